This design comes from an exercise in tuning for small area, a short achievable clock period and few clock cycles per item on the open sky130 flow, not from production work.
Function was checked by simulation only, so behaviour that the tests miss may differ from the original.
Order is by start time. A run may have started before the one above it ended, and the first run may already hold edits.
Not every run is shown, and edits may drop behaviour that the tests do not exercise.

### flow/design.v
package mult_pkg;
    localparam int MULT_W = 32;
    localparam int PROD_W = 64;
    localparam logic [1:0] IDLE = 2'd0;
    localparam logic [1:0] CALC = 2'd1;
    localparam logic [1:0] RESP = 2'd2;
endpackage
module booth_radix4_multiplier_32 (
    input  logic signed [31:0]   a,
    input  logic signed [31:0]   b,
    output logic signed [63:0]   p,
    output logic [16*64-1:0]     pp
);
    logic [32:0]        b_ext;
    logic signed [63:0] a_ext;
    logic signed [63:0] pp_arr [16];
    assign b_ext = {b, 1'b0};
    assign a_ext = {{32{a[31]}}, a};
    for (genvar gi = 0; gi < 16; gi++) begin : g_pp
        logic [2:0]         sel;
        logic signed [63:0] mag;
        assign sel = b_ext[2*gi+2 : 2*gi];
        always_comb begin
            case (sel)
                3'b001, 3'b010: mag = a_ext;
                3'b011:         mag = a_ext <<< 1;
                3'b100:         mag = -(a_ext <<< 1);
                3'b101, 3'b110: mag = -a_ext;
                default:        mag = '0;
            endcase
        end
        assign pp_arr[gi]       = mag <<< (2*gi);
        assign pp[gi*64 +: 64]  = pp_arr[gi];
    end
    always_comb begin
        p = '0;
        for (int k = 0; k < 16; k++) begin
            p = p + pp_arr[k];
        end
    end
endmodule
module mult_rr_pick #(
    parameter int N_REQ = 4,
    parameter int ID_W  = 2
) (
    input  logic [N_REQ-1:0] valid,
    input  logic [ID_W-1:0]  ptr,
    output logic [N_REQ-1:0] grant,
    output logic [ID_W-1:0]  idx,
    output logic             any
);
    logic [N_REQ-1:0] upper_valid;
    logic [N_REQ-1:0] search_vec;
    for (genvar gi = 0; gi < N_REQ; gi++) begin : g_mask
        assign upper_valid[gi] = valid[gi] && (ID_W'(gi) >= ptr);
    end
    assign search_vec = (|upper_valid) ? upper_valid : valid;
    assign any        = |valid;
    always_comb begin
        grant = '0;
        idx   = '0;
        for (int k = N_REQ - 1; k >= 0; k--) begin
            if (search_vec[k]) begin
                grant    = '0;
                grant[k] = 1'b1;
                idx      = ID_W'(k);
            end
        end
    end
endmodule
module mult_share_arbiter #(
    parameter int N_REQ = 4,
    parameter int ID_W  = 2
) (
    input  logic                      clk,
    input  logic                      rst,
    input  logic [N_REQ-1:0]          req_valid,
    input  logic [N_REQ*mult_pkg::MULT_W-1:0] req_a,
    input  logic [N_REQ*mult_pkg::MULT_W-1:0] req_b,
    output logic [N_REQ-1:0]          req_ready,
    output logic                      rsp_valid,
    output logic [ID_W-1:0]           rsp_id,
    output logic [mult_pkg::PROD_W-1:0] rsp_p,
    input  logic                      rsp_ready,
    output logic [15:0]               ops_done
);
    logic [1:0]              state_reg;
    logic [mult_pkg::MULT_W-1:0]       op_a_reg;
    logic [mult_pkg::MULT_W-1:0]       op_b_reg;
    logic [ID_W-1:0]         op_id_reg;
    logic [mult_pkg::PROD_W-1:0]       rsp_p_reg;
    logic [ID_W-1:0]         rsp_id_reg;
    logic [ID_W-1:0]         rr_ptr_reg;
    logic [15:0]             ops_done_reg;
    logic [N_REQ-1:0]        pick_grant;
    logic [ID_W-1:0]         pick_idx;
    logic                    pick_any;
    logic                    accept_window;
    logic                    accept;
    logic [ID_W-1:0]         rr_ptr_next;
    logic signed [mult_pkg::PROD_W-1:0] product;
    logic [mult_pkg::MULT_W-1:0]       lane_a [N_REQ];
    logic [mult_pkg::MULT_W-1:0]       lane_b [N_REQ];
    for (genvar gi = 0; gi < N_REQ; gi++) begin : g_lane
        assign lane_a[gi] = req_a[gi*mult_pkg::MULT_W +: mult_pkg::MULT_W];
        assign lane_b[gi] = req_b[gi*mult_pkg::MULT_W +: mult_pkg::MULT_W];
    end
    mult_rr_pick #(
        .N_REQ (N_REQ),
        .ID_W  (ID_W)
    ) u_pick (
        .valid (req_valid),
        .ptr   (rr_ptr_reg),
        .grant (pick_grant),
        .idx   (pick_idx),
        .any   (pick_any)
    );
    booth_radix4_multiplier_32 u_mult (
        .a  (op_a_reg),
        .b  (op_b_reg),
        .p  (product),
        .pp ()
    );
    assign accept_window = !rst && ((state_reg == mult_pkg::IDLE) ||
                                    ((state_reg == mult_pkg::RESP) && rsp_ready));
    assign accept        = accept_window && pick_any;
    assign rr_ptr_next   = (pick_idx == ID_W'(N_REQ - 1)) ? '0 : pick_idx + 1'b1;
    assign req_ready = accept_window ? pick_grant : '0;
    assign rsp_valid = (state_reg == mult_pkg::RESP);
    assign rsp_id    = rsp_id_reg;
    assign rsp_p     = rsp_p_reg;
    assign ops_done  = ops_done_reg;
    always_ff @(posedge clk or posedge rst) begin
        if (rst) begin
            state_reg    <= mult_pkg::IDLE;
            op_a_reg     <= '0;
            op_b_reg     <= '0;
            op_id_reg    <= '0;
            rsp_p_reg    <= '0;
            rsp_id_reg   <= '0;
            rr_ptr_reg   <= '0;
            ops_done_reg <= '0;
        end else begin
            if (accept) begin
                op_a_reg   <= lane_a[pick_idx];
                op_b_reg   <= lane_b[pick_idx];
                op_id_reg  <= pick_idx;
                rr_ptr_reg <= rr_ptr_next;
            end
            case (state_reg)
                mult_pkg::IDLE: begin
                    if (accept) begin
                        state_reg <= mult_pkg::CALC;
                    end
                end
                mult_pkg::CALC: begin
                    rsp_p_reg  <= product;
                    rsp_id_reg <= op_id_reg;
                    state_reg  <= mult_pkg::RESP;
                end
                mult_pkg::RESP: begin
                    if (rsp_ready) begin
                        ops_done_reg <= ops_done_reg + 16'd1;
                        state_reg    <= accept ? mult_pkg::CALC : mult_pkg::IDLE;
                    end
                end
                default: state_reg <= mult_pkg::IDLE;
            endcase
        end
    end
endmodule
### flow/config.mk
export PLATFORM = sky130hd
export DESIGN_NAME = mult_share_arbiter
export DESIGN_NICKNAME = mult_share_arbiter
export VERILOG_FILES = /design/flow/design.v
export SDC_FILE = /design/flow/constraint.sdc
export NUM_CORES = 4
export LEC_CHECK = 0
export CAP_MARGIN = 20
export CORE_MARGIN = 2
export CORE_UTILIZATION = 50
export CTS_CLUSTER_DIAMETER = 60
export CTS_CLUSTER_SIZE = 10
export SLEW_MARGIN = 20
### flow/run.sh
#!/bin/bash
# synth_recipe.tcl (not shown) runs the flow's synth.tcl, then flattens the netlist and writes it again
# the make line also repeats each setting of config.mk as NAME=value (left out here)
make -C /OpenROAD-flow-scripts/flow DESIGN_CONFIG=/design/flow/config.mk WORK_HOME=/design/flow/orfs CLKGATE_MAP_FILE= SYNTH_SCRIPT=/design/flow/synth_recipe.tcl finish
### flow/constraint.sdc
create_clock -name core_clock -period 12.0 [get_ports {clk}]
set_input_delay 2.4000 -clock core_clock [delete_from_list [all_inputs] [get_ports {clk}]]
set_output_delay 2.4000 -clock core_clock [all_outputs]
set_load 0.01 [all_outputs]
==> impl_metrics.ini, run 1 <==
[sta]
fin_setup_tns_ns = 0
skew_ns = 0.0198
fin_crit_sh_pct = 94.5
rsz0062_at_grt = false
drv_slew = 0
fin_crit_ns = 11.34
setup_viol = 0
tightest_slew_ns = 1.28
max-slew-margin-rel_pct = 14.6
max_freq_mhz = 88.2
finalHoldViolCount = 0
hold_slack_ns = 0.479
setup_slack_ns = 0.663

[cells_and_area]
final_cell_mix = nand2_1 (922), a21oi_1 (776), inv_1 (678), fa_1 (637), o21ai_0 (547)
drive_gt1_share_pct = 7.38
final_common_cell = nand2_1
largest_reg_flops = 64
fin_cells = 8243
synthToLayoutAreaGrowth_pct = 10.1
nNetsFinal = 7895

[worst_hold_path]
hold_class = reg -> reg

[grt]
grt_pass1_wl_um = 370000
grt_use_total_pct = 48.6
grt.busiest_layer = met2
antenna_found_initial = 4
use_met3_pct = 15.5
grt_pass1_vias = 52108
grt_max_degree = 95
grtUsageMet2_pct = 68.9
grt-ovfl-total = 0
grt_use_met1_pct = 61.9

[worst_setup_path]
worstSetupPathType = reg -> reg
crit_arrival_ns = 11.70
slowest_delay_ns = 0.67
path_max_fanout = 20
path_common_cell = fa_1
crit_path_top_delay_cell = or3_1
crit_required_ns = 12.36
end_kind = flip-flop
cp-start-kind = flip-flop

[detailed_routing]
ant_nets = 0
first_pass_iters = 9
wl_per_cell_um = 31.4
route.detailed.drc = 0
avgViaCountPerCell = 6.89
vias = 56792
drt_iter0_drc = 9229
drt-total-wl_um = 259000

[clock_tree]
clock_sinks = 152
cts_hold_buf = 0
clk_latency_ns = 0.51
post_cts_buffers = 0
path_clk_slew_ns = 0.08
cts_made_buffers = 17
clockRootBuffer = clkbuf_16
cts_resized = 0
cts_tree = done
cts.path.max_buffers = 2
cts_max_level = 4

[yosys]
seq_area_frac_synth_pct = 7.44
yosys_register_bits = 152
synthCells = 7005
synth_top_area_cell = fa_1
synth_fp_nets = 8040
synth_top_area_share_pct = 25.0
synth.distinct_cells = 74
synth_area_leaders = fa_1 (25%), a21oi_1 (7.6%), dfrtp_1 (7.4%)
netlist_area_sq_um = 51100
async_flop_share_pct = 100
avgSynthCellArea_sq_um = 7.29
synth_edf_count = 0
synth_flop_cell = dfrtp_1
yosys_warnings = 6

[floorplanning]
die_h_um = 324
rows = 117
die_w_um = 324
pin_count = 350
die_area_sq_um = 105000
core_sq_um = 102000
start_util_pct = 50.3

[outcome]
outcome = complete, no violations

[placement]
io_buffers = 349
dp_slack_ns = 0.770
gp_congestion = 1.04
dp_cells = 8208
hpwlAfterDp_um = 190000

[flow_run]
cap_violations = 0
-- cell usage after synthesis, drive strengths merged (27+ instances only) --
cell	count
fa	637
nand2	922
a21oi	776
a211oi	117
xor2	106
inv	684
a22oi	39
nor2	532
o221ai	33
a221oi	182
mux2	55
a31oi	65
mux2i	107
buf	131
xnor2	247
dfrtp	152
a221o	58
clkbuf	621
a21o	122
nand3	30
o21ai	562
o211ai	73
a222oi	64
o22ai	126
ha	135
or2	27
-- metrics by stage --
stage               cell area (sq um)  utilization, %
floorplan                       51100               -
global placement                55600            54.7
detailed placement              55600            54.7
CTS                             56200            55.3
global route                    56200            55.4
finish                          56300            55.4
-- worst paths after layout --
path	depth (start not counted)	startpoint	endpoint	slack, ns
worst max-delay path	38	op_a_reg[0]$_DFFE_PP0P_	rsp_p_reg[57]$_DFFE_PP0N_	0.66
worst min-delay path	2	op_id_reg[0]$_DFFE_PP0P_	op_id_reg[0]$_DFFE_PP0P_	0.48
worst max register to register	38	op_a_reg[0]$_DFFE_PP0P_	rsp_p_reg[57]$_DFFE_PP0N_	0.66
worst min register to register	2	op_id_reg[0]$_DFFE_PP0P_	op_id_reg[0]$_DFFE_PP0P_	0.48
max in group asynchronous	3	rst	op_b_reg[30]$_DFFE_PP0P_	7.98
min in group asynchronous	2	rst	ops_done_reg[8]$_DFFE_PP0P_	2.49
-- metal layers --
metal  share of wire (%)  wire, um  vias up
met5               0.051       132        -
met1                  36     92800    27179
li1                    -         -    23817
met4                 9.3     24000       10
met2                  41    106000     4596
met3                  14     35800     1190
-- worst max-delay path: cells and delay by family, from the launching register on --
kind	cells	cell delay [ns]
AOI/OAI and AO/OA	13	2.74
xor gates and xnor gates	2	0.43
adders and majority gates	8	3.74
buffers and inverters	9	1.38
DFF	1	0.55
and+or+nand+nor	6	2.32
-- layout make-up --
| cell class | instances | area, sq um |
|---|---|---|
| fill | 9914 | 45300 |
| clock inverter | 15 | 205 |
| antenna | 2 | 5.00 |
| sequential | 152 | 3900 |
| multi-input combinational | 5398 | 42000 |
| tap | 1368 | 1710 |
| clock buffer | 17 | 425 |
| inverter | 703 | 2640 |
| timing repair buffer | 588 | 5320 |
-- cell families after synthesis --
family	count (synthesis)	synth area share (%)
adder cells (fa/ha/maj)	772	28.3
XOR/XNOR	354	6.10
AO/OA/AOI/OAI	2428	30.4
flip-flops	152	7.44
multiplexers	173	3.79
AND/OR/NAND/NOR	1671	13.3
buffers and inverters	1455	10.7
Testbench counts, summed over its fixed seeds: cycles 4,104, items 2,048.
Power of run 1 is left out: the tool's default activity adds up to more than one toggle a clock period on the data nets, which glitch-free logic cannot reach.
==> run 2: changes to the inputs <==
==> flow/design.v (replaced) <==
package mult_pkg;
    localparam int MULT_W = 32;
    localparam int PROD_W = 64;
    localparam logic [1:0] IDLE = 2'd0;
    localparam logic [1:0] CALC = 2'd1;
    localparam logic [1:0] RESP = 2'd2;
endpackage
module booth_radix4_multiplier_32 (
    input  logic [31:0] a,
    input  logic [15:0] one,    
    input  logic [15:0] two,    
    input  logic [15:0] neg,    
    output logic [63:0] p
);
    logic [32:0] ax;
    assign ax = {a[31], a};
    logic [32:0] e0;
    assign e0[0] = (one[0] & ax[0]) ^ neg[0];
    for (genvar j = 1; j < 33; j++) begin : g_r0
        assign e0[j] = ((one[0] & ax[j]) | (two[0] & ax[j-1])) ^ neg[0];
    end
    logic [32:0] e1;
    assign e1[0] = (one[1] & ax[0]) ^ neg[1];
    for (genvar j = 1; j < 33; j++) begin : g_r1
        assign e1[j] = ((one[1] & ax[j]) | (two[1] & ax[j-1])) ^ neg[1];
    end
    logic [32:0] e2;
    assign e2[0] = (one[2] & ax[0]) ^ neg[2];
    for (genvar j = 1; j < 33; j++) begin : g_r2
        assign e2[j] = ((one[2] & ax[j]) | (two[2] & ax[j-1])) ^ neg[2];
    end
    logic [32:0] e3;
    assign e3[0] = (one[3] & ax[0]) ^ neg[3];
    for (genvar j = 1; j < 33; j++) begin : g_r3
        assign e3[j] = ((one[3] & ax[j]) | (two[3] & ax[j-1])) ^ neg[3];
    end
    logic [32:0] e4;
    assign e4[0] = (one[4] & ax[0]) ^ neg[4];
    for (genvar j = 1; j < 33; j++) begin : g_r4
        assign e4[j] = ((one[4] & ax[j]) | (two[4] & ax[j-1])) ^ neg[4];
    end
    logic [32:0] e5;
    assign e5[0] = (one[5] & ax[0]) ^ neg[5];
    for (genvar j = 1; j < 33; j++) begin : g_r5
        assign e5[j] = ((one[5] & ax[j]) | (two[5] & ax[j-1])) ^ neg[5];
    end
    logic [32:0] e6;
    assign e6[0] = (one[6] & ax[0]) ^ neg[6];
    for (genvar j = 1; j < 33; j++) begin : g_r6
        assign e6[j] = ((one[6] & ax[j]) | (two[6] & ax[j-1])) ^ neg[6];
    end
    logic [32:0] e7;
    assign e7[0] = (one[7] & ax[0]) ^ neg[7];
    for (genvar j = 1; j < 33; j++) begin : g_r7
        assign e7[j] = ((one[7] & ax[j]) | (two[7] & ax[j-1])) ^ neg[7];
    end
    logic [32:0] e8;
    assign e8[0] = (one[8] & ax[0]) ^ neg[8];
    for (genvar j = 1; j < 33; j++) begin : g_r8
        assign e8[j] = ((one[8] & ax[j]) | (two[8] & ax[j-1])) ^ neg[8];
    end
    logic [32:0] e9;
    assign e9[0] = (one[9] & ax[0]) ^ neg[9];
    for (genvar j = 1; j < 33; j++) begin : g_r9
        assign e9[j] = ((one[9] & ax[j]) | (two[9] & ax[j-1])) ^ neg[9];
    end
    logic [32:0] e10;
    assign e10[0] = (one[10] & ax[0]) ^ neg[10];
    for (genvar j = 1; j < 33; j++) begin : g_r10
        assign e10[j] = ((one[10] & ax[j]) | (two[10] & ax[j-1])) ^ neg[10];
    end
    logic [32:0] e11;
    assign e11[0] = (one[11] & ax[0]) ^ neg[11];
    for (genvar j = 1; j < 33; j++) begin : g_r11
        assign e11[j] = ((one[11] & ax[j]) | (two[11] & ax[j-1])) ^ neg[11];
    end
    logic [32:0] e12;
    assign e12[0] = (one[12] & ax[0]) ^ neg[12];
    for (genvar j = 1; j < 33; j++) begin : g_r12
        assign e12[j] = ((one[12] & ax[j]) | (two[12] & ax[j-1])) ^ neg[12];
    end
    logic [32:0] e13;
    assign e13[0] = (one[13] & ax[0]) ^ neg[13];
    for (genvar j = 1; j < 33; j++) begin : g_r13
        assign e13[j] = ((one[13] & ax[j]) | (two[13] & ax[j-1])) ^ neg[13];
    end
    logic [32:0] e14;
    assign e14[0] = (one[14] & ax[0]) ^ neg[14];
    for (genvar j = 1; j < 33; j++) begin : g_r14
        assign e14[j] = ((one[14] & ax[j]) | (two[14] & ax[j-1])) ^ neg[14];
    end
    logic [32:0] e15;
    assign e15[0] = (one[15] & ax[0]) ^ neg[15];
    for (genvar j = 1; j < 33; j++) begin : g_r15
        assign e15[j] = ((one[15] & ax[j]) | (two[15] & ax[j-1])) ^ neg[15];
    end
    logic w1, w2, w3, w4, w5, w6, w7, w8, w9, w10, w11, w12, w13, w14, w15, w16;
    logic w17, w18, w19, w20, w21, w22, w23, w24, w25, w26, w27, w28, w29, w30, w31, w32;
    logic w33, w34, w35, w36, w37, w38, w39, w40, w41, w42, w43, w44, w45, w46, w47, w48;
    logic w49, w50, w51, w52, w53, w54, w55, w56, w57, w58, w59, w60, w61, w62, w63, w64;
    logic w65, w66, w67, w68, w69, w70, w71, w72, w73, w74, w75, w76, w77, w78, w79, w80;
    logic w81, w82, w83, w84, w85, w86, w87, w88, w89, w90, w91, w92, w93, w94, w95, w96;
    logic w97, w98, w99, w100, w101, w102, w103, w104, w105, w106, w107, w108, w109, w110, w111, w112;
    logic w113, w114, w115, w116, w117, w118, w119, w120, w121, w122, w123, w124, w125, w126, w127, w128;
    logic w129, w130, w131, w132, w133, w134, w135, w136, w137, w138, w139, w140, w141, w142, w143, w144;
    logic w145, w146, w147, w148, w149, w150, w151, w152, w153, w154, w155, w156, w157, w158, w159, w160;
    logic w161, w162, w163, w164, w165, w166, w167, w168, w169, w170, w171, w172, w173, w174, w175, w176;
    logic w177, w178, w179, w180, w181, w182, w183, w184, w185, w186, w187, w188, w189, w190, w191, w192;
    logic w193, w194, w195, w196, w197, w198, w199, w200, w201, w202, w203, w204, w205, w206, w207, w208;
    logic w209, w210, w211, w212, w213, w214, w215, w216, w217, w218, w219, w220, w221, w222, w223, w224;
    logic w225, w226, w227, w228, w229, w230, w231, w232, w233, w234, w235, w236, w237, w238, w239, w240;
    logic w241, w242, w243, w244, w245, w246, w247, w248, w249, w250, w251, w252, w253, w254, w255, w256;
    logic w257, w258, w259, w260, w261, w262, w263, w264, w265, w266, w267, w268, w269, w270, w271, w272;
    logic w273, w274, w275, w276, w277, w278, w279, w280, w281, w282, w283, w284, w285, w286, w287, w288;
    logic w289, w290, w291, w292, w293, w294, w295, w296, w297, w298, w299, w300, w301, w302, w303, w304;
    logic w305, w306, w307, w308, w309, w310, w311, w312, w313, w314, w315, w316, w317, w318, w319, w320;
    logic w321, w322, w323, w324, w325, w326, w327, w328, w329, w330, w331, w332, w333, w334, w335, w336;
    logic w337, w338, w339, w340, w341, w342, w343, w344, w345, w346, w347, w348, w349, w350, w351, w352;
    logic w353, w354, w355, w356, w357, w358, w359, w360, w361, w362, w363, w364, w365, w366, w367, w368;
    logic w369, w370, w371, w372, w373, w374, w375, w376, w377, w378, w379, w380, w381, w382, w383, w384;
    logic w385, w386, w387, w388, w389, w390, w391, w392, w393, w394, w395, w396, w397, w398, w399, w400;
    logic w401, w402, w403, w404, w405, w406, w407, w408, w409, w410, w411, w412, w413, w414, w415, w416;
    logic w417, w418, w419, w420, w421, w422, w423, w424, w425, w426, w427, w428, w429, w430, w431, w432;
    logic w433, w434, w435, w436, w437, w438, w439, w440, w441, w442, w443, w444, w445, w446, w447, w448;
    logic w449, w450, w451, w452, w453, w454, w455, w456, w457, w458, w459, w460, w461, w462, w463, w464;
    logic w465, w466, w467, w468, w469, w470, w471, w472, w473, w474, w475, w476, w477, w478, w479, w480;
    logic w481, w482, w483, w484, w485, w486, w487, w488, w489, w490, w491, w492, w493, w494, w495, w496;
    logic w497, w498, w499, w500, w501, w502, w503, w504, w505, w506, w507, w508, w509, w510, w511, w512;
    logic w513, w514, w515, w516, w517, w518, w519, w520, w521, w522, w523, w524, w525, w526, w527, w528;
    logic w529, w530, w531, w532, w533, w534, w535, w536, w537, w538, w539, w540, w541, w542, w543, w544;
    logic w545, w546, w547, w548, w549, w550, w551, w552, w553, w554, w555, w556, w557, w558, w559, w560;
    logic w561, w562, w563, w564, w565, w566, w567, w568, w569, w570, w571, w572, w573, w574, w575, w576;
    logic w577, w578, w579, w580, w581, w582, w583, w584, w585, w586, w587, w588, w589, w590, w591, w592;
    logic w593, w594, w595, w596, w597, w598, w599, w600, w601, w602, w603, w604, w605, w606, w607, w608;
    logic w609, w610, w611, w612, w613, w614, w615, w616, w617, w618, w619, w620, w621, w622, w623, w624;
    logic w625, w626, w627, w628, w629, w630, w631, w632, w633, w634, w635, w636, w637, w638, w639, w640;
    logic w641, w642, w643, w644, w645, w646, w647, w648, w649, w650, w651, w652, w653, w654, w655, w656;
    logic w657, w658, w659, w660, w661, w662, w663, w664, w665, w666, w667, w668, w669, w670, w671, w672;
    logic w673, w674, w675, w676, w677, w678, w679, w680, w681, w682, w683, w684, w685, w686, w687, w688;
    logic w689, w690, w691, w692, w693, w694, w695, w696, w697, w698, w699, w700, w701, w702, w703, w704;
    logic w705, w706, w707, w708, w709, w710, w711, w712, w713, w714, w715, w716, w717, w718, w719, w720;
    logic w721, w722, w723, w724, w725, w726, w727, w728, w729, w730, w731, w732, w733, w734, w735, w736;
    logic w737, w738, w739, w740, w741, w742, w743, w744, w745, w746, w747, w748, w749, w750, w751, w752;
    logic w753, w754, w755, w756, w757, w758, w759, w760, w761, w762, w763, w764, w765, w766, w767, w768;
    logic w769, w770, w771, w772, w773, w774, w775, w776, w777, w778, w779, w780, w781, w782, w783, w784;
    logic w785, w786, w787, w788, w789, w790, w791, w792, w793, w794, w795, w796, w797, w798, w799, w800;
    logic w801, w802, w803, w804, w805, w806, w807, w808, w809, w810, w811, w812, w813, w814, w815, w816;
    logic w817, w818, w819, w820, w821, w822, w823, w824, w825, w826, w827, w828, w829, w830, w831, w832;
    logic w833, w834, w835, w836, w837, w838, w839, w840, w841, w842, w843, w844, w845, w846, w847, w848;
    logic w849, w850, w851, w852, w853, w854, w855, w856, w857, w858, w859, w860, w861, w862, w863, w864;
    logic w865, w866, w867, w868, w869, w870, w871, w872, w873, w874, w875, w876, w877, w878, w879, w880;
    logic w881, w882, w883, w884, w885, w886, w887, w888, w889, w890, w891, w892, w893, w894, w895, w896;
    logic w897, w898, w899, w900, w901, w902, w903, w904, w905, w906, w907, w908, w909, w910, w911, w912;
    logic w913, w914, w915, w916, w917, w918, w919, w920, w921, w922, w923, w924, w925, w926, w927, w928;
    logic w929, w930, w931, w932, w933, w934, w935, w936, w937, w938, w939, w940, w941, w942, w943, w944;
    logic w945, w946, w947, w948, w949, w950, w951, w952, w953, w954, w955, w956, w957, w958, w959, w960;
    logic w961, w962, w963, w964, w965, w966, w967, w968, w969, w970, w971, w972, w973, w974, w975, w976;
    logic w977, w978, w979, w980, w981, w982, w983, w984, w985, w986, w987, w988, w989, w990, w991, w992;
    logic w993, w994, w995, w996, w997, w998, w999, w1000, w1001, w1002, w1003, w1004, w1005, w1006, w1007, w1008;
    logic w1009, w1010, w1011, w1012, w1013, w1014, w1015, w1016, w1017, w1018, w1019, w1020, w1021, w1022, w1023, w1024;
    logic w1025, w1026, w1027, w1028, w1029, w1030, w1031, w1032, w1033, w1034, w1035, w1036, w1037, w1038, w1039, w1040;
    logic w1041, w1042, w1043, w1044, w1045, w1046, w1047, w1048, w1049, w1050, w1051, w1052, w1053, w1054, w1055, w1056;
    logic w1057, w1058, w1059, w1060, w1061, w1062, w1063, w1064, w1065, w1066, w1067, w1068, w1069, w1070, w1071, w1072;
    logic w1073, w1074, w1075, w1076, w1077, w1078, w1079, w1080, w1081, w1082, w1083, w1084, w1085, w1086, w1087, w1088;
    logic w1089, w1090, w1091, w1092, w1093, w1094, w1095, w1096, w1097, w1098, w1099, w1100, w1101, w1102, w1103, w1104;
    logic w1105, w1106, w1107, w1108, w1109, w1110, w1111, w1112, w1113, w1114, w1115, w1116, w1117, w1118, w1119, w1120;
    logic w1121, w1122, w1123, w1124, w1125, w1126, w1127, w1128, w1129, w1130, w1131, w1132, w1133, w1134, w1135, w1136;
    logic w1137, w1138, w1139, w1140, w1141, w1142, w1143, w1144, w1145, w1146, w1147, w1148, w1149, w1150, w1151, w1152;
    logic w1153, w1154, w1155, w1156, w1157, w1158, w1159, w1160, w1161, w1162, w1163, w1164, w1165, w1166, w1167, w1168;
    logic w1169, w1170, w1171, w1172, w1173, w1174, w1175, w1176, w1177, w1178, w1179, w1180, w1181, w1182, w1183, w1184;
    logic w1185, w1186, w1187, w1188, w1189, w1190, w1191, w1192, w1193, w1194, w1195, w1196, w1197, w1198, w1199, w1200;
    logic w1201, w1202, w1203, w1204, w1205, w1206, w1207, w1208, w1209, w1210, w1211, w1212, w1213, w1214, w1215, w1216;
    logic w1217, w1218, w1219, w1220, w1221, w1222, w1223;
    mult_ha u_w1 (.a(neg[12]), .b(e0[24]), .s(w1), .co(w2));
    mult_ha u_w3 (.a(e0[25]), .b(e1[23]), .s(w3), .co(w4));
    mult_fa u_w5 (.a(neg[13]), .b(e0[26]), .c(e1[24]), .s(w5), .co(w6));
    mult_ha u_w7 (.a(e2[22]), .b(e3[20]), .s(w7), .co(w8));
    mult_fa u_w9 (.a(e0[27]), .b(e1[25]), .c(e2[23]), .s(w9), .co(w10));
    mult_ha u_w11 (.a(e3[21]), .b(e4[19]), .s(w11), .co(w12));
    mult_fa u_w13 (.a(neg[14]), .b(e0[28]), .c(e1[26]), .s(w13), .co(w14));
    mult_fa u_w15 (.a(e2[24]), .b(e3[22]), .c(e4[20]), .s(w15), .co(w16));
    mult_ha u_w17 (.a(e5[18]), .b(e6[16]), .s(w17), .co(w18));
    mult_fa u_w19 (.a(e0[29]), .b(e1[27]), .c(e2[25]), .s(w19), .co(w20));
    mult_fa u_w21 (.a(e3[23]), .b(e4[21]), .c(e5[19]), .s(w21), .co(w22));
    mult_ha u_w23 (.a(e6[17]), .b(e7[15]), .s(w23), .co(w24));
    mult_fa u_w25 (.a(neg[15]), .b(e0[30]), .c(e1[28]), .s(w25), .co(w26));
    mult_fa u_w27 (.a(e2[26]), .b(e3[24]), .c(e4[22]), .s(w27), .co(w28));
    mult_fa u_w29 (.a(e5[20]), .b(e6[18]), .c(e7[16]), .s(w29), .co(w30));
    mult_ha u_w31 (.a(e8[14]), .b(e9[12]), .s(w31), .co(w32));
    mult_fa u_w33 (.a(e0[31]), .b(e1[29]), .c(e2[27]), .s(w33), .co(w34));
    mult_fa u_w35 (.a(e3[25]), .b(e4[23]), .c(e5[21]), .s(w35), .co(w36));
    mult_fa u_w37 (.a(e6[19]), .b(e7[17]), .c(e8[15]), .s(w37), .co(w38));
    mult_ha u_w39 (.a(e9[13]), .b(e10[11]), .s(w39), .co(w40));
    mult_fa u_w41 (.a(e0[32]), .b(e1[30]), .c(e2[28]), .s(w41), .co(w42));
    mult_fa u_w43 (.a(e3[26]), .b(e4[24]), .c(e5[22]), .s(w43), .co(w44));
    mult_fa u_w45 (.a(e6[20]), .b(e7[18]), .c(e8[16]), .s(w45), .co(w46));
    mult_ha u_w47 (.a(e9[14]), .b(e10[12]), .s(w47), .co(w48));
    mult_fa u_w49 (.a(e0[32]), .b(e1[31]), .c(e2[29]), .s(w49), .co(w50));
    mult_fa u_w51 (.a(e3[27]), .b(e4[25]), .c(e5[23]), .s(w51), .co(w52));
    mult_fa u_w53 (.a(e6[21]), .b(e7[19]), .c(e8[17]), .s(w53), .co(w54));
    mult_ha u_w55 (.a(e9[15]), .b(e10[13]), .s(w55), .co(w56));
    mult_fa u_w57 (.a(~e0[32]), .b(~e1[32]), .c(e2[30]), .s(w57), .co(w58));
    mult_fa u_w59 (.a(e3[28]), .b(e4[26]), .c(e5[24]), .s(w59), .co(w60));
    mult_fa u_w61 (.a(e6[22]), .b(e7[20]), .c(e8[18]), .s(w61), .co(w62));
    mult_ha u_w63 (.a(e9[16]), .b(e10[14]), .s(w63), .co(w64));
    assign w65 = ~(e2[31] ^ e3[29]);
    assign w66 = e2[31] | e3[29];
    mult_fa u_w67 (.a(e4[27]), .b(e5[25]), .c(e6[23]), .s(w67), .co(w68));
    mult_fa u_w69 (.a(e7[21]), .b(e8[19]), .c(e9[17]), .s(w69), .co(w70));
    mult_fa u_w71 (.a(~e2[32]), .b(e3[30]), .c(e4[28]), .s(w71), .co(w72));
    mult_fa u_w73 (.a(e5[26]), .b(e6[24]), .c(e7[22]), .s(w73), .co(w74));
    assign w75 = ~(e3[31] ^ e4[29]);
    assign w76 = e3[31] | e4[29];
    mult_ha u_w77 (.a(e5[27]), .b(e6[25]), .s(w77), .co(w78));
    mult_fa u_w79 (.a(~e3[32]), .b(e4[30]), .c(e5[28]), .s(w79), .co(w80));
    assign w81 = ~e4[31];
    assign w82 = e4[31];
    mult_ha u_w83 (.a(neg[8]), .b(e0[16]), .s(w83), .co(w84));
    mult_ha u_w85 (.a(e0[17]), .b(e1[15]), .s(w85), .co(w86));
    mult_fa u_w87 (.a(neg[9]), .b(e0[18]), .c(e1[16]), .s(w87), .co(w88));
    mult_ha u_w89 (.a(e2[14]), .b(e3[12]), .s(w89), .co(w90));
    mult_fa u_w91 (.a(e0[19]), .b(e1[17]), .c(e2[15]), .s(w91), .co(w92));
    mult_ha u_w93 (.a(e3[13]), .b(e4[11]), .s(w93), .co(w94));
    mult_fa u_w95 (.a(neg[10]), .b(e0[20]), .c(e1[18]), .s(w95), .co(w96));
    mult_fa u_w97 (.a(e2[16]), .b(e3[14]), .c(e4[12]), .s(w97), .co(w98));
    mult_ha u_w99 (.a(e5[10]), .b(e6[8]), .s(w99), .co(w100));
    mult_fa u_w101 (.a(e0[21]), .b(e1[19]), .c(e2[17]), .s(w101), .co(w102));
    mult_fa u_w103 (.a(e3[15]), .b(e4[13]), .c(e5[11]), .s(w103), .co(w104));
    mult_ha u_w105 (.a(e6[9]), .b(e7[7]), .s(w105), .co(w106));
    mult_fa u_w107 (.a(neg[11]), .b(e0[22]), .c(e1[20]), .s(w107), .co(w108));
    mult_fa u_w109 (.a(e2[18]), .b(e3[16]), .c(e4[14]), .s(w109), .co(w110));
    mult_fa u_w111 (.a(e5[12]), .b(e6[10]), .c(e7[8]), .s(w111), .co(w112));
    mult_ha u_w113 (.a(e8[6]), .b(e9[4]), .s(w113), .co(w114));
    mult_fa u_w115 (.a(e0[23]), .b(e1[21]), .c(e2[19]), .s(w115), .co(w116));
    mult_fa u_w117 (.a(e3[17]), .b(e4[15]), .c(e5[13]), .s(w117), .co(w118));
    mult_fa u_w119 (.a(e6[11]), .b(e7[9]), .c(e8[7]), .s(w119), .co(w120));
    mult_ha u_w121 (.a(e9[5]), .b(e10[3]), .s(w121), .co(w122));
    mult_fa u_w123 (.a(e1[22]), .b(e2[20]), .c(e3[18]), .s(w123), .co(w124));
    mult_fa u_w125 (.a(e4[16]), .b(e5[14]), .c(e6[12]), .s(w125), .co(w126));
    mult_fa u_w127 (.a(e7[10]), .b(e8[8]), .c(e9[6]), .s(w127), .co(w128));
    mult_fa u_w129 (.a(e10[4]), .b(e11[2]), .c(e12[0]), .s(w129), .co(w130));
    mult_fa u_w131 (.a(e2[21]), .b(e3[19]), .c(e4[17]), .s(w131), .co(w132));
    mult_fa u_w133 (.a(e5[15]), .b(e6[13]), .c(e7[11]), .s(w133), .co(w134));
    mult_fa u_w135 (.a(e8[9]), .b(e9[7]), .c(e10[5]), .s(w135), .co(w136));
    mult_fa u_w137 (.a(e11[3]), .b(e12[1]), .c(w2), .s(w137), .co(w138));
    mult_fa u_w139 (.a(e4[18]), .b(e5[16]), .c(e6[14]), .s(w139), .co(w140));
    mult_fa u_w141 (.a(e7[12]), .b(e8[10]), .c(e9[8]), .s(w141), .co(w142));
    mult_fa u_w143 (.a(e10[6]), .b(e11[4]), .c(e12[2]), .s(w143), .co(w144));
    mult_fa u_w145 (.a(e13[0]), .b(w4), .c(w7), .s(w145), .co(w146));
    mult_fa u_w147 (.a(e5[17]), .b(e6[15]), .c(e7[13]), .s(w147), .co(w148));
    mult_fa u_w149 (.a(e8[11]), .b(e9[9]), .c(e10[7]), .s(w149), .co(w150));
    mult_fa u_w151 (.a(e11[5]), .b(e12[3]), .c(e13[1]), .s(w151), .co(w152));
    mult_fa u_w153 (.a(w8), .b(w11), .c(w6), .s(w153), .co(w154));
    mult_fa u_w155 (.a(e7[14]), .b(e8[12]), .c(e9[10]), .s(w155), .co(w156));
    mult_fa u_w157 (.a(e10[8]), .b(e11[6]), .c(e12[4]), .s(w157), .co(w158));
    mult_fa u_w159 (.a(e13[2]), .b(e14[0]), .c(w12), .s(w159), .co(w160));
    mult_fa u_w161 (.a(w17), .b(w10), .c(w13), .s(w161), .co(w162));
    mult_fa u_w163 (.a(e8[13]), .b(e9[11]), .c(e10[9]), .s(w163), .co(w164));
    mult_fa u_w165 (.a(e11[7]), .b(e12[5]), .c(e13[3]), .s(w165), .co(w166));
    mult_fa u_w167 (.a(e14[1]), .b(w18), .c(w23), .s(w167), .co(w168));
    mult_fa u_w169 (.a(w14), .b(w16), .c(w19), .s(w169), .co(w170));
    mult_fa u_w171 (.a(e10[10]), .b(e11[8]), .c(e12[6]), .s(w171), .co(w172));
    mult_fa u_w173 (.a(e13[4]), .b(e14[2]), .c(e15[0]), .s(w173), .co(w174));
    mult_fa u_w175 (.a(w24), .b(w31), .c(w20), .s(w175), .co(w176));
    mult_fa u_w177 (.a(w22), .b(w25), .c(w27), .s(w177), .co(w178));
    mult_fa u_w179 (.a(e11[9]), .b(e12[7]), .c(e13[5]), .s(w179), .co(w180));
    mult_fa u_w181 (.a(e14[3]), .b(e15[1]), .c(w32), .s(w181), .co(w182));
    mult_fa u_w183 (.a(w39), .b(w26), .c(w28), .s(w183), .co(w184));
    mult_fa u_w185 (.a(w30), .b(w33), .c(w35), .s(w185), .co(w186));
    mult_fa u_w187 (.a(e11[10]), .b(e12[8]), .c(e13[6]), .s(w187), .co(w188));
    mult_fa u_w189 (.a(e14[4]), .b(e15[2]), .c(w40), .s(w189), .co(w190));
    mult_fa u_w191 (.a(w47), .b(w34), .c(w36), .s(w191), .co(w192));
    mult_fa u_w193 (.a(w38), .b(w41), .c(w43), .s(w193), .co(w194));
    mult_fa u_w195 (.a(e11[11]), .b(e12[9]), .c(e13[7]), .s(w195), .co(w196));
    mult_fa u_w197 (.a(e14[5]), .b(e15[3]), .c(w48), .s(w197), .co(w198));
    mult_fa u_w199 (.a(w55), .b(w42), .c(w44), .s(w199), .co(w200));
    mult_fa u_w201 (.a(w46), .b(w49), .c(w51), .s(w201), .co(w202));
    mult_fa u_w203 (.a(e11[12]), .b(e12[10]), .c(e13[8]), .s(w203), .co(w204));
    mult_fa u_w205 (.a(e14[6]), .b(e15[4]), .c(w56), .s(w205), .co(w206));
    mult_fa u_w207 (.a(w63), .b(w50), .c(w52), .s(w207), .co(w208));
    mult_fa u_w209 (.a(w54), .b(w57), .c(w59), .s(w209), .co(w210));
    mult_fa u_w211 (.a(e10[15]), .b(e11[13]), .c(e12[11]), .s(w211), .co(w212));
    mult_fa u_w213 (.a(e13[9]), .b(e14[7]), .c(e15[5]), .s(w213), .co(w214));
    mult_fa u_w215 (.a(w64), .b(w58), .c(w60), .s(w215), .co(w216));
    mult_fa u_w217 (.a(w62), .b(w65), .c(w67), .s(w217), .co(w218));
    mult_fa u_w219 (.a(e8[20]), .b(e9[18]), .c(e10[16]), .s(w219), .co(w220));
    mult_fa u_w221 (.a(e11[14]), .b(e12[12]), .c(e13[10]), .s(w221), .co(w222));
    mult_fa u_w223 (.a(e14[8]), .b(e15[6]), .c(w66), .s(w223), .co(w224));
    mult_fa u_w225 (.a(w68), .b(w70), .c(w71), .s(w225), .co(w226));
    mult_fa u_w227 (.a(e7[23]), .b(e8[21]), .c(e9[19]), .s(w227), .co(w228));
    mult_fa u_w229 (.a(e10[17]), .b(e11[15]), .c(e12[13]), .s(w229), .co(w230));
    mult_fa u_w231 (.a(e13[11]), .b(e14[9]), .c(e15[7]), .s(w231), .co(w232));
    mult_fa u_w233 (.a(w77), .b(w72), .c(w74), .s(w233), .co(w234));
    mult_fa u_w235 (.a(e6[26]), .b(e7[24]), .c(e8[22]), .s(w235), .co(w236));
    mult_fa u_w237 (.a(e9[20]), .b(e10[18]), .c(e11[16]), .s(w237), .co(w238));
    mult_fa u_w239 (.a(e12[14]), .b(e13[12]), .c(e14[10]), .s(w239), .co(w240));
    mult_fa u_w241 (.a(e15[8]), .b(w78), .c(w76), .s(w241), .co(w242));
    mult_fa u_w243 (.a(e5[29]), .b(e6[27]), .c(e7[25]), .s(w243), .co(w244));
    mult_fa u_w245 (.a(e8[23]), .b(e9[21]), .c(e10[19]), .s(w245), .co(w246));
    mult_fa u_w247 (.a(e11[17]), .b(e12[15]), .c(e13[13]), .s(w247), .co(w248));
    mult_fa u_w249 (.a(e14[11]), .b(e15[9]), .c(w81), .s(w249), .co(w250));
    mult_fa u_w251 (.a(~e4[32]), .b(e5[30]), .c(e6[28]), .s(w251), .co(w252));
    mult_fa u_w253 (.a(e7[26]), .b(e8[24]), .c(e9[22]), .s(w253), .co(w254));
    mult_fa u_w255 (.a(e10[20]), .b(e11[18]), .c(e12[16]), .s(w255), .co(w256));
    mult_fa u_w257 (.a(e13[14]), .b(e14[12]), .c(e15[10]), .s(w257), .co(w258));
    assign w259 = ~(e5[31] ^ e6[29]);
    assign w260 = e5[31] | e6[29];
    mult_fa u_w261 (.a(e7[27]), .b(e8[25]), .c(e9[23]), .s(w261), .co(w262));
    mult_fa u_w263 (.a(e10[21]), .b(e11[19]), .c(e12[17]), .s(w263), .co(w264));
    mult_ha u_w265 (.a(e13[15]), .b(e14[13]), .s(w265), .co(w266));
    mult_fa u_w267 (.a(~e5[32]), .b(e6[30]), .c(e7[28]), .s(w267), .co(w268));
    mult_fa u_w269 (.a(e8[26]), .b(e9[24]), .c(e10[22]), .s(w269), .co(w270));
    mult_fa u_w271 (.a(e11[20]), .b(e12[18]), .c(e13[16]), .s(w271), .co(w272));
    assign w273 = ~(e6[31] ^ e7[29]);
    assign w274 = e6[31] | e7[29];
    mult_fa u_w275 (.a(e8[27]), .b(e9[25]), .c(e10[23]), .s(w275), .co(w276));
    mult_ha u_w277 (.a(e11[21]), .b(e12[19]), .s(w277), .co(w278));
    mult_fa u_w279 (.a(~e6[32]), .b(e7[30]), .c(e8[28]), .s(w279), .co(w280));
    mult_fa u_w281 (.a(e9[26]), .b(e10[24]), .c(e11[22]), .s(w281), .co(w282));
    assign w283 = ~(e7[31] ^ e8[29]);
    assign w284 = e7[31] | e8[29];
    mult_ha u_w285 (.a(e9[27]), .b(e10[25]), .s(w285), .co(w286));
    mult_fa u_w287 (.a(~e7[32]), .b(e8[30]), .c(e9[28]), .s(w287), .co(w288));
    assign w289 = ~e8[31];
    assign w290 = e8[31];
    mult_ha u_w291 (.a(neg[5]), .b(e0[10]), .s(w291), .co(w292));
    mult_ha u_w293 (.a(e0[11]), .b(e1[9]), .s(w293), .co(w294));
    mult_fa u_w295 (.a(neg[6]), .b(e0[12]), .c(e1[10]), .s(w295), .co(w296));
    mult_ha u_w297 (.a(e2[8]), .b(e3[6]), .s(w297), .co(w298));
    mult_fa u_w299 (.a(e0[13]), .b(e1[11]), .c(e2[9]), .s(w299), .co(w300));
    mult_ha u_w301 (.a(e3[7]), .b(e4[5]), .s(w301), .co(w302));
    mult_fa u_w303 (.a(neg[7]), .b(e0[14]), .c(e1[12]), .s(w303), .co(w304));
    mult_fa u_w305 (.a(e2[10]), .b(e3[8]), .c(e4[6]), .s(w305), .co(w306));
    mult_ha u_w307 (.a(e5[4]), .b(e6[2]), .s(w307), .co(w308));
    mult_fa u_w309 (.a(e0[15]), .b(e1[13]), .c(e2[11]), .s(w309), .co(w310));
    mult_fa u_w311 (.a(e3[9]), .b(e4[7]), .c(e5[5]), .s(w311), .co(w312));
    mult_ha u_w313 (.a(e6[3]), .b(e7[1]), .s(w313), .co(w314));
    mult_fa u_w315 (.a(e1[14]), .b(e2[12]), .c(e3[10]), .s(w315), .co(w316));
    mult_fa u_w317 (.a(e4[8]), .b(e5[6]), .c(e6[4]), .s(w317), .co(w318));
    mult_fa u_w319 (.a(e7[2]), .b(e8[0]), .c(w83), .s(w319), .co(w320));
    mult_fa u_w321 (.a(e2[13]), .b(e3[11]), .c(e4[9]), .s(w321), .co(w322));
    mult_fa u_w323 (.a(e5[7]), .b(e6[5]), .c(e7[3]), .s(w323), .co(w324));
    mult_fa u_w325 (.a(e8[1]), .b(w84), .c(w85), .s(w325), .co(w326));
    mult_fa u_w327 (.a(e4[10]), .b(e5[8]), .c(e6[6]), .s(w327), .co(w328));
    mult_fa u_w329 (.a(e7[4]), .b(e8[2]), .c(e9[0]), .s(w329), .co(w330));
    mult_fa u_w331 (.a(w86), .b(w89), .c(w87), .s(w331), .co(w332));
    mult_fa u_w333 (.a(e5[9]), .b(e6[7]), .c(e7[5]), .s(w333), .co(w334));
    mult_fa u_w335 (.a(e8[3]), .b(e9[1]), .c(w90), .s(w335), .co(w336));
    mult_fa u_w337 (.a(w93), .b(w88), .c(w91), .s(w337), .co(w338));
    mult_fa u_w339 (.a(e7[6]), .b(e8[4]), .c(e9[2]), .s(w339), .co(w340));
    mult_fa u_w341 (.a(e10[0]), .b(w94), .c(w99), .s(w341), .co(w342));
    mult_fa u_w343 (.a(w92), .b(w95), .c(w97), .s(w343), .co(w344));
    mult_fa u_w345 (.a(e8[5]), .b(e9[3]), .c(e10[1]), .s(w345), .co(w346));
    mult_fa u_w347 (.a(w100), .b(w105), .c(w96), .s(w347), .co(w348));
    mult_fa u_w349 (.a(w98), .b(w101), .c(w103), .s(w349), .co(w350));
    mult_fa u_w351 (.a(e10[2]), .b(e11[0]), .c(w106), .s(w351), .co(w352));
    mult_fa u_w353 (.a(w113), .b(w102), .c(w104), .s(w353), .co(w354));
    mult_fa u_w355 (.a(w107), .b(w109), .c(w111), .s(w355), .co(w356));
    mult_fa u_w357 (.a(e11[1]), .b(w114), .c(w121), .s(w357), .co(w358));
    mult_fa u_w359 (.a(w108), .b(w110), .c(w112), .s(w359), .co(w360));
    mult_fa u_w361 (.a(w115), .b(w117), .c(w119), .s(w361), .co(w362));
    mult_fa u_w363 (.a(w122), .b(w1), .c(w116), .s(w363), .co(w364));
    mult_fa u_w365 (.a(w118), .b(w120), .c(w123), .s(w365), .co(w366));
    mult_fa u_w367 (.a(w125), .b(w127), .c(w129), .s(w367), .co(w368));
    mult_fa u_w369 (.a(w3), .b(w124), .c(w126), .s(w369), .co(w370));
    mult_fa u_w371 (.a(w128), .b(w130), .c(w131), .s(w371), .co(w372));
    mult_fa u_w373 (.a(w133), .b(w135), .c(w137), .s(w373), .co(w374));
    mult_fa u_w375 (.a(w132), .b(w134), .c(w136), .s(w375), .co(w376));
    mult_fa u_w377 (.a(w139), .b(w141), .c(w143), .s(w377), .co(w378));
    mult_fa u_w379 (.a(w5), .b(w138), .c(w145), .s(w379), .co(w380));
    mult_fa u_w381 (.a(w140), .b(w142), .c(w144), .s(w381), .co(w382));
    mult_fa u_w383 (.a(w147), .b(w149), .c(w151), .s(w383), .co(w384));
    mult_fa u_w385 (.a(w9), .b(w146), .c(w153), .s(w385), .co(w386));
    mult_fa u_w387 (.a(w148), .b(w150), .c(w152), .s(w387), .co(w388));
    mult_fa u_w389 (.a(w155), .b(w157), .c(w15), .s(w389), .co(w390));
    mult_fa u_w391 (.a(w159), .b(w154), .c(w161), .s(w391), .co(w392));
    mult_fa u_w393 (.a(w156), .b(w158), .c(w163), .s(w393), .co(w394));
    mult_fa u_w395 (.a(w165), .b(w21), .c(w160), .s(w395), .co(w396));
    mult_fa u_w397 (.a(w167), .b(w162), .c(w169), .s(w397), .co(w398));
    mult_fa u_w399 (.a(w164), .b(w166), .c(w171), .s(w399), .co(w400));
    mult_fa u_w401 (.a(w173), .b(w29), .c(w168), .s(w401), .co(w402));
    mult_fa u_w403 (.a(w175), .b(w170), .c(w177), .s(w403), .co(w404));
    mult_fa u_w405 (.a(w172), .b(w174), .c(w179), .s(w405), .co(w406));
    mult_fa u_w407 (.a(w37), .b(w181), .c(w176), .s(w407), .co(w408));
    mult_fa u_w409 (.a(w183), .b(w178), .c(w185), .s(w409), .co(w410));
    mult_fa u_w411 (.a(w180), .b(w187), .c(w45), .s(w411), .co(w412));
    mult_fa u_w413 (.a(w182), .b(w189), .c(w184), .s(w413), .co(w414));
    mult_fa u_w415 (.a(w191), .b(w186), .c(w193), .s(w415), .co(w416));
    mult_fa u_w417 (.a(w188), .b(w195), .c(w53), .s(w417), .co(w418));
    mult_fa u_w419 (.a(w190), .b(w197), .c(w192), .s(w419), .co(w420));
    mult_fa u_w421 (.a(w199), .b(w194), .c(w201), .s(w421), .co(w422));
    mult_fa u_w423 (.a(w196), .b(w203), .c(w61), .s(w423), .co(w424));
    mult_fa u_w425 (.a(w198), .b(w205), .c(w200), .s(w425), .co(w426));
    mult_fa u_w427 (.a(w207), .b(w202), .c(w209), .s(w427), .co(w428));
    mult_fa u_w429 (.a(w204), .b(w211), .c(w213), .s(w429), .co(w430));
    mult_fa u_w431 (.a(w69), .b(w206), .c(w208), .s(w431), .co(w432));
    mult_fa u_w433 (.a(w215), .b(w210), .c(w217), .s(w433), .co(w434));
    mult_fa u_w435 (.a(w212), .b(w214), .c(w219), .s(w435), .co(w436));
    mult_fa u_w437 (.a(w221), .b(w73), .c(w216), .s(w437), .co(w438));
    mult_fa u_w439 (.a(w223), .b(w218), .c(w225), .s(w439), .co(w440));
    mult_fa u_w441 (.a(w220), .b(w222), .c(w227), .s(w441), .co(w442));
    mult_fa u_w443 (.a(w229), .b(w231), .c(w75), .s(w443), .co(w444));
    mult_fa u_w445 (.a(w224), .b(w233), .c(w226), .s(w445), .co(w446));
    mult_fa u_w447 (.a(w228), .b(w230), .c(w232), .s(w447), .co(w448));
    mult_fa u_w449 (.a(w235), .b(w237), .c(w239), .s(w449), .co(w450));
    mult_fa u_w451 (.a(w79), .b(w234), .c(w241), .s(w451), .co(w452));
    mult_fa u_w453 (.a(w236), .b(w238), .c(w240), .s(w453), .co(w454));
    mult_fa u_w455 (.a(w80), .b(w243), .c(w245), .s(w455), .co(w456));
    mult_fa u_w457 (.a(w247), .b(w249), .c(w242), .s(w457), .co(w458));
    mult_fa u_w459 (.a(w82), .b(w244), .c(w246), .s(w459), .co(w460));
    mult_fa u_w461 (.a(w248), .b(w251), .c(w253), .s(w461), .co(w462));
    mult_fa u_w463 (.a(w255), .b(w257), .c(w250), .s(w463), .co(w464));
    mult_fa u_w465 (.a(e15[11]), .b(w265), .c(w252), .s(w465), .co(w466));
    mult_fa u_w467 (.a(w254), .b(w256), .c(w258), .s(w467), .co(w468));
    mult_fa u_w469 (.a(w259), .b(w261), .c(w263), .s(w469), .co(w470));
    mult_fa u_w471 (.a(e14[14]), .b(e15[12]), .c(w266), .s(w471), .co(w472));
    mult_fa u_w473 (.a(w260), .b(w262), .c(w264), .s(w473), .co(w474));
    mult_fa u_w475 (.a(w267), .b(w269), .c(w271), .s(w475), .co(w476));
    mult_fa u_w477 (.a(e13[17]), .b(e14[15]), .c(e15[13]), .s(w477), .co(w478));
    mult_fa u_w479 (.a(w277), .b(w268), .c(w270), .s(w479), .co(w480));
    mult_fa u_w481 (.a(w272), .b(w273), .c(w275), .s(w481), .co(w482));
    mult_fa u_w483 (.a(e12[20]), .b(e13[18]), .c(e14[16]), .s(w483), .co(w484));
    mult_fa u_w485 (.a(e15[14]), .b(w278), .c(w274), .s(w485), .co(w486));
    mult_fa u_w487 (.a(w276), .b(w279), .c(w281), .s(w487), .co(w488));
    mult_fa u_w489 (.a(e11[23]), .b(e12[21]), .c(e13[19]), .s(w489), .co(w490));
    mult_fa u_w491 (.a(e14[17]), .b(e15[15]), .c(w285), .s(w491), .co(w492));
    mult_fa u_w493 (.a(w280), .b(w282), .c(w283), .s(w493), .co(w494));
    mult_fa u_w495 (.a(e10[26]), .b(e11[24]), .c(e12[22]), .s(w495), .co(w496));
    mult_fa u_w497 (.a(e13[20]), .b(e14[18]), .c(e15[16]), .s(w497), .co(w498));
    mult_fa u_w499 (.a(w286), .b(w284), .c(w287), .s(w499), .co(w500));
    mult_fa u_w501 (.a(e9[29]), .b(e10[27]), .c(e11[25]), .s(w501), .co(w502));
    mult_fa u_w503 (.a(e12[23]), .b(e13[21]), .c(e14[19]), .s(w503), .co(w504));
    mult_fa u_w505 (.a(e15[17]), .b(w289), .c(w288), .s(w505), .co(w506));
    mult_fa u_w507 (.a(~e8[32]), .b(e9[30]), .c(e10[28]), .s(w507), .co(w508));
    mult_fa u_w509 (.a(e11[26]), .b(e12[24]), .c(e13[22]), .s(w509), .co(w510));
    mult_fa u_w511 (.a(e14[20]), .b(e15[18]), .c(w290), .s(w511), .co(w512));
    assign w513 = ~(e9[31] ^ e10[29]);
    assign w514 = e9[31] | e10[29];
    mult_fa u_w515 (.a(e11[27]), .b(e12[25]), .c(e13[23]), .s(w515), .co(w516));
    mult_ha u_w517 (.a(e14[21]), .b(e15[19]), .s(w517), .co(w518));
    mult_fa u_w519 (.a(~e9[32]), .b(e10[30]), .c(e11[28]), .s(w519), .co(w520));
    mult_fa u_w521 (.a(e12[26]), .b(e13[24]), .c(e14[22]), .s(w521), .co(w522));
    assign w523 = ~(e10[31] ^ e11[29]);
    assign w524 = e10[31] | e11[29];
    mult_ha u_w525 (.a(e12[27]), .b(e13[25]), .s(w525), .co(w526));
    mult_fa u_w527 (.a(~e10[32]), .b(e11[30]), .c(e12[28]), .s(w527), .co(w528));
    assign w529 = ~e11[31];
    assign w530 = e11[31];
    mult_ha u_w531 (.a(neg[3]), .b(e0[6]), .s(w531), .co(w532));
    mult_ha u_w533 (.a(e0[7]), .b(e1[5]), .s(w533), .co(w534));
    mult_fa u_w535 (.a(neg[4]), .b(e0[8]), .c(e1[6]), .s(w535), .co(w536));
    mult_ha u_w537 (.a(e2[4]), .b(e3[2]), .s(w537), .co(w538));
    mult_fa u_w539 (.a(e0[9]), .b(e1[7]), .c(e2[5]), .s(w539), .co(w540));
    mult_ha u_w541 (.a(e3[3]), .b(e4[1]), .s(w541), .co(w542));
    mult_fa u_w543 (.a(e1[8]), .b(e2[6]), .c(e3[4]), .s(w543), .co(w544));
    mult_fa u_w545 (.a(e4[2]), .b(e5[0]), .c(w291), .s(w545), .co(w546));
    mult_fa u_w547 (.a(e2[7]), .b(e3[5]), .c(e4[3]), .s(w547), .co(w548));
    mult_fa u_w549 (.a(e5[1]), .b(w292), .c(w293), .s(w549), .co(w550));
    mult_fa u_w551 (.a(e4[4]), .b(e5[2]), .c(e6[0]), .s(w551), .co(w552));
    mult_fa u_w553 (.a(w294), .b(w297), .c(w295), .s(w553), .co(w554));
    mult_fa u_w555 (.a(e5[3]), .b(e6[1]), .c(w298), .s(w555), .co(w556));
    mult_fa u_w557 (.a(w301), .b(w296), .c(w299), .s(w557), .co(w558));
    mult_fa u_w559 (.a(e7[0]), .b(w302), .c(w307), .s(w559), .co(w560));
    mult_fa u_w561 (.a(w300), .b(w303), .c(w305), .s(w561), .co(w562));
    mult_fa u_w563 (.a(w308), .b(w313), .c(w304), .s(w563), .co(w564));
    mult_fa u_w565 (.a(w306), .b(w309), .c(w311), .s(w565), .co(w566));
    mult_fa u_w567 (.a(w314), .b(w310), .c(w312), .s(w567), .co(w568));
    mult_fa u_w569 (.a(w315), .b(w317), .c(w319), .s(w569), .co(w570));
    mult_fa u_w571 (.a(w316), .b(w318), .c(w321), .s(w571), .co(w572));
    mult_fa u_w573 (.a(w323), .b(w320), .c(w325), .s(w573), .co(w574));
    mult_fa u_w575 (.a(w322), .b(w324), .c(w327), .s(w575), .co(w576));
    mult_fa u_w577 (.a(w329), .b(w326), .c(w331), .s(w577), .co(w578));
    mult_fa u_w579 (.a(w328), .b(w330), .c(w333), .s(w579), .co(w580));
    mult_fa u_w581 (.a(w335), .b(w332), .c(w337), .s(w581), .co(w582));
    mult_fa u_w583 (.a(w334), .b(w339), .c(w336), .s(w583), .co(w584));
    mult_fa u_w585 (.a(w341), .b(w338), .c(w343), .s(w585), .co(w586));
    mult_fa u_w587 (.a(w340), .b(w345), .c(w342), .s(w587), .co(w588));
    mult_fa u_w589 (.a(w347), .b(w344), .c(w349), .s(w589), .co(w590));
    mult_fa u_w591 (.a(w346), .b(w351), .c(w348), .s(w591), .co(w592));
    mult_fa u_w593 (.a(w353), .b(w350), .c(w355), .s(w593), .co(w594));
    mult_fa u_w595 (.a(w352), .b(w357), .c(w354), .s(w595), .co(w596));
    mult_fa u_w597 (.a(w359), .b(w356), .c(w361), .s(w597), .co(w598));
    mult_fa u_w599 (.a(w358), .b(w360), .c(w363), .s(w599), .co(w600));
    mult_fa u_w601 (.a(w362), .b(w365), .c(w367), .s(w601), .co(w602));
    mult_fa u_w603 (.a(w364), .b(w369), .c(w366), .s(w603), .co(w604));
    mult_fa u_w605 (.a(w368), .b(w371), .c(w373), .s(w605), .co(w606));
    mult_fa u_w607 (.a(w370), .b(w375), .c(w372), .s(w607), .co(w608));
    mult_fa u_w609 (.a(w377), .b(w374), .c(w379), .s(w609), .co(w610));
    mult_fa u_w611 (.a(w376), .b(w381), .c(w378), .s(w611), .co(w612));
    mult_fa u_w613 (.a(w383), .b(w380), .c(w385), .s(w613), .co(w614));
    mult_fa u_w615 (.a(w382), .b(w387), .c(w384), .s(w615), .co(w616));
    mult_fa u_w617 (.a(w389), .b(w386), .c(w391), .s(w617), .co(w618));
    mult_fa u_w619 (.a(w388), .b(w390), .c(w393), .s(w619), .co(w620));
    mult_fa u_w621 (.a(w395), .b(w392), .c(w397), .s(w621), .co(w622));
    mult_fa u_w623 (.a(w394), .b(w399), .c(w396), .s(w623), .co(w624));
    mult_fa u_w625 (.a(w401), .b(w398), .c(w403), .s(w625), .co(w626));
    mult_fa u_w627 (.a(w400), .b(w405), .c(w402), .s(w627), .co(w628));
    mult_fa u_w629 (.a(w407), .b(w404), .c(w409), .s(w629), .co(w630));
    mult_fa u_w631 (.a(w406), .b(w411), .c(w408), .s(w631), .co(w632));
    mult_fa u_w633 (.a(w413), .b(w410), .c(w415), .s(w633), .co(w634));
    mult_fa u_w635 (.a(w412), .b(w417), .c(w414), .s(w635), .co(w636));
    mult_fa u_w637 (.a(w419), .b(w416), .c(w421), .s(w637), .co(w638));
    mult_fa u_w639 (.a(w418), .b(w423), .c(w420), .s(w639), .co(w640));
    mult_fa u_w641 (.a(w425), .b(w422), .c(w427), .s(w641), .co(w642));
    mult_fa u_w643 (.a(w424), .b(w429), .c(w426), .s(w643), .co(w644));
    mult_fa u_w645 (.a(w431), .b(w428), .c(w433), .s(w645), .co(w646));
    mult_fa u_w647 (.a(w430), .b(w435), .c(w432), .s(w647), .co(w648));
    mult_fa u_w649 (.a(w437), .b(w434), .c(w439), .s(w649), .co(w650));
    mult_fa u_w651 (.a(w436), .b(w441), .c(w443), .s(w651), .co(w652));
    mult_fa u_w653 (.a(w438), .b(w440), .c(w445), .s(w653), .co(w654));
    mult_fa u_w655 (.a(w447), .b(w442), .c(w444), .s(w655), .co(w656));
    mult_fa u_w657 (.a(w449), .b(w446), .c(w451), .s(w657), .co(w658));
    mult_fa u_w659 (.a(w448), .b(w453), .c(w450), .s(w659), .co(w660));
    mult_fa u_w661 (.a(w455), .b(w452), .c(w457), .s(w661), .co(w662));
    mult_fa u_w663 (.a(w454), .b(w459), .c(w456), .s(w663), .co(w664));
    mult_fa u_w665 (.a(w461), .b(w463), .c(w458), .s(w665), .co(w666));
    mult_fa u_w667 (.a(w460), .b(w465), .c(w467), .s(w667), .co(w668));
    mult_fa u_w669 (.a(w462), .b(w469), .c(w464), .s(w669), .co(w670));
    mult_fa u_w671 (.a(w471), .b(w466), .c(w468), .s(w671), .co(w672));
    mult_fa u_w673 (.a(w473), .b(w470), .c(w475), .s(w673), .co(w674));
    mult_fa u_w675 (.a(w477), .b(w472), .c(w474), .s(w675), .co(w676));
    mult_fa u_w677 (.a(w479), .b(w476), .c(w481), .s(w677), .co(w678));
    mult_fa u_w679 (.a(w478), .b(w483), .c(w480), .s(w679), .co(w680));
    mult_fa u_w681 (.a(w485), .b(w482), .c(w487), .s(w681), .co(w682));
    mult_fa u_w683 (.a(w484), .b(w489), .c(w491), .s(w683), .co(w684));
    mult_fa u_w685 (.a(w486), .b(w488), .c(w493), .s(w685), .co(w686));
    mult_fa u_w687 (.a(w490), .b(w495), .c(w497), .s(w687), .co(w688));
    mult_fa u_w689 (.a(w492), .b(w494), .c(w499), .s(w689), .co(w690));
    mult_fa u_w691 (.a(w496), .b(w498), .c(w501), .s(w691), .co(w692));
    mult_fa u_w693 (.a(w503), .b(w505), .c(w500), .s(w693), .co(w694));
    mult_fa u_w695 (.a(w502), .b(w504), .c(w507), .s(w695), .co(w696));
    mult_fa u_w697 (.a(w509), .b(w511), .c(w506), .s(w697), .co(w698));
    mult_fa u_w699 (.a(w517), .b(w508), .c(w510), .s(w699), .co(w700));
    mult_fa u_w701 (.a(w513), .b(w515), .c(w512), .s(w701), .co(w702));
    mult_fa u_w703 (.a(e15[20]), .b(w518), .c(w514), .s(w703), .co(w704));
    mult_fa u_w705 (.a(w516), .b(w519), .c(w521), .s(w705), .co(w706));
    mult_fa u_w707 (.a(e14[23]), .b(e15[21]), .c(w525), .s(w707), .co(w708));
    mult_fa u_w709 (.a(w520), .b(w522), .c(w523), .s(w709), .co(w710));
    mult_fa u_w711 (.a(e13[26]), .b(e14[24]), .c(e15[22]), .s(w711), .co(w712));
    mult_fa u_w713 (.a(w526), .b(w524), .c(w527), .s(w713), .co(w714));
    mult_fa u_w715 (.a(e12[29]), .b(e13[27]), .c(e14[25]), .s(w715), .co(w716));
    mult_fa u_w717 (.a(e15[23]), .b(w529), .c(w528), .s(w717), .co(w718));
    mult_fa u_w719 (.a(~e11[32]), .b(e12[30]), .c(e13[28]), .s(w719), .co(w720));
    mult_fa u_w721 (.a(e14[26]), .b(e15[24]), .c(w530), .s(w721), .co(w722));
    assign w723 = ~(e12[31] ^ e13[29]);
    assign w724 = e12[31] | e13[29];
    mult_ha u_w725 (.a(e14[27]), .b(e15[25]), .s(w725), .co(w726));
    mult_fa u_w727 (.a(~e12[32]), .b(e13[30]), .c(e14[28]), .s(w727), .co(w728));
    assign w729 = ~e13[31];
    assign w730 = e13[31];
    mult_ha u_w731 (.a(neg[2]), .b(e0[4]), .s(w731), .co(w732));
    mult_ha u_w733 (.a(e0[5]), .b(e1[3]), .s(w733), .co(w734));
    mult_fa u_w735 (.a(e1[4]), .b(e2[2]), .c(e3[0]), .s(w735), .co(w736));
    mult_fa u_w737 (.a(e2[3]), .b(e3[1]), .c(w532), .s(w737), .co(w738));
    mult_fa u_w739 (.a(e4[0]), .b(w534), .c(w537), .s(w739), .co(w740));
    mult_fa u_w741 (.a(w538), .b(w541), .c(w536), .s(w741), .co(w742));
    mult_fa u_w743 (.a(w542), .b(w540), .c(w543), .s(w743), .co(w744));
    mult_fa u_w745 (.a(w544), .b(w547), .c(w546), .s(w745), .co(w746));
    mult_fa u_w747 (.a(w548), .b(w551), .c(w550), .s(w747), .co(w748));
    mult_fa u_w749 (.a(w552), .b(w555), .c(w554), .s(w749), .co(w750));
    mult_fa u_w751 (.a(w556), .b(w559), .c(w558), .s(w751), .co(w752));
    mult_fa u_w753 (.a(w560), .b(w563), .c(w562), .s(w753), .co(w754));
    mult_fa u_w755 (.a(w564), .b(w567), .c(w566), .s(w755), .co(w756));
    mult_fa u_w757 (.a(w568), .b(w571), .c(w570), .s(w757), .co(w758));
    mult_fa u_w759 (.a(w572), .b(w575), .c(w574), .s(w759), .co(w760));
    mult_fa u_w761 (.a(w576), .b(w579), .c(w578), .s(w761), .co(w762));
    mult_fa u_w763 (.a(w580), .b(w583), .c(w582), .s(w763), .co(w764));
    mult_fa u_w765 (.a(w584), .b(w587), .c(w586), .s(w765), .co(w766));
    mult_fa u_w767 (.a(w588), .b(w591), .c(w590), .s(w767), .co(w768));
    mult_fa u_w769 (.a(w592), .b(w595), .c(w594), .s(w769), .co(w770));
    mult_fa u_w771 (.a(w596), .b(w598), .c(w599), .s(w771), .co(w772));
    mult_fa u_w773 (.a(w600), .b(w602), .c(w603), .s(w773), .co(w774));
    mult_fa u_w775 (.a(w604), .b(w607), .c(w606), .s(w775), .co(w776));
    mult_fa u_w777 (.a(w608), .b(w611), .c(w610), .s(w777), .co(w778));
    mult_fa u_w779 (.a(w612), .b(w615), .c(w614), .s(w779), .co(w780));
    mult_fa u_w781 (.a(w616), .b(w619), .c(w618), .s(w781), .co(w782));
    mult_fa u_w783 (.a(w620), .b(w623), .c(w622), .s(w783), .co(w784));
    mult_fa u_w785 (.a(w624), .b(w627), .c(w626), .s(w785), .co(w786));
    mult_fa u_w787 (.a(w628), .b(w631), .c(w630), .s(w787), .co(w788));
    mult_fa u_w789 (.a(w632), .b(w635), .c(w634), .s(w789), .co(w790));
    mult_fa u_w791 (.a(w636), .b(w639), .c(w638), .s(w791), .co(w792));
    mult_fa u_w793 (.a(w640), .b(w643), .c(w642), .s(w793), .co(w794));
    mult_fa u_w795 (.a(w644), .b(w647), .c(w646), .s(w795), .co(w796));
    mult_fa u_w797 (.a(w651), .b(w648), .c(w650), .s(w797), .co(w798));
    mult_fa u_w799 (.a(w652), .b(w655), .c(w654), .s(w799), .co(w800));
    mult_fa u_w801 (.a(w656), .b(w659), .c(w658), .s(w801), .co(w802));
    mult_fa u_w803 (.a(w660), .b(w663), .c(w662), .s(w803), .co(w804));
    mult_fa u_w805 (.a(w664), .b(w667), .c(w669), .s(w805), .co(w806));
    mult_fa u_w807 (.a(w668), .b(w671), .c(w673), .s(w807), .co(w808));
    mult_fa u_w809 (.a(w672), .b(w675), .c(w674), .s(w809), .co(w810));
    mult_fa u_w811 (.a(w676), .b(w679), .c(w678), .s(w811), .co(w812));
    mult_fa u_w813 (.a(w680), .b(w683), .c(w682), .s(w813), .co(w814));
    mult_fa u_w815 (.a(w687), .b(w684), .c(w686), .s(w815), .co(w816));
    mult_fa u_w817 (.a(w688), .b(w691), .c(w690), .s(w817), .co(w818));
    mult_fa u_w819 (.a(w692), .b(w695), .c(w694), .s(w819), .co(w820));
    mult_fa u_w821 (.a(w699), .b(w696), .c(w701), .s(w821), .co(w822));
    mult_fa u_w823 (.a(w700), .b(w703), .c(w705), .s(w823), .co(w824));
    mult_fa u_w825 (.a(w707), .b(w704), .c(w706), .s(w825), .co(w826));
    mult_fa u_w827 (.a(w711), .b(w708), .c(w710), .s(w827), .co(w828));
    mult_fa u_w829 (.a(w712), .b(w715), .c(w717), .s(w829), .co(w830));
    mult_fa u_w831 (.a(w716), .b(w719), .c(w721), .s(w831), .co(w832));
    mult_fa u_w833 (.a(w725), .b(w720), .c(w723), .s(w833), .co(w834));
    mult_fa u_w835 (.a(e15[26]), .b(w726), .c(w724), .s(w835), .co(w836));
    mult_fa u_w837 (.a(e14[29]), .b(e15[27]), .c(w729), .s(w837), .co(w838));
    mult_fa u_w839 (.a(~e13[32]), .b(e14[30]), .c(e15[28]), .s(w839), .co(w840));
    assign w841 = ~e14[31];
    assign w842 = e14[31];
    mult_ha u_w843 (.a(neg[1]), .b(e0[2]), .s(w843), .co(w844));
    mult_ha u_w845 (.a(e0[3]), .b(e1[1]), .s(w845), .co(w846));
    mult_fa u_w847 (.a(e1[2]), .b(e2[0]), .c(w731), .s(w847), .co(w848));
    mult_fa u_w849 (.a(e2[1]), .b(w732), .c(w733), .s(w849), .co(w850));
    mult_fa u_w851 (.a(w734), .b(w531), .c(w735), .s(w851), .co(w852));
    mult_fa u_w853 (.a(w533), .b(w736), .c(w737), .s(w853), .co(w854));
    mult_fa u_w855 (.a(w535), .b(w738), .c(w739), .s(w855), .co(w856));
    mult_fa u_w857 (.a(w539), .b(w740), .c(w741), .s(w857), .co(w858));
    mult_fa u_w859 (.a(w545), .b(w742), .c(w743), .s(w859), .co(w860));
    mult_fa u_w861 (.a(w549), .b(w744), .c(w745), .s(w861), .co(w862));
    mult_fa u_w863 (.a(w553), .b(w746), .c(w747), .s(w863), .co(w864));
    mult_fa u_w865 (.a(w557), .b(w748), .c(w749), .s(w865), .co(w866));
    mult_fa u_w867 (.a(w561), .b(w750), .c(w751), .s(w867), .co(w868));
    mult_fa u_w869 (.a(w565), .b(w752), .c(w753), .s(w869), .co(w870));
    mult_fa u_w871 (.a(w569), .b(w754), .c(w755), .s(w871), .co(w872));
    mult_fa u_w873 (.a(w573), .b(w756), .c(w757), .s(w873), .co(w874));
    mult_fa u_w875 (.a(w577), .b(w758), .c(w759), .s(w875), .co(w876));
    mult_fa u_w877 (.a(w581), .b(w760), .c(w761), .s(w877), .co(w878));
    mult_fa u_w879 (.a(w585), .b(w762), .c(w763), .s(w879), .co(w880));
    mult_fa u_w881 (.a(w589), .b(w764), .c(w765), .s(w881), .co(w882));
    mult_fa u_w883 (.a(w593), .b(w766), .c(w767), .s(w883), .co(w884));
    mult_fa u_w885 (.a(w597), .b(w768), .c(w769), .s(w885), .co(w886));
    mult_fa u_w887 (.a(w601), .b(w770), .c(w771), .s(w887), .co(w888));
    mult_fa u_w889 (.a(w605), .b(w772), .c(w773), .s(w889), .co(w890));
    mult_fa u_w891 (.a(w609), .b(w774), .c(w775), .s(w891), .co(w892));
    mult_fa u_w893 (.a(w613), .b(w776), .c(w777), .s(w893), .co(w894));
    mult_fa u_w895 (.a(w617), .b(w778), .c(w779), .s(w895), .co(w896));
    mult_fa u_w897 (.a(w621), .b(w780), .c(w781), .s(w897), .co(w898));
    mult_fa u_w899 (.a(w625), .b(w782), .c(w783), .s(w899), .co(w900));
    mult_fa u_w901 (.a(w629), .b(w784), .c(w785), .s(w901), .co(w902));
    mult_fa u_w903 (.a(w633), .b(w786), .c(w787), .s(w903), .co(w904));
    mult_fa u_w905 (.a(w637), .b(w788), .c(w789), .s(w905), .co(w906));
    mult_fa u_w907 (.a(w641), .b(w790), .c(w791), .s(w907), .co(w908));
    mult_fa u_w909 (.a(w645), .b(w792), .c(w793), .s(w909), .co(w910));
    mult_fa u_w911 (.a(w649), .b(w794), .c(w795), .s(w911), .co(w912));
    mult_fa u_w913 (.a(w653), .b(w796), .c(w797), .s(w913), .co(w914));
    mult_fa u_w915 (.a(w657), .b(w798), .c(w799), .s(w915), .co(w916));
    mult_fa u_w917 (.a(w661), .b(w800), .c(w801), .s(w917), .co(w918));
    mult_fa u_w919 (.a(w665), .b(w802), .c(w803), .s(w919), .co(w920));
    mult_fa u_w921 (.a(w666), .b(w805), .c(w804), .s(w921), .co(w922));
    mult_fa u_w923 (.a(w670), .b(w807), .c(w806), .s(w923), .co(w924));
    mult_fa u_w925 (.a(w677), .b(w808), .c(w809), .s(w925), .co(w926));
    mult_fa u_w927 (.a(w681), .b(w810), .c(w811), .s(w927), .co(w928));
    mult_fa u_w929 (.a(w685), .b(w812), .c(w813), .s(w929), .co(w930));
    mult_fa u_w931 (.a(w689), .b(w814), .c(w815), .s(w931), .co(w932));
    mult_fa u_w933 (.a(w693), .b(w816), .c(w817), .s(w933), .co(w934));
    mult_fa u_w935 (.a(w697), .b(w818), .c(w819), .s(w935), .co(w936));
    mult_fa u_w937 (.a(w698), .b(w821), .c(w820), .s(w937), .co(w938));
    mult_fa u_w939 (.a(w702), .b(w823), .c(w822), .s(w939), .co(w940));
    mult_fa u_w941 (.a(w709), .b(w824), .c(w825), .s(w941), .co(w942));
    mult_fa u_w943 (.a(w713), .b(w826), .c(w827), .s(w943), .co(w944));
    mult_fa u_w945 (.a(w714), .b(w828), .c(w829), .s(w945), .co(w946));
    mult_fa u_w947 (.a(w718), .b(w831), .c(w830), .s(w947), .co(w948));
    mult_fa u_w949 (.a(w722), .b(w833), .c(w832), .s(w949), .co(w950));
    mult_fa u_w951 (.a(w727), .b(w835), .c(w834), .s(w951), .co(w952));
    mult_fa u_w953 (.a(w728), .b(w837), .c(w836), .s(w953), .co(w954));
    mult_fa u_w955 (.a(w730), .b(w839), .c(w838), .s(w955), .co(w956));
    mult_fa u_w957 (.a(e15[29]), .b(w841), .c(w840), .s(w957), .co(w958));
    mult_fa u_w959 (.a(~e14[32]), .b(e15[30]), .c(w842), .s(w959), .co(w960));
    assign w961 = ~e15[31];
    assign w962 = e15[31];
    logic [63:0] x, y;
    assign x[0] = neg[0];
    assign y[0] = e0[0];
    assign x[1] = e0[1];
    assign y[1] = 1'b0;
    assign x[2] = e1[0];
    assign y[2] = w843;
    assign x[3] = w844;
    assign y[3] = w845;
    assign x[4] = w846;
    assign y[4] = w847;
    assign x[5] = w848;
    assign y[5] = w849;
    assign x[6] = w850;
    assign y[6] = w851;
    assign x[7] = w852;
    assign y[7] = w853;
    assign x[8] = w854;
    assign y[8] = w855;
    assign x[9] = w856;
    assign y[9] = w857;
    assign x[10] = w858;
    assign y[10] = w859;
    assign x[11] = w860;
    assign y[11] = w861;
    assign x[12] = w862;
    assign y[12] = w863;
    assign x[13] = w864;
    assign y[13] = w865;
    assign x[14] = w866;
    assign y[14] = w867;
    assign x[15] = w868;
    assign y[15] = w869;
    assign x[16] = w870;
    assign y[16] = w871;
    assign x[17] = w872;
    assign y[17] = w873;
    assign x[18] = w874;
    assign y[18] = w875;
    assign x[19] = w876;
    assign y[19] = w877;
    assign x[20] = w878;
    assign y[20] = w879;
    assign x[21] = w880;
    assign y[21] = w881;
    assign x[22] = w882;
    assign y[22] = w883;
    assign x[23] = w884;
    assign y[23] = w885;
    assign x[24] = w886;
    assign y[24] = w887;
    assign x[25] = w888;
    assign y[25] = w889;
    assign x[26] = w890;
    assign y[26] = w891;
    assign x[27] = w892;
    assign y[27] = w893;
    assign x[28] = w894;
    assign y[28] = w895;
    assign x[29] = w896;
    assign y[29] = w897;
    assign x[30] = w898;
    assign y[30] = w899;
    assign x[31] = w900;
    assign y[31] = w901;
    assign x[32] = w902;
    assign y[32] = w903;
    assign x[33] = w904;
    assign y[33] = w905;
    assign x[34] = w906;
    assign y[34] = w907;
    assign x[35] = w908;
    assign y[35] = w909;
    assign x[36] = w910;
    assign y[36] = w911;
    assign x[37] = w912;
    assign y[37] = w913;
    assign x[38] = w914;
    assign y[38] = w915;
    assign x[39] = w916;
    assign y[39] = w917;
    assign x[40] = w918;
    assign y[40] = w919;
    assign x[41] = w920;
    assign y[41] = w921;
    assign x[42] = w923;
    assign y[42] = w922;
    assign x[43] = w925;
    assign y[43] = w924;
    assign x[44] = w926;
    assign y[44] = w927;
    assign x[45] = w928;
    assign y[45] = w929;
    assign x[46] = w930;
    assign y[46] = w931;
    assign x[47] = w932;
    assign y[47] = w933;
    assign x[48] = w934;
    assign y[48] = w935;
    assign x[49] = w936;
    assign y[49] = w937;
    assign x[50] = w939;
    assign y[50] = w938;
    assign x[51] = w941;
    assign y[51] = w940;
    assign x[52] = w942;
    assign y[52] = w943;
    assign x[53] = w944;
    assign y[53] = w945;
    assign x[54] = w946;
    assign y[54] = w947;
    assign x[55] = w949;
    assign y[55] = w948;
    assign x[56] = w951;
    assign y[56] = w950;
    assign x[57] = w952;
    assign y[57] = w953;
    assign x[58] = w955;
    assign y[58] = w954;
    assign x[59] = w957;
    assign y[59] = w956;
    assign x[60] = w959;
    assign y[60] = w958;
    assign x[61] = w961;
    assign y[61] = w960;
    assign x[62] = ~e15[32];
    assign y[62] = w962;
    assign x[63] = 1'b1;
    assign y[63] = 1'b0;
    logic [63:0] g, t;
    assign g = x & y;
    assign t = x ^ y;
    assign w963 = g[0] | (t[0] & 1'b0);
    assign w964 = g[1] | (t[1] & w963);
    assign w965 = g[2] | (t[2] & w964);
    assign w966 = g[3] | (t[3] & w965);
    assign w967 = g[4] | (t[4] & w966);
    assign w968 = g[5] | (t[5] & w967);
    assign w969 = g[6] | (t[6] & w968);
    assign w970 = g[7] | (t[7] & w969);
    assign w971 = g[9] | (t[9] & g[8]);
    assign w972 = t[9] & t[8];
    assign w973 = g[11] | (t[11] & g[10]);
    assign w974 = t[11] & t[10];
    assign w975 = g[13] | (t[13] & g[12]);
    assign w976 = t[13] & t[12];
    assign w977 = g[15] | (t[15] & g[14]);
    assign w978 = t[15] & t[14];
    assign w979 = g[17] | (t[17] & g[16]);
    assign w980 = t[17] & t[16];
    assign w981 = g[19] | (t[19] & g[18]);
    assign w982 = t[19] & t[18];
    assign w983 = g[21] | (t[21] & g[20]);
    assign w984 = t[21] & t[20];
    assign w985 = g[23] | (t[23] & g[22]);
    assign w986 = t[23] & t[22];
    assign w987 = g[25] | (t[25] & g[24]);
    assign w988 = t[25] & t[24];
    assign w989 = g[27] | (t[27] & g[26]);
    assign w990 = t[27] & t[26];
    assign w991 = g[29] | (t[29] & g[28]);
    assign w992 = t[29] & t[28];
    assign w993 = g[31] | (t[31] & g[30]);
    assign w994 = t[31] & t[30];
    assign w995 = g[33] | (t[33] & g[32]);
    assign w996 = t[33] & t[32];
    assign w997 = g[35] | (t[35] & g[34]);
    assign w998 = t[35] & t[34];
    assign w999 = g[37] | (t[37] & g[36]);
    assign w1000 = t[37] & t[36];
    assign w1001 = g[39] | (t[39] & g[38]);
    assign w1002 = t[39] & t[38];
    assign w1003 = g[41] | (t[41] & g[40]);
    assign w1004 = t[41] & t[40];
    assign w1005 = g[43] | (t[43] & g[42]);
    assign w1006 = t[43] & t[42];
    assign w1007 = g[45] | (t[45] & g[44]);
    assign w1008 = t[45] & t[44];
    assign w1009 = g[47] | (t[47] & g[46]);
    assign w1010 = t[47] & t[46];
    assign w1011 = g[49] | (t[49] & g[48]);
    assign w1012 = t[49] & t[48];
    assign w1013 = g[51] | (t[51] & g[50]);
    assign w1014 = t[51] & t[50];
    assign w1015 = g[53] | (t[53] & g[52]);
    assign w1016 = t[53] & t[52];
    assign w1017 = g[55] | (t[55] & g[54]);
    assign w1018 = t[55] & t[54];
    assign w1019 = g[57] | (t[57] & g[56]);
    assign w1020 = t[57] & t[56];
    assign w1021 = g[59] | (t[59] & g[58]);
    assign w1022 = t[59] & t[58];
    assign w1023 = g[61] | (t[61] & g[60]);
    assign w1024 = t[61] & t[60];
    assign w1025 = w973 | (w974 & w971);
    assign w1026 = w974 & w972;
    assign w1027 = w977 | (w978 & w975);
    assign w1028 = w978 & w976;
    assign w1029 = w981 | (w982 & w979);
    assign w1030 = w982 & w980;
    assign w1031 = w985 | (w986 & w983);
    assign w1032 = w986 & w984;
    assign w1033 = w989 | (w990 & w987);
    assign w1034 = w990 & w988;
    assign w1035 = w993 | (w994 & w991);
    assign w1036 = w994 & w992;
    assign w1037 = w997 | (w998 & w995);
    assign w1038 = w998 & w996;
    assign w1039 = w1001 | (w1002 & w999);
    assign w1040 = w1002 & w1000;
    assign w1041 = w1005 | (w1006 & w1003);
    assign w1042 = w1006 & w1004;
    assign w1043 = w1009 | (w1010 & w1007);
    assign w1044 = w1010 & w1008;
    assign w1045 = w1013 | (w1014 & w1011);
    assign w1046 = w1014 & w1012;
    assign w1047 = w1017 | (w1018 & w1015);
    assign w1048 = w1018 & w1016;
    assign w1049 = w1021 | (w1022 & w1019);
    assign w1050 = w1022 & w1020;
    assign w1051 = w1027 | (w1028 & w1025);
    assign w1052 = w1028 & w1026;
    assign w1053 = w1031 | (w1032 & w1029);
    assign w1054 = w1032 & w1030;
    assign w1055 = w1035 | (w1036 & w1033);
    assign w1056 = w1036 & w1034;
    assign w1057 = w1039 | (w1040 & w1037);
    assign w1058 = w1040 & w1038;
    assign w1059 = w1043 | (w1044 & w1041);
    assign w1060 = w1044 & w1042;
    assign w1061 = w1047 | (w1048 & w1045);
    assign w1062 = w1048 & w1046;
    assign w1063 = w1053 | (w1054 & w1051);
    assign w1064 = w1054 & w1052;
    assign w1065 = w1057 | (w1058 & w1055);
    assign w1066 = w1058 & w1056;
    assign w1067 = w1061 | (w1062 & w1059);
    assign w1068 = w1062 & w1060;
    assign w1069 = w1065 | (w1066 & w1063);
    assign w1070 = w1066 & w1064;
    assign w1071 = w1067 | (w1068 & w1069);
    assign w1072 = w1068 & w1070;
    assign w1073 = w1055 | (w1056 & w1063);
    assign w1074 = w1056 & w1064;
    assign w1075 = w1059 | (w1060 & w1069);
    assign w1076 = w1060 & w1070;
    assign w1077 = w1029 | (w1030 & w1051);
    assign w1078 = w1030 & w1052;
    assign w1079 = w1033 | (w1034 & w1063);
    assign w1080 = w1034 & w1064;
    assign w1081 = w1037 | (w1038 & w1073);
    assign w1082 = w1038 & w1074;
    assign w1083 = w1041 | (w1042 & w1069);
    assign w1084 = w1042 & w1070;
    assign w1085 = w1045 | (w1046 & w1075);
    assign w1086 = w1046 & w1076;
    assign w1087 = w1049 | (w1050 & w1071);
    assign w1088 = w1050 & w1072;
    assign w1089 = w975 | (w976 & w1025);
    assign w1090 = w976 & w1026;
    assign w1091 = w979 | (w980 & w1051);
    assign w1092 = w980 & w1052;
    assign w1093 = w983 | (w984 & w1077);
    assign w1094 = w984 & w1078;
    assign w1095 = w987 | (w988 & w1063);
    assign w1096 = w988 & w1064;
    assign w1097 = w991 | (w992 & w1079);
    assign w1098 = w992 & w1080;
    assign w1099 = w995 | (w996 & w1073);
    assign w1100 = w996 & w1074;
    assign w1101 = w999 | (w1000 & w1081);
    assign w1102 = w1000 & w1082;
    assign w1103 = w1003 | (w1004 & w1069);
    assign w1104 = w1004 & w1070;
    assign w1105 = w1007 | (w1008 & w1083);
    assign w1106 = w1008 & w1084;
    assign w1107 = w1011 | (w1012 & w1075);
    assign w1108 = w1012 & w1076;
    assign w1109 = w1015 | (w1016 & w1085);
    assign w1110 = w1016 & w1086;
    assign w1111 = w1019 | (w1020 & w1071);
    assign w1112 = w1020 & w1072;
    assign w1113 = w1023 | (w1024 & w1087);
    assign w1114 = w1024 & w1088;
    assign w1115 = g[10] | (t[10] & w971);
    assign w1116 = t[10] & w972;
    assign w1117 = g[12] | (t[12] & w1025);
    assign w1118 = t[12] & w1026;
    assign w1119 = g[14] | (t[14] & w1089);
    assign w1120 = t[14] & w1090;
    assign w1121 = g[16] | (t[16] & w1051);
    assign w1122 = t[16] & w1052;
    assign w1123 = g[18] | (t[18] & w1091);
    assign w1124 = t[18] & w1092;
    assign w1125 = g[20] | (t[20] & w1077);
    assign w1126 = t[20] & w1078;
    assign w1127 = g[22] | (t[22] & w1093);
    assign w1128 = t[22] & w1094;
    assign w1129 = g[24] | (t[24] & w1063);
    assign w1130 = t[24] & w1064;
    assign w1131 = g[26] | (t[26] & w1095);
    assign w1132 = t[26] & w1096;
    assign w1133 = g[28] | (t[28] & w1079);
    assign w1134 = t[28] & w1080;
    assign w1135 = g[30] | (t[30] & w1097);
    assign w1136 = t[30] & w1098;
    assign w1137 = g[32] | (t[32] & w1073);
    assign w1138 = t[32] & w1074;
    assign w1139 = g[34] | (t[34] & w1099);
    assign w1140 = t[34] & w1100;
    assign w1141 = g[36] | (t[36] & w1081);
    assign w1142 = t[36] & w1082;
    assign w1143 = g[38] | (t[38] & w1101);
    assign w1144 = t[38] & w1102;
    assign w1145 = g[40] | (t[40] & w1069);
    assign w1146 = t[40] & w1070;
    assign w1147 = g[42] | (t[42] & w1103);
    assign w1148 = t[42] & w1104;
    assign w1149 = g[44] | (t[44] & w1083);
    assign w1150 = t[44] & w1084;
    assign w1151 = g[46] | (t[46] & w1105);
    assign w1152 = t[46] & w1106;
    assign w1153 = g[48] | (t[48] & w1075);
    assign w1154 = t[48] & w1076;
    assign w1155 = g[50] | (t[50] & w1107);
    assign w1156 = t[50] & w1108;
    assign w1157 = g[52] | (t[52] & w1085);
    assign w1158 = t[52] & w1086;
    assign w1159 = g[54] | (t[54] & w1109);
    assign w1160 = t[54] & w1110;
    assign w1161 = g[56] | (t[56] & w1071);
    assign w1162 = t[56] & w1072;
    assign w1163 = g[58] | (t[58] & w1111);
    assign w1164 = t[58] & w1112;
    assign w1165 = g[60] | (t[60] & w1087);
    assign w1166 = t[60] & w1088;
    assign w1167 = g[62] | (t[62] & w1113);
    assign w1168 = t[62] & w1114;
    assign w1169 = g[8] | (t[8] & w970);
    assign w1170 = w971 | (w972 & w970);
    assign w1171 = w1115 | (w1116 & w970);
    assign w1172 = w1025 | (w1026 & w970);
    assign w1173 = w1117 | (w1118 & w970);
    assign w1174 = w1089 | (w1090 & w970);
    assign w1175 = w1119 | (w1120 & w970);
    assign w1176 = w1051 | (w1052 & w970);
    assign w1177 = w1121 | (w1122 & w970);
    assign w1178 = w1091 | (w1092 & w970);
    assign w1179 = w1123 | (w1124 & w970);
    assign w1180 = w1077 | (w1078 & w970);
    assign w1181 = w1125 | (w1126 & w970);
    assign w1182 = w1093 | (w1094 & w970);
    assign w1183 = w1127 | (w1128 & w970);
    assign w1184 = w1063 | (w1064 & w970);
    assign w1185 = w1129 | (w1130 & w970);
    assign w1186 = w1095 | (w1096 & w970);
    assign w1187 = w1131 | (w1132 & w970);
    assign w1188 = w1079 | (w1080 & w970);
    assign w1189 = w1133 | (w1134 & w970);
    assign w1190 = w1097 | (w1098 & w970);
    assign w1191 = w1135 | (w1136 & w970);
    assign w1192 = w1073 | (w1074 & w970);
    assign w1193 = w1137 | (w1138 & w970);
    assign w1194 = w1099 | (w1100 & w970);
    assign w1195 = w1139 | (w1140 & w970);
    assign w1196 = w1081 | (w1082 & w970);
    assign w1197 = w1141 | (w1142 & w970);
    assign w1198 = w1101 | (w1102 & w970);
    assign w1199 = w1143 | (w1144 & w970);
    assign w1200 = w1069 | (w1070 & w970);
    assign w1201 = w1145 | (w1146 & w970);
    assign w1202 = w1103 | (w1104 & w970);
    assign w1203 = w1147 | (w1148 & w970);
    assign w1204 = w1083 | (w1084 & w970);
    assign w1205 = w1149 | (w1150 & w970);
    assign w1206 = w1105 | (w1106 & w970);
    assign w1207 = w1151 | (w1152 & w970);
    assign w1208 = w1075 | (w1076 & w970);
    assign w1209 = w1153 | (w1154 & w970);
    assign w1210 = w1107 | (w1108 & w970);
    assign w1211 = w1155 | (w1156 & w970);
    assign w1212 = w1085 | (w1086 & w970);
    assign w1213 = w1157 | (w1158 & w970);
    assign w1214 = w1109 | (w1110 & w970);
    assign w1215 = w1159 | (w1160 & w970);
    assign w1216 = w1071 | (w1072 & w970);
    assign w1217 = w1161 | (w1162 & w970);
    assign w1218 = w1111 | (w1112 & w970);
    assign w1219 = w1163 | (w1164 & w970);
    assign w1220 = w1087 | (w1088 & w970);
    assign w1221 = w1165 | (w1166 & w970);
    assign w1222 = w1113 | (w1114 & w970);
    assign w1223 = w1167 | (w1168 & w970);
    assign p[0] = t[0] ^ 1'b0;
    assign p[1] = t[1] ^ w963;
    assign p[2] = t[2] ^ w964;
    assign p[3] = t[3] ^ w965;
    assign p[4] = t[4] ^ w966;
    assign p[5] = t[5] ^ w967;
    assign p[6] = t[6] ^ w968;
    assign p[7] = t[7] ^ w969;
    assign p[8] = t[8] ^ w970;
    assign p[9] = t[9] ^ w1169;
    assign p[10] = t[10] ^ w1170;
    assign p[11] = t[11] ^ w1171;
    assign p[12] = t[12] ^ w1172;
    assign p[13] = t[13] ^ w1173;
    assign p[14] = t[14] ^ w1174;
    assign p[15] = t[15] ^ w1175;
    assign p[16] = t[16] ^ w1176;
    assign p[17] = t[17] ^ w1177;
    assign p[18] = t[18] ^ w1178;
    assign p[19] = t[19] ^ w1179;
    assign p[20] = t[20] ^ w1180;
    assign p[21] = t[21] ^ w1181;
    assign p[22] = t[22] ^ w1182;
    assign p[23] = t[23] ^ w1183;
    assign p[24] = t[24] ^ w1184;
    assign p[25] = t[25] ^ w1185;
    assign p[26] = t[26] ^ w1186;
    assign p[27] = t[27] ^ w1187;
    assign p[28] = t[28] ^ w1188;
    assign p[29] = t[29] ^ w1189;
    assign p[30] = t[30] ^ w1190;
    assign p[31] = t[31] ^ w1191;
    assign p[32] = t[32] ^ w1192;
    assign p[33] = t[33] ^ w1193;
    assign p[34] = t[34] ^ w1194;
    assign p[35] = t[35] ^ w1195;
    assign p[36] = t[36] ^ w1196;
    assign p[37] = t[37] ^ w1197;
    assign p[38] = t[38] ^ w1198;
    assign p[39] = t[39] ^ w1199;
    assign p[40] = t[40] ^ w1200;
    assign p[41] = t[41] ^ w1201;
    assign p[42] = t[42] ^ w1202;
    assign p[43] = t[43] ^ w1203;
    assign p[44] = t[44] ^ w1204;
    assign p[45] = t[45] ^ w1205;
    assign p[46] = t[46] ^ w1206;
    assign p[47] = t[47] ^ w1207;
    assign p[48] = t[48] ^ w1208;
    assign p[49] = t[49] ^ w1209;
    assign p[50] = t[50] ^ w1210;
    assign p[51] = t[51] ^ w1211;
    assign p[52] = t[52] ^ w1212;
    assign p[53] = t[53] ^ w1213;
    assign p[54] = t[54] ^ w1214;
    assign p[55] = t[55] ^ w1215;
    assign p[56] = t[56] ^ w1216;
    assign p[57] = t[57] ^ w1217;
    assign p[58] = t[58] ^ w1218;
    assign p[59] = t[59] ^ w1219;
    assign p[60] = t[60] ^ w1220;
    assign p[61] = t[61] ^ w1221;
    assign p[62] = t[62] ^ w1222;
    assign p[63] = t[63] ^ w1223;
endmodule
module mult_fa (
    input  logic a,
    input  logic b,
    input  logic c,
    output logic s,
    output logic co
);
    assign s  = a ^ b ^ c;
    assign co = (a & b) | (a & c) | (b & c);
endmodule
module mult_ha (
    input  logic a,
    input  logic b,
    output logic s,
    output logic co
);
    assign s  = a ^ b;
    assign co = a & b;
endmodule
module booth_enc_32 (
    input  logic [31:0] b,
    output logic [15:0] one,
    output logic [15:0] two,
    output logic [15:0] neg
);
    logic [32:0] bx;
    assign bx = {b, 1'b0};
    for (genvar i = 0; i < 16; i++) begin : g_enc
        assign one[i] = bx[2*i+1] ^ bx[2*i];
        assign two[i] = (bx[2*i+2] & ~bx[2*i+1] & ~bx[2*i]) | (~bx[2*i+2] & bx[2*i+1] & bx[2*i]);
        assign neg[i] = bx[2*i+2];
    end
endmodule
module mult_rr_pick #(
    parameter int N_REQ = 4,
    parameter int ID_W  = 2
) (
    input  logic [N_REQ-1:0] valid,
    input  logic [N_REQ-1:0] ptr_oh,
    output logic [N_REQ-1:0] grant,
    output logic [ID_W-1:0]  idx,
    output logic             any
);
    always_comb begin
        for (int i = 0; i < N_REQ; i++) begin
            logic blocked;
            blocked = 1'b0;
            for (int k = 1; k < N_REQ; k++) begin
                logic all_idle;
                all_idle = 1'b1;
                for (int m = 1; m <= k; m++) begin
                    all_idle = all_idle & !valid[(i - m + N_REQ) % N_REQ];
                end
                blocked = blocked | (ptr_oh[(i - k + N_REQ) % N_REQ] & !all_idle);
            end
            grant[i] = valid[i] & !blocked;
        end
    end
    assign any = |valid;
    always_comb begin
        idx = '0;
        for (int k = 0; k < N_REQ; k++) begin
            if (grant[k]) idx = idx | ID_W'(k);
        end
    end
endmodule
module mult_share_arbiter #(
    parameter int N_REQ = 4,
    parameter int ID_W  = 2
) (
    input  logic                      clk,
    input  logic                      rst,
    input  logic [N_REQ-1:0]          req_valid,
    input  logic [N_REQ*mult_pkg::MULT_W-1:0] req_a,
    input  logic [N_REQ*mult_pkg::MULT_W-1:0] req_b,
    output logic [N_REQ-1:0]          req_ready,
    output logic                      rsp_valid,
    output logic [ID_W-1:0]           rsp_id,
    output logic [mult_pkg::PROD_W-1:0] rsp_p,
    input  logic                      rsp_ready,
    output logic [15:0]               ops_done
);
    localparam int W = mult_pkg::MULT_W;
    logic                    s1_valid;
    logic [ID_W-1:0]         s1_id;
    logic [W-1:0]            s1_a;
    logic [W/2-1:0]          s1_one;    
    logic [W/2-1:0]          s1_two;
    logic [W/2-1:0]          s1_neg;
    logic                    s2_valid;
    logic [ID_W-1:0]         s2_id;
    logic [mult_pkg::PROD_W-1:0] s2_p;
    logic [N_REQ-1:0]        rr_ptr_oh;
    logic [15:0]             ops_done_reg;
    logic [N_REQ-1:0]        pick_grant;
    logic [ID_W-1:0]         pick_idx;
    logic                    pick_any;
    logic                    s2_adv;
    logic                    s1_adv;
    logic                    accept_window;
    logic                    accept;
    logic [W-1:0]            sel_a;
    logic [W-1:0]            sel_b;
    logic [W/2-1:0]          enc_one;
    logic [W/2-1:0]          enc_two;
    logic [W/2-1:0]          enc_neg;
    logic [mult_pkg::PROD_W-1:0] product;
    mult_rr_pick #(
        .N_REQ (N_REQ),
        .ID_W  (ID_W)
    ) u_pick (
        .valid  (req_valid),
        .ptr_oh (rr_ptr_oh),
        .grant  (pick_grant),
        .idx    (pick_idx),
        .any    (pick_any)
    );
    always_comb begin
        sel_a = '0;
        sel_b = '0;
        for (int i = 0; i < N_REQ; i++) begin
            sel_a = sel_a | ({W{pick_grant[i]}} & req_a[i*W +: W]);
            sel_b = sel_b | ({W{pick_grant[i]}} & req_b[i*W +: W]);
        end
    end
    booth_enc_32 u_enc (
        .b   (sel_b),
        .one (enc_one),
        .two (enc_two),
        .neg (enc_neg)
    );
    booth_radix4_multiplier_32 u_mult (
        .a   (s1_a),
        .one (s1_one),
        .two (s1_two),
        .neg (s1_neg),
        .p   (product)
    );
    assign s2_adv        = !s2_valid || rsp_ready;
    assign s1_adv        = !s1_valid || s2_adv;
    assign accept_window = !rst && s1_adv;
    assign accept        = accept_window && pick_any;
    assign req_ready = accept_window ? pick_grant : '0;
    assign rsp_valid = s2_valid;
    assign rsp_id    = s2_id;
    assign rsp_p     = s2_p;
    assign ops_done  = ops_done_reg;
    always_ff @(posedge clk or posedge rst) begin
        if (rst) begin
            s1_valid     <= 1'b0;
            s2_valid     <= 1'b0;
            rr_ptr_oh    <= N_REQ'(1);
            ops_done_reg <= '0;
        end else begin
            if (s1_adv) s1_valid <= accept;
            if (s2_adv) s2_valid <= s1_valid;
            if (accept) rr_ptr_oh <= {pick_grant[N_REQ-2:0], pick_grant[N_REQ-1]};
            if (s2_valid && rsp_ready) ops_done_reg <= ops_done_reg + 16'd1;
        end
    end
    always_ff @(posedge clk) begin
        if (s1_adv) begin
            s1_a  <= sel_a;
            s1_one <= enc_one;
            s1_two <= enc_two;
            s1_neg <= enc_neg;
            s1_id <= pick_idx;
        end
        if (s2_adv) begin
            s2_p  <= product;
            s2_id <= s1_id;
        end
    end
endmodule
==> flow/flow/run.sh (new file) <==
#!/bin/bash
set -euo pipefail
bash standard.sh \
    SETUP_SLACK_MARGIN=6.5 \
    "BUFFER_PORTS_ARGS=-buffer_cell sky130_fd_sc_hd__buf_2" \
    finish > run_make.log 2>&1
==> flow/standard.sh (new file) <==
#!/bin/bash
# synth_recipe.tcl (not shown) runs the flow's synth.tcl, then flattens the netlist and writes it again
# the make line also repeats each setting of config.mk as NAME=value (left out here)
make -C /OpenROAD-flow-scripts/flow DESIGN_CONFIG=/design/flow/config.mk WORK_HOME=/design/flow/orfs CLKGATE_MAP_FILE= SYNTH_SCRIPT=/design/flow/synth_recipe.tcl "${@:-finish}"
--- a/flow/config.mk
+++ b/flow/config.mk
@@ -5,9 +5,12 @@
 export SDC_FILE = /design/flow/constraint.sdc
 export NUM_CORES = 4
 export LEC_CHECK = 0
+export ABC_AREA = 1
 export CAP_MARGIN = 20
 export CORE_MARGIN = 2
 export CORE_UTILIZATION = 50
 export CTS_CLUSTER_DIAMETER = 60
 export CTS_CLUSTER_SIZE = 10
 export SLEW_MARGIN = 20
+export SYNTH_HIERARCHICAL = 1
+export SYNTH_MINIMUM_KEEP_SIZE = 0
removed: flow/run.sh
==> impl_metrics.ini, run 2 <==
[sta]
finalHoldViolCount = 0
fin_crit_ns = 5.90
setup_viol = 0
rsz0062_at_grt = true
fin_crit_sh_pct = 49.2
tightest_slew_ns = 1.08
max_freq_mhz = 169
drv_slew = 0
skew_ns = 0.0403
max-slew-margin-rel_pct = 28.2
fin_setup_tns_ns = 0

[worst_setup_path]
crit_path_top_delay_cell = fa_1
rrSetupSlack_ns = 6.10
worstSetupPathType = reg -> reg
cp-start-kind = flip-flop
slowest_delay_ns = 0.56
crit_required_ns = 12.28
path_max_fanout = 6
end_kind = flip-flop
r2r_end = s2_p[59]$_DFFE_PP_
r2r_start = s1_two[2]$_DFFE_PP_
crit_chain = inv_4 -> buf_12 -> o22ai_1 -> xor2_1 -> fa_2 -> fa_1 -> fa_2 -> fa_2 -> fa_2 -> fa_1 -> ha_4 -> nand2_4 -> nor2_4 -> nand2_4 -> nor2_4 -> buf_6 -> nand4_1 -> nand3_4 -> nand2_2 -> nand2_2 -> nand2_1 -> nand3_1 -> nand2_1
path_common_cell = fa_2
r2r.worst_path.cells = 23
crit_arrival_ns = 6.18

[clock_tree]
clockRootBuffer = clkbuf_16
cts.path.max_buffers = 2
cts_hold_buf = 0
clk_latency_ns = 0.53
cts_max_level = 4
cts_made_buffers = 17
cts_tree = done
clock_sinks = 170
path_clk_slew_ns = 0.09

[yosys]
synth_area_leaders = fa_1 (30%), xor2_1 (18%), edfxtp_1 (15%)
synth_fp_nets = 3867
synth_common_cells = xor2_1 (577), o22ai_1 (496), nand2_1 (447)
netlist_area_sq_um = 28800
synthCells = 3064
avgSynthCellArea_sq_um = 9.41
synth_flop_cell = edfxtp_1
yosys_warnings = 8
yosysMostFrequentCell = xor2_1
seq_area_frac_synth_pct = 17.3
synth_edf_count = 148
synth_top_area_share_pct = 30.1
async_flop_share_pct = 12.9
synth.distinct_cells = 44
yosys_register_bits = 170
synth_top_area_cell = fa_1

[worst_hold_path]
hold_class = reg -> reg
whs_endpoint = s2_id[0]$_DFFE_PP_
hp-start = s1_id[0]$_DFFE_PP_
hold_depth = 0

[detailed_routing]
route.detailed.drc = 0
first_pass_iters = 10
drt_iter0_drc = 3467
avgViaCountPerCell = 6.54
ant_nets = 0
drt-total-wl_um = 120000
wl_per_cell_um = 28.6
vias = 27408

[cells_and_area]
n_fill_cell = 4570
final_common_cell = xor2_1
nNetsFinal = 4201
largest_reg_flops = 64
drive_gt1_share_pct = 27.8
synthToLayoutAreaGrowth_pct = 24.7
final_cell_mix = xor2_1 (558), o22ai_1 (471), nand2_1 (411), fa_1 (384), buf_2 (344)

[outcome]
outcome = complete, no violations

[grt]
grt-ovfl-total = 0
grt_use_total_pct = 39.4
grtUsageMet2_pct = 59.5
grt_max_degree = 78
grt_pass1_wl_um = 174000
grt.busiest_layer = met2
antenna_found_initial = 13
grt_pass1_vias = 28539
grt_use_met1_pct = 46.3
use_met3_pct = 12.9

[flow_run]
cap_violations = 0

[floorplanning]
die_area_sq_um = 59600
rows = 88
pin_count = 350
die_h_um = 244
start_util_pct = 50.3
core_sq_um = 57400
die_w_um = 244

[placement]
hpwlAfterDp_um = 72600
gp_congestion = 0.936
io_buffers = 349
==> run 2: worst max-delay path by stage <==
stage	to	startpoint	slack (ns)
finish	s2_p[59]$_DFFE_PP_	s1_two[2]$_DFFE_PP_	6.10
global route	s2_p[62]$_DFFE_PP_	s1_two[2]$_DFFE_PP_	5.94
CTS	s2_p[59]$_DFFE_PP_	s1_neg[4]$_DFFE_PP_	6.24
detailed placement	s2_p[63]$_DFFE_PP_	s1_a[31]$_DFFE_PP_	5.12
global placement	s2_p[63]$_DFFE_PP_	s1_a[31]$_DFFE_PP_	5.22
floorplan	req_ready[0]	rsp_ready	6.13
==> run 2: final cells by class <==
cell class | instances | area [sq um] | share of cell area [%]
antenna | 12 | 30.0 | 0.0835
clock buffer | 18 | 429 | 1.19
timing repair inverter | 1 | 5.00 | 0.0139
sequential | 170 | 5000 | 13.9
timing repair buffer | 614 | 5540 | 15.4
multi-input combinational | 2371 | 23000 | 63.9
inverter | 223 | 888 | 2.47
clock inverter | 14 | 144 | 0.400
tap | 765 | 957 | 2.66
==> run 2: per-layer routing <==
metal	wire (um)	vias up
li1	-	10969
met1	40700	13290
met2	52300	2382
met3	15300	761
met4	11200	6
met5	262	-
==> run 2: worst max-delay path, delay by kind of cell, from the launching register on <==
| family | cells | cell delay [ns] |
|---|---|---|
| adders and majority gates | 7 | 3.22 |
| xor gates and xnor gates | 1 | 0.25 |
| DFF | 1 | 0.41 |
| buffers and inverters | 3 | 0.38 |
| AOI/OAI and AO/OA | 1 | 0.20 |
| and+or+nand+nor | 11 | 1.17 |
==> run 2: kinds of logic (layout without fill, tap and decap cells) <==
kind of cell	count (synthesis)	count (layout)	synth area share, %
AND/OR/NAND/NOR	661	661	10.4
XOR/XNOR	598	598	18.2
AO/OA/AOI/OAI	572	572	12.3
adder cells (fa/ha/maj)	540	540	34.7
buffers and inverters	523	870	7.14
flip-flops	170	170	17.3
other	0	12	0
==> run 2: stage by stage <==
step	setup slack, ns	hold slack, ns	cells	area [sq um]	util, %
5_1_grt	5.94	0.432	4187	36000	62.7
4_1_cts	6.24	0.428	4135	35000	61.1
2_1_floorplan	6.13	0.400	3064	28900	-
6_report	6.10	0.431	4188	36000	62.7
3_5_place_dp	5.12	0.408	3962	31000	54.0
3_3_place_gp	5.22	0.401	3962	31000	54.0
==> run 2: repair_timing <==
| item | CTS | global route |
|---|---|---|
| setup endpoints to repair | 55 | 74 |
| pin swaps | 52 | 48 |
| gates resized for setup | 388 | 119 |
| gates cloned | 31 | 4 |
| setup buffers | 110 | 37 |
==> run 2: modules after synthesis (local to each module, per instance), excerpt <==
module | flops+latches | cells inside | times used
mult_ha | 0 | 1 | 40
booth_enc_32 | 0 | 109 | 1
booth_radix4_multiplier_32 | 0 | 1831 | 1
mult_share_arbiter | 170 | 625 | 1
mult_fa | 0 | 1 | 427
Testbench counts for the RTL of run 2, summed over its fixed seeds: cycles 2,064, items 2,048.
Power of run 2 is left out for the same reason.
==> run 3: changes to the inputs <==
==> flow/design.v (replaced) <==
package mult_pkg;
    localparam int MULT_W = 32;
    localparam int PROD_W = 64;
    localparam logic [1:0] IDLE = 2'd0;
    localparam logic [1:0] CALC = 2'd1;
    localparam logic [1:0] RESP = 2'd2;
endpackage
module mult_fa (
    input  logic a,
    input  logic b,
    input  logic c,
    output logic s,
    output logic co
);
    assign s  = a ^ b ^ c;
    assign co = (a & b) | (a & c) | (b & c);
endmodule
module mult_ha (
    input  logic a,
    input  logic b,
    output logic s,
    output logic co
);
    assign s  = a ^ b;
    assign co = a & b;
endmodule
module mult_rr_pick #(
    parameter int N_REQ = 4,
    parameter int ID_W  = 2
) (
    input  logic [N_REQ-1:0]            valid,
    input  logic [N_REQ-1:1][N_REQ-1:0] block,
    output logic [N_REQ-1:0]            grant,
    output logic [ID_W-1:0]             idx,
    output logic                        any
);
    always_comb begin
        for (int i = 0; i < N_REQ; i++) begin
            logic blocked;
            blocked = 1'b0;
            for (int k = 1; k < N_REQ; k++) begin
                blocked = blocked | (valid[(i - k + N_REQ) % N_REQ] & block[k][i]);
            end
            grant[i] = valid[i] & !blocked;
        end
    end
    assign any = |valid;
    always_comb begin
        idx = '0;
        for (int k = 0; k < N_REQ; k++) begin
            if (grant[k]) idx = idx | ID_W'(k);
        end
    end
endmodule
module mult_ready_gate #(
    parameter int N_REQ = 4
) (
    input  logic [N_REQ-1:0] grant,
    input  logic             open_r,
    input  logic             take,
    input  logic             rst,
    output logic [N_REQ-1:0] ready
);
    assign ready = grant & {N_REQ{!rst && (open_r || take)}};
endmodule
module mult_share_arbiter #(
    parameter int N_REQ = 4,
    parameter int ID_W  = 2
) (
    input  logic                      clk,
    input  logic                      rst,
    input  logic [N_REQ-1:0]          req_valid,
    input  logic [N_REQ*mult_pkg::MULT_W-1:0] req_a,
    input  logic [N_REQ*mult_pkg::MULT_W-1:0] req_b,
    output logic [N_REQ-1:0]          req_ready,
    output logic                      rsp_valid,
    output logic [ID_W-1:0]           rsp_id,
    output logic [mult_pkg::PROD_W-1:0] rsp_p,
    input  logic                      rsp_ready,
    output logic [15:0]               ops_done
);
    localparam int W = mult_pkg::MULT_W;
    logic                    s1_valid;
    logic [ID_W-1:0]         s1_id;
    logic [W-1:0]            s1_a;
    logic [W/2-1:0]          s1_one;    
    logic [W/2-1:0]          s1_two;    
    logic [W/2-1:0]          s1_neg;    
    logic                    s2_valid;
    logic [ID_W-1:0]         s2_id;
    logic [mult_pkg::PROD_W-1:0] s2_p;
    logic [N_REQ-1:0]        rr_ptr_oh;
    logic [15:0]             ops_done_reg;
    logic [N_REQ-1:0]        pick_grant;
    logic [ID_W-1:0]         pick_idx;
    logic                    pick_any;
    logic                    s2_adv;
    logic                    s1_adv;
    logic                    accept_window;
    logic                    accept;
    logic [W-1:0]            sel_a;
    logic [W-1:0]            sel_b;
    logic [W:0]              sel_bx;
    logic [W/2-1:0]          enc_one;
    logic [W/2-1:0]          enc_two;
    logic [W/2-1:0]          enc_neg;
    logic [mult_pkg::PROD_W-1:0] product;
    logic [N_REQ-1:0]        ready_pick;
    logic [N_REQ-1:1][N_REQ-1:0] rr_block;
    always_comb begin
        for (int k = 1; k < N_REQ; k++) begin
            for (int i = 0; i < N_REQ; i++) begin
                rr_block[k][i] = 1'b0;
                for (int m = k; m < N_REQ; m++) begin
                    rr_block[k][i] = rr_block[k][i] | rr_ptr_oh[(i - m + N_REQ) % N_REQ];
                end
            end
        end
    end
    mult_rr_pick #(
        .N_REQ (N_REQ),
        .ID_W  (ID_W)
    ) u_pick_ready (
        .valid  (req_valid),
        .block  (rr_block),
        .grant  (ready_pick),
        .idx    (),
        .any    ()
    );
    mult_ready_gate #(
        .N_REQ (N_REQ)
    ) u_ready_gate (
        .grant  (ready_pick),
        .open_r (!s1_valid || !s2_valid),
        .take   (rsp_ready),
        .rst    (rst),
        .ready  (req_ready)
    );
    mult_rr_pick #(
        .N_REQ (N_REQ),
        .ID_W  (ID_W)
    ) u_pick (
        .valid  (req_valid),
        .block  (rr_block),
        .grant  (pick_grant),
        .idx    (pick_idx),
        .any    (pick_any)
    );
    always_comb begin
        sel_a = '0;
        sel_b = '0;
        for (int i = 0; i < N_REQ; i++) begin
            sel_a = sel_a | ({W{pick_grant[i]}} & req_a[i*W +: W]);
            sel_b = sel_b | ({W{pick_grant[i]}} & req_b[i*W +: W]);
        end
    end
    assign sel_bx = {sel_b, 1'b0};
    for (genvar gi = 0; gi < W/2; gi++) begin : g_enc
        assign enc_one[gi] = sel_bx[2*gi+1] ^ sel_bx[2*gi];
        assign enc_two[gi] = (sel_bx[2*gi+2] & !sel_bx[2*gi+1] & !sel_bx[2*gi]) |
                             (!sel_bx[2*gi+2] & sel_bx[2*gi+1] & sel_bx[2*gi]);
        assign enc_neg[gi] = sel_bx[2*gi+2];
    end
    assign s2_adv        = !s2_valid || rsp_ready;
    assign s1_adv        = !s1_valid || s2_adv;
    assign accept_window = !rst && s1_adv;
    assign accept        = accept_window && pick_any;
    assign rsp_valid = s2_valid;
    assign rsp_id    = s2_id;
    assign rsp_p     = s2_p;
    assign ops_done  = ops_done_reg;
    always_ff @(posedge clk or posedge rst) begin
        if (rst) begin
            s1_valid     <= 1'b0;
            s2_valid     <= 1'b0;
            rr_ptr_oh    <= N_REQ'(1);
            ops_done_reg <= '0;
        end else begin
            if (s1_adv) s1_valid <= accept;
            if (s2_adv) s2_valid <= s1_valid;
            if (accept) rr_ptr_oh <= {pick_grant[N_REQ-2:0], pick_grant[N_REQ-1]};
            if (s2_valid && rsp_ready) ops_done_reg <= ops_done_reg + 16'd1;
        end
    end
    always_ff @(posedge clk) begin
        if (s1_adv) begin
            s1_a   <= sel_a;
            s1_one <= enc_one;
            s1_two <= enc_two;
            s1_neg <= enc_neg;
            s1_id  <= pick_idx;
        end
        if (s2_adv) begin
            s2_p  <= product;
            s2_id <= s1_id;
        end
    end
    logic m1, m2, m3, m4, m5, m6, m7, m8, m9, m10, m11, m12, m13, m14, m15, m16;
    logic m17, m18, m19, m20, m21, m22, m23, m24, m25, m26, m27, m28, m29, m30, m31, m32;
    logic m33, m34, m35, m36, m37, m38, m39, m40, m41, m42, m43, m44, m45, m46, m47, m48;
    logic m49, m50, m51, m52, m53, m54, m55, m56, m57, m58, m59, m60, m61, m62, m63, m64;
    logic m65, m66, m67, m68, m69, m70, m71, m72, m73, m74, m75, m76, m77, m78, m79, m80;
    logic m81, m82, m83, m84, m85, m86, m87, m88, m89, m90, m91, m92, m93, m94, m95, m96;
    logic m97, m98, m99, m100, m101, m102, m103, m104, m105, m106, m107, m108, m109, m110, m111, m112;
    logic m113, m114, m115, m116, m117, m118, m119, m120, m121, m122, m123, m124, m125, m126, m127, m128;
    logic m129, m130, m131, m132, m133, m134, m135, m136, m137, m138, m139, m140, m141, m142, m143, m144;
    logic m145, m146, m147, m148, m149, m150, m151, m152, m153, m154, m155, m156, m157, m158, m159, m160;
    logic m161, m162, m163, m164, m165, m166, m167, m168, m169, m170, m171, m172, m173, m174, m175, m176;
    logic m177, m178, m179, m180, m181, m182, m183, m184, m185, m186, m187, m188, m189, m190, m191, m192;
    logic m193, m194, m195, m196, m197, m198, m199, m200, m201, m202, m203, m204, m205, m206, m207, m208;
    logic m209, m210, m211, m212, m213, m214, m215, m216, m217, m218, m219, m220, m221, m222, m223, m224;
    logic m225, m226, m227, m228, m229, m230, m231, m232, m233, m234, m235, m236, m237, m238, m239, m240;
    logic m241, m242, m243, m244, m245, m246, m247, m248, m249, m250, m251, m252, m253, m254, m255, m256;
    logic m257, m258, m259, m260, m261, m262, m263, m264, m265, m266, m267, m268, m269, m270, m271, m272;
    logic m273, m274, m275, m276, m277, m278, m279, m280, m281, m282, m283, m284, m285, m286, m287, m288;
    logic m289, m290, m291, m292, m293, m294, m295, m296, m297, m298, m299, m300, m301, m302, m303, m304;
    logic m305, m306, m307, m308, m309, m310, m311, m312, m313, m314, m315, m316, m317, m318, m319, m320;
    logic m321, m322, m323, m324, m325, m326, m327, m328, m329, m330, m331, m332, m333, m334, m335, m336;
    logic m337, m338, m339, m340, m341, m342, m343, m344, m345, m346, m347, m348, m349, m350, m351, m352;
    logic m353, m354, m355, m356, m357, m358, m359, m360, m361, m362, m363, m364, m365, m366, m367, m368;
    logic m369, m370, m371, m372, m373, m374, m375, m376, m377, m378, m379, m380, m381, m382, m383, m384;
    logic m385, m386, m387, m388, m389, m390, m391, m392, m393, m394, m395, m396, m397, m398, m399, m400;
    logic m401, m402, m403, m404, m405, m406, m407, m408, m409, m410, m411, m412, m413, m414, m415, m416;
    logic m417, m418, m419, m420, m421, m422, m423, m424, m425, m426, m427, m428, m429, m430, m431, m432;
    logic m433, m434, m435, m436, m437, m438, m439, m440, m441, m442, m443, m444, m445, m446, m447, m448;
    logic m449, m450, m451, m452, m453, m454, m455, m456, m457, m458, m459, m460, m461, m462, m463, m464;
    logic m465, m466, m467, m468, m469, m470, m471, m472, m473, m474, m475, m476, m477, m478, m479, m480;
    logic m481, m482, m483, m484, m485, m486, m487, m488, m489, m490, m491, m492, m493, m494, m495, m496;
    logic m497, m498, m499, m500, m501, m502, m503, m504, m505, m506, m507, m508, m509, m510, m511, m512;
    logic m513, m514, m515, m516, m517, m518, m519, m520, m521, m522, m523, m524, m525, m526, m527, m528;
    logic m529, m530, m531, m532, m533, m534, m535, m536, m537, m538, m539, m540, m541, m542, m543, m544;
    logic m545, m546, m547, m548, m549, m550, m551, m552, m553, m554, m555, m556, m557, m558, m559, m560;
    logic m561, m562, m563, m564, m565, m566, m567, m568, m569, m570, m571, m572, m573, m574, m575, m576;
    logic m577, m578, m579, m580, m581, m582, m583, m584, m585, m586, m587, m588, m589, m590, m591, m592;
    logic m593, m594, m595, m596, m597, m598, m599, m600, m601, m602, m603, m604, m605, m606, m607, m608;
    logic m609, m610, m611, m612, m613, m614, m615, m616, m617, m618, m619, m620, m621, m622, m623, m624;
    logic m625, m626, m627, m628, m629, m630, m631, m632, m633, m634, m635, m636, m637, m638, m639, m640;
    logic m641, m642, m643, m644, m645, m646, m647, m648, m649, m650, m651, m652, m653, m654, m655, m656;
    logic m657, m658, m659, m660, m661, m662, m663, m664, m665, m666, m667, m668, m669, m670, m671, m672;
    logic m673, m674, m675, m676, m677, m678, m679, m680, m681, m682, m683, m684, m685, m686, m687, m688;
    logic m689, m690, m691, m692, m693, m694, m695, m696, m697, m698, m699, m700, m701, m702, m703, m704;
    logic m705, m706, m707, m708, m709, m710, m711, m712, m713, m714, m715, m716, m717, m718, m719, m720;
    logic m721, m722, m723, m724, m725, m726, m727, m728, m729, m730, m731, m732, m733, m734, m735, m736;
    logic m737, m738, m739, m740, m741, m742, m743, m744, m745, m746, m747, m748, m749, m750, m751, m752;
    logic m753, m754, m755, m756, m757, m758, m759, m760, m761, m762, m763, m764, m765, m766, m767, m768;
    logic m769, m770, m771, m772, m773, m774, m775, m776, m777, m778, m779, m780, m781, m782, m783, m784;
    logic m785, m786, m787, m788, m789, m790, m791, m792, m793, m794, m795, m796, m797, m798, m799, m800;
    logic m801, m802, m803, m804, m805, m806, m807, m808, m809, m810, m811, m812, m813, m814, m815, m816;
    logic m817, m818, m819, m820, m821, m822, m823, m824, m825, m826, m827, m828, m829, m830, m831, m832;
    logic m833, m834, m835, m836, m837, m838, m839, m840, m841, m842, m843, m844, m845, m846, m847, m848;
    logic m849, m850, m851, m852, m853, m854, m855, m856, m857, m858, m859, m860, m861, m862, m863, m864;
    logic m865, m866, m867, m868, m869, m870, m871, m872, m873, m874, m875, m876, m877, m878, m879, m880;
    logic m881, m882, m883, m884, m885, m886, m887, m888, m889, m890, m891, m892, m893, m894, m895, m896;
    logic m897, m898, m899, m900, m901, m902, m903, m904, m905, m906, m907, m908, m909, m910, m911, m912;
    logic m913, m914, m915, m916, m917, m918, m919, m920, m921, m922, m923, m924, m925, m926, m927, m928;
    logic m929, m930, m931, m932, m933, m934, m935, m936, m937, m938, m939, m940, m941, m942, m943, m944;
    logic m945, m946, m947, m948, m949, m950, m951, m952, m953, m954, m955, m956, m957, m958, m959, m960;
    logic m961, m962, m963, m964, m965, m966, m967, m968, m969, m970, m971, m972, m973, m974, m975, m976;
    logic m977, m978, m979, m980, m981, m982, m983, m984, m985, m986, m987, m988, m989, m990, m991, m992;
    logic m993, m994, m995, m996, m997, m998, m999, m1000, m1001, m1002, m1003, m1004, m1005, m1006, m1007, m1008;
    logic m1009, m1010, m1011, m1012, m1013, m1014, m1015, m1016, m1017, m1018, m1019, m1020, m1021, m1022, m1023, m1024;
    logic m1025, m1026, m1027, m1028, m1029, m1030, m1031, m1032, m1033, m1034, m1035, m1036, m1037, m1038, m1039, m1040;
    logic m1041, m1042, m1043, m1044, m1045, m1046, m1047, m1048, m1049, m1050, m1051, m1052, m1053, m1054, m1055, m1056;
    logic m1057, m1058, m1059, m1060, m1061, m1062, m1063, m1064, m1065, m1066, m1067, m1068, m1069, m1070, m1071, m1072;
    logic m1073, m1074, m1075, m1076, m1077, m1078, m1079, m1080, m1081, m1082, m1083, m1084, m1085, m1086, m1087, m1088;
    logic m1089, m1090, m1091, m1092, m1093, m1094, m1095, m1096, m1097, m1098, m1099, m1100, m1101, m1102, m1103, m1104;
    logic m1105, m1106, m1107, m1108, m1109, m1110, m1111, m1112, m1113, m1114, m1115, m1116, m1117, m1118, m1119, m1120;
    logic m1121, m1122, m1123, m1124, m1125, m1126, m1127, m1128, m1129, m1130, m1131, m1132, m1133, m1134, m1135, m1136;
    logic m1137, m1138, m1139, m1140, m1141, m1142, m1143, m1144, m1145, m1146, m1147, m1148, m1149, m1150, m1151, m1152;
    logic m1153, m1154, m1155, m1156, m1157, m1158, m1159, m1160, m1161, m1162, m1163, m1164, m1165, m1166, m1167, m1168;
    logic m1169, m1170, m1171, m1172, m1173, m1174, m1175, m1176, m1177, m1178, m1179, m1180, m1181, m1182, m1183, m1184;
    logic m1185, m1186, m1187, m1188, m1189, m1190, m1191, m1192, m1193, m1194, m1195, m1196, m1197, m1198, m1199, m1200;
    logic m1201, m1202, m1203, m1204, m1205, m1206, m1207, m1208, m1209, m1210, m1211, m1212, m1213, m1214, m1215, m1216;
    logic m1217, m1218, m1219, m1220, m1221, m1222, m1223, m1224, m1225, m1226, m1227, m1228, m1229, m1230, m1231, m1232;
    logic m1233, m1234, m1235, m1236, m1237, m1238, m1239, m1240, m1241, m1242, m1243, m1244, m1245, m1246, m1247, m1248;
    logic m1249, m1250, m1251, m1252, m1253, m1254, m1255, m1256, m1257, m1258, m1259, m1260, m1261, m1262, m1263, m1264;
    logic m1265, m1266, m1267, m1268, m1269, m1270, m1271, m1272, m1273, m1274, m1275, m1276, m1277, m1278, m1279, m1280;
    logic m1281, m1282, m1283, m1284, m1285, m1286, m1287, m1288, m1289, m1290, m1291, m1292, m1293, m1294, m1295, m1296;
    logic m1297, m1298, m1299, m1300, m1301, m1302, m1303, m1304, m1305, m1306, m1307, m1308, m1309, m1310, m1311, m1312;
    logic m1313, m1314, m1315, m1316, m1317, m1318, m1319, m1320, m1321, m1322, m1323, m1324, m1325, m1326, m1327;
    logic [32:0] ax;
    assign ax = {s1_a[W-1], s1_a};
    logic [32:0] pp0;
    assign pp0[0] = (s1_one[0] & ax[0]) ^ s1_neg[0];
    for (genvar j = 1; j < 33; j++) begin : g_pp0
        assign pp0[j] = ((s1_one[0] & ax[j]) | (s1_two[0] & ax[j-1])) ^ s1_neg[0];
    end
    logic [32:0] pp1;
    assign pp1[0] = (s1_one[1] & ax[0]) ^ s1_neg[1];
    for (genvar j = 1; j < 33; j++) begin : g_pp1
        assign pp1[j] = ((s1_one[1] & ax[j]) | (s1_two[1] & ax[j-1])) ^ s1_neg[1];
    end
    logic [32:0] pp2;
    assign pp2[0] = (s1_one[2] & ax[0]) ^ s1_neg[2];
    for (genvar j = 1; j < 33; j++) begin : g_pp2
        assign pp2[j] = ((s1_one[2] & ax[j]) | (s1_two[2] & ax[j-1])) ^ s1_neg[2];
    end
    logic [32:0] pp3;
    assign pp3[0] = (s1_one[3] & ax[0]) ^ s1_neg[3];
    for (genvar j = 1; j < 33; j++) begin : g_pp3
        assign pp3[j] = ((s1_one[3] & ax[j]) | (s1_two[3] & ax[j-1])) ^ s1_neg[3];
    end
    logic [32:0] pp4;
    assign pp4[0] = (s1_one[4] & ax[0]) ^ s1_neg[4];
    for (genvar j = 1; j < 33; j++) begin : g_pp4
        assign pp4[j] = ((s1_one[4] & ax[j]) | (s1_two[4] & ax[j-1])) ^ s1_neg[4];
    end
    logic [32:0] pp5;
    assign pp5[0] = (s1_one[5] & ax[0]) ^ s1_neg[5];
    for (genvar j = 1; j < 33; j++) begin : g_pp5
        assign pp5[j] = ((s1_one[5] & ax[j]) | (s1_two[5] & ax[j-1])) ^ s1_neg[5];
    end
    logic [32:0] pp6;
    assign pp6[0] = (s1_one[6] & ax[0]) ^ s1_neg[6];
    for (genvar j = 1; j < 33; j++) begin : g_pp6
        assign pp6[j] = ((s1_one[6] & ax[j]) | (s1_two[6] & ax[j-1])) ^ s1_neg[6];
    end
    logic [32:0] pp7;
    assign pp7[0] = (s1_one[7] & ax[0]) ^ s1_neg[7];
    for (genvar j = 1; j < 33; j++) begin : g_pp7
        assign pp7[j] = ((s1_one[7] & ax[j]) | (s1_two[7] & ax[j-1])) ^ s1_neg[7];
    end
    logic [32:0] pp8;
    assign pp8[0] = (s1_one[8] & ax[0]) ^ s1_neg[8];
    for (genvar j = 1; j < 33; j++) begin : g_pp8
        assign pp8[j] = ((s1_one[8] & ax[j]) | (s1_two[8] & ax[j-1])) ^ s1_neg[8];
    end
    logic [32:0] pp9;
    assign pp9[0] = (s1_one[9] & ax[0]) ^ s1_neg[9];
    for (genvar j = 1; j < 33; j++) begin : g_pp9
        assign pp9[j] = ((s1_one[9] & ax[j]) | (s1_two[9] & ax[j-1])) ^ s1_neg[9];
    end
    logic [32:0] pp10;
    assign pp10[0] = (s1_one[10] & ax[0]) ^ s1_neg[10];
    for (genvar j = 1; j < 33; j++) begin : g_pp10
        assign pp10[j] = ((s1_one[10] & ax[j]) | (s1_two[10] & ax[j-1])) ^ s1_neg[10];
    end
    logic [32:0] pp11;
    assign pp11[0] = (s1_one[11] & ax[0]) ^ s1_neg[11];
    for (genvar j = 1; j < 33; j++) begin : g_pp11
        assign pp11[j] = ((s1_one[11] & ax[j]) | (s1_two[11] & ax[j-1])) ^ s1_neg[11];
    end
    logic [32:0] pp12;
    assign pp12[0] = (s1_one[12] & ax[0]) ^ s1_neg[12];
    for (genvar j = 1; j < 33; j++) begin : g_pp12
        assign pp12[j] = ((s1_one[12] & ax[j]) | (s1_two[12] & ax[j-1])) ^ s1_neg[12];
    end
    logic [32:0] pp13;
    assign pp13[0] = (s1_one[13] & ax[0]) ^ s1_neg[13];
    for (genvar j = 1; j < 33; j++) begin : g_pp13
        assign pp13[j] = ((s1_one[13] & ax[j]) | (s1_two[13] & ax[j-1])) ^ s1_neg[13];
    end
    logic [32:0] pp14;
    assign pp14[0] = (s1_one[14] & ax[0]) ^ s1_neg[14];
    for (genvar j = 1; j < 33; j++) begin : g_pp14
        assign pp14[j] = ((s1_one[14] & ax[j]) | (s1_two[14] & ax[j-1])) ^ s1_neg[14];
    end
    logic [32:0] pp15;
    assign pp15[0] = (s1_one[15] & ax[0]) ^ s1_neg[15];
    for (genvar j = 1; j < 33; j++) begin : g_pp15
        assign pp15[j] = ((s1_one[15] & ax[j]) | (s1_two[15] & ax[j-1])) ^ s1_neg[15];
    end
    mult_ha u_m1 (.a(s1_neg[12]), .b(pp0[24]), .s(m1), .co(m2));
    mult_ha u_m3 (.a(pp0[25]), .b(pp1[23]), .s(m3), .co(m4));
    mult_fa u_m5 (.a(s1_neg[13]), .b(pp0[26]), .c(pp1[24]), .s(m5), .co(m6));
    mult_ha u_m7 (.a(pp2[22]), .b(pp3[20]), .s(m7), .co(m8));
    mult_fa u_m9 (.a(pp0[27]), .b(pp1[25]), .c(pp2[23]), .s(m9), .co(m10));
    mult_ha u_m11 (.a(pp3[21]), .b(pp4[19]), .s(m11), .co(m12));
    mult_fa u_m13 (.a(s1_neg[14]), .b(pp0[28]), .c(pp1[26]), .s(m13), .co(m14));
    mult_fa u_m15 (.a(pp2[24]), .b(pp3[22]), .c(pp4[20]), .s(m15), .co(m16));
    mult_ha u_m17 (.a(pp5[18]), .b(pp6[16]), .s(m17), .co(m18));
    mult_fa u_m19 (.a(pp0[29]), .b(pp1[27]), .c(pp2[25]), .s(m19), .co(m20));
    mult_fa u_m21 (.a(pp3[23]), .b(pp4[21]), .c(pp5[19]), .s(m21), .co(m22));
    mult_ha u_m23 (.a(pp6[17]), .b(pp7[15]), .s(m23), .co(m24));
    mult_fa u_m25 (.a(s1_neg[15]), .b(pp0[30]), .c(pp1[28]), .s(m25), .co(m26));
    mult_fa u_m27 (.a(pp2[26]), .b(pp3[24]), .c(pp4[22]), .s(m27), .co(m28));
    mult_fa u_m29 (.a(pp5[20]), .b(pp6[18]), .c(pp7[16]), .s(m29), .co(m30));
    mult_ha u_m31 (.a(pp8[14]), .b(pp9[12]), .s(m31), .co(m32));
    mult_fa u_m33 (.a(pp0[31]), .b(pp1[29]), .c(pp2[27]), .s(m33), .co(m34));
    mult_fa u_m35 (.a(pp3[25]), .b(pp4[23]), .c(pp5[21]), .s(m35), .co(m36));
    mult_fa u_m37 (.a(pp6[19]), .b(pp7[17]), .c(pp8[15]), .s(m37), .co(m38));
    mult_ha u_m39 (.a(pp9[13]), .b(pp10[11]), .s(m39), .co(m40));
    mult_fa u_m41 (.a(pp0[32]), .b(pp1[30]), .c(pp2[28]), .s(m41), .co(m42));
    mult_fa u_m43 (.a(pp3[26]), .b(pp4[24]), .c(pp5[22]), .s(m43), .co(m44));
    mult_fa u_m45 (.a(pp6[20]), .b(pp7[18]), .c(pp8[16]), .s(m45), .co(m46));
    mult_ha u_m47 (.a(pp9[14]), .b(pp10[12]), .s(m47), .co(m48));
    mult_fa u_m49 (.a(pp0[32]), .b(pp1[31]), .c(pp2[29]), .s(m49), .co(m50));
    mult_fa u_m51 (.a(pp3[27]), .b(pp4[25]), .c(pp5[23]), .s(m51), .co(m52));
    mult_fa u_m53 (.a(pp6[21]), .b(pp7[19]), .c(pp8[17]), .s(m53), .co(m54));
    mult_ha u_m55 (.a(pp9[15]), .b(pp10[13]), .s(m55), .co(m56));
    mult_fa u_m57 (.a(~pp0[32]), .b(~pp1[32]), .c(pp2[30]), .s(m57), .co(m58));
    mult_fa u_m59 (.a(pp3[28]), .b(pp4[26]), .c(pp5[24]), .s(m59), .co(m60));
    mult_fa u_m61 (.a(pp6[22]), .b(pp7[20]), .c(pp8[18]), .s(m61), .co(m62));
    mult_ha u_m63 (.a(pp9[16]), .b(pp10[14]), .s(m63), .co(m64));
    assign m65 = ~(pp2[31] ^ pp3[29]);
    assign m66 = pp2[31] | pp3[29];
    mult_fa u_m67 (.a(pp4[27]), .b(pp5[25]), .c(pp6[23]), .s(m67), .co(m68));
    mult_fa u_m69 (.a(pp7[21]), .b(pp8[19]), .c(pp9[17]), .s(m69), .co(m70));
    mult_fa u_m71 (.a(~pp2[32]), .b(pp3[30]), .c(pp4[28]), .s(m71), .co(m72));
    mult_fa u_m73 (.a(pp5[26]), .b(pp6[24]), .c(pp7[22]), .s(m73), .co(m74));
    assign m75 = ~(pp3[31] ^ pp4[29]);
    assign m76 = pp3[31] | pp4[29];
    mult_ha u_m77 (.a(pp5[27]), .b(pp6[25]), .s(m77), .co(m78));
    mult_fa u_m79 (.a(~pp3[32]), .b(pp4[30]), .c(pp5[28]), .s(m79), .co(m80));
    assign m81 = ~pp4[31];
    assign m82 = pp4[31];
    mult_ha u_m83 (.a(s1_neg[8]), .b(pp0[16]), .s(m83), .co(m84));
    mult_ha u_m85 (.a(pp0[17]), .b(pp1[15]), .s(m85), .co(m86));
    mult_fa u_m87 (.a(s1_neg[9]), .b(pp0[18]), .c(pp1[16]), .s(m87), .co(m88));
    mult_ha u_m89 (.a(pp2[14]), .b(pp3[12]), .s(m89), .co(m90));
    mult_fa u_m91 (.a(pp0[19]), .b(pp1[17]), .c(pp2[15]), .s(m91), .co(m92));
    mult_ha u_m93 (.a(pp3[13]), .b(pp4[11]), .s(m93), .co(m94));
    mult_fa u_m95 (.a(s1_neg[10]), .b(pp0[20]), .c(pp1[18]), .s(m95), .co(m96));
    mult_fa u_m97 (.a(pp2[16]), .b(pp3[14]), .c(pp4[12]), .s(m97), .co(m98));
    mult_ha u_m99 (.a(pp5[10]), .b(pp6[8]), .s(m99), .co(m100));
    mult_fa u_m101 (.a(pp0[21]), .b(pp1[19]), .c(pp2[17]), .s(m101), .co(m102));
    mult_fa u_m103 (.a(pp3[15]), .b(pp4[13]), .c(pp5[11]), .s(m103), .co(m104));
    mult_ha u_m105 (.a(pp6[9]), .b(pp7[7]), .s(m105), .co(m106));
    mult_fa u_m107 (.a(s1_neg[11]), .b(pp0[22]), .c(pp1[20]), .s(m107), .co(m108));
    mult_fa u_m109 (.a(pp2[18]), .b(pp3[16]), .c(pp4[14]), .s(m109), .co(m110));
    mult_fa u_m111 (.a(pp5[12]), .b(pp6[10]), .c(pp7[8]), .s(m111), .co(m112));
    mult_ha u_m113 (.a(pp8[6]), .b(pp9[4]), .s(m113), .co(m114));
    mult_fa u_m115 (.a(pp0[23]), .b(pp1[21]), .c(pp2[19]), .s(m115), .co(m116));
    mult_fa u_m117 (.a(pp3[17]), .b(pp4[15]), .c(pp5[13]), .s(m117), .co(m118));
    mult_fa u_m119 (.a(pp6[11]), .b(pp7[9]), .c(pp8[7]), .s(m119), .co(m120));
    mult_ha u_m121 (.a(pp9[5]), .b(pp10[3]), .s(m121), .co(m122));
    mult_fa u_m123 (.a(pp1[22]), .b(pp2[20]), .c(pp3[18]), .s(m123), .co(m124));
    mult_fa u_m125 (.a(pp4[16]), .b(pp5[14]), .c(pp6[12]), .s(m125), .co(m126));
    mult_fa u_m127 (.a(pp7[10]), .b(pp8[8]), .c(pp9[6]), .s(m127), .co(m128));
    mult_fa u_m129 (.a(pp10[4]), .b(pp11[2]), .c(pp12[0]), .s(m129), .co(m130));
    mult_fa u_m131 (.a(pp2[21]), .b(pp3[19]), .c(pp4[17]), .s(m131), .co(m132));
    mult_fa u_m133 (.a(pp5[15]), .b(pp6[13]), .c(pp7[11]), .s(m133), .co(m134));
    mult_fa u_m135 (.a(pp8[9]), .b(pp9[7]), .c(pp10[5]), .s(m135), .co(m136));
    mult_fa u_m137 (.a(pp11[3]), .b(pp12[1]), .c(m2), .s(m137), .co(m138));
    mult_fa u_m139 (.a(pp4[18]), .b(pp5[16]), .c(pp6[14]), .s(m139), .co(m140));
    mult_fa u_m141 (.a(pp7[12]), .b(pp8[10]), .c(pp9[8]), .s(m141), .co(m142));
    mult_fa u_m143 (.a(pp10[6]), .b(pp11[4]), .c(pp12[2]), .s(m143), .co(m144));
    mult_fa u_m145 (.a(pp13[0]), .b(m4), .c(m7), .s(m145), .co(m146));
    mult_fa u_m147 (.a(pp5[17]), .b(pp6[15]), .c(pp7[13]), .s(m147), .co(m148));
    mult_fa u_m149 (.a(pp8[11]), .b(pp9[9]), .c(pp10[7]), .s(m149), .co(m150));
    mult_fa u_m151 (.a(pp11[5]), .b(pp12[3]), .c(pp13[1]), .s(m151), .co(m152));
    mult_fa u_m153 (.a(m8), .b(m11), .c(m6), .s(m153), .co(m154));
    mult_fa u_m155 (.a(pp7[14]), .b(pp8[12]), .c(pp9[10]), .s(m155), .co(m156));
    mult_fa u_m157 (.a(pp10[8]), .b(pp11[6]), .c(pp12[4]), .s(m157), .co(m158));
    mult_fa u_m159 (.a(pp13[2]), .b(pp14[0]), .c(m12), .s(m159), .co(m160));
    mult_fa u_m161 (.a(m17), .b(m10), .c(m13), .s(m161), .co(m162));
    mult_fa u_m163 (.a(pp8[13]), .b(pp9[11]), .c(pp10[9]), .s(m163), .co(m164));
    mult_fa u_m165 (.a(pp11[7]), .b(pp12[5]), .c(pp13[3]), .s(m165), .co(m166));
    mult_fa u_m167 (.a(pp14[1]), .b(m18), .c(m23), .s(m167), .co(m168));
    mult_fa u_m169 (.a(m14), .b(m16), .c(m19), .s(m169), .co(m170));
    mult_fa u_m171 (.a(pp10[10]), .b(pp11[8]), .c(pp12[6]), .s(m171), .co(m172));
    mult_fa u_m173 (.a(pp13[4]), .b(pp14[2]), .c(pp15[0]), .s(m173), .co(m174));
    mult_fa u_m175 (.a(m24), .b(m31), .c(m20), .s(m175), .co(m176));
    mult_fa u_m177 (.a(m22), .b(m25), .c(m27), .s(m177), .co(m178));
    mult_fa u_m179 (.a(pp11[9]), .b(pp12[7]), .c(pp13[5]), .s(m179), .co(m180));
    mult_fa u_m181 (.a(pp14[3]), .b(pp15[1]), .c(m32), .s(m181), .co(m182));
    mult_fa u_m183 (.a(m39), .b(m26), .c(m28), .s(m183), .co(m184));
    mult_fa u_m185 (.a(m30), .b(m33), .c(m35), .s(m185), .co(m186));
    mult_fa u_m187 (.a(pp11[10]), .b(pp12[8]), .c(pp13[6]), .s(m187), .co(m188));
    mult_fa u_m189 (.a(pp14[4]), .b(pp15[2]), .c(m40), .s(m189), .co(m190));
    mult_fa u_m191 (.a(m47), .b(m34), .c(m36), .s(m191), .co(m192));
    mult_fa u_m193 (.a(m38), .b(m41), .c(m43), .s(m193), .co(m194));
    mult_fa u_m195 (.a(pp11[11]), .b(pp12[9]), .c(pp13[7]), .s(m195), .co(m196));
    mult_fa u_m197 (.a(pp14[5]), .b(pp15[3]), .c(m48), .s(m197), .co(m198));
    mult_fa u_m199 (.a(m55), .b(m42), .c(m44), .s(m199), .co(m200));
    mult_fa u_m201 (.a(m46), .b(m49), .c(m51), .s(m201), .co(m202));
    mult_fa u_m203 (.a(pp11[12]), .b(pp12[10]), .c(pp13[8]), .s(m203), .co(m204));
    mult_fa u_m205 (.a(pp14[6]), .b(pp15[4]), .c(m56), .s(m205), .co(m206));
    mult_fa u_m207 (.a(m63), .b(m50), .c(m52), .s(m207), .co(m208));
    mult_fa u_m209 (.a(m54), .b(m57), .c(m59), .s(m209), .co(m210));
    mult_fa u_m211 (.a(pp10[15]), .b(pp11[13]), .c(pp12[11]), .s(m211), .co(m212));
    mult_fa u_m213 (.a(pp13[9]), .b(pp14[7]), .c(pp15[5]), .s(m213), .co(m214));
    mult_fa u_m215 (.a(m64), .b(m58), .c(m60), .s(m215), .co(m216));
    mult_fa u_m217 (.a(m62), .b(m65), .c(m67), .s(m217), .co(m218));
    mult_fa u_m219 (.a(pp8[20]), .b(pp9[18]), .c(pp10[16]), .s(m219), .co(m220));
    mult_fa u_m221 (.a(pp11[14]), .b(pp12[12]), .c(pp13[10]), .s(m221), .co(m222));
    mult_fa u_m223 (.a(pp14[8]), .b(pp15[6]), .c(m66), .s(m223), .co(m224));
    mult_fa u_m225 (.a(m68), .b(m70), .c(m71), .s(m225), .co(m226));
    mult_fa u_m227 (.a(pp7[23]), .b(pp8[21]), .c(pp9[19]), .s(m227), .co(m228));
    mult_fa u_m229 (.a(pp10[17]), .b(pp11[15]), .c(pp12[13]), .s(m229), .co(m230));
    mult_fa u_m231 (.a(pp13[11]), .b(pp14[9]), .c(pp15[7]), .s(m231), .co(m232));
    mult_fa u_m233 (.a(m77), .b(m72), .c(m74), .s(m233), .co(m234));
    mult_fa u_m235 (.a(pp6[26]), .b(pp7[24]), .c(pp8[22]), .s(m235), .co(m236));
    mult_fa u_m237 (.a(pp9[20]), .b(pp10[18]), .c(pp11[16]), .s(m237), .co(m238));
    mult_fa u_m239 (.a(pp12[14]), .b(pp13[12]), .c(pp14[10]), .s(m239), .co(m240));
    mult_fa u_m241 (.a(pp15[8]), .b(m78), .c(m76), .s(m241), .co(m242));
    mult_fa u_m243 (.a(pp5[29]), .b(pp6[27]), .c(pp7[25]), .s(m243), .co(m244));
    mult_fa u_m245 (.a(pp8[23]), .b(pp9[21]), .c(pp10[19]), .s(m245), .co(m246));
    mult_fa u_m247 (.a(pp11[17]), .b(pp12[15]), .c(pp13[13]), .s(m247), .co(m248));
    mult_fa u_m249 (.a(pp14[11]), .b(pp15[9]), .c(m81), .s(m249), .co(m250));
    mult_fa u_m251 (.a(~pp4[32]), .b(pp5[30]), .c(pp6[28]), .s(m251), .co(m252));
    mult_fa u_m253 (.a(pp7[26]), .b(pp8[24]), .c(pp9[22]), .s(m253), .co(m254));
    mult_fa u_m255 (.a(pp10[20]), .b(pp11[18]), .c(pp12[16]), .s(m255), .co(m256));
    mult_fa u_m257 (.a(pp13[14]), .b(pp14[12]), .c(pp15[10]), .s(m257), .co(m258));
    assign m259 = ~(pp5[31] ^ pp6[29]);
    assign m260 = pp5[31] | pp6[29];
    mult_fa u_m261 (.a(pp7[27]), .b(pp8[25]), .c(pp9[23]), .s(m261), .co(m262));
    mult_fa u_m263 (.a(pp10[21]), .b(pp11[19]), .c(pp12[17]), .s(m263), .co(m264));
    mult_ha u_m265 (.a(pp13[15]), .b(pp14[13]), .s(m265), .co(m266));
    mult_fa u_m267 (.a(~pp5[32]), .b(pp6[30]), .c(pp7[28]), .s(m267), .co(m268));
    mult_fa u_m269 (.a(pp8[26]), .b(pp9[24]), .c(pp10[22]), .s(m269), .co(m270));
    mult_fa u_m271 (.a(pp11[20]), .b(pp12[18]), .c(pp13[16]), .s(m271), .co(m272));
    assign m273 = ~(pp6[31] ^ pp7[29]);
    assign m274 = pp6[31] | pp7[29];
    mult_fa u_m275 (.a(pp8[27]), .b(pp9[25]), .c(pp10[23]), .s(m275), .co(m276));
    mult_ha u_m277 (.a(pp11[21]), .b(pp12[19]), .s(m277), .co(m278));
    mult_fa u_m279 (.a(~pp6[32]), .b(pp7[30]), .c(pp8[28]), .s(m279), .co(m280));
    mult_fa u_m281 (.a(pp9[26]), .b(pp10[24]), .c(pp11[22]), .s(m281), .co(m282));
    assign m283 = ~(pp7[31] ^ pp8[29]);
    assign m284 = pp7[31] | pp8[29];
    mult_ha u_m285 (.a(pp9[27]), .b(pp10[25]), .s(m285), .co(m286));
    mult_fa u_m287 (.a(~pp7[32]), .b(pp8[30]), .c(pp9[28]), .s(m287), .co(m288));
    assign m289 = ~pp8[31];
    assign m290 = pp8[31];
    mult_ha u_m291 (.a(s1_neg[5]), .b(pp0[10]), .s(m291), .co(m292));
    mult_ha u_m293 (.a(pp0[11]), .b(pp1[9]), .s(m293), .co(m294));
    mult_fa u_m295 (.a(s1_neg[6]), .b(pp0[12]), .c(pp1[10]), .s(m295), .co(m296));
    mult_ha u_m297 (.a(pp2[8]), .b(pp3[6]), .s(m297), .co(m298));
    mult_fa u_m299 (.a(pp0[13]), .b(pp1[11]), .c(pp2[9]), .s(m299), .co(m300));
    mult_ha u_m301 (.a(pp3[7]), .b(pp4[5]), .s(m301), .co(m302));
    mult_fa u_m303 (.a(s1_neg[7]), .b(pp0[14]), .c(pp1[12]), .s(m303), .co(m304));
    mult_fa u_m305 (.a(pp2[10]), .b(pp3[8]), .c(pp4[6]), .s(m305), .co(m306));
    mult_ha u_m307 (.a(pp5[4]), .b(pp6[2]), .s(m307), .co(m308));
    mult_fa u_m309 (.a(pp0[15]), .b(pp1[13]), .c(pp2[11]), .s(m309), .co(m310));
    mult_fa u_m311 (.a(pp3[9]), .b(pp4[7]), .c(pp5[5]), .s(m311), .co(m312));
    mult_ha u_m313 (.a(pp6[3]), .b(pp7[1]), .s(m313), .co(m314));
    mult_fa u_m315 (.a(pp1[14]), .b(pp2[12]), .c(pp3[10]), .s(m315), .co(m316));
    mult_fa u_m317 (.a(pp4[8]), .b(pp5[6]), .c(pp6[4]), .s(m317), .co(m318));
    mult_fa u_m319 (.a(pp7[2]), .b(pp8[0]), .c(m83), .s(m319), .co(m320));
    mult_fa u_m321 (.a(pp2[13]), .b(pp3[11]), .c(pp4[9]), .s(m321), .co(m322));
    mult_fa u_m323 (.a(pp5[7]), .b(pp6[5]), .c(pp7[3]), .s(m323), .co(m324));
    mult_fa u_m325 (.a(pp8[1]), .b(m84), .c(m85), .s(m325), .co(m326));
    mult_fa u_m327 (.a(pp4[10]), .b(pp5[8]), .c(pp6[6]), .s(m327), .co(m328));
    mult_fa u_m329 (.a(pp7[4]), .b(pp8[2]), .c(pp9[0]), .s(m329), .co(m330));
    mult_fa u_m331 (.a(m86), .b(m89), .c(m87), .s(m331), .co(m332));
    mult_fa u_m333 (.a(pp5[9]), .b(pp6[7]), .c(pp7[5]), .s(m333), .co(m334));
    mult_fa u_m335 (.a(pp8[3]), .b(pp9[1]), .c(m90), .s(m335), .co(m336));
    mult_fa u_m337 (.a(m93), .b(m88), .c(m91), .s(m337), .co(m338));
    mult_fa u_m339 (.a(pp7[6]), .b(pp8[4]), .c(pp9[2]), .s(m339), .co(m340));
    mult_fa u_m341 (.a(pp10[0]), .b(m94), .c(m99), .s(m341), .co(m342));
    mult_fa u_m343 (.a(m92), .b(m95), .c(m97), .s(m343), .co(m344));
    mult_fa u_m345 (.a(pp8[5]), .b(pp9[3]), .c(pp10[1]), .s(m345), .co(m346));
    mult_fa u_m347 (.a(m100), .b(m105), .c(m96), .s(m347), .co(m348));
    mult_fa u_m349 (.a(m98), .b(m101), .c(m103), .s(m349), .co(m350));
    mult_fa u_m351 (.a(pp10[2]), .b(pp11[0]), .c(m106), .s(m351), .co(m352));
    mult_fa u_m353 (.a(m113), .b(m102), .c(m104), .s(m353), .co(m354));
    mult_fa u_m355 (.a(m107), .b(m109), .c(m111), .s(m355), .co(m356));
    mult_fa u_m357 (.a(pp11[1]), .b(m114), .c(m121), .s(m357), .co(m358));
    mult_fa u_m359 (.a(m108), .b(m110), .c(m112), .s(m359), .co(m360));
    mult_fa u_m361 (.a(m115), .b(m117), .c(m119), .s(m361), .co(m362));
    mult_fa u_m363 (.a(m122), .b(m1), .c(m116), .s(m363), .co(m364));
    mult_fa u_m365 (.a(m118), .b(m120), .c(m123), .s(m365), .co(m366));
    mult_fa u_m367 (.a(m125), .b(m127), .c(m129), .s(m367), .co(m368));
    mult_fa u_m369 (.a(m3), .b(m124), .c(m126), .s(m369), .co(m370));
    mult_fa u_m371 (.a(m128), .b(m130), .c(m131), .s(m371), .co(m372));
    mult_fa u_m373 (.a(m133), .b(m135), .c(m137), .s(m373), .co(m374));
    mult_fa u_m375 (.a(m132), .b(m134), .c(m136), .s(m375), .co(m376));
    mult_fa u_m377 (.a(m139), .b(m141), .c(m143), .s(m377), .co(m378));
    mult_fa u_m379 (.a(m5), .b(m138), .c(m145), .s(m379), .co(m380));
    mult_fa u_m381 (.a(m140), .b(m142), .c(m144), .s(m381), .co(m382));
    mult_fa u_m383 (.a(m147), .b(m149), .c(m151), .s(m383), .co(m384));
    mult_fa u_m385 (.a(m9), .b(m146), .c(m153), .s(m385), .co(m386));
    mult_fa u_m387 (.a(m148), .b(m150), .c(m152), .s(m387), .co(m388));
    mult_fa u_m389 (.a(m155), .b(m157), .c(m15), .s(m389), .co(m390));
    mult_fa u_m391 (.a(m159), .b(m154), .c(m161), .s(m391), .co(m392));
    mult_fa u_m393 (.a(m156), .b(m158), .c(m163), .s(m393), .co(m394));
    mult_fa u_m395 (.a(m165), .b(m21), .c(m160), .s(m395), .co(m396));
    mult_fa u_m397 (.a(m167), .b(m162), .c(m169), .s(m397), .co(m398));
    mult_fa u_m399 (.a(m164), .b(m166), .c(m171), .s(m399), .co(m400));
    mult_fa u_m401 (.a(m173), .b(m29), .c(m168), .s(m401), .co(m402));
    mult_fa u_m403 (.a(m175), .b(m170), .c(m177), .s(m403), .co(m404));
    mult_fa u_m405 (.a(m172), .b(m174), .c(m179), .s(m405), .co(m406));
    mult_fa u_m407 (.a(m37), .b(m181), .c(m176), .s(m407), .co(m408));
    mult_fa u_m409 (.a(m183), .b(m178), .c(m185), .s(m409), .co(m410));
    mult_fa u_m411 (.a(m180), .b(m187), .c(m45), .s(m411), .co(m412));
    mult_fa u_m413 (.a(m182), .b(m189), .c(m184), .s(m413), .co(m414));
    mult_fa u_m415 (.a(m191), .b(m186), .c(m193), .s(m415), .co(m416));
    mult_fa u_m417 (.a(m188), .b(m195), .c(m53), .s(m417), .co(m418));
    mult_fa u_m419 (.a(m190), .b(m197), .c(m192), .s(m419), .co(m420));
    mult_fa u_m421 (.a(m199), .b(m194), .c(m201), .s(m421), .co(m422));
    mult_fa u_m423 (.a(m196), .b(m203), .c(m61), .s(m423), .co(m424));
    mult_fa u_m425 (.a(m198), .b(m205), .c(m200), .s(m425), .co(m426));
    mult_fa u_m427 (.a(m207), .b(m202), .c(m209), .s(m427), .co(m428));
    mult_fa u_m429 (.a(m204), .b(m211), .c(m213), .s(m429), .co(m430));
    mult_fa u_m431 (.a(m69), .b(m206), .c(m208), .s(m431), .co(m432));
    mult_fa u_m433 (.a(m215), .b(m210), .c(m217), .s(m433), .co(m434));
    mult_fa u_m435 (.a(m212), .b(m214), .c(m219), .s(m435), .co(m436));
    mult_fa u_m437 (.a(m221), .b(m73), .c(m216), .s(m437), .co(m438));
    mult_fa u_m439 (.a(m223), .b(m218), .c(m225), .s(m439), .co(m440));
    mult_fa u_m441 (.a(m220), .b(m222), .c(m227), .s(m441), .co(m442));
    mult_fa u_m443 (.a(m229), .b(m231), .c(m75), .s(m443), .co(m444));
    mult_fa u_m445 (.a(m224), .b(m233), .c(m226), .s(m445), .co(m446));
    mult_fa u_m447 (.a(m228), .b(m230), .c(m232), .s(m447), .co(m448));
    mult_fa u_m449 (.a(m235), .b(m237), .c(m239), .s(m449), .co(m450));
    mult_fa u_m451 (.a(m79), .b(m234), .c(m241), .s(m451), .co(m452));
    mult_fa u_m453 (.a(m236), .b(m238), .c(m240), .s(m453), .co(m454));
    mult_fa u_m455 (.a(m80), .b(m243), .c(m245), .s(m455), .co(m456));
    mult_fa u_m457 (.a(m247), .b(m249), .c(m242), .s(m457), .co(m458));
    mult_fa u_m459 (.a(m82), .b(m244), .c(m246), .s(m459), .co(m460));
    mult_fa u_m461 (.a(m248), .b(m251), .c(m253), .s(m461), .co(m462));
    mult_fa u_m463 (.a(m255), .b(m257), .c(m250), .s(m463), .co(m464));
    mult_fa u_m465 (.a(pp15[11]), .b(m265), .c(m252), .s(m465), .co(m466));
    mult_fa u_m467 (.a(m254), .b(m256), .c(m258), .s(m467), .co(m468));
    mult_fa u_m469 (.a(m259), .b(m261), .c(m263), .s(m469), .co(m470));
    mult_fa u_m471 (.a(pp14[14]), .b(pp15[12]), .c(m266), .s(m471), .co(m472));
    mult_fa u_m473 (.a(m260), .b(m262), .c(m264), .s(m473), .co(m474));
    mult_fa u_m475 (.a(m267), .b(m269), .c(m271), .s(m475), .co(m476));
    mult_fa u_m477 (.a(pp13[17]), .b(pp14[15]), .c(pp15[13]), .s(m477), .co(m478));
    mult_fa u_m479 (.a(m277), .b(m268), .c(m270), .s(m479), .co(m480));
    mult_fa u_m481 (.a(m272), .b(m273), .c(m275), .s(m481), .co(m482));
    mult_fa u_m483 (.a(pp12[20]), .b(pp13[18]), .c(pp14[16]), .s(m483), .co(m484));
    mult_fa u_m485 (.a(pp15[14]), .b(m278), .c(m274), .s(m485), .co(m486));
    mult_fa u_m487 (.a(m276), .b(m279), .c(m281), .s(m487), .co(m488));
    mult_fa u_m489 (.a(pp11[23]), .b(pp12[21]), .c(pp13[19]), .s(m489), .co(m490));
    mult_fa u_m491 (.a(pp14[17]), .b(pp15[15]), .c(m285), .s(m491), .co(m492));
    mult_fa u_m493 (.a(m280), .b(m282), .c(m283), .s(m493), .co(m494));
    mult_fa u_m495 (.a(pp10[26]), .b(pp11[24]), .c(pp12[22]), .s(m495), .co(m496));
    mult_fa u_m497 (.a(pp13[20]), .b(pp14[18]), .c(pp15[16]), .s(m497), .co(m498));
    mult_fa u_m499 (.a(m286), .b(m284), .c(m287), .s(m499), .co(m500));
    mult_fa u_m501 (.a(pp9[29]), .b(pp10[27]), .c(pp11[25]), .s(m501), .co(m502));
    mult_fa u_m503 (.a(pp12[23]), .b(pp13[21]), .c(pp14[19]), .s(m503), .co(m504));
    mult_fa u_m505 (.a(pp15[17]), .b(m289), .c(m288), .s(m505), .co(m506));
    mult_fa u_m507 (.a(~pp8[32]), .b(pp9[30]), .c(pp10[28]), .s(m507), .co(m508));
    mult_fa u_m509 (.a(pp11[26]), .b(pp12[24]), .c(pp13[22]), .s(m509), .co(m510));
    mult_fa u_m511 (.a(pp14[20]), .b(pp15[18]), .c(m290), .s(m511), .co(m512));
    assign m513 = ~(pp9[31] ^ pp10[29]);
    assign m514 = pp9[31] | pp10[29];
    mult_fa u_m515 (.a(pp11[27]), .b(pp12[25]), .c(pp13[23]), .s(m515), .co(m516));
    mult_ha u_m517 (.a(pp14[21]), .b(pp15[19]), .s(m517), .co(m518));
    mult_fa u_m519 (.a(~pp9[32]), .b(pp10[30]), .c(pp11[28]), .s(m519), .co(m520));
    mult_fa u_m521 (.a(pp12[26]), .b(pp13[24]), .c(pp14[22]), .s(m521), .co(m522));
    assign m523 = ~(pp10[31] ^ pp11[29]);
    assign m524 = pp10[31] | pp11[29];
    mult_ha u_m525 (.a(pp12[27]), .b(pp13[25]), .s(m525), .co(m526));
    mult_fa u_m527 (.a(~pp10[32]), .b(pp11[30]), .c(pp12[28]), .s(m527), .co(m528));
    assign m529 = ~pp11[31];
    assign m530 = pp11[31];
    mult_ha u_m531 (.a(s1_neg[3]), .b(pp0[6]), .s(m531), .co(m532));
    mult_ha u_m533 (.a(pp0[7]), .b(pp1[5]), .s(m533), .co(m534));
    mult_fa u_m535 (.a(s1_neg[4]), .b(pp0[8]), .c(pp1[6]), .s(m535), .co(m536));
    mult_ha u_m537 (.a(pp2[4]), .b(pp3[2]), .s(m537), .co(m538));
    mult_fa u_m539 (.a(pp0[9]), .b(pp1[7]), .c(pp2[5]), .s(m539), .co(m540));
    mult_ha u_m541 (.a(pp3[3]), .b(pp4[1]), .s(m541), .co(m542));
    mult_fa u_m543 (.a(pp1[8]), .b(pp2[6]), .c(pp3[4]), .s(m543), .co(m544));
    mult_fa u_m545 (.a(pp4[2]), .b(pp5[0]), .c(m291), .s(m545), .co(m546));
    mult_fa u_m547 (.a(pp2[7]), .b(pp3[5]), .c(pp4[3]), .s(m547), .co(m548));
    mult_fa u_m549 (.a(pp5[1]), .b(m292), .c(m293), .s(m549), .co(m550));
    mult_fa u_m551 (.a(pp4[4]), .b(pp5[2]), .c(pp6[0]), .s(m551), .co(m552));
    mult_fa u_m553 (.a(m294), .b(m297), .c(m295), .s(m553), .co(m554));
    mult_fa u_m555 (.a(pp5[3]), .b(pp6[1]), .c(m298), .s(m555), .co(m556));
    mult_fa u_m557 (.a(m301), .b(m296), .c(m299), .s(m557), .co(m558));
    mult_fa u_m559 (.a(pp7[0]), .b(m302), .c(m307), .s(m559), .co(m560));
    mult_fa u_m561 (.a(m300), .b(m303), .c(m305), .s(m561), .co(m562));
    mult_fa u_m563 (.a(m308), .b(m313), .c(m304), .s(m563), .co(m564));
    mult_fa u_m565 (.a(m306), .b(m309), .c(m311), .s(m565), .co(m566));
    mult_fa u_m567 (.a(m314), .b(m310), .c(m312), .s(m567), .co(m568));
    mult_fa u_m569 (.a(m315), .b(m317), .c(m319), .s(m569), .co(m570));
    mult_fa u_m571 (.a(m316), .b(m318), .c(m321), .s(m571), .co(m572));
    mult_fa u_m573 (.a(m323), .b(m320), .c(m325), .s(m573), .co(m574));
    mult_fa u_m575 (.a(m322), .b(m324), .c(m327), .s(m575), .co(m576));
    mult_fa u_m577 (.a(m329), .b(m326), .c(m331), .s(m577), .co(m578));
    mult_fa u_m579 (.a(m328), .b(m330), .c(m333), .s(m579), .co(m580));
    mult_fa u_m581 (.a(m335), .b(m332), .c(m337), .s(m581), .co(m582));
    mult_fa u_m583 (.a(m334), .b(m339), .c(m336), .s(m583), .co(m584));
    mult_fa u_m585 (.a(m341), .b(m338), .c(m343), .s(m585), .co(m586));
    mult_fa u_m587 (.a(m340), .b(m345), .c(m342), .s(m587), .co(m588));
    mult_fa u_m589 (.a(m347), .b(m344), .c(m349), .s(m589), .co(m590));
    mult_fa u_m591 (.a(m346), .b(m351), .c(m348), .s(m591), .co(m592));
    mult_fa u_m593 (.a(m353), .b(m350), .c(m355), .s(m593), .co(m594));
    mult_fa u_m595 (.a(m352), .b(m357), .c(m354), .s(m595), .co(m596));
    mult_fa u_m597 (.a(m359), .b(m356), .c(m361), .s(m597), .co(m598));
    mult_fa u_m599 (.a(m358), .b(m360), .c(m363), .s(m599), .co(m600));
    mult_fa u_m601 (.a(m362), .b(m365), .c(m367), .s(m601), .co(m602));
    mult_fa u_m603 (.a(m364), .b(m369), .c(m366), .s(m603), .co(m604));
    mult_fa u_m605 (.a(m368), .b(m371), .c(m373), .s(m605), .co(m606));
    mult_fa u_m607 (.a(m370), .b(m375), .c(m372), .s(m607), .co(m608));
    mult_fa u_m609 (.a(m377), .b(m374), .c(m379), .s(m609), .co(m610));
    mult_fa u_m611 (.a(m376), .b(m381), .c(m378), .s(m611), .co(m612));
    mult_fa u_m613 (.a(m383), .b(m380), .c(m385), .s(m613), .co(m614));
    mult_fa u_m615 (.a(m382), .b(m387), .c(m384), .s(m615), .co(m616));
    mult_fa u_m617 (.a(m389), .b(m386), .c(m391), .s(m617), .co(m618));
    mult_fa u_m619 (.a(m388), .b(m390), .c(m393), .s(m619), .co(m620));
    mult_fa u_m621 (.a(m395), .b(m392), .c(m397), .s(m621), .co(m622));
    mult_fa u_m623 (.a(m394), .b(m399), .c(m396), .s(m623), .co(m624));
    mult_fa u_m625 (.a(m401), .b(m398), .c(m403), .s(m625), .co(m626));
    mult_fa u_m627 (.a(m400), .b(m405), .c(m402), .s(m627), .co(m628));
    mult_fa u_m629 (.a(m407), .b(m404), .c(m409), .s(m629), .co(m630));
    mult_fa u_m631 (.a(m406), .b(m411), .c(m408), .s(m631), .co(m632));
    mult_fa u_m633 (.a(m413), .b(m410), .c(m415), .s(m633), .co(m634));
    mult_fa u_m635 (.a(m412), .b(m417), .c(m414), .s(m635), .co(m636));
    mult_fa u_m637 (.a(m419), .b(m416), .c(m421), .s(m637), .co(m638));
    mult_fa u_m639 (.a(m418), .b(m423), .c(m420), .s(m639), .co(m640));
    mult_fa u_m641 (.a(m425), .b(m422), .c(m427), .s(m641), .co(m642));
    mult_fa u_m643 (.a(m424), .b(m429), .c(m426), .s(m643), .co(m644));
    mult_fa u_m645 (.a(m431), .b(m428), .c(m433), .s(m645), .co(m646));
    mult_fa u_m647 (.a(m430), .b(m435), .c(m432), .s(m647), .co(m648));
    mult_fa u_m649 (.a(m437), .b(m434), .c(m439), .s(m649), .co(m650));
    mult_fa u_m651 (.a(m436), .b(m441), .c(m443), .s(m651), .co(m652));
    mult_fa u_m653 (.a(m438), .b(m440), .c(m445), .s(m653), .co(m654));
    mult_fa u_m655 (.a(m447), .b(m442), .c(m444), .s(m655), .co(m656));
    mult_fa u_m657 (.a(m449), .b(m446), .c(m451), .s(m657), .co(m658));
    mult_fa u_m659 (.a(m448), .b(m453), .c(m450), .s(m659), .co(m660));
    mult_fa u_m661 (.a(m455), .b(m452), .c(m457), .s(m661), .co(m662));
    mult_fa u_m663 (.a(m454), .b(m459), .c(m456), .s(m663), .co(m664));
    mult_fa u_m665 (.a(m461), .b(m463), .c(m458), .s(m665), .co(m666));
    mult_fa u_m667 (.a(m460), .b(m465), .c(m467), .s(m667), .co(m668));
    mult_fa u_m669 (.a(m462), .b(m469), .c(m464), .s(m669), .co(m670));
    mult_fa u_m671 (.a(m471), .b(m466), .c(m468), .s(m671), .co(m672));
    mult_fa u_m673 (.a(m473), .b(m470), .c(m475), .s(m673), .co(m674));
    mult_fa u_m675 (.a(m477), .b(m472), .c(m474), .s(m675), .co(m676));
    mult_fa u_m677 (.a(m479), .b(m476), .c(m481), .s(m677), .co(m678));
    mult_fa u_m679 (.a(m478), .b(m483), .c(m480), .s(m679), .co(m680));
    mult_fa u_m681 (.a(m485), .b(m482), .c(m487), .s(m681), .co(m682));
    mult_fa u_m683 (.a(m484), .b(m489), .c(m491), .s(m683), .co(m684));
    mult_fa u_m685 (.a(m486), .b(m488), .c(m493), .s(m685), .co(m686));
    mult_fa u_m687 (.a(m490), .b(m495), .c(m497), .s(m687), .co(m688));
    mult_fa u_m689 (.a(m492), .b(m494), .c(m499), .s(m689), .co(m690));
    mult_fa u_m691 (.a(m496), .b(m498), .c(m501), .s(m691), .co(m692));
    mult_fa u_m693 (.a(m503), .b(m505), .c(m500), .s(m693), .co(m694));
    mult_fa u_m695 (.a(m502), .b(m504), .c(m507), .s(m695), .co(m696));
    mult_fa u_m697 (.a(m509), .b(m511), .c(m506), .s(m697), .co(m698));
    mult_fa u_m699 (.a(m517), .b(m508), .c(m510), .s(m699), .co(m700));
    mult_fa u_m701 (.a(m513), .b(m515), .c(m512), .s(m701), .co(m702));
    mult_fa u_m703 (.a(pp15[20]), .b(m518), .c(m514), .s(m703), .co(m704));
    mult_fa u_m705 (.a(m516), .b(m519), .c(m521), .s(m705), .co(m706));
    mult_fa u_m707 (.a(pp14[23]), .b(pp15[21]), .c(m525), .s(m707), .co(m708));
    mult_fa u_m709 (.a(m520), .b(m522), .c(m523), .s(m709), .co(m710));
    mult_fa u_m711 (.a(pp13[26]), .b(pp14[24]), .c(pp15[22]), .s(m711), .co(m712));
    mult_fa u_m713 (.a(m526), .b(m524), .c(m527), .s(m713), .co(m714));
    mult_fa u_m715 (.a(pp12[29]), .b(pp13[27]), .c(pp14[25]), .s(m715), .co(m716));
    mult_fa u_m717 (.a(pp15[23]), .b(m529), .c(m528), .s(m717), .co(m718));
    mult_fa u_m719 (.a(~pp11[32]), .b(pp12[30]), .c(pp13[28]), .s(m719), .co(m720));
    mult_fa u_m721 (.a(pp14[26]), .b(pp15[24]), .c(m530), .s(m721), .co(m722));
    assign m723 = ~(pp12[31] ^ pp13[29]);
    assign m724 = pp12[31] | pp13[29];
    mult_ha u_m725 (.a(pp14[27]), .b(pp15[25]), .s(m725), .co(m726));
    mult_fa u_m727 (.a(~pp12[32]), .b(pp13[30]), .c(pp14[28]), .s(m727), .co(m728));
    assign m729 = ~pp13[31];
    assign m730 = pp13[31];
    mult_ha u_m731 (.a(s1_neg[2]), .b(pp0[4]), .s(m731), .co(m732));
    mult_ha u_m733 (.a(pp0[5]), .b(pp1[3]), .s(m733), .co(m734));
    mult_fa u_m735 (.a(pp1[4]), .b(pp2[2]), .c(pp3[0]), .s(m735), .co(m736));
    mult_fa u_m737 (.a(pp2[3]), .b(pp3[1]), .c(m532), .s(m737), .co(m738));
    mult_fa u_m739 (.a(pp4[0]), .b(m534), .c(m537), .s(m739), .co(m740));
    mult_fa u_m741 (.a(m538), .b(m541), .c(m536), .s(m741), .co(m742));
    mult_fa u_m743 (.a(m542), .b(m540), .c(m543), .s(m743), .co(m744));
    mult_fa u_m745 (.a(m544), .b(m547), .c(m546), .s(m745), .co(m746));
    mult_fa u_m747 (.a(m548), .b(m551), .c(m550), .s(m747), .co(m748));
    mult_fa u_m749 (.a(m552), .b(m555), .c(m554), .s(m749), .co(m750));
    mult_fa u_m751 (.a(m556), .b(m559), .c(m558), .s(m751), .co(m752));
    mult_fa u_m753 (.a(m560), .b(m563), .c(m562), .s(m753), .co(m754));
    mult_fa u_m755 (.a(m564), .b(m567), .c(m566), .s(m755), .co(m756));
    mult_fa u_m757 (.a(m568), .b(m571), .c(m570), .s(m757), .co(m758));
    mult_fa u_m759 (.a(m572), .b(m575), .c(m574), .s(m759), .co(m760));
    mult_fa u_m761 (.a(m576), .b(m579), .c(m578), .s(m761), .co(m762));
    mult_fa u_m763 (.a(m580), .b(m583), .c(m582), .s(m763), .co(m764));
    mult_fa u_m765 (.a(m584), .b(m587), .c(m586), .s(m765), .co(m766));
    mult_fa u_m767 (.a(m588), .b(m591), .c(m590), .s(m767), .co(m768));
    mult_fa u_m769 (.a(m592), .b(m595), .c(m594), .s(m769), .co(m770));
    mult_fa u_m771 (.a(m596), .b(m598), .c(m599), .s(m771), .co(m772));
    mult_fa u_m773 (.a(m600), .b(m602), .c(m603), .s(m773), .co(m774));
    mult_fa u_m775 (.a(m604), .b(m607), .c(m606), .s(m775), .co(m776));
    mult_fa u_m777 (.a(m608), .b(m611), .c(m610), .s(m777), .co(m778));
    mult_fa u_m779 (.a(m612), .b(m615), .c(m614), .s(m779), .co(m780));
    mult_fa u_m781 (.a(m616), .b(m619), .c(m618), .s(m781), .co(m782));
    mult_fa u_m783 (.a(m620), .b(m623), .c(m622), .s(m783), .co(m784));
    mult_fa u_m785 (.a(m624), .b(m627), .c(m626), .s(m785), .co(m786));
    mult_fa u_m787 (.a(m628), .b(m631), .c(m630), .s(m787), .co(m788));
    mult_fa u_m789 (.a(m632), .b(m635), .c(m634), .s(m789), .co(m790));
    mult_fa u_m791 (.a(m636), .b(m639), .c(m638), .s(m791), .co(m792));
    mult_fa u_m793 (.a(m640), .b(m643), .c(m642), .s(m793), .co(m794));
    mult_fa u_m795 (.a(m644), .b(m647), .c(m646), .s(m795), .co(m796));
    mult_fa u_m797 (.a(m651), .b(m648), .c(m650), .s(m797), .co(m798));
    mult_fa u_m799 (.a(m652), .b(m655), .c(m654), .s(m799), .co(m800));
    mult_fa u_m801 (.a(m656), .b(m659), .c(m658), .s(m801), .co(m802));
    mult_fa u_m803 (.a(m660), .b(m663), .c(m662), .s(m803), .co(m804));
    mult_fa u_m805 (.a(m664), .b(m667), .c(m669), .s(m805), .co(m806));
    mult_fa u_m807 (.a(m668), .b(m671), .c(m673), .s(m807), .co(m808));
    mult_fa u_m809 (.a(m672), .b(m675), .c(m674), .s(m809), .co(m810));
    mult_fa u_m811 (.a(m676), .b(m679), .c(m678), .s(m811), .co(m812));
    mult_fa u_m813 (.a(m680), .b(m683), .c(m682), .s(m813), .co(m814));
    mult_fa u_m815 (.a(m687), .b(m684), .c(m686), .s(m815), .co(m816));
    mult_fa u_m817 (.a(m688), .b(m691), .c(m690), .s(m817), .co(m818));
    mult_fa u_m819 (.a(m692), .b(m695), .c(m694), .s(m819), .co(m820));
    mult_fa u_m821 (.a(m699), .b(m696), .c(m701), .s(m821), .co(m822));
    mult_fa u_m823 (.a(m700), .b(m703), .c(m705), .s(m823), .co(m824));
    mult_fa u_m825 (.a(m707), .b(m704), .c(m706), .s(m825), .co(m826));
    mult_fa u_m827 (.a(m711), .b(m708), .c(m710), .s(m827), .co(m828));
    mult_fa u_m829 (.a(m712), .b(m715), .c(m717), .s(m829), .co(m830));
    mult_fa u_m831 (.a(m716), .b(m719), .c(m721), .s(m831), .co(m832));
    mult_fa u_m833 (.a(m725), .b(m720), .c(m723), .s(m833), .co(m834));
    mult_fa u_m835 (.a(pp15[26]), .b(m726), .c(m724), .s(m835), .co(m836));
    mult_fa u_m837 (.a(pp14[29]), .b(pp15[27]), .c(m729), .s(m837), .co(m838));
    mult_fa u_m839 (.a(~pp13[32]), .b(pp14[30]), .c(pp15[28]), .s(m839), .co(m840));
    assign m841 = ~pp14[31];
    assign m842 = pp14[31];
    mult_ha u_m843 (.a(s1_neg[1]), .b(pp0[2]), .s(m843), .co(m844));
    mult_ha u_m845 (.a(pp0[3]), .b(pp1[1]), .s(m845), .co(m846));
    mult_fa u_m847 (.a(pp1[2]), .b(pp2[0]), .c(m731), .s(m847), .co(m848));
    mult_fa u_m849 (.a(pp2[1]), .b(m732), .c(m733), .s(m849), .co(m850));
    mult_fa u_m851 (.a(m734), .b(m531), .c(m735), .s(m851), .co(m852));
    mult_fa u_m853 (.a(m533), .b(m736), .c(m737), .s(m853), .co(m854));
    mult_fa u_m855 (.a(m535), .b(m738), .c(m739), .s(m855), .co(m856));
    mult_fa u_m857 (.a(m539), .b(m740), .c(m741), .s(m857), .co(m858));
    mult_fa u_m859 (.a(m545), .b(m742), .c(m743), .s(m859), .co(m860));
    mult_fa u_m861 (.a(m549), .b(m744), .c(m745), .s(m861), .co(m862));
    mult_fa u_m863 (.a(m553), .b(m746), .c(m747), .s(m863), .co(m864));
    mult_fa u_m865 (.a(m557), .b(m748), .c(m749), .s(m865), .co(m866));
    mult_fa u_m867 (.a(m561), .b(m750), .c(m751), .s(m867), .co(m868));
    mult_fa u_m869 (.a(m565), .b(m752), .c(m753), .s(m869), .co(m870));
    mult_fa u_m871 (.a(m569), .b(m754), .c(m755), .s(m871), .co(m872));
    mult_fa u_m873 (.a(m573), .b(m756), .c(m757), .s(m873), .co(m874));
    mult_fa u_m875 (.a(m577), .b(m758), .c(m759), .s(m875), .co(m876));
    mult_fa u_m877 (.a(m581), .b(m760), .c(m761), .s(m877), .co(m878));
    mult_fa u_m879 (.a(m585), .b(m762), .c(m763), .s(m879), .co(m880));
    mult_fa u_m881 (.a(m589), .b(m764), .c(m765), .s(m881), .co(m882));
    mult_fa u_m883 (.a(m593), .b(m766), .c(m767), .s(m883), .co(m884));
    mult_fa u_m885 (.a(m597), .b(m768), .c(m769), .s(m885), .co(m886));
    mult_fa u_m887 (.a(m601), .b(m770), .c(m771), .s(m887), .co(m888));
    mult_fa u_m889 (.a(m605), .b(m772), .c(m773), .s(m889), .co(m890));
    mult_fa u_m891 (.a(m609), .b(m774), .c(m775), .s(m891), .co(m892));
    mult_fa u_m893 (.a(m613), .b(m776), .c(m777), .s(m893), .co(m894));
    mult_fa u_m895 (.a(m617), .b(m778), .c(m779), .s(m895), .co(m896));
    mult_fa u_m897 (.a(m621), .b(m780), .c(m781), .s(m897), .co(m898));
    mult_fa u_m899 (.a(m625), .b(m782), .c(m783), .s(m899), .co(m900));
    mult_fa u_m901 (.a(m629), .b(m784), .c(m785), .s(m901), .co(m902));
    mult_fa u_m903 (.a(m633), .b(m786), .c(m787), .s(m903), .co(m904));
    mult_fa u_m905 (.a(m637), .b(m788), .c(m789), .s(m905), .co(m906));
    mult_fa u_m907 (.a(m641), .b(m790), .c(m791), .s(m907), .co(m908));
    mult_fa u_m909 (.a(m645), .b(m792), .c(m793), .s(m909), .co(m910));
    mult_fa u_m911 (.a(m649), .b(m794), .c(m795), .s(m911), .co(m912));
    mult_fa u_m913 (.a(m653), .b(m796), .c(m797), .s(m913), .co(m914));
    mult_fa u_m915 (.a(m657), .b(m798), .c(m799), .s(m915), .co(m916));
    mult_fa u_m917 (.a(m661), .b(m800), .c(m801), .s(m917), .co(m918));
    mult_fa u_m919 (.a(m665), .b(m802), .c(m803), .s(m919), .co(m920));
    mult_fa u_m921 (.a(m666), .b(m805), .c(m804), .s(m921), .co(m922));
    mult_fa u_m923 (.a(m670), .b(m807), .c(m806), .s(m923), .co(m924));
    mult_fa u_m925 (.a(m677), .b(m808), .c(m809), .s(m925), .co(m926));
    mult_fa u_m927 (.a(m681), .b(m810), .c(m811), .s(m927), .co(m928));
    mult_fa u_m929 (.a(m685), .b(m812), .c(m813), .s(m929), .co(m930));
    mult_fa u_m931 (.a(m689), .b(m814), .c(m815), .s(m931), .co(m932));
    mult_fa u_m933 (.a(m693), .b(m816), .c(m817), .s(m933), .co(m934));
    mult_fa u_m935 (.a(m697), .b(m818), .c(m819), .s(m935), .co(m936));
    mult_fa u_m937 (.a(m698), .b(m821), .c(m820), .s(m937), .co(m938));
    mult_fa u_m939 (.a(m702), .b(m823), .c(m822), .s(m939), .co(m940));
    mult_fa u_m941 (.a(m709), .b(m824), .c(m825), .s(m941), .co(m942));
    mult_fa u_m943 (.a(m713), .b(m826), .c(m827), .s(m943), .co(m944));
    mult_fa u_m945 (.a(m714), .b(m828), .c(m829), .s(m945), .co(m946));
    mult_fa u_m947 (.a(m718), .b(m831), .c(m830), .s(m947), .co(m948));
    mult_fa u_m949 (.a(m722), .b(m833), .c(m832), .s(m949), .co(m950));
    mult_fa u_m951 (.a(m727), .b(m835), .c(m834), .s(m951), .co(m952));
    mult_fa u_m953 (.a(m728), .b(m837), .c(m836), .s(m953), .co(m954));
    mult_fa u_m955 (.a(m730), .b(m839), .c(m838), .s(m955), .co(m956));
    mult_fa u_m957 (.a(pp15[29]), .b(m841), .c(m840), .s(m957), .co(m958));
    mult_fa u_m959 (.a(~pp14[32]), .b(pp15[30]), .c(m842), .s(m959), .co(m960));
    assign m961 = ~pp15[31];
    assign m962 = pp15[31];
    logic [63:0] cs_x, cs_y, cs_g, cs_t;
    assign cs_x[0] = s1_neg[0];
    assign cs_y[0] = pp0[0];
    assign cs_x[1] = pp0[1];
    assign cs_y[1] = 1'b0;
    assign cs_x[2] = pp1[0];
    assign cs_y[2] = m843;
    assign cs_x[3] = m844;
    assign cs_y[3] = m845;
    assign cs_x[4] = m846;
    assign cs_y[4] = m847;
    assign cs_x[5] = m848;
    assign cs_y[5] = m849;
    assign cs_x[6] = m850;
    assign cs_y[6] = m851;
    assign cs_x[7] = m852;
    assign cs_y[7] = m853;
    assign cs_x[8] = m854;
    assign cs_y[8] = m855;
    assign cs_x[9] = m856;
    assign cs_y[9] = m857;
    assign cs_x[10] = m858;
    assign cs_y[10] = m859;
    assign cs_x[11] = m860;
    assign cs_y[11] = m861;
    assign cs_x[12] = m862;
    assign cs_y[12] = m863;
    assign cs_x[13] = m864;
    assign cs_y[13] = m865;
    assign cs_x[14] = m866;
    assign cs_y[14] = m867;
    assign cs_x[15] = m868;
    assign cs_y[15] = m869;
    assign cs_x[16] = m870;
    assign cs_y[16] = m871;
    assign cs_x[17] = m872;
    assign cs_y[17] = m873;
    assign cs_x[18] = m874;
    assign cs_y[18] = m875;
    assign cs_x[19] = m876;
    assign cs_y[19] = m877;
    assign cs_x[20] = m878;
    assign cs_y[20] = m879;
    assign cs_x[21] = m880;
    assign cs_y[21] = m881;
    assign cs_x[22] = m882;
    assign cs_y[22] = m883;
    assign cs_x[23] = m884;
    assign cs_y[23] = m885;
    assign cs_x[24] = m886;
    assign cs_y[24] = m887;
    assign cs_x[25] = m888;
    assign cs_y[25] = m889;
    assign cs_x[26] = m890;
    assign cs_y[26] = m891;
    assign cs_x[27] = m892;
    assign cs_y[27] = m893;
    assign cs_x[28] = m894;
    assign cs_y[28] = m895;
    assign cs_x[29] = m896;
    assign cs_y[29] = m897;
    assign cs_x[30] = m898;
    assign cs_y[30] = m899;
    assign cs_x[31] = m900;
    assign cs_y[31] = m901;
    assign cs_x[32] = m902;
    assign cs_y[32] = m903;
    assign cs_x[33] = m904;
    assign cs_y[33] = m905;
    assign cs_x[34] = m906;
    assign cs_y[34] = m907;
    assign cs_x[35] = m908;
    assign cs_y[35] = m909;
    assign cs_x[36] = m910;
    assign cs_y[36] = m911;
    assign cs_x[37] = m912;
    assign cs_y[37] = m913;
    assign cs_x[38] = m914;
    assign cs_y[38] = m915;
    assign cs_x[39] = m916;
    assign cs_y[39] = m917;
    assign cs_x[40] = m918;
    assign cs_y[40] = m919;
    assign cs_x[41] = m920;
    assign cs_y[41] = m921;
    assign cs_x[42] = m923;
    assign cs_y[42] = m922;
    assign cs_x[43] = m925;
    assign cs_y[43] = m924;
    assign cs_x[44] = m926;
    assign cs_y[44] = m927;
    assign cs_x[45] = m928;
    assign cs_y[45] = m929;
    assign cs_x[46] = m930;
    assign cs_y[46] = m931;
    assign cs_x[47] = m932;
    assign cs_y[47] = m933;
    assign cs_x[48] = m934;
    assign cs_y[48] = m935;
    assign cs_x[49] = m936;
    assign cs_y[49] = m937;
    assign cs_x[50] = m939;
    assign cs_y[50] = m938;
    assign cs_x[51] = m941;
    assign cs_y[51] = m940;
    assign cs_x[52] = m942;
    assign cs_y[52] = m943;
    assign cs_x[53] = m944;
    assign cs_y[53] = m945;
    assign cs_x[54] = m946;
    assign cs_y[54] = m947;
    assign cs_x[55] = m949;
    assign cs_y[55] = m948;
    assign cs_x[56] = m951;
    assign cs_y[56] = m950;
    assign cs_x[57] = m952;
    assign cs_y[57] = m953;
    assign cs_x[58] = m955;
    assign cs_y[58] = m954;
    assign cs_x[59] = m957;
    assign cs_y[59] = m956;
    assign cs_x[60] = m959;
    assign cs_y[60] = m958;
    assign cs_x[61] = m961;
    assign cs_y[61] = m960;
    assign cs_x[62] = ~pp15[32];
    assign cs_y[62] = m962;
    assign cs_x[63] = 1'b1;
    assign cs_y[63] = 1'b0;
    assign cs_g = cs_x & cs_y;
    assign cs_t = cs_x ^ cs_y;
    assign m963 = cs_g[0] | (cs_t[0] & 1'b0);
    assign m964 = cs_g[1] | (cs_t[1] & m963);
    assign m965 = cs_g[2] | (cs_t[2] & m964);
    assign m966 = cs_g[3] | (cs_t[3] & m965);
    assign m967 = cs_g[4] | (cs_t[4] & m966);
    assign m968 = cs_g[5] | (cs_t[5] & m967);
    assign m969 = cs_g[6] | (cs_t[6] & m968);
    assign m970 = cs_g[7] | (cs_t[7] & m969);
    assign m971 = cs_g[9] | (cs_t[9] & cs_g[8]);
    assign m972 = cs_t[9] & cs_t[8];
    assign m973 = cs_g[11] | (cs_t[11] & cs_g[10]);
    assign m974 = cs_t[11] & cs_t[10];
    assign m975 = cs_g[13] | (cs_t[13] & cs_g[12]);
    assign m976 = cs_t[13] & cs_t[12];
    assign m977 = cs_g[15] | (cs_t[15] & cs_g[14]);
    assign m978 = cs_t[15] & cs_t[14];
    assign m979 = cs_g[17] | (cs_t[17] & cs_g[16]);
    assign m980 = cs_t[17] & cs_t[16];
    assign m981 = cs_g[19] | (cs_t[19] & cs_g[18]);
    assign m982 = cs_t[19] & cs_t[18];
    assign m983 = cs_g[21] | (cs_t[21] & cs_g[20]);
    assign m984 = cs_t[21] & cs_t[20];
    assign m985 = cs_g[23] | (cs_t[23] & cs_g[22]);
    assign m986 = cs_t[23] & cs_t[22];
    assign m987 = cs_g[25] | (cs_t[25] & cs_g[24]);
    assign m988 = cs_t[25] & cs_t[24];
    assign m989 = cs_g[27] | (cs_t[27] & cs_g[26]);
    assign m990 = cs_t[27] & cs_t[26];
    assign m991 = cs_g[29] | (cs_t[29] & cs_g[28]);
    assign m992 = cs_t[29] & cs_t[28];
    assign m993 = cs_g[31] | (cs_t[31] & cs_g[30]);
    assign m994 = cs_t[31] & cs_t[30];
    assign m995 = cs_g[33] | (cs_t[33] & cs_g[32]);
    assign m996 = cs_t[33] & cs_t[32];
    assign m997 = cs_g[35] | (cs_t[35] & cs_g[34]);
    assign m998 = cs_t[35] & cs_t[34];
    assign m999 = cs_g[37] | (cs_t[37] & cs_g[36]);
    assign m1000 = cs_t[37] & cs_t[36];
    assign m1001 = cs_g[39] | (cs_t[39] & cs_g[38]);
    assign m1002 = cs_t[39] & cs_t[38];
    assign m1003 = cs_g[41] | (cs_t[41] & cs_g[40]);
    assign m1004 = cs_t[41] & cs_t[40];
    assign m1005 = cs_g[43] | (cs_t[43] & cs_g[42]);
    assign m1006 = cs_t[43] & cs_t[42];
    assign m1007 = cs_g[45] | (cs_t[45] & cs_g[44]);
    assign m1008 = cs_t[45] & cs_t[44];
    assign m1009 = cs_g[47] | (cs_t[47] & cs_g[46]);
    assign m1010 = cs_t[47] & cs_t[46];
    assign m1011 = cs_g[49] | (cs_t[49] & cs_g[48]);
    assign m1012 = cs_t[49] & cs_t[48];
    assign m1013 = cs_g[51] | (cs_t[51] & cs_g[50]);
    assign m1014 = cs_t[51] & cs_t[50];
    assign m1015 = cs_g[53] | (cs_t[53] & cs_g[52]);
    assign m1016 = cs_t[53] & cs_t[52];
    assign m1017 = cs_g[55] | (cs_t[55] & cs_g[54]);
    assign m1018 = cs_t[55] & cs_t[54];
    assign m1019 = cs_g[57] | (cs_t[57] & cs_g[56]);
    assign m1020 = cs_t[57] & cs_t[56];
    assign m1021 = cs_g[59] | (cs_t[59] & cs_g[58]);
    assign m1022 = cs_t[59] & cs_t[58];
    assign m1023 = cs_g[61] | (cs_t[61] & cs_g[60]);
    assign m1024 = cs_t[61] & cs_t[60];
    assign m1025 = cs_g[10] | (cs_t[10] & m971);
    assign m1026 = cs_t[10] & m972;
    assign m1027 = m973 | (m974 & m971);
    assign m1028 = m974 & m972;
    assign m1029 = cs_g[14] | (cs_t[14] & m975);
    assign m1030 = cs_t[14] & m976;
    assign m1031 = m977 | (m978 & m975);
    assign m1032 = m978 & m976;
    assign m1033 = cs_g[18] | (cs_t[18] & m979);
    assign m1034 = cs_t[18] & m980;
    assign m1035 = m981 | (m982 & m979);
    assign m1036 = m982 & m980;
    assign m1037 = cs_g[22] | (cs_t[22] & m983);
    assign m1038 = cs_t[22] & m984;
    assign m1039 = m985 | (m986 & m983);
    assign m1040 = m986 & m984;
    assign m1041 = cs_g[26] | (cs_t[26] & m987);
    assign m1042 = cs_t[26] & m988;
    assign m1043 = m989 | (m990 & m987);
    assign m1044 = m990 & m988;
    assign m1045 = cs_g[30] | (cs_t[30] & m991);
    assign m1046 = cs_t[30] & m992;
    assign m1047 = m993 | (m994 & m991);
    assign m1048 = m994 & m992;
    assign m1049 = cs_g[34] | (cs_t[34] & m995);
    assign m1050 = cs_t[34] & m996;
    assign m1051 = m997 | (m998 & m995);
    assign m1052 = m998 & m996;
    assign m1053 = cs_g[38] | (cs_t[38] & m999);
    assign m1054 = cs_t[38] & m1000;
    assign m1055 = m1001 | (m1002 & m999);
    assign m1056 = m1002 & m1000;
    assign m1057 = cs_g[42] | (cs_t[42] & m1003);
    assign m1058 = cs_t[42] & m1004;
    assign m1059 = m1005 | (m1006 & m1003);
    assign m1060 = m1006 & m1004;
    assign m1061 = cs_g[46] | (cs_t[46] & m1007);
    assign m1062 = cs_t[46] & m1008;
    assign m1063 = m1009 | (m1010 & m1007);
    assign m1064 = m1010 & m1008;
    assign m1065 = cs_g[50] | (cs_t[50] & m1011);
    assign m1066 = cs_t[50] & m1012;
    assign m1067 = m1013 | (m1014 & m1011);
    assign m1068 = m1014 & m1012;
    assign m1069 = cs_g[54] | (cs_t[54] & m1015);
    assign m1070 = cs_t[54] & m1016;
    assign m1071 = m1017 | (m1018 & m1015);
    assign m1072 = m1018 & m1016;
    assign m1073 = cs_g[58] | (cs_t[58] & m1019);
    assign m1074 = cs_t[58] & m1020;
    assign m1075 = m1021 | (m1022 & m1019);
    assign m1076 = m1022 & m1020;
    assign m1077 = cs_g[62] | (cs_t[62] & m1023);
    assign m1078 = cs_t[62] & m1024;
    assign m1079 = cs_g[12] | (cs_t[12] & m1027);
    assign m1080 = cs_t[12] & m1028;
    assign m1081 = m975 | (m976 & m1027);
    assign m1082 = m976 & m1028;
    assign m1083 = m1029 | (m1030 & m1027);
    assign m1084 = m1030 & m1028;
    assign m1085 = m1031 | (m1032 & m1027);
    assign m1086 = m1032 & m1028;
    assign m1087 = cs_g[20] | (cs_t[20] & m1035);
    assign m1088 = cs_t[20] & m1036;
    assign m1089 = m983 | (m984 & m1035);
    assign m1090 = m984 & m1036;
    assign m1091 = m1037 | (m1038 & m1035);
    assign m1092 = m1038 & m1036;
    assign m1093 = m1039 | (m1040 & m1035);
    assign m1094 = m1040 & m1036;
    assign m1095 = cs_g[28] | (cs_t[28] & m1043);
    assign m1096 = cs_t[28] & m1044;
    assign m1097 = m991 | (m992 & m1043);
    assign m1098 = m992 & m1044;
    assign m1099 = m1045 | (m1046 & m1043);
    assign m1100 = m1046 & m1044;
    assign m1101 = m1047 | (m1048 & m1043);
    assign m1102 = m1048 & m1044;
    assign m1103 = cs_g[36] | (cs_t[36] & m1051);
    assign m1104 = cs_t[36] & m1052;
    assign m1105 = m999 | (m1000 & m1051);
    assign m1106 = m1000 & m1052;
    assign m1107 = m1053 | (m1054 & m1051);
    assign m1108 = m1054 & m1052;
    assign m1109 = m1055 | (m1056 & m1051);
    assign m1110 = m1056 & m1052;
    assign m1111 = cs_g[44] | (cs_t[44] & m1059);
    assign m1112 = cs_t[44] & m1060;
    assign m1113 = m1007 | (m1008 & m1059);
    assign m1114 = m1008 & m1060;
    assign m1115 = m1061 | (m1062 & m1059);
    assign m1116 = m1062 & m1060;
    assign m1117 = m1063 | (m1064 & m1059);
    assign m1118 = m1064 & m1060;
    assign m1119 = cs_g[52] | (cs_t[52] & m1067);
    assign m1120 = cs_t[52] & m1068;
    assign m1121 = m1015 | (m1016 & m1067);
    assign m1122 = m1016 & m1068;
    assign m1123 = m1069 | (m1070 & m1067);
    assign m1124 = m1070 & m1068;
    assign m1125 = m1071 | (m1072 & m1067);
    assign m1126 = m1072 & m1068;
    assign m1127 = cs_g[60] | (cs_t[60] & m1075);
    assign m1128 = cs_t[60] & m1076;
    assign m1129 = m1023 | (m1024 & m1075);
    assign m1130 = m1024 & m1076;
    assign m1131 = m1077 | (m1078 & m1075);
    assign m1132 = m1078 & m1076;
    assign m1133 = cs_g[16] | (cs_t[16] & m1085);
    assign m1134 = cs_t[16] & m1086;
    assign m1135 = m979 | (m980 & m1085);
    assign m1136 = m980 & m1086;
    assign m1137 = m1033 | (m1034 & m1085);
    assign m1138 = m1034 & m1086;
    assign m1139 = m1035 | (m1036 & m1085);
    assign m1140 = m1036 & m1086;
    assign m1141 = m1087 | (m1088 & m1085);
    assign m1142 = m1088 & m1086;
    assign m1143 = m1089 | (m1090 & m1085);
    assign m1144 = m1090 & m1086;
    assign m1145 = m1091 | (m1092 & m1085);
    assign m1146 = m1092 & m1086;
    assign m1147 = m1093 | (m1094 & m1085);
    assign m1148 = m1094 & m1086;
    assign m1149 = cs_g[32] | (cs_t[32] & m1101);
    assign m1150 = cs_t[32] & m1102;
    assign m1151 = m995 | (m996 & m1101);
    assign m1152 = m996 & m1102;
    assign m1153 = m1049 | (m1050 & m1101);
    assign m1154 = m1050 & m1102;
    assign m1155 = m1051 | (m1052 & m1101);
    assign m1156 = m1052 & m1102;
    assign m1157 = m1103 | (m1104 & m1101);
    assign m1158 = m1104 & m1102;
    assign m1159 = m1105 | (m1106 & m1101);
    assign m1160 = m1106 & m1102;
    assign m1161 = m1107 | (m1108 & m1101);
    assign m1162 = m1108 & m1102;
    assign m1163 = m1109 | (m1110 & m1101);
    assign m1164 = m1110 & m1102;
    assign m1165 = cs_g[48] | (cs_t[48] & m1117);
    assign m1166 = cs_t[48] & m1118;
    assign m1167 = m1011 | (m1012 & m1117);
    assign m1168 = m1012 & m1118;
    assign m1169 = m1065 | (m1066 & m1117);
    assign m1170 = m1066 & m1118;
    assign m1171 = m1067 | (m1068 & m1117);
    assign m1172 = m1068 & m1118;
    assign m1173 = m1119 | (m1120 & m1117);
    assign m1174 = m1120 & m1118;
    assign m1175 = m1121 | (m1122 & m1117);
    assign m1176 = m1122 & m1118;
    assign m1177 = m1123 | (m1124 & m1117);
    assign m1178 = m1124 & m1118;
    assign m1179 = m1125 | (m1126 & m1117);
    assign m1180 = m1126 & m1118;
    assign m1181 = cs_g[24] | (cs_t[24] & m1147);
    assign m1182 = cs_t[24] & m1148;
    assign m1183 = m987 | (m988 & m1147);
    assign m1184 = m988 & m1148;
    assign m1185 = m1041 | (m1042 & m1147);
    assign m1186 = m1042 & m1148;
    assign m1187 = m1043 | (m1044 & m1147);
    assign m1188 = m1044 & m1148;
    assign m1189 = m1095 | (m1096 & m1147);
    assign m1190 = m1096 & m1148;
    assign m1191 = m1097 | (m1098 & m1147);
    assign m1192 = m1098 & m1148;
    assign m1193 = m1099 | (m1100 & m1147);
    assign m1194 = m1100 & m1148;
    assign m1195 = m1101 | (m1102 & m1147);
    assign m1196 = m1102 & m1148;
    assign m1197 = m1149 | (m1150 & m1147);
    assign m1198 = m1150 & m1148;
    assign m1199 = m1151 | (m1152 & m1147);
    assign m1200 = m1152 & m1148;
    assign m1201 = m1153 | (m1154 & m1147);
    assign m1202 = m1154 & m1148;
    assign m1203 = m1155 | (m1156 & m1147);
    assign m1204 = m1156 & m1148;
    assign m1205 = m1157 | (m1158 & m1147);
    assign m1206 = m1158 & m1148;
    assign m1207 = m1159 | (m1160 & m1147);
    assign m1208 = m1160 & m1148;
    assign m1209 = m1161 | (m1162 & m1147);
    assign m1210 = m1162 & m1148;
    assign m1211 = m1163 | (m1164 & m1147);
    assign m1212 = m1164 & m1148;
    assign m1213 = cs_g[56] | (cs_t[56] & m1179);
    assign m1214 = cs_t[56] & m1180;
    assign m1215 = m1019 | (m1020 & m1179);
    assign m1216 = m1020 & m1180;
    assign m1217 = m1073 | (m1074 & m1179);
    assign m1218 = m1074 & m1180;
    assign m1219 = m1075 | (m1076 & m1179);
    assign m1220 = m1076 & m1180;
    assign m1221 = m1127 | (m1128 & m1179);
    assign m1222 = m1128 & m1180;
    assign m1223 = m1129 | (m1130 & m1179);
    assign m1224 = m1130 & m1180;
    assign m1225 = m1131 | (m1132 & m1179);
    assign m1226 = m1132 & m1180;
    assign m1227 = cs_g[40] | (cs_t[40] & m1211);
    assign m1228 = cs_t[40] & m1212;
    assign m1229 = m1003 | (m1004 & m1211);
    assign m1230 = m1004 & m1212;
    assign m1231 = m1057 | (m1058 & m1211);
    assign m1232 = m1058 & m1212;
    assign m1233 = m1059 | (m1060 & m1211);
    assign m1234 = m1060 & m1212;
    assign m1235 = m1111 | (m1112 & m1211);
    assign m1236 = m1112 & m1212;
    assign m1237 = m1113 | (m1114 & m1211);
    assign m1238 = m1114 & m1212;
    assign m1239 = m1115 | (m1116 & m1211);
    assign m1240 = m1116 & m1212;
    assign m1241 = m1117 | (m1118 & m1211);
    assign m1242 = m1118 & m1212;
    assign m1243 = m1165 | (m1166 & m1211);
    assign m1244 = m1166 & m1212;
    assign m1245 = m1167 | (m1168 & m1211);
    assign m1246 = m1168 & m1212;
    assign m1247 = m1169 | (m1170 & m1211);
    assign m1248 = m1170 & m1212;
    assign m1249 = m1171 | (m1172 & m1211);
    assign m1250 = m1172 & m1212;
    assign m1251 = m1173 | (m1174 & m1211);
    assign m1252 = m1174 & m1212;
    assign m1253 = m1175 | (m1176 & m1211);
    assign m1254 = m1176 & m1212;
    assign m1255 = m1177 | (m1178 & m1211);
    assign m1256 = m1178 & m1212;
    assign m1257 = m1179 | (m1180 & m1211);
    assign m1258 = m1180 & m1212;
    assign m1259 = m1213 | (m1214 & m1211);
    assign m1260 = m1214 & m1212;
    assign m1261 = m1215 | (m1216 & m1211);
    assign m1262 = m1216 & m1212;
    assign m1263 = m1217 | (m1218 & m1211);
    assign m1264 = m1218 & m1212;
    assign m1265 = m1219 | (m1220 & m1211);
    assign m1266 = m1220 & m1212;
    assign m1267 = m1221 | (m1222 & m1211);
    assign m1268 = m1222 & m1212;
    assign m1269 = m1223 | (m1224 & m1211);
    assign m1270 = m1224 & m1212;
    assign m1271 = m1225 | (m1226 & m1211);
    assign m1272 = m1226 & m1212;
    assign m1273 = cs_g[8] | (cs_t[8] & m970);
    assign m1274 = m971 | (m972 & m970);
    assign m1275 = m1025 | (m1026 & m970);
    assign m1276 = m1027 | (m1028 & m970);
    assign m1277 = m1079 | (m1080 & m970);
    assign m1278 = m1081 | (m1082 & m970);
    assign m1279 = m1083 | (m1084 & m970);
    assign m1280 = m1085 | (m1086 & m970);
    assign m1281 = m1133 | (m1134 & m970);
    assign m1282 = m1135 | (m1136 & m970);
    assign m1283 = m1137 | (m1138 & m970);
    assign m1284 = m1139 | (m1140 & m970);
    assign m1285 = m1141 | (m1142 & m970);
    assign m1286 = m1143 | (m1144 & m970);
    assign m1287 = m1145 | (m1146 & m970);
    assign m1288 = m1147 | (m1148 & m970);
    assign m1289 = m1181 | (m1182 & m970);
    assign m1290 = m1183 | (m1184 & m970);
    assign m1291 = m1185 | (m1186 & m970);
    assign m1292 = m1187 | (m1188 & m970);
    assign m1293 = m1189 | (m1190 & m970);
    assign m1294 = m1191 | (m1192 & m970);
    assign m1295 = m1193 | (m1194 & m970);
    assign m1296 = m1195 | (m1196 & m970);
    assign m1297 = m1197 | (m1198 & m970);
    assign m1298 = m1199 | (m1200 & m970);
    assign m1299 = m1201 | (m1202 & m970);
    assign m1300 = m1203 | (m1204 & m970);
    assign m1301 = m1205 | (m1206 & m970);
    assign m1302 = m1207 | (m1208 & m970);
    assign m1303 = m1209 | (m1210 & m970);
    assign m1304 = m1211 | (m1212 & m970);
    assign m1305 = m1227 | (m1228 & m970);
    assign m1306 = m1229 | (m1230 & m970);
    assign m1307 = m1231 | (m1232 & m970);
    assign m1308 = m1233 | (m1234 & m970);
    assign m1309 = m1235 | (m1236 & m970);
    assign m1310 = m1237 | (m1238 & m970);
    assign m1311 = m1239 | (m1240 & m970);
    assign m1312 = m1241 | (m1242 & m970);
    assign m1313 = m1243 | (m1244 & m970);
    assign m1314 = m1245 | (m1246 & m970);
    assign m1315 = m1247 | (m1248 & m970);
    assign m1316 = m1249 | (m1250 & m970);
    assign m1317 = m1251 | (m1252 & m970);
    assign m1318 = m1253 | (m1254 & m970);
    assign m1319 = m1255 | (m1256 & m970);
    assign m1320 = m1257 | (m1258 & m970);
    assign m1321 = m1259 | (m1260 & m970);
    assign m1322 = m1261 | (m1262 & m970);
    assign m1323 = m1263 | (m1264 & m970);
    assign m1324 = m1265 | (m1266 & m970);
    assign m1325 = m1267 | (m1268 & m970);
    assign m1326 = m1269 | (m1270 & m970);
    assign m1327 = m1271 | (m1272 & m970);
    assign product[0] = cs_t[0] ^ 1'b0;
    assign product[1] = cs_t[1] ^ m963;
    assign product[2] = cs_t[2] ^ m964;
    assign product[3] = cs_t[3] ^ m965;
    assign product[4] = cs_t[4] ^ m966;
    assign product[5] = cs_t[5] ^ m967;
    assign product[6] = cs_t[6] ^ m968;
    assign product[7] = cs_t[7] ^ m969;
    assign product[8] = cs_t[8] ^ m970;
    assign product[9] = cs_t[9] ^ m1273;
    assign product[10] = cs_t[10] ^ m1274;
    assign product[11] = cs_t[11] ^ m1275;
    assign product[12] = cs_t[12] ^ m1276;
    assign product[13] = cs_t[13] ^ m1277;
    assign product[14] = cs_t[14] ^ m1278;
    assign product[15] = cs_t[15] ^ m1279;
    assign product[16] = cs_t[16] ^ m1280;
    assign product[17] = cs_t[17] ^ m1281;
    assign product[18] = cs_t[18] ^ m1282;
    assign product[19] = cs_t[19] ^ m1283;
    assign product[20] = cs_t[20] ^ m1284;
    assign product[21] = cs_t[21] ^ m1285;
    assign product[22] = cs_t[22] ^ m1286;
    assign product[23] = cs_t[23] ^ m1287;
    assign product[24] = cs_t[24] ^ m1288;
    assign product[25] = cs_t[25] ^ m1289;
    assign product[26] = cs_t[26] ^ m1290;
    assign product[27] = cs_t[27] ^ m1291;
    assign product[28] = cs_t[28] ^ m1292;
    assign product[29] = cs_t[29] ^ m1293;
    assign product[30] = cs_t[30] ^ m1294;
    assign product[31] = cs_t[31] ^ m1295;
    assign product[32] = cs_t[32] ^ m1296;
    assign product[33] = cs_t[33] ^ m1297;
    assign product[34] = cs_t[34] ^ m1298;
    assign product[35] = cs_t[35] ^ m1299;
    assign product[36] = cs_t[36] ^ m1300;
    assign product[37] = cs_t[37] ^ m1301;
    assign product[38] = cs_t[38] ^ m1302;
    assign product[39] = cs_t[39] ^ m1303;
    assign product[40] = cs_t[40] ^ m1304;
    assign product[41] = cs_t[41] ^ m1305;
    assign product[42] = cs_t[42] ^ m1306;
    assign product[43] = cs_t[43] ^ m1307;
    assign product[44] = cs_t[44] ^ m1308;
    assign product[45] = cs_t[45] ^ m1309;
    assign product[46] = cs_t[46] ^ m1310;
    assign product[47] = cs_t[47] ^ m1311;
    assign product[48] = cs_t[48] ^ m1312;
    assign product[49] = cs_t[49] ^ m1313;
    assign product[50] = cs_t[50] ^ m1314;
    assign product[51] = cs_t[51] ^ m1315;
    assign product[52] = cs_t[52] ^ m1316;
    assign product[53] = cs_t[53] ^ m1317;
    assign product[54] = cs_t[54] ^ m1318;
    assign product[55] = cs_t[55] ^ m1319;
    assign product[56] = cs_t[56] ^ m1320;
    assign product[57] = cs_t[57] ^ m1321;
    assign product[58] = cs_t[58] ^ m1322;
    assign product[59] = cs_t[59] ^ m1323;
    assign product[60] = cs_t[60] ^ m1324;
    assign product[61] = cs_t[61] ^ m1325;
    assign product[62] = cs_t[62] ^ m1326;
    assign product[63] = cs_t[63] ^ m1327;
endmodule
==> flow/flow/run.sh (replaced) <==
#!/bin/bash
set -euo pipefail
here=$(pwd)
bash standard.sh \
    SETUP_SLACK_MARGIN=6.7 \
    "BUFFER_PORTS_ARGS=-buffer_cell sky130_fd_sc_hd__buf_1" \
    "PRE_GLOBAL_ROUTE_TCL=$here/flow/skew.tcl" \
    finish > run_make.log 2>&1
==> flow/flow/skew.tcl (new file) <==
set skew_dly_cells [expr {[info exists ::env(SKEW_DLY_CELLS)] ? $::env(SKEW_DLY_CELLS) : "sky130_fd_sc_hd__clkdlybuf4s50_1"}]
set skew_buf_cell [expr {[info exists ::env(SKEW_BUF_CELL)] ? $::env(SKEW_BUF_CELL) : "sky130_fd_sc_hd__clkbuf_8"}]
set block [ord::get_db_block]
set db [ord::get_db]
array set groups {}
foreach inst [$block getInsts] {
  set name [$inst getName]
  if {[string match {s2_p*} $name] || [string match {s2_id*} $name]} {
    set it [$inst findITerm CLK]
    if {$it eq "NULL" || $it eq ""} { continue }
    set net [$it getNet]
    lappend groups([$net getName]) $it
  }
}
set k 0
foreach netname [lsort [array names groups]] {
  set net [$block findNet $netname]
  set xs 0; set ys 0; set n 0
  foreach it $groups($netname) {
    set box [[$it getInst] getBBox]
    set xs [expr {$xs + ([$box xMin] + [$box xMax]) / 2}]
    set ys [expr {$ys + ([$box yMin] + [$box yMax]) / 2}]
    incr n
  }
  set cx [expr {$xs / $n}]; set cy [expr {$ys / $n}]
  set prev $net
  set i 0
  foreach cell [concat $skew_dly_cells [list $skew_buf_cell]] {
    set m [$db findMaster $cell]
    set inst [odb::dbInst_create $block $m "skew_${k}_$i"]
    set out [odb::dbNet_create $block "skew_net_${k}_$i"]
    $out setSigType CLOCK
    [$inst findITerm A] connect $prev
    [$inst findITerm X] connect $out
    $inst setLocation $cx $cy
    $inst setPlacementStatus PLACED
    set prev $out
    incr i
  }
  foreach it $groups($netname) {
    $it disconnect
    $it connect $prev
  }
  puts "skew: [llength $groups($netname)] stage-2 clock pins of $netname moved behind [expr {$i}] cells"
  incr k
}
global_connect
detailed_placement
check_placement
==> impl_metrics.ini, run 3 <==
[detailed_routing]
first_pass_iters = 7
avgViaCountPerCell = 6.41
wl_per_cell_um = 27.1
ant_nets = 0
vias = 27111
route.detailed.drc = 0
drt-total-wl_um = 115000
drt_iter0_drc = 3203

[worst_setup_path]
worstSetupPathDepth = 7
crit_required_ns = 9.60
end_kind = output port
cp-start-kind = primary input
crit_path_top_delay_cell = buf_2
slowest_delay_ns = 0.17
crit_chain = buf_12 -> a21oi_2 -> nand2_1 -> inv_1 -> inv_1 -> nor3_2 -> buf_2
r2r.worst_path.cells = 24
crit_arrival_ns = 3.09
worstSetupPathType = in -> out
path_max_fanout = 8
path_common_cell = inv_1
path_buf_inv = 4
rrSetupSlack_ns = 6.77
path_delay_family = buffers and inverters

[yosys]
yosys_warnings = 8
netlist_area_sq_um = 29400
avgSynthCellArea_sq_um = 9.23
synth_fp_nets = 3984
synthCells = 3181

[placement]
dp_slack_ns = 5.37
io_buffers = 349
hpwlAfterDp_um = 74700
gp_congestion = 1.04

[cells_and_area]
drive_gt1_share_pct = 12.6
final_common_cell = xor2_1
synthToLayoutAreaGrowth_pct = 16.5
n_fill_cell = 5068
largest_reg_flops = 64
final_cell_mix = xor2_1 (550), o22ai_1 (481), fa_1 (404), nand2_1 (367), buf_1 (341)
ff_latch_area_sq_um = 5000
multi_input_area_sq_um = 23200
nNetsFinal = 4254

[floorplanning]
die_area_sq_um = 60700
die_h_um = 246
rows = 88
core_sq_um = 57900
pin_count = 350
start_util_pct = 50.7
die_w_um = 246

[sta]
skew_ns = 0.682
fin_setup_tns_ns = 0
drv_slew = 0
fin_crit_ns = 5.49
tightest_slew_ns = 1.10
setup_viol = 0
max_freq_mhz = 182
max-slew-margin-rel_pct = 27.0
fin_crit_sh_pct = 45.8
finalHoldViolCount = 0
hold_slack_ns = 0.324
setup_slack_ns = 6.51
rsz0062_at_grt = true

[outcome]
outcome = complete, no violations

[clock_tree]
path_clk_slew_ns = 0.07
clk_latency_ns = 1.16
clock_sinks = 170
clockRootBuffer = clkbuf_16
cts_max_level = 4
cts_tree = done
cts.path.max_buffers = 2
cts_made_buffers = 17

[grt]
grt_pass1_wl_um = 171000
grt-ovfl-total = 0
grt_max_degree = 85
grt_pass1_vias = 28563
grt_use_total_pct = 37.9
antenna_found_initial = 3

[worst_hold_path]
hold_class = reg -> reg
hold_depth = 1

[flow_run]
cap_violations = 0
[run 3: path summary, 6_finish.rpt]
path | endpoint | startpoint
worst max-delay path | req_ready[1] | req_valid[2]
worst min-delay path | s2_id[1]$_DFFE_PP_ | s1_id[1]$_DFFE_PN_
worst max register to register | s2_p[51]$_DFFE_PP_ | s1_one[0]$_DFFE_PN_
worst min register to register | s2_id[1]$_DFFE_PP_ | s1_id[1]$_DFFE_PN_
max in group asynchronous | rr_ptr_oh[3]$_DFFE_PP0P_ | rst
min in group asynchronous | ops_done_reg[4]$_DFFE_PP0P_ | rst
[run 3: through the flow]
stage                     area, sq um  util [%]  instances
after floorplan                 29500         -       3181
after global placement          31200      53.8       4086
after detailed placement        31200      53.8       4086
after CTS                       33700      58.2       4195
after global routing            34200      59.1       4229
final                           34200      59.1       4230
[run 3: final cells by class]
cell class,instances,share of cell area [%]
Tap cell,765,2.80
Sequential cell,170,14.6
Antenna cell,1,0.00732
Multi-Input combinational cell,2473,67.8
Inverter,253,2.89
Buffer,18,0.625
Timing Repair inverter,7,0.154
Clock buffer,18,1.25
Clock inverter,14,0.508
Timing Repair Buffer,511,9.36
[run 3: routing by layer]
| metal | part of all wire [%] | track usage [%] |
|---|---|---|
| met1 | 36 | 46.4 |
| met2 | 45 | 59.4 |
| met3 | 11 | 10.4 |
| met4 | 6.9 | 23.7 |
| met5 | 0.024 | 0.408 |
[run 3: timing repair]
action | in CTS | in global routing
pin swaps | 70 | 10
hold buffers | 0 | 2
setup buffers | 66 | 11
setup endpoints to repair | 59 | 14
gates resized for setup | 300 | 33
hold endpoints to repair | 0 | 2
cloned | 11 | 3
Testbench counts for the RTL of run 3, summed over its fixed seeds: cycles 2,064, items 2,048.
Power of run 3 is left out for the same reason.
==> run 4: changes to the inputs <==
--- a/flow/design.v
+++ b/flow/design.v
@@ -52,16 +52,49 @@
         end
     end
 endmodule
-module mult_ready_gate #(
+module mult_rr_ready #(
     parameter int N_REQ = 4
 ) (
-    input  logic [N_REQ-1:0] grant,
-    input  logic             open_r,
-    input  logic             take,
-    input  logic             rst,
-    output logic [N_REQ-1:0] ready
+    input  logic [N_REQ-1:0]            valid,
+    input  logic [N_REQ-1:1][N_REQ-1:0] block,
+    input  logic                        open_r,
+    input  logic                        take,
+    input  logic                        rst,
+    output logic [N_REQ-1:0]            ready
 );
-    assign ready = grant & {N_REQ{!rst && (open_r || take)}};
+    for (genvar gi = 0; gi < N_REQ; gi++) begin : g_lane
+        logic nb;
+        mult_aoi222 u_nb (
+            .a1 (valid[(gi + N_REQ - 1) % N_REQ]), .b1 (block[1][gi]),
+            .a2 (valid[(gi + N_REQ - 2) % N_REQ]), .b2 (block[2][gi]),
+            .a3 (valid[(gi + N_REQ - 3) % N_REQ]), .b3 (block[3][gi]),
+            .y  (nb)
+        );
+        mult_ready_bit u_rdy (
+            .v      (valid[gi]),
+            .nb     (nb),
+            .open_r (open_r),
+            .take   (take),
+            .rst    (rst),
+            .ready  (ready[gi])
+        );
+    end
+endmodule
+module mult_aoi222 (
+    input  logic a1, b1, a2, b2, a3, b3,
+    output logic y
+);
+    assign y = !((a1 & b1) | (a2 & b2) | (a3 & b3));
+endmodule
+module mult_ready_bit (
+    input  logic v,
+    input  logic nb,
+    input  logic open_r,
+    input  logic take,
+    input  logic rst,
+    output logic ready
+);
+    assign ready = v & nb & !rst & (open_r | take);
 endmodule
 module mult_share_arbiter #(
     parameter int N_REQ = 4,
@@ -83,9 +116,7 @@
     logic                    s1_valid;
     logic [ID_W-1:0]         s1_id;
     logic [W-1:0]            s1_a;
-    logic [W/2-1:0]          s1_one;    
-    logic [W/2-1:0]          s1_two;    
-    logic [W/2-1:0]          s1_neg;    
+    logic [W-1:0]            s1_b;
     logic                    s2_valid;
     logic [ID_W-1:0]         s2_id;
     logic [mult_pkg::PROD_W-1:0] s2_p;
@@ -100,12 +131,11 @@
     logic                    accept;
     logic [W-1:0]            sel_a;
     logic [W-1:0]            sel_b;
-    logic [W:0]              sel_bx;
-    logic [W/2-1:0]          enc_one;
-    logic [W/2-1:0]          enc_two;
-    logic [W/2-1:0]          enc_neg;
+    logic [W:0]              s1_bx;
+    logic [W/2-1:0]          s1_one;    
+    logic [W/2-1:0]          s1_two;    
+    logic [W/2-1:0]          s1_neg;    
     logic [mult_pkg::PROD_W-1:0] product;
-    logic [N_REQ-1:0]        ready_pick;
     logic [N_REQ-1:1][N_REQ-1:0] rr_block;
     always_comb begin
         for (int k = 1; k < N_REQ; k++) begin
@@ -117,20 +147,11 @@
             end
         end
     end
-    mult_rr_pick #(
-        .N_REQ (N_REQ),
-        .ID_W  (ID_W)
+    mult_rr_ready #(
+        .N_REQ (N_REQ)
     ) u_pick_ready (
         .valid  (req_valid),
         .block  (rr_block),
-        .grant  (ready_pick),
-        .idx    (),
-        .any    ()
-    );
-    mult_ready_gate #(
-        .N_REQ (N_REQ)
-    ) u_ready_gate (
-        .grant  (ready_pick),
         .open_r (!s1_valid || !s2_valid),
         .take   (rsp_ready),
         .rst    (rst),
@@ -154,13 +175,6 @@
             sel_b = sel_b | ({W{pick_grant[i]}} & req_b[i*W +: W]);
         end
     end
-    assign sel_bx = {sel_b, 1'b0};
-    for (genvar gi = 0; gi < W/2; gi++) begin : g_enc
-        assign enc_one[gi] = sel_bx[2*gi+1] ^ sel_bx[2*gi];
-        assign enc_two[gi] = (sel_bx[2*gi+2] & !sel_bx[2*gi+1] & !sel_bx[2*gi]) |
-                             (!sel_bx[2*gi+2] & sel_bx[2*gi+1] & sel_bx[2*gi]);
-        assign enc_neg[gi] = sel_bx[2*gi+2];
-    end
     assign s2_adv        = !s2_valid || rsp_ready;
     assign s1_adv        = !s1_valid || s2_adv;
     assign accept_window = !rst && s1_adv;
@@ -185,9 +199,7 @@
     always_ff @(posedge clk) begin
         if (s1_adv) begin
             s1_a   <= sel_a;
-            s1_one <= enc_one;
-            s1_two <= enc_two;
-            s1_neg <= enc_neg;
+            s1_b   <= sel_b;
             s1_id  <= pick_idx;
         end
         if (s2_adv) begin
@@ -195,6 +207,13 @@
             s2_id <= s1_id;
         end
     end
+    assign s1_bx = {s1_b, 1'b0};
+    for (genvar gi = 0; gi < W/2; gi++) begin : g_enc
+        assign s1_one[gi] = s1_bx[2*gi+1] ^ s1_bx[2*gi];
+        assign s1_two[gi] = (s1_bx[2*gi+2] & !s1_bx[2*gi+1] & !s1_bx[2*gi]) |
+                            (!s1_bx[2*gi+2] & s1_bx[2*gi+1] & s1_bx[2*gi]);
+        assign s1_neg[gi] = s1_bx[2*gi+2];
+    end
     logic m1, m2, m3, m4, m5, m6, m7, m8, m9, m10, m11, m12, m13, m14, m15, m16;
     logic m17, m18, m19, m20, m21, m22, m23, m24, m25, m26, m27, m28, m29, m30, m31, m32;
     logic m33, m34, m35, m36, m37, m38, m39, m40, m41, m42, m43, m44, m45, m46, m47, m48;
==> flow/flow/run.sh (replaced) <==
#!/bin/bash
# Layout flow: the standard ORFS flow (standard.sh) with these changes.
#  - the port buffers that buffer_ports puts on every input and output are
#    plain buf_1 cells instead of the delay cell it picks by default.
set -euo pipefail
here=$(pwd)
bash standard.sh \
    SETUP_SLACK_MARGIN=6.7 \
    SKIP_CTS_REPAIR_TIMING=1 \
    "BUFFER_PORTS_ARGS=-buffer_cell sky130_fd_sc_hd__buf_1" \
    "PRE_GLOBAL_ROUTE_TCL=$here/flow/skew.tcl" \
    finish > run_make.log 2>&1
--- a/flow/flow/skew.tcl
+++ b/flow/flow/skew.tcl
@@ -1,11 +1,12 @@
-set skew_dly_cells [expr {[info exists ::env(SKEW_DLY_CELLS)] ? $::env(SKEW_DLY_CELLS) : "sky130_fd_sc_hd__clkdlybuf4s50_1"}]
-set skew_buf_cell [expr {[info exists ::env(SKEW_BUF_CELL)] ? $::env(SKEW_BUF_CELL) : "sky130_fd_sc_hd__clkbuf_8"}]
+set skew_dly_cells {sky130_fd_sc_hd__clkdlybuf4s50_1 sky130_fd_sc_hd__clkdlybuf4s50_1 sky130_fd_sc_hd__clkdlybuf4s50_1}
+set skew_buf_cell sky130_fd_sc_hd__clkbuf_8
+set skew_min_bit 12
 set block [ord::get_db_block]
 set db [ord::get_db]
 array set groups {}
 foreach inst [$block getInsts] {
   set name [$inst getName]
-  if {[string match {s2_p*} $name] || [string match {s2_id*} $name]} {
+  if {[regexp {^s2_p\\?\[(\d+)\\?\]} $name -> bit] && $bit >= $skew_min_bit} {
     set it [$inst findITerm CLK]
     if {$it eq "NULL" || $it eq ""} { continue }
     set net [$it getNet]
--- a/flow/config.mk
+++ b/flow/config.mk
@@ -11,6 +11,7 @@
 export CORE_UTILIZATION = 50
 export CTS_CLUSTER_DIAMETER = 60
 export CTS_CLUSTER_SIZE = 10
+export HOLD_SLACK_MARGIN = 0.1
 export SLEW_MARGIN = 20
 export SYNTH_HIERARCHICAL = 1
 export SYNTH_MINIMUM_KEEP_SIZE = 0
==> impl_metrics.ini, run 4 <==
[outcome]
outcome = complete, no violations

[worst_hold_path]
hold_class = reg -> reg
hold_depth = 9

[sta]
skew_ns = 1.68
fin_crit_sh_pct = 45.7
fin_setup_tns_ns = 0
rsz0062_at_grt = true
finalHoldViolCount = 0
tightest_slew_ns = 0.976
max-slew-margin-rel_pct = 34.9
max_freq_mhz = 183
setup_viol = 0
fin_crit_ns = 5.48
drv_slew = 0

[detailed_routing]
avgViaCountPerCell = 6.27
ant_nets = 0
first_pass_iters = 6
route.detailed.drc = 0
drt_iter0_drc = 2845
wl_per_cell_um = 25.4
drt-total-wl_um = 107000
vias = 26405

[yosys]
synth_top_area_share_pct = 30.2
yosysMostFrequentCell = nand2_1
synth_common_cells = nand2_1 (555), xor2_1 (536), o22ai_1 (495)
synth_edf_count = 132
avgSynthCellArea_sq_um = 8.94
synth.distinct_cells = 41
async_flop_share_pct = 14.3
yosys_warnings = 8
synthCells = 3217
seq_area_frac_synth_pct = 15.7
synth_area_leaders = fa_1 (30%), xor2_1 (16%), edfxtp_1 (14%)
yosys_register_bits = 154
synth_top_area_cell = fa_1
netlist_area_sq_um = 28800
synth_fp_nets = 4020
synth_flop_cell = edfxtp_1

[cells_and_area]
diodes = 0
largest_reg_flops = 64
final_common_cell = xor2_1
final_cell_mix = xor2_1 (536), nand2_1 (532), o22ai_1 (490), fa_1 (425), buf_1 (341)
synthToLayoutAreaGrowth_pct = 12.8
nNetsFinal = 4243
drive_gt1_share_pct = 7.88

[grt]
grt_max_degree = 69
grt_pass1_vias = 27067
grt_pass1_wl_um = 160000
grt-ovfl-total = 0
grt_use_total_pct = 35.4
antenna_found_initial = 0

[worst_setup_path]
crit_arrival_ns = 3.08
r2r.worst_path.cells = 17
end_kind = output port
cp-start-kind = primary input
worstSetupPathType = in -> out
path_max_fanout = 8
crit_required_ns = 9.60

[floorplanning]
start_util_pct = 50.8
die_w_um = 244
die_h_um = 244
rows = 87
pin_count = 350
core_sq_um = 56600
die_area_sq_um = 59400

[clock_tree]
clockRootBuffer = clkbuf_16
cts_max_level = 4
cts_made_buffers = 17
cts_tree = done
clock_sinks = 154
path_clk_slew_ns = 0.07
clk_latency_ns = 2.15
cts.path.max_buffers = 2

[placement]
gp_congestion = 0.959
hpwlAfterDp_um = 72700
io_buffers = 349

[flow_run]
cap_violations = 0
==> run 4: cell count changes in the layout (fill, tap and decap cells not counted), sizes merged, moves of 13 or more <==
| cell | previous run | this run |
|---|---|---|
| nand2 | 426 | 571 |
| buf | 503 | 435 |
| a22o | 62 | 0 |
| nand4 | 46 | 75 |
| inv | 251 | 225 |
| o21ai | 45 | 20 |
| xor2 | 561 | 536 |
| clkdlybuf4s50 | 9 | 27 |
| edfxtp | 148 | 132 |
| a211oi | 0 | 15 |
| clkinvlp | 15 | 2 |
| dlygate4sd3 | 2 | 15 |
==> run 4: critical path, stage by stage <==
cell     delay, ns
buf_12        0.12
nand2_4       0.05
nand2_2       0.05
nor2_2        0.12
nand3_1       0.08
nor2_1        0.10
buf_2         0.16
==> run 4: cells by family after synthesis <==
family,share of synthesized area (%)
and+or+nand+nor,12.4
AOI/OAI and AO/OA,13.3
xor gates and xnor gates,16.8
adders and majority gates,34.8
buffers and inverters,6.99
DFF,15.7
==> run 4: final timing paths <==
| check | startpoint | slack (ns) | end |
|---|---|---|---|
| worst max-delay path | req_valid[2] | 6.52 | req_ready[1] |
| min in group asynchronous | rst | 2.17 | ops_done_reg[6]$_DFFE_PP0P_ |
| worst min register to register | s1_a[30]$_DFFE_PN_ | 0.02 | s2_p[58]$_DFFE_PP_ |
| worst max register to register | s1_a[0]$_DFFE_PN_ | 6.85 | s2_p[8]$_DFFE_PP_ |
| worst min-delay path | s1_a[30]$_DFFE_PN_ | 0.02 | s2_p[58]$_DFFE_PP_ |
| max in group asynchronous | rst | 9.26 | rr_ptr_oh[3]$_DFFE_PP0P_ |
==> run 4: final cells by class <==
type                       instances  area, sq um
inverter                         223          843
sequential                       154         4520
clock inverter                    15          204
buffer                            36          394
fill                            5048        24200
clock buffer                      17          425
timing repair buffer             453         2310
multi-input combinational       2554        22800
timing repair inverter             1         5.00
tap                              756          946
==> run 4: per-module statistics from Yosys, one instance, submodules excluded, a selection <==
module,copies in the design,cells inside
mult_share_arbiter,1,2677
mult_aoi222,4,6
mult_fa,427,1
mult_ready_bit,4,4
mult_ha,40,1
==> run 4: per-stage QoR <==
stage               util [%]  instance area [sq um]  cells  setup WS (ns)  hold WS [ns]
floorplan                  -                  29100   3217           6.52         0.400
global placement        54.5                  30800   4114           4.45         0.406
detailed placement      54.5                  30800   4114           4.27         0.407
CTS                     55.6                  31500   4146           4.27         0.425
global route            57.3                  32400   4209           6.47        0.0976
finish                  57.3                  32400   4209           6.52        0.0150
==> run 4: per-layer routing <==
layer	share of wire [%]	global-route usage, %	vias to the layer above
met5	0	0	-
met4	6.2	19.7	0
met3	9.6	6.92	399
met2	47	57.4	1716
met1	37	44.3	12994
li1	-	-	11296
Testbench counts for the RTL of run 4, summed over its fixed seeds: cycles 2,064, items 2,048.
Power of run 4 is left out for the same reason.
==> run 5: changes to the inputs <==
--- a/flow/design.v
+++ b/flow/design.v
@@ -62,39 +62,47 @@
     input  logic                        rst,
     output logic [N_REQ-1:0]            ready
 );
+    logic shut_n;
+    logic closed;
+    mult_nor2 u_shut (.a(open_r), .b(take), .y(shut_n));
+    mult_or2  u_closed (.a(rst), .b(shut_n), .y(closed));
     for (genvar gi = 0; gi < N_REQ; gi++) begin : g_lane
-        logic nb;
-        mult_aoi222 u_nb (
-            .a1 (valid[(gi + N_REQ - 1) % N_REQ]), .b1 (block[1][gi]),
-            .a2 (valid[(gi + N_REQ - 2) % N_REQ]), .b2 (block[2][gi]),
-            .a3 (valid[(gi + N_REQ - 3) % N_REQ]), .b3 (block[3][gi]),
-            .y  (nb)
-        );
-        mult_ready_bit u_rdy (
-            .v      (valid[gi]),
-            .nb     (nb),
-            .open_r (open_r),
-            .take   (take),
-            .rst    (rst),
-            .ready  (ready[gi])
-        );
+        logic [3:1] nb;
+        logic       no_pick;
+        for (genvar gk = 1; gk < 4; gk++) begin : g_blk
+            mult_nand2 u_nb (
+                .a (valid[(gi + N_REQ - gk) % N_REQ]),
+                .b (block[gk][gi]),
+                .y (nb[gk])
+            );
+        end
+        mult_nand4 u_pick (.a(valid[gi]), .b(nb[1]), .c(nb[2]), .d(nb[3]), .y(no_pick));
+        mult_nor2  u_rdy (.a(no_pick), .b(closed), .y(ready[gi]));
     end
 endmodule
-module mult_aoi222 (
-    input  logic a1, b1, a2, b2, a3, b3,
+module mult_nand2 (
+    input  logic a, b,
+    output logic y
+);
+    assign y = !(a & b);
+endmodule
+module mult_nand4 (
+    input  logic a, b, c, d,
     output logic y
 );
-    assign y = !((a1 & b1) | (a2 & b2) | (a3 & b3));
+    assign y = !(a & b & c & d);
 endmodule
-module mult_ready_bit (
-    input  logic v,
-    input  logic nb,
-    input  logic open_r,
-    input  logic take,
-    input  logic rst,
-    output logic ready
+module mult_nor2 (
+    input  logic a, b,
+    output logic y
+);
+    assign y = !(a | b);
+endmodule
+module mult_or2 (
+    input  logic a, b,
+    output logic y
 );
-    assign ready = v & nb & !rst & (open_r | take);
+    assign y = a | b;
 endmodule
 module mult_share_arbiter #(
     parameter int N_REQ = 4,
@@ -290,13 +298,7 @@
     logic m1169, m1170, m1171, m1172, m1173, m1174, m1175, m1176, m1177, m1178, m1179, m1180, m1181, m1182, m1183, m1184;
     logic m1185, m1186, m1187, m1188, m1189, m1190, m1191, m1192, m1193, m1194, m1195, m1196, m1197, m1198, m1199, m1200;
     logic m1201, m1202, m1203, m1204, m1205, m1206, m1207, m1208, m1209, m1210, m1211, m1212, m1213, m1214, m1215, m1216;
-    logic m1217, m1218, m1219, m1220, m1221, m1222, m1223, m1224, m1225, m1226, m1227, m1228, m1229, m1230, m1231, m1232;
-    logic m1233, m1234, m1235, m1236, m1237, m1238, m1239, m1240, m1241, m1242, m1243, m1244, m1245, m1246, m1247, m1248;
-    logic m1249, m1250, m1251, m1252, m1253, m1254, m1255, m1256, m1257, m1258, m1259, m1260, m1261, m1262, m1263, m1264;
-    logic m1265, m1266, m1267, m1268, m1269, m1270, m1271, m1272, m1273, m1274, m1275, m1276, m1277, m1278, m1279, m1280;
-    logic m1281, m1282, m1283, m1284, m1285, m1286, m1287, m1288, m1289, m1290, m1291, m1292, m1293, m1294, m1295, m1296;
-    logic m1297, m1298, m1299, m1300, m1301, m1302, m1303, m1304, m1305, m1306, m1307, m1308, m1309, m1310, m1311, m1312;
-    logic m1313, m1314, m1315, m1316, m1317, m1318, m1319, m1320, m1321, m1322, m1323, m1324, m1325, m1326, m1327;
+    logic m1217, m1218, m1219, m1220, m1221, m1222, m1223;
     logic [32:0] ax;
     assign ax = {s1_a[W-1], s1_a};
     logic [32:0] pp0;
@@ -1067,309 +1069,205 @@
     assign m1022 = cs_t[59] & cs_t[58];
     assign m1023 = cs_g[61] | (cs_t[61] & cs_g[60]);
     assign m1024 = cs_t[61] & cs_t[60];
-    assign m1025 = cs_g[10] | (cs_t[10] & m971);
-    assign m1026 = cs_t[10] & m972;
-    assign m1027 = m973 | (m974 & m971);
-    assign m1028 = m974 & m972;
-    assign m1029 = cs_g[14] | (cs_t[14] & m975);
-    assign m1030 = cs_t[14] & m976;
-    assign m1031 = m977 | (m978 & m975);
-    assign m1032 = m978 & m976;
-    assign m1033 = cs_g[18] | (cs_t[18] & m979);
-    assign m1034 = cs_t[18] & m980;
-    assign m1035 = m981 | (m982 & m979);
-    assign m1036 = m982 & m980;
-    assign m1037 = cs_g[22] | (cs_t[22] & m983);
-    assign m1038 = cs_t[22] & m984;
-    assign m1039 = m985 | (m986 & m983);
-    assign m1040 = m986 & m984;
-    assign m1041 = cs_g[26] | (cs_t[26] & m987);
-    assign m1042 = cs_t[26] & m988;
-    assign m1043 = m989 | (m990 & m987);
-    assign m1044 = m990 & m988;
-    assign m1045 = cs_g[30] | (cs_t[30] & m991);
-    assign m1046 = cs_t[30] & m992;
-    assign m1047 = m993 | (m994 & m991);
-    assign m1048 = m994 & m992;
-    assign m1049 = cs_g[34] | (cs_t[34] & m995);
-    assign m1050 = cs_t[34] & m996;
-    assign m1051 = m997 | (m998 & m995);
-    assign m1052 = m998 & m996;
-    assign m1053 = cs_g[38] | (cs_t[38] & m999);
-    assign m1054 = cs_t[38] & m1000;
-    assign m1055 = m1001 | (m1002 & m999);
-    assign m1056 = m1002 & m1000;
-    assign m1057 = cs_g[42] | (cs_t[42] & m1003);
-    assign m1058 = cs_t[42] & m1004;
-    assign m1059 = m1005 | (m1006 & m1003);
-    assign m1060 = m1006 & m1004;
-    assign m1061 = cs_g[46] | (cs_t[46] & m1007);
-    assign m1062 = cs_t[46] & m1008;
-    assign m1063 = m1009 | (m1010 & m1007);
-    assign m1064 = m1010 & m1008;
-    assign m1065 = cs_g[50] | (cs_t[50] & m1011);
-    assign m1066 = cs_t[50] & m1012;
-    assign m1067 = m1013 | (m1014 & m1011);
-    assign m1068 = m1014 & m1012;
-    assign m1069 = cs_g[54] | (cs_t[54] & m1015);
-    assign m1070 = cs_t[54] & m1016;
-    assign m1071 = m1017 | (m1018 & m1015);
-    assign m1072 = m1018 & m1016;
-    assign m1073 = cs_g[58] | (cs_t[58] & m1019);
-    assign m1074 = cs_t[58] & m1020;
-    assign m1075 = m1021 | (m1022 & m1019);
-    assign m1076 = m1022 & m1020;
-    assign m1077 = cs_g[62] | (cs_t[62] & m1023);
-    assign m1078 = cs_t[62] & m1024;
-    assign m1079 = cs_g[12] | (cs_t[12] & m1027);
-    assign m1080 = cs_t[12] & m1028;
-    assign m1081 = m975 | (m976 & m1027);
-    assign m1082 = m976 & m1028;
-    assign m1083 = m1029 | (m1030 & m1027);
-    assign m1084 = m1030 & m1028;
-    assign m1085 = m1031 | (m1032 & m1027);
-    assign m1086 = m1032 & m1028;
-    assign m1087 = cs_g[20] | (cs_t[20] & m1035);
-    assign m1088 = cs_t[20] & m1036;
-    assign m1089 = m983 | (m984 & m1035);
-    assign m1090 = m984 & m1036;
-    assign m1091 = m1037 | (m1038 & m1035);
-    assign m1092 = m1038 & m1036;
-    assign m1093 = m1039 | (m1040 & m1035);
-    assign m1094 = m1040 & m1036;
-    assign m1095 = cs_g[28] | (cs_t[28] & m1043);
-    assign m1096 = cs_t[28] & m1044;
-    assign m1097 = m991 | (m992 & m1043);
-    assign m1098 = m992 & m1044;
-    assign m1099 = m1045 | (m1046 & m1043);
-    assign m1100 = m1046 & m1044;
-    assign m1101 = m1047 | (m1048 & m1043);
-    assign m1102 = m1048 & m1044;
-    assign m1103 = cs_g[36] | (cs_t[36] & m1051);
-    assign m1104 = cs_t[36] & m1052;
-    assign m1105 = m999 | (m1000 & m1051);
-    assign m1106 = m1000 & m1052;
-    assign m1107 = m1053 | (m1054 & m1051);
-    assign m1108 = m1054 & m1052;
-    assign m1109 = m1055 | (m1056 & m1051);
-    assign m1110 = m1056 & m1052;
-    assign m1111 = cs_g[44] | (cs_t[44] & m1059);
-    assign m1112 = cs_t[44] & m1060;
-    assign m1113 = m1007 | (m1008 & m1059);
-    assign m1114 = m1008 & m1060;
-    assign m1115 = m1061 | (m1062 & m1059);
-    assign m1116 = m1062 & m1060;
-    assign m1117 = m1063 | (m1064 & m1059);
-    assign m1118 = m1064 & m1060;
-    assign m1119 = cs_g[52] | (cs_t[52] & m1067);
-    assign m1120 = cs_t[52] & m1068;
-    assign m1121 = m1015 | (m1016 & m1067);
-    assign m1122 = m1016 & m1068;
-    assign m1123 = m1069 | (m1070 & m1067);
-    assign m1124 = m1070 & m1068;
-    assign m1125 = m1071 | (m1072 & m1067);
-    assign m1126 = m1072 & m1068;
-    assign m1127 = cs_g[60] | (cs_t[60] & m1075);
-    assign m1128 = cs_t[60] & m1076;
-    assign m1129 = m1023 | (m1024 & m1075);
-    assign m1130 = m1024 & m1076;
-    assign m1131 = m1077 | (m1078 & m1075);
-    assign m1132 = m1078 & m1076;
-    assign m1133 = cs_g[16] | (cs_t[16] & m1085);
-    assign m1134 = cs_t[16] & m1086;
-    assign m1135 = m979 | (m980 & m1085);
-    assign m1136 = m980 & m1086;
-    assign m1137 = m1033 | (m1034 & m1085);
-    assign m1138 = m1034 & m1086;
-    assign m1139 = m1035 | (m1036 & m1085);
-    assign m1140 = m1036 & m1086;
-    assign m1141 = m1087 | (m1088 & m1085);
-    assign m1142 = m1088 & m1086;
-    assign m1143 = m1089 | (m1090 & m1085);
-    assign m1144 = m1090 & m1086;
-    assign m1145 = m1091 | (m1092 & m1085);
-    assign m1146 = m1092 & m1086;
-    assign m1147 = m1093 | (m1094 & m1085);
-    assign m1148 = m1094 & m1086;
-    assign m1149 = cs_g[32] | (cs_t[32] & m1101);
-    assign m1150 = cs_t[32] & m1102;
-    assign m1151 = m995 | (m996 & m1101);
-    assign m1152 = m996 & m1102;
-    assign m1153 = m1049 | (m1050 & m1101);
-    assign m1154 = m1050 & m1102;
-    assign m1155 = m1051 | (m1052 & m1101);
-    assign m1156 = m1052 & m1102;
-    assign m1157 = m1103 | (m1104 & m1101);
-    assign m1158 = m1104 & m1102;
-    assign m1159 = m1105 | (m1106 & m1101);
-    assign m1160 = m1106 & m1102;
-    assign m1161 = m1107 | (m1108 & m1101);
-    assign m1162 = m1108 & m1102;
-    assign m1163 = m1109 | (m1110 & m1101);
-    assign m1164 = m1110 & m1102;
-    assign m1165 = cs_g[48] | (cs_t[48] & m1117);
-    assign m1166 = cs_t[48] & m1118;
-    assign m1167 = m1011 | (m1012 & m1117);
-    assign m1168 = m1012 & m1118;
-    assign m1169 = m1065 | (m1066 & m1117);
-    assign m1170 = m1066 & m1118;
-    assign m1171 = m1067 | (m1068 & m1117);
-    assign m1172 = m1068 & m1118;
-    assign m1173 = m1119 | (m1120 & m1117);
-    assign m1174 = m1120 & m1118;
-    assign m1175 = m1121 | (m1122 & m1117);
-    assign m1176 = m1122 & m1118;
-    assign m1177 = m1123 | (m1124 & m1117);
-    assign m1178 = m1124 & m1118;
-    assign m1179 = m1125 | (m1126 & m1117);
-    assign m1180 = m1126 & m1118;
-    assign m1181 = cs_g[24] | (cs_t[24] & m1147);
-    assign m1182 = cs_t[24] & m1148;
-    assign m1183 = m987 | (m988 & m1147);
-    assign m1184 = m988 & m1148;
-    assign m1185 = m1041 | (m1042 & m1147);
-    assign m1186 = m1042 & m1148;
-    assign m1187 = m1043 | (m1044 & m1147);
-    assign m1188 = m1044 & m1148;
-    assign m1189 = m1095 | (m1096 & m1147);
-    assign m1190 = m1096 & m1148;
-    assign m1191 = m1097 | (m1098 & m1147);
-    assign m1192 = m1098 & m1148;
-    assign m1193 = m1099 | (m1100 & m1147);
-    assign m1194 = m1100 & m1148;
-    assign m1195 = m1101 | (m1102 & m1147);
-    assign m1196 = m1102 & m1148;
-    assign m1197 = m1149 | (m1150 & m1147);
-    assign m1198 = m1150 & m1148;
-    assign m1199 = m1151 | (m1152 & m1147);
-    assign m1200 = m1152 & m1148;
-    assign m1201 = m1153 | (m1154 & m1147);
-    assign m1202 = m1154 & m1148;
-    assign m1203 = m1155 | (m1156 & m1147);
-    assign m1204 = m1156 & m1148;
-    assign m1205 = m1157 | (m1158 & m1147);
-    assign m1206 = m1158 & m1148;
-    assign m1207 = m1159 | (m1160 & m1147);
-    assign m1208 = m1160 & m1148;
-    assign m1209 = m1161 | (m1162 & m1147);
-    assign m1210 = m1162 & m1148;
-    assign m1211 = m1163 | (m1164 & m1147);
-    assign m1212 = m1164 & m1148;
-    assign m1213 = cs_g[56] | (cs_t[56] & m1179);
-    assign m1214 = cs_t[56] & m1180;
-    assign m1215 = m1019 | (m1020 & m1179);
-    assign m1216 = m1020 & m1180;
-    assign m1217 = m1073 | (m1074 & m1179);
-    assign m1218 = m1074 & m1180;
-    assign m1219 = m1075 | (m1076 & m1179);
-    assign m1220 = m1076 & m1180;
-    assign m1221 = m1127 | (m1128 & m1179);
-    assign m1222 = m1128 & m1180;
-    assign m1223 = m1129 | (m1130 & m1179);
-    assign m1224 = m1130 & m1180;
-    assign m1225 = m1131 | (m1132 & m1179);
-    assign m1226 = m1132 & m1180;
-    assign m1227 = cs_g[40] | (cs_t[40] & m1211);
-    assign m1228 = cs_t[40] & m1212;
-    assign m1229 = m1003 | (m1004 & m1211);
-    assign m1230 = m1004 & m1212;
-    assign m1231 = m1057 | (m1058 & m1211);
-    assign m1232 = m1058 & m1212;
-    assign m1233 = m1059 | (m1060 & m1211);
-    assign m1234 = m1060 & m1212;
-    assign m1235 = m1111 | (m1112 & m1211);
-    assign m1236 = m1112 & m1212;
-    assign m1237 = m1113 | (m1114 & m1211);
-    assign m1238 = m1114 & m1212;
-    assign m1239 = m1115 | (m1116 & m1211);
-    assign m1240 = m1116 & m1212;
-    assign m1241 = m1117 | (m1118 & m1211);
-    assign m1242 = m1118 & m1212;
-    assign m1243 = m1165 | (m1166 & m1211);
-    assign m1244 = m1166 & m1212;
-    assign m1245 = m1167 | (m1168 & m1211);
-    assign m1246 = m1168 & m1212;
-    assign m1247 = m1169 | (m1170 & m1211);
-    assign m1248 = m1170 & m1212;
-    assign m1249 = m1171 | (m1172 & m1211);
-    assign m1250 = m1172 & m1212;
-    assign m1251 = m1173 | (m1174 & m1211);
-    assign m1252 = m1174 & m1212;
-    assign m1253 = m1175 | (m1176 & m1211);
-    assign m1254 = m1176 & m1212;
-    assign m1255 = m1177 | (m1178 & m1211);
-    assign m1256 = m1178 & m1212;
-    assign m1257 = m1179 | (m1180 & m1211);
-    assign m1258 = m1180 & m1212;
-    assign m1259 = m1213 | (m1214 & m1211);
-    assign m1260 = m1214 & m1212;
-    assign m1261 = m1215 | (m1216 & m1211);
-    assign m1262 = m1216 & m1212;
-    assign m1263 = m1217 | (m1218 & m1211);
-    assign m1264 = m1218 & m1212;
-    assign m1265 = m1219 | (m1220 & m1211);
-    assign m1266 = m1220 & m1212;
-    assign m1267 = m1221 | (m1222 & m1211);
-    assign m1268 = m1222 & m1212;
-    assign m1269 = m1223 | (m1224 & m1211);
-    assign m1270 = m1224 & m1212;
-    assign m1271 = m1225 | (m1226 & m1211);
-    assign m1272 = m1226 & m1212;
-    assign m1273 = cs_g[8] | (cs_t[8] & m970);
-    assign m1274 = m971 | (m972 & m970);
-    assign m1275 = m1025 | (m1026 & m970);
-    assign m1276 = m1027 | (m1028 & m970);
-    assign m1277 = m1079 | (m1080 & m970);
-    assign m1278 = m1081 | (m1082 & m970);
-    assign m1279 = m1083 | (m1084 & m970);
-    assign m1280 = m1085 | (m1086 & m970);
-    assign m1281 = m1133 | (m1134 & m970);
-    assign m1282 = m1135 | (m1136 & m970);
-    assign m1283 = m1137 | (m1138 & m970);
-    assign m1284 = m1139 | (m1140 & m970);
-    assign m1285 = m1141 | (m1142 & m970);
-    assign m1286 = m1143 | (m1144 & m970);
-    assign m1287 = m1145 | (m1146 & m970);
-    assign m1288 = m1147 | (m1148 & m970);
-    assign m1289 = m1181 | (m1182 & m970);
-    assign m1290 = m1183 | (m1184 & m970);
-    assign m1291 = m1185 | (m1186 & m970);
-    assign m1292 = m1187 | (m1188 & m970);
-    assign m1293 = m1189 | (m1190 & m970);
-    assign m1294 = m1191 | (m1192 & m970);
-    assign m1295 = m1193 | (m1194 & m970);
-    assign m1296 = m1195 | (m1196 & m970);
-    assign m1297 = m1197 | (m1198 & m970);
-    assign m1298 = m1199 | (m1200 & m970);
-    assign m1299 = m1201 | (m1202 & m970);
-    assign m1300 = m1203 | (m1204 & m970);
-    assign m1301 = m1205 | (m1206 & m970);
-    assign m1302 = m1207 | (m1208 & m970);
-    assign m1303 = m1209 | (m1210 & m970);
-    assign m1304 = m1211 | (m1212 & m970);
-    assign m1305 = m1227 | (m1228 & m970);
-    assign m1306 = m1229 | (m1230 & m970);
-    assign m1307 = m1231 | (m1232 & m970);
-    assign m1308 = m1233 | (m1234 & m970);
-    assign m1309 = m1235 | (m1236 & m970);
-    assign m1310 = m1237 | (m1238 & m970);
-    assign m1311 = m1239 | (m1240 & m970);
-    assign m1312 = m1241 | (m1242 & m970);
-    assign m1313 = m1243 | (m1244 & m970);
-    assign m1314 = m1245 | (m1246 & m970);
-    assign m1315 = m1247 | (m1248 & m970);
-    assign m1316 = m1249 | (m1250 & m970);
-    assign m1317 = m1251 | (m1252 & m970);
-    assign m1318 = m1253 | (m1254 & m970);
-    assign m1319 = m1255 | (m1256 & m970);
-    assign m1320 = m1257 | (m1258 & m970);
-    assign m1321 = m1259 | (m1260 & m970);
-    assign m1322 = m1261 | (m1262 & m970);
-    assign m1323 = m1263 | (m1264 & m970);
-    assign m1324 = m1265 | (m1266 & m970);
-    assign m1325 = m1267 | (m1268 & m970);
-    assign m1326 = m1269 | (m1270 & m970);
-    assign m1327 = m1271 | (m1272 & m970);
+    assign m1025 = m973 | (m974 & m971);
+    assign m1026 = m974 & m972;
+    assign m1027 = m977 | (m978 & m975);
+    assign m1028 = m978 & m976;
+    assign m1029 = m981 | (m982 & m979);
+    assign m1030 = m982 & m980;
+    assign m1031 = m985 | (m986 & m983);
+    assign m1032 = m986 & m984;
+    assign m1033 = m989 | (m990 & m987);
+    assign m1034 = m990 & m988;
+    assign m1035 = m993 | (m994 & m991);
+    assign m1036 = m994 & m992;
+    assign m1037 = m997 | (m998 & m995);
+    assign m1038 = m998 & m996;
+    assign m1039 = m1001 | (m1002 & m999);
+    assign m1040 = m1002 & m1000;
+    assign m1041 = m1005 | (m1006 & m1003);
+    assign m1042 = m1006 & m1004;
+    assign m1043 = m1009 | (m1010 & m1007);
+    assign m1044 = m1010 & m1008;
+    assign m1045 = m1013 | (m1014 & m1011);
+    assign m1046 = m1014 & m1012;
+    assign m1047 = m1017 | (m1018 & m1015);
+    assign m1048 = m1018 & m1016;
+    assign m1049 = m1021 | (m1022 & m1019);
+    assign m1050 = m1022 & m1020;
+    assign m1051 = m1027 | (m1028 & m1025);
+    assign m1052 = m1028 & m1026;
+    assign m1053 = m1031 | (m1032 & m1029);
+    assign m1054 = m1032 & m1030;
+    assign m1055 = m1035 | (m1036 & m1033);
+    assign m1056 = m1036 & m1034;
+    assign m1057 = m1039 | (m1040 & m1037);
+    assign m1058 = m1040 & m1038;
+    assign m1059 = m1043 | (m1044 & m1041);
+    assign m1060 = m1044 & m1042;
+    assign m1061 = m1047 | (m1048 & m1045);
+    assign m1062 = m1048 & m1046;
+    assign m1063 = m1053 | (m1054 & m1051);
+    assign m1064 = m1054 & m1052;
+    assign m1065 = m1057 | (m1058 & m1055);
+    assign m1066 = m1058 & m1056;
+    assign m1067 = m1061 | (m1062 & m1059);
+    assign m1068 = m1062 & m1060;
+    assign m1069 = m1065 | (m1066 & m1063);
+    assign m1070 = m1066 & m1064;
+    assign m1071 = m1067 | (m1068 & m1069);
+    assign m1072 = m1068 & m1070;
+    assign m1073 = m1055 | (m1056 & m1063);
+    assign m1074 = m1056 & m1064;
+    assign m1075 = m1059 | (m1060 & m1069);
+    assign m1076 = m1060 & m1070;
+    assign m1077 = m1029 | (m1030 & m1051);
+    assign m1078 = m1030 & m1052;
+    assign m1079 = m1033 | (m1034 & m1063);
+    assign m1080 = m1034 & m1064;
+    assign m1081 = m1037 | (m1038 & m1073);
+    assign m1082 = m1038 & m1074;
+    assign m1083 = m1041 | (m1042 & m1069);
+    assign m1084 = m1042 & m1070;
+    assign m1085 = m1045 | (m1046 & m1075);
+    assign m1086 = m1046 & m1076;
+    assign m1087 = m1049 | (m1050 & m1071);
+    assign m1088 = m1050 & m1072;
+    assign m1089 = m975 | (m976 & m1025);
+    assign m1090 = m976 & m1026;
+    assign m1091 = m979 | (m980 & m1051);
+    assign m1092 = m980 & m1052;
+    assign m1093 = m983 | (m984 & m1077);
+    assign m1094 = m984 & m1078;
+    assign m1095 = m987 | (m988 & m1063);
+    assign m1096 = m988 & m1064;
+    assign m1097 = m991 | (m992 & m1079);
+    assign m1098 = m992 & m1080;
+    assign m1099 = m995 | (m996 & m1073);
+    assign m1100 = m996 & m1074;
+    assign m1101 = m999 | (m1000 & m1081);
+    assign m1102 = m1000 & m1082;
+    assign m1103 = m1003 | (m1004 & m1069);
+    assign m1104 = m1004 & m1070;
+    assign m1105 = m1007 | (m1008 & m1083);
+    assign m1106 = m1008 & m1084;
+    assign m1107 = m1011 | (m1012 & m1075);
+    assign m1108 = m1012 & m1076;
+    assign m1109 = m1015 | (m1016 & m1085);
+    assign m1110 = m1016 & m1086;
+    assign m1111 = m1019 | (m1020 & m1071);
+    assign m1112 = m1020 & m1072;
+    assign m1113 = m1023 | (m1024 & m1087);
+    assign m1114 = m1024 & m1088;
+    assign m1115 = cs_g[10] | (cs_t[10] & m971);
+    assign m1116 = cs_t[10] & m972;
+    assign m1117 = cs_g[12] | (cs_t[12] & m1025);
+    assign m1118 = cs_t[12] & m1026;
+    assign m1119 = cs_g[14] | (cs_t[14] & m1089);
+    assign m1120 = cs_t[14] & m1090;
+    assign m1121 = cs_g[16] | (cs_t[16] & m1051);
+    assign m1122 = cs_t[16] & m1052;
+    assign m1123 = cs_g[18] | (cs_t[18] & m1091);
+    assign m1124 = cs_t[18] & m1092;
+    assign m1125 = cs_g[20] | (cs_t[20] & m1077);
+    assign m1126 = cs_t[20] & m1078;
+    assign m1127 = cs_g[22] | (cs_t[22] & m1093);
+    assign m1128 = cs_t[22] & m1094;
+    assign m1129 = cs_g[24] | (cs_t[24] & m1063);
+    assign m1130 = cs_t[24] & m1064;
+    assign m1131 = cs_g[26] | (cs_t[26] & m1095);
+    assign m1132 = cs_t[26] & m1096;
+    assign m1133 = cs_g[28] | (cs_t[28] & m1079);
+    assign m1134 = cs_t[28] & m1080;
+    assign m1135 = cs_g[30] | (cs_t[30] & m1097);
+    assign m1136 = cs_t[30] & m1098;
+    assign m1137 = cs_g[32] | (cs_t[32] & m1073);
+    assign m1138 = cs_t[32] & m1074;
+    assign m1139 = cs_g[34] | (cs_t[34] & m1099);
+    assign m1140 = cs_t[34] & m1100;
+    assign m1141 = cs_g[36] | (cs_t[36] & m1081);
+    assign m1142 = cs_t[36] & m1082;
+    assign m1143 = cs_g[38] | (cs_t[38] & m1101);
+    assign m1144 = cs_t[38] & m1102;
+    assign m1145 = cs_g[40] | (cs_t[40] & m1069);
+    assign m1146 = cs_t[40] & m1070;
+    assign m1147 = cs_g[42] | (cs_t[42] & m1103);
+    assign m1148 = cs_t[42] & m1104;
+    assign m1149 = cs_g[44] | (cs_t[44] & m1083);
+    assign m1150 = cs_t[44] & m1084;
+    assign m1151 = cs_g[46] | (cs_t[46] & m1105);
+    assign m1152 = cs_t[46] & m1106;
+    assign m1153 = cs_g[48] | (cs_t[48] & m1075);
+    assign m1154 = cs_t[48] & m1076;
+    assign m1155 = cs_g[50] | (cs_t[50] & m1107);
+    assign m1156 = cs_t[50] & m1108;
+    assign m1157 = cs_g[52] | (cs_t[52] & m1085);
+    assign m1158 = cs_t[52] & m1086;
+    assign m1159 = cs_g[54] | (cs_t[54] & m1109);
+    assign m1160 = cs_t[54] & m1110;
+    assign m1161 = cs_g[56] | (cs_t[56] & m1071);
+    assign m1162 = cs_t[56] & m1072;
+    assign m1163 = cs_g[58] | (cs_t[58] & m1111);
+    assign m1164 = cs_t[58] & m1112;
+    assign m1165 = cs_g[60] | (cs_t[60] & m1087);
+    assign m1166 = cs_t[60] & m1088;
+    assign m1167 = cs_g[62] | (cs_t[62] & m1113);
+    assign m1168 = cs_t[62] & m1114;
+    assign m1169 = cs_g[8] | (cs_t[8] & m970);
+    assign m1170 = m971 | (m972 & m970);
+    assign m1171 = m1115 | (m1116 & m970);
+    assign m1172 = m1025 | (m1026 & m970);
+    assign m1173 = m1117 | (m1118 & m970);
+    assign m1174 = m1089 | (m1090 & m970);
+    assign m1175 = m1119 | (m1120 & m970);
+    assign m1176 = m1051 | (m1052 & m970);
+    assign m1177 = m1121 | (m1122 & m970);
+    assign m1178 = m1091 | (m1092 & m970);
+    assign m1179 = m1123 | (m1124 & m970);
+    assign m1180 = m1077 | (m1078 & m970);
+    assign m1181 = m1125 | (m1126 & m970);
+    assign m1182 = m1093 | (m1094 & m970);
+    assign m1183 = m1127 | (m1128 & m970);
+    assign m1184 = m1063 | (m1064 & m970);
+    assign m1185 = m1129 | (m1130 & m970);
+    assign m1186 = m1095 | (m1096 & m970);
+    assign m1187 = m1131 | (m1132 & m970);
+    assign m1188 = m1079 | (m1080 & m970);
+    assign m1189 = m1133 | (m1134 & m970);
+    assign m1190 = m1097 | (m1098 & m970);
+    assign m1191 = m1135 | (m1136 & m970);
+    assign m1192 = m1073 | (m1074 & m970);
+    assign m1193 = m1137 | (m1138 & m970);
+    assign m1194 = m1099 | (m1100 & m970);
+    assign m1195 = m1139 | (m1140 & m970);
+    assign m1196 = m1081 | (m1082 & m970);
+    assign m1197 = m1141 | (m1142 & m970);
+    assign m1198 = m1101 | (m1102 & m970);
+    assign m1199 = m1143 | (m1144 & m970);
+    assign m1200 = m1069 | (m1070 & m970);
+    assign m1201 = m1145 | (m1146 & m970);
+    assign m1202 = m1103 | (m1104 & m970);
+    assign m1203 = m1147 | (m1148 & m970);
+    assign m1204 = m1083 | (m1084 & m970);
+    assign m1205 = m1149 | (m1150 & m970);
+    assign m1206 = m1105 | (m1106 & m970);
+    assign m1207 = m1151 | (m1152 & m970);
+    assign m1208 = m1075 | (m1076 & m970);
+    assign m1209 = m1153 | (m1154 & m970);
+    assign m1210 = m1107 | (m1108 & m970);
+    assign m1211 = m1155 | (m1156 & m970);
+    assign m1212 = m1085 | (m1086 & m970);
+    assign m1213 = m1157 | (m1158 & m970);
+    assign m1214 = m1109 | (m1110 & m970);
+    assign m1215 = m1159 | (m1160 & m970);
+    assign m1216 = m1071 | (m1072 & m970);
+    assign m1217 = m1161 | (m1162 & m970);
+    assign m1218 = m1111 | (m1112 & m970);
+    assign m1219 = m1163 | (m1164 & m970);
+    assign m1220 = m1087 | (m1088 & m970);
+    assign m1221 = m1165 | (m1166 & m970);
+    assign m1222 = m1113 | (m1114 & m970);
+    assign m1223 = m1167 | (m1168 & m970);
     assign product[0] = cs_t[0] ^ 1'b0;
     assign product[1] = cs_t[1] ^ m963;
     assign product[2] = cs_t[2] ^ m964;
@@ -1379,59 +1277,59 @@
     assign product[6] = cs_t[6] ^ m968;
     assign product[7] = cs_t[7] ^ m969;
     assign product[8] = cs_t[8] ^ m970;
-    assign product[9] = cs_t[9] ^ m1273;
-    assign product[10] = cs_t[10] ^ m1274;
-    assign product[11] = cs_t[11] ^ m1275;
-    assign product[12] = cs_t[12] ^ m1276;
-    assign product[13] = cs_t[13] ^ m1277;
-    assign product[14] = cs_t[14] ^ m1278;
-    assign product[15] = cs_t[15] ^ m1279;
-    assign product[16] = cs_t[16] ^ m1280;
-    assign product[17] = cs_t[17] ^ m1281;
-    assign product[18] = cs_t[18] ^ m1282;
-    assign product[19] = cs_t[19] ^ m1283;
-    assign product[20] = cs_t[20] ^ m1284;
-    assign product[21] = cs_t[21] ^ m1285;
-    assign product[22] = cs_t[22] ^ m1286;
-    assign product[23] = cs_t[23] ^ m1287;
-    assign product[24] = cs_t[24] ^ m1288;
-    assign product[25] = cs_t[25] ^ m1289;
-    assign product[26] = cs_t[26] ^ m1290;
-    assign product[27] = cs_t[27] ^ m1291;
-    assign product[28] = cs_t[28] ^ m1292;
-    assign product[29] = cs_t[29] ^ m1293;
-    assign product[30] = cs_t[30] ^ m1294;
-    assign product[31] = cs_t[31] ^ m1295;
-    assign product[32] = cs_t[32] ^ m1296;
-    assign product[33] = cs_t[33] ^ m1297;
-    assign product[34] = cs_t[34] ^ m1298;
-    assign product[35] = cs_t[35] ^ m1299;
-    assign product[36] = cs_t[36] ^ m1300;
-    assign product[37] = cs_t[37] ^ m1301;
-    assign product[38] = cs_t[38] ^ m1302;
-    assign product[39] = cs_t[39] ^ m1303;
-    assign product[40] = cs_t[40] ^ m1304;
-    assign product[41] = cs_t[41] ^ m1305;
-    assign product[42] = cs_t[42] ^ m1306;
-    assign product[43] = cs_t[43] ^ m1307;
-    assign product[44] = cs_t[44] ^ m1308;
-    assign product[45] = cs_t[45] ^ m1309;
-    assign product[46] = cs_t[46] ^ m1310;
-    assign product[47] = cs_t[47] ^ m1311;
-    assign product[48] = cs_t[48] ^ m1312;
-    assign product[49] = cs_t[49] ^ m1313;
-    assign product[50] = cs_t[50] ^ m1314;
-    assign product[51] = cs_t[51] ^ m1315;
-    assign product[52] = cs_t[52] ^ m1316;
-    assign product[53] = cs_t[53] ^ m1317;
-    assign product[54] = cs_t[54] ^ m1318;
-    assign product[55] = cs_t[55] ^ m1319;
-    assign product[56] = cs_t[56] ^ m1320;
-    assign product[57] = cs_t[57] ^ m1321;
-    assign product[58] = cs_t[58] ^ m1322;
-    assign product[59] = cs_t[59] ^ m1323;
-    assign product[60] = cs_t[60] ^ m1324;
-    assign product[61] = cs_t[61] ^ m1325;
-    assign product[62] = cs_t[62] ^ m1326;
-    assign product[63] = cs_t[63] ^ m1327;
+    assign product[9] = cs_t[9] ^ m1169;
+    assign product[10] = cs_t[10] ^ m1170;
+    assign product[11] = cs_t[11] ^ m1171;
+    assign product[12] = cs_t[12] ^ m1172;
+    assign product[13] = cs_t[13] ^ m1173;
+    assign product[14] = cs_t[14] ^ m1174;
+    assign product[15] = cs_t[15] ^ m1175;
+    assign product[16] = cs_t[16] ^ m1176;
+    assign product[17] = cs_t[17] ^ m1177;
+    assign product[18] = cs_t[18] ^ m1178;
+    assign product[19] = cs_t[19] ^ m1179;
+    assign product[20] = cs_t[20] ^ m1180;
+    assign product[21] = cs_t[21] ^ m1181;
+    assign product[22] = cs_t[22] ^ m1182;
+    assign product[23] = cs_t[23] ^ m1183;
+    assign product[24] = cs_t[24] ^ m1184;
+    assign product[25] = cs_t[25] ^ m1185;
+    assign product[26] = cs_t[26] ^ m1186;
+    assign product[27] = cs_t[27] ^ m1187;
+    assign product[28] = cs_t[28] ^ m1188;
+    assign product[29] = cs_t[29] ^ m1189;
+    assign product[30] = cs_t[30] ^ m1190;
+    assign product[31] = cs_t[31] ^ m1191;
+    assign product[32] = cs_t[32] ^ m1192;
+    assign product[33] = cs_t[33] ^ m1193;
+    assign product[34] = cs_t[34] ^ m1194;
+    assign product[35] = cs_t[35] ^ m1195;
+    assign product[36] = cs_t[36] ^ m1196;
+    assign product[37] = cs_t[37] ^ m1197;
+    assign product[38] = cs_t[38] ^ m1198;
+    assign product[39] = cs_t[39] ^ m1199;
+    assign product[40] = cs_t[40] ^ m1200;
+    assign product[41] = cs_t[41] ^ m1201;
+    assign product[42] = cs_t[42] ^ m1202;
+    assign product[43] = cs_t[43] ^ m1203;
+    assign product[44] = cs_t[44] ^ m1204;
+    assign product[45] = cs_t[45] ^ m1205;
+    assign product[46] = cs_t[46] ^ m1206;
+    assign product[47] = cs_t[47] ^ m1207;
+    assign product[48] = cs_t[48] ^ m1208;
+    assign product[49] = cs_t[49] ^ m1209;
+    assign product[50] = cs_t[50] ^ m1210;
+    assign product[51] = cs_t[51] ^ m1211;
+    assign product[52] = cs_t[52] ^ m1212;
+    assign product[53] = cs_t[53] ^ m1213;
+    assign product[54] = cs_t[54] ^ m1214;
+    assign product[55] = cs_t[55] ^ m1215;
+    assign product[56] = cs_t[56] ^ m1216;
+    assign product[57] = cs_t[57] ^ m1217;
+    assign product[58] = cs_t[58] ^ m1218;
+    assign product[59] = cs_t[59] ^ m1219;
+    assign product[60] = cs_t[60] ^ m1220;
+    assign product[61] = cs_t[61] ^ m1221;
+    assign product[62] = cs_t[62] ^ m1222;
+    assign product[63] = cs_t[63] ^ m1223;
 endmodule
==> impl_metrics.ini, run 5 <==
[yosys]
seq_area_frac_synth_pct = 16.1
synth_top_area_cell = fa_1
netlist_area_sq_um = 28000
synth_flop_cell = edfxtp_1
synth_fp_nets = 3835
synth.distinct_cells = 40
synth_top_area_share_pct = 31.0
yosys_register_bits = 154
yosysMostFrequentCell = xor2_1
yosys_warnings = 8
synth_edf_count = 132
avgSynthCellArea_sq_um = 9.25
synth_common_cells = xor2_1 (548), o22ai_1 (496), nand2_1 (479)
synthCells = 3032
async_flop_share_pct = 14.3
synth_area_leaders = fa_1 (31%), xor2_1 (17%), edfxtp_1 (14%)

[detailed_routing]
ant_nets = 0
route.detailed.drc = 0
vias = 25018
drt_iter0_drc = 2703
avgViaCountPerCell = 6.25
wl_per_cell_um = 26.2
drt-total-wl_um = 105000
first_pass_iters = 8

[placement]
io_buffers = 349
place_area_sq_um = 30200
gp_congestion = 0.957
hpwlAfterDp_um = 73400

[sta]
setup_viol = 0
fin_crit_ns = 5.37
rsz0062_at_grt = true
max-slew-margin-rel_pct = 27.3
skew_ns = 1.64
drv_slew = 0
tightest_slew_ns = 1.09
fin_crit_sh_pct = 44.8
finalHoldViolCount = 0
max_freq_mhz = 186
fin_setup_tns_ns = 0

[worst_setup_path]
worstSetupPathType = in -> out
slowest_delay_ns = 0.15
crit_arrival_ns = 2.97
crit_path_top_delay_cell = buf_2
end_kind = output port
path_common_cell = nand2_2
path_max_fanout = 8
crit_required_ns = 9.60
crit_chain = buf_8 -> nand2_2 -> nand2_1 -> inv_1 -> nand2_2 -> nor2_1 -> buf_2
cp-start-kind = primary input

[cells_and_area]
final_cell_mix = xor2_1 (548), o22ai_1 (491), nand2_1 (440), fa_1 (420), buf_1 (340)
largest_reg_flops = 64
nNetsFinal = 4045
drive_gt1_share_pct = 9.43
fin_area_sq_um = 31800
final_common_cell = xor2_1
synthToLayoutAreaGrowth_pct = 13.3
final_util_pct = 57.4
n_fill_cell = 5045
ff_latch_area_sq_um = 4520
multi_input_area_sq_um = 22400

[clock_tree]
cts_tree = done
path_clk_slew_ns = 0.08
cts_max_level = 4
clock_sinks = 154
cts_made_buffers = 17
clk_latency_ns = 2.13
cts.path.max_buffers = 2
clockRootBuffer = clkbuf_16

[grt]
grt_use_total_pct = 36.4
grt-ovfl-total = 0
grt_max_degree = 69
antenna_found_initial = 3
grt_pass1_wl_um = 156000
grt_pass1_vias = 25758

[floorplanning]
pin_count = 350
rows = 86
start_util_pct = 50.7
core_sq_um = 55300
die_area_sq_um = 58000
die_h_um = 241
die_w_um = 241

[outcome]
outcome = complete, no violations

[worst_hold_path]
hold_class = reg -> reg

[flow_run]
cap_violations = 0
==> run 5: changes by cell type in the layout (fill, tap and decap cells not counted), sizes merged, moves of 12 or more <==
| cell | before | now |
|---|---|---|
| nand2 | 571 | 506 |
| xor2 | 536 | 548 |
| nor2 | 103 | 75 |
| nand3 | 72 | 38 |
| a21oi | 77 | 52 |
| inv | 225 | 195 |
==> run 5: worst max-delay path: cells and delay by family <==
family	cells	cell delay, ns
buf+inv	3	0.33
simple gates	4	0.25
==> run 5: final timing paths <==
check                              startpoint                          end  slack, ns  cells past startpoint
max in group asynchronous                 rst     rr_ptr_oh[0]$_DFFE_PP1P_       9.76                      3
min reg2reg                s1_b[31]$_DFFE_PN_           s2_p[63]$_DFFE_PP_       0.06                      8
max reg2reg                 s1_a[0]$_DFFE_PN_            s2_p[9]$_DFFE_PP_       6.81                     18
min in group asynchronous                 rst  ops_done_reg[4]$_DFFE_PP0P_       1.94                      3
max                              req_valid[0]                 req_ready[1]       6.63                      7
min                        s1_b[31]$_DFFE_PN_           s2_p[63]$_DFFE_PP_       0.06                      8
==> run 5: area by class of cell <==
type,instances,share of cell area (%)
Multi-Input combinational cell,2402,70.4
Sequential cell,154,14.2
Timing Repair Buffer,447,7.41
Tap cell,748,2.95
Inverter,192,2.30
Clock buffer,18,1.35
Buffer,28,0.965
Clock inverter,14,0.406
Antenna cell,2,0.0158
==> run 5: logic make-up (layout without fill, tap and decap cells) <==
kind of cell,Yosys count,after routing,synth area share [%]
AND/OR/NAND/NOR,697,697,10.8
XOR/XNOR,570,570,17.8
buffers and inverters,477,699,6.46
adder cells (fa/ha/maj),540,540,35.7
multiplexers,1,1,0.0402
flip-flops,154,154,16.1
AO/OA/AOI/OAI,593,594,13.0
other,0,2,0
==> run 5: per-stage QoR <==
stage,instances,setup slack [ns],hold WS [ns]
final,4005,6.63,0.0616
after global routing,4005,6.60,0.126
after CTS,3948,4.73,0.433
after detailed placement,3916,4.76,0.416
after global placement,3916,4.85,0.407
after floorplan,3032,6.43,0.400
==> run 5: Yosys stat by module, one instance, submodules excluded, a selection <==
module	cells inside	flip-flops and latches
mult_nand2	1	0
mult_fa	1	0
mult_or2	3	0
mult_nor2	1	0
mult_nand4	5	0
mult_share_arbiter	2492	154
==> run 5: per-layer routing <==
layer  track usage [%]  vias to the layer above  share of wire, %
li1                  -                    10662                 -
met1              45.2                    12377                37
met2              59.3                     1606                48
met3              7.00                      371               9.1
met4              21.4                        2               6.2
met5                 0                        -             0.018
Testbench counts for the RTL of run 5, summed over its fixed seeds: cycles 2,064, items 2,048.
Power of run 5 is left out for the same reason.
==> run 6: changes to the inputs <==
==> flow/flow/skew.tcl (replaced) <==
set skew_dly_cells {sky130_fd_sc_hd__clkdlybuf4s50_1 sky130_fd_sc_hd__clkdlybuf4s50_1 sky130_fd_sc_hd__clkdlybuf4s50_1}
set skew_drv_cell sky130_fd_sc_hd__clkbuf_8
set skew_leaf_cell sky130_fd_sc_hd__clkbuf_8
set skew_min_bit 12
set block [ord::get_db_block]
set db [ord::get_db]

# the clock tree's root buffer: the one cell the clock port's net feeds
set root_inst ""
foreach it [[[$block findBTerm clk] getNet] getITerms] {
  if {[$it isInputSignal]} { set root_inst [$it getInst] }
}
set root_net [[$root_inst findITerm X] getNet]

array set groups {}
set xs 0; set ys 0; set n 0
foreach inst [$block getInsts] {
  set name [$inst getName]
  if {[regexp {^s2_p\\?\[(\d+)\\?\]} $name -> bit] && $bit >= $skew_min_bit} {
    set it [$inst findITerm CLK]
    lappend groups([[$it getNet] getName]) $it
    set box [$inst getBBox]
    set xs [expr {$xs + ([$box xMin] + [$box xMax]) / 2}]
    set ys [expr {$ys + ([$box yMin] + [$box yMax]) / 2}]
    incr n
  }
}
set cx [expr {$xs / $n}]; set cy [expr {$ys / $n}]

proc skew_cell {block master name in_net x y} {
  set inst [odb::dbInst_create $block $master $name]
  set out [odb::dbNet_create $block "${name}_net"]
  $out setSigType CLOCK
  [$inst findITerm A] connect $in_net
  [$inst findITerm X] connect $out
  $inst setLocation $x $y
  $inst setPlacementStatus PLACED
  return $out
}

set prev $root_net
set i 0
foreach cell [concat $skew_dly_cells [list $skew_drv_cell]] {
  set prev [skew_cell $block [$db findMaster $cell] "skew_chain_$i" $prev $cx $cy]
  incr i
}
set k 0
foreach netname [lsort [array names groups]] {
  set gx 0; set gy 0; set gn 0
  foreach it $groups($netname) {
    set box [[$it getInst] getBBox]
    set gx [expr {$gx + ([$box xMin] + [$box xMax]) / 2}]
    set gy [expr {$gy + ([$box yMin] + [$box yMax]) / 2}]
    incr gn
  }
  set out [skew_cell $block [$db findMaster $skew_leaf_cell] "skew_leaf_$k" $prev [expr {$gx / $gn}] [expr {$gy / $gn}]]
  foreach it $groups($netname) {
    $it disconnect
    $it connect $out
  }
  puts "skew: $gn stage-2 clock pins of $netname moved to skew_leaf_$k"
  incr k
}
global_connect
detailed_placement
check_placement
==> impl_metrics.ini, run 6 <==
[cells_and_area]
n_fill_cell = 5045
nNetsFinal = 4040
fin_area_sq_um = 31600
final_util_pct = 57.1
final_common_cell = xor2_1
drive_gt1_share_pct = 9.75
synthToLayoutAreaGrowth_pct = 12.6
largest_reg_flops = 64
final_cell_mix = xor2_1 (548), o22ai_1 (491), nand2_1 (441), fa_1 (420), buf_1 (322)

[detailed_routing]
drt-total-wl_um = 105000
wl_per_cell_um = 26.2
avgViaCountPerCell = 6.24
drt_iter0_drc = 2443
route.detailed.drc = 0
vias = 24946
ant_nets = 0
first_pass_iters = 6

[worst_setup_path]
worstSetupPathDepth = 7
crit_required_ns = 9.60
cp-start-kind = primary input
crit_arrival_ns = 2.98
path_buf_inv = 3
slowest_delay_ns = 0.15
crit_end = req_ready[1]
end_kind = output port
path_common_cell = nand2_2
cp-startpoint = req_valid[0]
worstSetupPathType = in -> out
r2r_end = s2_p[9]$_DFFE_PP_
r2r.worst_path.cells = 18
path_max_fanout = 8
path_delay_family = buffers and inverters
crit_chain = buf_8 -> nand2_2 -> nand2_1 -> inv_1 -> nand2_2 -> nor2_1 -> buf_2
crit_path_top_delay_cell = buf_2
rrSetupSlack_ns = 6.80
r2r_start = s1_a[0]$_DFFE_PN_

[sta]
max-slew-margin-rel_pct = 28.1
drv_slew = 0
rsz0062_at_grt = true
hold_slack_ns = 0.0804
fin_crit_ns = 5.38
skew_ns = 1.80
fin_setup_tns_ns = 0
fin_crit_sh_pct = 44.8
tightest_slew_ns = 1.08
setup_viol = 0
max_freq_mhz = 186
finalHoldViolCount = 0

[grt]
grt_max_degree = 69
antenna_found_initial = 4
grt_pass1_wl_um = 156000
grt_pass1_vias = 25649
grt-ovfl-total = 0
grt_use_total_pct = 36.5

[yosys]
synth_edf_count = 132
yosys_register_bits = 154
seq_area_frac_synth_pct = 16.1
synth_common_cells = xor2_1 (548), o22ai_1 (496), nand2_1 (479)
synth_top_area_cell = fa_1
synth.distinct_cells = 40
synthCells = 3032
synth_flop_cell = edfxtp_1
synth_area_leaders = fa_1 (31%), xor2_1 (17%), edfxtp_1 (14%)
async_flop_share_pct = 14.3
synth_fp_nets = 3835
yosysMostFrequentCell = xor2_1
netlist_area_sq_um = 28000
avgSynthCellArea_sq_um = 9.25
yosys_warnings = 8
synth_top_area_share_pct = 31.0

[worst_hold_path]
hold_depth = 9
hold_class = reg -> reg
hp-start = s1_b[29]$_DFFE_PN_

[clock_tree]
clockRootBuffer = clkbuf_16
clock_sinks = 154
path_clk_slew_ns = 0.07
cts_made_buffers = 17
cts_max_level = 4
clk_latency_ns = 2.29
cts_tree = done
cts.path.max_buffers = 2

[floorplanning]
start_util_pct = 50.7
rows = 86
die_area_sq_um = 58000
pin_count = 350
core_sq_um = 55300
die_h_um = 241
die_w_um = 241

[outcome]
outcome = complete, no violations

[placement]
hpwlAfterDp_um = 73400
gp_congestion = 0.957
io_buffers = 349
place_area_sq_um = 30200

[flow_run]
cap_violations = 0
==> run 6: modules after synthesis, one instance, submodules excluded, a selection <==
module | area (sq um) | cells | flip-flops and latches
mult_ha | 12.5 | 1 | 0
mult_or2 | 11.3 | 3 | 0
mult_nand2 | 3.75 | 1 | 0
mult_share_arbiter | 18700 | 2492 | 154
mult_fa | 20.0 | 1 | 0
mult_nand4 | 18.8 | 5 | 0
mult_nor2 | 3.75 | 1 | 0
==> run 6: kinds of logic (layout without fill, tap and decap cells) <==
group | after synthesis | in the layout | synth area share, %
AOI/OAI and AO/OA | 593 | 594 | 13.0
xor gates and xnor gates | 570 | 570 | 17.8
adders and majority gates | 540 | 540 | 35.7
buffers and inverters | 477 | 694 | 6.46
DFF | 154 | 154 | 16.1
muxes | 1 | 1 | 0.0402
other | 0 | 2 | 0
and+or+nand+nor | 697 | 697 | 10.8
==> run 6: tightest hold or removal path, stage by stage (launching register included) <==
cell and delay, ns:
edfxtp_1 0.38, buf_6 0.25, xor2_1 0.29, fa_1 0.25, fa_1 0.18, ha_1 0.17
inv_1 0.07, nand2_1 0.06, nand2_1 0.04, nand2_1 0.05
==> run 6: worst min path at each step <==
stage	endpoint	slack [ns]
finish	s2_p[59]$_DFFE_PP_	0.08
global placement	s2_id[1]$_DFFE_PP_	0.41
floorplan	s2_id[0]$_DFFE_PP_	0.40
global route	s2_p[59]$_DFFE_PP_	0.13
CTS	s2_id[1]$_DFFE_PP_	0.43
detailed placement	s2_id[0]$_DFFE_PP_	0.42
==> run 6: area by class of cell <==
type | count | area [sq um] | area share [%]
clock inverter | 14 | 129 | 0.408
antenna | 2 | 5.00 | 0.0159
clock buffer | 18 | 429 | 1.36
buffer | 11 | 140 | 0.444
sequential | 154 | 4520 | 14.3
tap | 748 | 936 | 2.96
inverter | 192 | 729 | 2.31
timing repair buffer | 459 | 2370 | 7.51
multi-input combinational | 2402 | 22300 | 70.7
==> run 6: metal layers <==
| metal | share of wire (%) | vias up | track usage [%] |
|---|---|---|---|
| met4 | 6.6 | 4 | 22.4 |
| met2 | 47 | 1562 | 59.0 |
| met5 | 0.025 | - | 0 |
| met3 | 8.8 | 393 | 7.54 |
| li1 | - | 10651 | - |
| met1 | 37 | 12336 | 45.0 |
==> run 6: through the flow <==
stage	setup slack (ns)	instances
after floorplan	6.43	3032
after global routing	6.59	4000
final	6.62	4000
after CTS	4.73	3948
after global placement	4.85	3916
after detailed placement	4.76	3916
Power of run 6 is left out for the same reason.
==> run 7: changes to the inputs <==
==> flow/run.sh (new file) <==
#!/bin/bash
# synth_recipe.tcl (not shown) runs the flow's synth.tcl, then flattens the netlist and writes it again
# the make line also repeats each setting of config.mk as NAME=value (left out here)
make -C /OpenROAD-flow-scripts/flow DESIGN_CONFIG=/design/flow/config.mk WORK_HOME=/design/flow/orfs CLKGATE_MAP_FILE= SYNTH_SCRIPT=/design/flow/synth_recipe.tcl finish
--- a/flow/config.mk
+++ b/flow/config.mk
@@ -11,7 +11,7 @@
 export CORE_UTILIZATION = 50
 export CTS_CLUSTER_DIAMETER = 60
 export CTS_CLUSTER_SIZE = 10
-export HOLD_SLACK_MARGIN = 0.1
+export SETUP_SLACK_MARGIN = 5
 export SLEW_MARGIN = 20
 export SYNTH_HIERARCHICAL = 1
 export SYNTH_MINIMUM_KEEP_SIZE = 0
removed: flow/flow/run.sh
removed: flow/flow/skew.tcl
removed: flow/standard.sh
==> impl_metrics.ini, run 7 <==
[worst_setup_path]
cp-start-kind = flip-flop
end_kind = flip-flop
crit_required_ns = 12.26
cp-startpoint = s1_b[15]$_DFFE_PN_
path_max_fanout = 36
crit_arrival_ns = 7.10
worstSetupPathType = reg -> reg
r2r_start = s1_b[15]$_DFFE_PN_

[clock_tree]
cts_tree = done
cts_made_buffers = 17
cts_max_level = 4
clk_latency_ns = 0.51
cts.path.max_buffers = 2
clockRootBuffer = clkbuf_16
clock_sinks = 154
path_clk_slew_ns = 0.07

[sta]
finalHoldViolCount = 0
max_freq_mhz = 146
fin_crit_sh_pct = 57.0
fin_setup_tns_ns = 0
rsz0062_at_grt = false
max-slew-margin-rel_pct = 28.8
tightest_slew_ns = 1.07
setup_viol = 0
setup_slack_ns = 5.16
skew_ns = 0.0200
drv_slew = 0
fin_crit_ns = 6.84

[placement]
gp_congestion = 0.963
io_buffers = 349
hpwlAfterDp_um = 76700
dp_slack_ns = 4.27

[grt]
grt_max_degree = 69
use_met3_pct = 11.0
grt-ovfl-total = 0
grtUsageMet2_pct = 62.5
antenna_found_initial = 12
grt_pass1_vias = 26655
grt_pass1_wl_um = 167000
grt_use_total_pct = 39.5
grt.busiest_layer = met2
grt_use_met1_pct = 48.4

[cells_and_area]
synthToLayoutAreaGrowth_pct = 19.2
final_common_cell = xor2_1
largest_reg_flops = 64
final_cell_mix = xor2_1 (548), o22ai_1 (496), nand2_1 (467), fa_1 (433), clkdlybuf4s50_1 (349)
nNetsFinal = 4021
drive_gt1_share_pct = 7.09

[detailed_routing]
vias = 25554
route.detailed.drc = 0
avgViaCountPerCell = 6.41
first_pass_iters = 7
wl_per_cell_um = 28.4
ant_nets = 0
drt-total-wl_um = 113000
drt_iter0_drc = 3005

[floorplanning]
pin_count = 350
start_util_pct = 50.7
rows = 86
die_area_sq_um = 58000
core_sq_um = 55300
die_h_um = 241
die_w_um = 241

[yosys]
async_flop_share_pct = 14.3
avgSynthCellArea_sq_um = 9.25
synth_fp_nets = 3835
synthSimpleGateAreaFrac_pct = 10.8
synth_top_area_cell = fa_1
netlist_area_sq_um = 28000
synth_top_area_share_pct = 31.0
synth.distinct_cells = 40
synthMuxAreaShare_pct = 0.0402
synth_common_cells = xor2_1 (548), o22ai_1 (496), nand2_1 (479)
synth_comb_area_leader = adder cells
synth-xor-area-share_pct = 17.8
yosysMostFrequentCell = xor2_1
synth_edf_count = 132
yosys_register_bits = 154
synth_compound_area_share_pct = 13.0
seq_area_frac_synth_pct = 16.1
synthAdderAreaFrac_pct = 35.7
yosys_warnings = 8
synthCells = 3032
synth_flop_cell = edfxtp_1
synth_area_leaders = fa_1 (31%), xor2_1 (17%), edfxtp_1 (14%)

[worst_hold_path]
hp-start = s1_id[0]$_DFFE_PN_
hold_class = reg -> reg

[flow_run]
cap_violations = 0

[outcome]
outcome = complete, no violations
## run 7: critical path, stage by stage, from the launching register on
cell and delay (ns):
edfxtp_1 0.37, buf_12 0.31, clkinvlp_4 0.21, buf_4 0.19
o21ai_4 0.65, o22ai_1 0.19, xor2_1 0.21, fa_1 0.42
fa_1 0.50, fa_1 0.45, fa_1 0.57, fa_1 0.42
ha_1 0.36, nand2_1 0.10, nor2_2 0.19, nand2_1 0.20
nor2_4 0.33, nand2_1 0.11, nand2_2 0.15, nand2_1 0.11
nand3b_1 0.12, nand3_1 0.10, nand2_1 0.11, nand3_1 0.07
nand2_1 0.07, inv_1 0.04
## run 7: cell families (layout without fill, tap and decap cells)
group                      count (synthesis)  after routing
adders and majority gates                540            540
muxes                                      1              1
xor gates and xnor gates                 570            570
DFF                                      154            154
other                                      0              8
AOI/OAI and AO/OA                        593            594
and+or+nand+nor                          697            698
buffers and inverters                    477            674
## run 7: metal layers
| metal | wire (um) | vias to the layer above | part of all wire, % |
|---|---|---|---|
| met4 | 7740 | 4 | 6.8 |
| met3 | 12700 | 464 | 11 |
| li1 | - | 10622 | - |
| met5 | 29 | - | 0.026 |
| met2 | 51700 | 1864 | 46 |
| met1 | 41200 | 12600 | 36 |
## run 7: path summary, 6_finish.rpt
| check | to | slack, ns | depth (start not counted) |
|---|---|---|---|
| worst max-delay path | s2_p[63]$_DFFE_PP_ | 5.16 | 25 |
| worst min-delay path | s2_id[0]$_DFFE_PP_ | 0.43 | 0 |
| worst max register to register | s2_p[63]$_DFFE_PP_ | 5.16 | 25 |
| worst min register to register | s2_id[0]$_DFFE_PP_ | 0.43 | 0 |
| max in group asynchronous | rr_ptr_oh[2]$_DFFE_PP0P_ | 8.92 | 2 |
| min in group asynchronous | ops_done_reg[2]$_DFFE_PP0P_ | 2.50 | 2 |
## run 7: area by class of cell
cell class,instances,area (sq um)
Inverter,192,733
Sequential cell,154,4520
Antenna cell,8,20.0
Timing Repair Buffer,449,4600
Clock buffer,18,429
Clock inverter,14,176
Multi-Input combinational cell,2403,22000
Fill cell,4773,21900
Timing Repair inverter,1,5.00
Tap cell,748,936
## run 7: timing repair
| action | 4_1_cts | 5_1_grt |
|---|---|---|
| gates cloned | 1 | 3 |
| pin swaps | 1 | 4 |
| setup endpoints to repair | 44 | 35 |
| setup buffers | 4 | 16 |
| hold buffers | 0 | 0 |
| resized for setup | 22 | 93 |
## run 7: Yosys stat by module (local to each module, per instance), a selection
| module | flops+latches | copies in the design | cells inside |
|---|---|---|---|
| mult_share_arbiter | 154 | 1 | 2492 |
| mult_fa | 0 | 427 | 1 |
| mult_nand4 | 0 | 4 | 5 |
| mult_ha | 0 | 40 | 1 |
| mult_or2 | 0 | 1 | 3 |
| mult_nand2 | 0 | 12 | 1 |
| mult_nor2 | 0 | 5 | 1 |
## run 7: per-stage QoR
| step | hold slack (ns) | area (sq um) | std cells | utilization [%] |
|---|---|---|---|---|
| after floorplan | 0.400 | 28000 | 3032 | - |
| after global placement | 0.407 | 32100 | 3921 | 58.1 |
| after detailed placement | 0.411 | 32100 | 3922 | 58.1 |
| after CTS | 0.425 | 32900 | 3959 | 59.5 |
| after global routing | 0.438 | 33400 | 3987 | 60.4 |
| final | 0.427 | 33400 | 3987 | 60.4 |
Power of run 7 is left out for the same reason.

static timing again, ports no longer ideal:
Ports are ideal in the flow. The routed layouts listed here were re-timed in OpenROAD. Step 1, drivers: a clkbuf_16 drives clk and a buf_2 each remaining input, both assumed. Step 2, shift: input delay + t, output delay - t, t = (earliest + latest rising clock arrival at the registers) / 2. This alone moves slack from input paths to output paths. Three values: no drivers, after step 1, after step 2; two values: the first two.
run	t, ns	setup slack, ns	worst hold slack (ns)	worst setup path at the end	latest minus earliest clock arrival (ns)
run 1	0.585	0.663 / 0.663 / 0.663	0.479 / 0.479 / 0.479	register to register	0.021 / 0.022
run 2	0.580	6.095 / 6.095 / 5.855	0.431 / 0.431 / 0.431	input to register	0.041 / 0.041
run 3	0.885	6.510 / 6.421 / 6.421	0.324 / 0.324 / 0.324	input to output	0.682 / 0.681
run 4	1.367	6.522 / 6.453 / 6.453	0.015 / 0.015 / 0.015	input to output	1.679 / 1.679
run 5	1.371	6.628 / 6.562 / 6.562	0.062 / 0.062 / 0.062	input to output	1.654 / 1.654
run 6	1.452	6.623 / 6.554 / 6.554	0.080 / 0.080 / 0.080	input to output	1.823 / 1.823
run 7	0.564	5.164 / 5.164 / 5.164	0.427 / 0.427 / 0.427	register to register	0.020 / 0.020
Clock arrivals are far apart in run 3, run 4, run 5 and run 6, so t is only a midpoint there and step 2 fits no single register. For run 2, which loses most, drivers alone change the setup slack by 0.000 ns; drivers and shift together by -0.240 ns.
